From an optimization exercise on the open Yosys and OpenROAD flow, aimed at small area; shortcuts taken in it are not production practice.
Where RTL was checked, it was by simulation tests only, not by an equivalence proof against the original.
Order is by start time. A run may have started before the one above it ended, and the first run may already hold edits.
The series may have gaps, and a smaller design here may also do less where the tests do not look.
No functional check of the RTL was part of run 12.

[design/flow/config.mk]
export PLATFORM = sky130hd
export DESIGN_NAME = riscvTop
export DESIGN_NICKNAME = riscvTop
export VERILOG_FILES = /design/flow/design.v
export SDC_FILE = /design/flow/constraint.sdc
export NUM_CORES = 4
export LEC_CHECK = 0
export CAP_MARGIN = 20
export CORE_MARGIN = 2
export CORE_UTILIZATION = 40
export SLEW_MARGIN = 20
[design/flow/constraint.sdc]
create_clock -name core_clock -period 6.0 [get_ports {clk}]
set_input_delay 1.2000 -clock core_clock [delete_from_list [all_inputs] [get_ports {clk}]]
set_output_delay 1.2000 -clock core_clock [all_outputs]
set_load 0.01 [all_outputs]
[design/flow/design.v]
`timescale 1ns/100ps
`default_nettype none
module riscvTop (
    input  logic        clk,
    input  logic        rst,
    input  logic [31:0] mem_rdata,
    input  logic        mem_ready,
    output logic [14:0] mem_addr,
    output logic [31:0] mem_wdata,
    output logic        mem_we,
    output logic        mem_strobe
);
    localparam logic [3:0] S_FETCH  = 4'd0;    
    localparam logic [3:0] S_RS1    = 4'd1;    
    localparam logic [3:0] S_ADDR   = 4'd2;    
    localparam logic [3:0] S_RDATA  = 4'd3;    
    localparam logic [3:0] S_ROT    = 4'd4;    
    localparam logic [3:0] S_LEXT   = 4'd5;    
    localparam logic [3:0] S_FETCH2 = 4'd6;    
    localparam logic [3:0] S_RS2    = 4'd7;    
    localparam logic [3:0] S_SROT2  = 4'd8;    
    localparam logic [3:0] S_WRA    = 4'd9;    
    localparam logic [3:0] S_WRR    = 4'd10;   
    localparam logic [3:0] S_ALU    = 4'd11;   
    localparam logic [3:0] S_SETLT  = 4'd12;   
    localparam logic [3:0] S_SR     = 4'd13;   
    localparam logic [3:0] S_SL     = 4'd14;   
    localparam logic [3:0] S_SLZ    = 4'd15;   
    localparam logic [1:0] T_OP    = 2'd0;
    localparam logic [1:0] T_LOAD  = 2'd1;
    localparam logic [1:0] T_STORE = 2'd2;
    logic [3:0]  state;
    logic [14:0] pc;
    logic [31:0] w;
    logic [16:0] im;
    logic [3:0]  idx;
    logic [2:0]  f3;
    logic [1:0]  typ;
    logic [4:0]  cnt;
    logic        c;
    logic        is32;
    logic [4:0]  major;
    logic        dLui;
    logic        dOp;
    logic        dLoad;
    logic        dStore;
    assign is32 = mem_rdata[1:0] == 2'b11;
    assign major = mem_rdata[6:2];
    assign dLui = is32 && major == 5'b01101;
    assign dOp = is32 && major == 5'b00100;
    assign dLoad = is32 && major == 5'b00000;
    assign dStore = is32 && major == 5'b01000;
    logic x;
    logic y;
    logic cmpSub;
    logic flip;
    logic ax;
    logic ay;
    logic sum;
    logic cout;
    assign x = w[0];
    assign y = im[0];
    assign cmpSub = (state == S_ALU) && (f3[2:1] == 2'b01);
    assign flip = cmpSub && !f3[0] && (cnt == 5'd31);
    assign ax = x ^ flip;
    assign ay = y ^ cmpSub ^ flip;
    assign sum = ax ^ ay ^ c;
    assign cout = (ax & ay) | (ax & c) | (ay & c);
    logic aluBit;
    always_comb begin
        case (f3)
            3'd0: aluBit = sum;
            3'd4: aluBit = x ^ y;
            3'd6: aluBit = x | y;
            3'd7: aluBit = x & y;
            default: aluBit = 1'b0;
        endcase
    end
    logic [1:0] lane;
    logic [4:0] target;
    logic       hitTarget;
    assign lane = f3[1] ? 2'b00 : {im[1], im[0] & !f3[0]};
    assign target = (typ == T_OP) ? im[4:0] : {lane, 3'b000};
    assign hitTarget = cnt == target;
    logic hitInv;
    assign hitInv = cnt == ~im[4:0];
    logic keep;
    assign keep = f3[1] || (!cnt[4] && (f3[0] || !cnt[3]));
    logic [3:0] byteEn;
    assign byteEn = {f3[1], f3[1], f3[1] | f3[0], 1'b1};
    always_comb begin
        mem_strobe = 1'b0;
        mem_we = 1'b0;
        mem_addr = pc;
        case (state)
            S_FETCH, S_FETCH2: begin
                mem_strobe = 1'b1;
                mem_addr = pc;
            end
            S_RS1, S_RS2: begin
                mem_strobe = 1'b1;
                mem_addr = {11'd0, idx};
            end
            S_RDATA: begin
                mem_strobe = 1'b1;
                mem_addr = im[16:2];
            end
            S_WRA: begin
                mem_strobe = 1'b1;
                mem_we = 1'b1;
                mem_addr = im[16:2];
            end
            S_WRR: begin
                mem_strobe = 1'b1;
                mem_we = 1'b1;
                mem_addr = {11'd0, idx};
            end
            default: ;
        endcase
    end
    assign mem_wdata = w;
    always_ff @(posedge clk) begin
        if (rst) begin
            state <= S_FETCH;
            pc <= 15'h400;
            cnt <= 5'd0;
        end else begin
            case (state)
                S_FETCH: begin
                    if (mem_ready) begin
                        f3 <= mem_rdata[14:12];
                        typ <= dLoad ? T_LOAD : dStore ? T_STORE : T_OP;
                        im <= dStore ? {{5{mem_rdata[31]}}, mem_rdata[31:25], mem_rdata[11:7]}
                                     : {{5{mem_rdata[31]}}, mem_rdata[31:20]};
                        if (dLui) begin
                            w <= {mem_rdata[31:12], 12'd0};
                            idx <= mem_rdata[10:7];
                            state <= S_WRR;
                        end else if (dOp || dLoad || dStore) begin
                            idx <= mem_rdata[18:15];
                            state <= S_RS1;
                        end else begin
                            pc <= pc + 15'd1;
                        end
                    end
                end
                S_RS1: begin
                    if (mem_ready) begin
                        w <= mem_rdata;
                        c <= (typ == T_OP) && (f3[2:1] == 2'b01);
                        if (typ != T_OP) begin
                            state <= S_ADDR;
                        end else if (f3 == 3'd5) begin
                            state <= S_SR;
                        end else if (f3 == 3'd1) begin
                            state <= S_SL;
                        end else begin
                            state <= S_ALU;
                        end
                    end
                end
                S_ADDR: begin
                    w <= {w[0], w[31:1]};
                    im <= {sum, im[16:1]};
                    c <= cout;
                    cnt <= cnt + 5'd1;
                    if (cnt == 5'd16) begin
                        cnt <= 5'd0;
                        state <= S_RDATA;
                    end
                end
                S_RDATA: begin
                    if (mem_ready) begin
                        w <= mem_rdata;
                        state <= S_ROT;
                    end
                end
                S_ROT: begin
                    if (hitTarget) begin
                        if (typ == T_LOAD) begin
                            cnt <= 5'd0;
                            state <= S_LEXT;
                        end else begin
                            state <= S_FETCH2;
                        end
                    end else begin
                        w <= {w[0], w[31:1]};
                        cnt <= cnt + 5'd1;
                    end
                end
                S_LEXT: begin
                    w <= {keep ? x : (!f3[2] & c), w[31:1]};
                    if (keep) c <= x;
                    cnt <= cnt + 5'd1;
                    if (cnt == 5'd31) begin
                        state <= S_FETCH2;
                    end
                end
                S_FETCH2: begin
                    if (mem_ready) begin
                        if (typ == T_STORE) begin
                            idx <= mem_rdata[23:20];
                            state <= S_RS2;
                        end else begin
                            idx <= mem_rdata[10:7];
                            state <= S_WRR;
                        end
                    end
                end
                S_RS2: begin
                    if (mem_ready) begin
                        for (int i = 0; i < 4; i++) begin
                            if (byteEn[i]) w[8*i +: 8] <= mem_rdata[8*i +: 8];
                        end
                        state <= S_SROT2;
                    end
                end
                S_SROT2: begin
                    if (cnt == 5'd0) begin
                        state <= S_WRA;
                    end else begin
                        w <= {w[0], w[31:1]};
                        cnt <= cnt + 5'd1;
                    end
                end
                S_WRA, S_WRR: begin
                    if (mem_ready) begin
                        pc <= pc + 15'd1;
                        state <= S_FETCH;
                    end
                end
                S_ALU: begin
                    w <= {aluBit, w[31:1]};
                    im <= {im[16], im[16:1]};
                    c <= cout;
                    cnt <= cnt + 5'd1;
                    if (cnt == 5'd31) begin
                        state <= (f3[2:1] == 2'b01) ? S_SETLT : S_FETCH2;
                    end
                end
                S_SETLT: begin
                    w[0] <= !c;
                    state <= S_FETCH2;
                end
                S_SR: begin
                    if (hitTarget) begin
                        cnt <= 5'd0;
                        state <= S_FETCH2;
                    end else begin
                        w <= {im[10] & w[31], w[31:1]};
                        cnt <= cnt + 5'd1;
                    end
                end
                S_SL: begin
                    w <= {w[0], w[31:1]};
                    cnt <= cnt + 5'd1;
                    if (hitInv) begin
                        if (c) begin
                            cnt <= 5'd0;
                            state <= S_FETCH2;
                        end else begin
                            state <= S_SLZ;
                        end
                    end
                end
                S_SLZ: begin
                    if (cnt == 5'd0) begin
                        c <= 1'b1;
                        state <= S_SL;
                    end else begin
                        w <= {1'b0, w[31:1]};
                        cnt <= cnt + 5'd1;
                    end
                end
                default: state <= S_FETCH;
            endcase
        end
    end
endmodule
`default_nettype wire
[design/flow/run.sh]
#!/bin/bash
# synth_recipe.tcl (not shown) runs the flow's synth.tcl, then flattens the netlist and writes it again
# the make line also repeats each setting of config.mk as NAME=value (left out here)
make -C /OpenROAD-flow-scripts/flow DESIGN_CONFIG=/design/flow/config.mk WORK_HOME=/design/flow/orfs CLKGATE_MAP_FILE= SYNTH_SCRIPT=/design/flow/synth_recipe.tcl finish
==> results by group, run 1 <==
Worst setup path
  – Crit-path max cell delay: ~0.71 ns
  – CP Launch Type: register
  – Cell family with most CP delay: buffers and inverters
  – Crit path top cell by count: nand2_1
  – Reg2Reg Launch Point: state[2]$_SDFFE_PP0P_
  – Critical Path, Cell by Cell: buf_4 > nand2b_1 > nand2_1 > o22ai_1 > buf_4 > nor2_1 > nand2_1 > nand2_1 > clkdlybuf4s50_1
  – R2R cell count: 11
  – CP Data Required Time: ~4.8 ns
  – Reg2reg setup slack: between 2 and 3 ns
  – Critical path class: reg -> out
  – Worst path slowest cell: dfxtp_1
  – Crit path DAT: between 3 and 4 ns
  – WP buf/inv: 3
  – Max FO, Critical Path: 20
  – Worst reg2reg path endpoint: w[31]$_DFFE_PP_
  – CP Capture Type: output pin

Routing
  – Routed wire length: 14,700 µm
  – DR WL/cell: 18.8 µm
  – Starting DRT DRC Count: 548
  – Number of remaining DRC errors: 0
  – Antenna Violating Nets Remaining: 0
  – Drt pass-1 iters: 5
  – Post-DR vias/cell: 5.76
  – Vias: between 4,000 and 5,000

Hold path
  – Min-Delay Endpoint: pc[6]$_SDFFE_PP0P_
  – Hold Path Class: reg -> reg
  – Worst hold path startpoint: pc[6]$_SDFFE_PP0P_
  – Cells on Worst Hold Path: 2

Synthesis
  – Ranking of synthesized cells by area: edfxtp_1 (35%), dfxtp_1 (9.4%), mux2_2 (5.5%), nand2_1 (4.6%), o21ai_0 (4.2%)
  – Post-synthesis cell area: ~5100 µm²
  – Post-synth EDFFs: 59
  – Synthesis Warnings: 1
  – Mean Syn Cell Area: 9.44 µm²
  – Main synth FF type: edfxtp_1
  – Seq cells post-synth: between 80 and 90
  – Share of the synthesized area in the top cell type: 34.7%
  – Top cells by count, synth: nand2_1 (62), edfxtp_1 (59), nor2_1 (46)
  – Post-synthesis async set-or-reset flop share: 0%
  – Leading area contributor after synthesis: edfxtp_1
  – Synthesized instance count: between 500 and 600
  – Most common cell in the synthesized netlist: nand2_1
  – Post-Synthesis Net Count: between 500 and 600
  – Sequential area share after synthesis: between 40% and 50%
  – Synth cell types: 68

Global routing
  – GRT Overall Usage: between 20 and 25%
  – Largest net degree at the start of global routing: 39
  – Initial antenna violation count: 0
  – First-pass GRT wire length: between 20,000 and 25,000 µm
  – Grt ovf: 0
  – Vias in the first global route: 4,264

Final layout
  – Final instance area: between 6000 and 7000 µm²
  – # nets final: 649
  – Layout area overhead: 25.2%
  – ANT cells: 0
  – Fillers: 1,203
  – Layout cell share with drive strength beyond 1: 10.3%

STA
  – Fmax: 0.231 GHz
  – Tcrit/Tclk final: 72.1%
  – RSZ-0062 raised after global routing: false
  – Total negative slack: 0 ns
  – Setup Skew: 0.0121 ns
  – Final Critical Period: between 4 and 5 ns
  – Fin. max-slew vios: 0
  – Relative slew margins: around 30%
  – Count of final setup violators: 0
  – Worst-Margin Slew: roughly 1.0 ns
  – Final worst setup slack: 1.68 ns
  – Hold Vio Cnt, Final: 0

CTS
  – Post-CTS Hold Fix Bufs: 0
  – CTS max path bufs: 2
  – Htree depth: 3
  – Worst-Skew Late Latency: roughly 0.36 ns
  – Total clock sinks: 83
  – TritonCTS clock tree: built
  – Cts repair resizes: 0
  – Num CTS Buffers: 9
  – Clock Root Buffer: clkbuf_16
  – Setup bufs post-CTS: 0
  – Clock transition at path regs: approximately 0.06 ns

Die
  – Initial core utilization: between 40 and 50%
  – Die ar.: ~14,000 µm²
  – Die height: about 120 µm
  – Die width: about 120 µm
  – Ports: 84
  – Core area: ~13,000 µm²
  – FP Rows: approximately 40

Placement
  – Buffers on Ports: 83
  – Area after DPL: 6060 µm²
  – Place WS: 2.02 ns
  – Final GP Congestion: about 0.9
  – Hpwl dp: roughly 11,000 µm

Outcome
  – Outcome: finished clean

Flow run
  – Max-Cap Viols: 0
-- stage by stage --
stage / hold slack, ns / utilization, % / cells
after global placement: 0.471 / 48.4 / 768
after global routing: 0.536 / 51.0 / 784
after detailed placement: 0.481 / 48.4 / 768
after floorplan: 0.458 / - / 540
after CTS: 0.493 / 50.9 / 784
final: 0.491 / 51.0 / 784
-- how the worst max path moves through the flow --
stage | start | to | cells past startpoint
after global routing | state[2]$_SDFFE_PP0P_ | mem_addr[2] | 9
final | state[2]$_SDFFE_PP0P_ | mem_addr[2] | 9
after detailed placement | state[1]$_SDFFE_PP0P_ | mem_addr[0] | 6
after CTS | state[1]$_SDFFE_PP0P_ | mem_addr[0] | 6
after global placement | state[1]$_SDFFE_PP0P_ | mem_addr[0] | 6
after floorplan | mem_rdata[6] | w[10]$_DFFE_PP_ | 7
-- routing by layer --
layer	global-route usage, %	routed length (µm)	part of all wire, %
met3	5.46	1080	7.3
met5	0	0	0
met2	33.7	6660	45
met4	7.29	270	1.8
met1	31.0	6720	46
-- worst register-to-register path: cells and delay by family, from the launching register on --
family / cells / cell delay (ns)
buffers and inverters: 1 / 0.32
AND/OR/NAND/NOR: 5 / 1.18
adder cells (fa/ha/maj): 1 / 0.45
flip-flops: 1 / 0.50
XOR/XNOR: 1 / 0.18
AO/OA/AOI/OAI: 3 / 0.41
-- flip-flops by register name, summed over array words and instances (netlist names) --
register and flops:
f3 3, idx 4, im 17, w 32, state 4, typ 2, c 1, cnt 5
pc 15
-- cells in the final DEF, fill, tap and decap left out, types with 12 or more instances in the layout --
cell type        netlist  routed
clkdlybuf4s50_1        0      83
nor2_1                46      46
nand3_1               16      16
edfxtp_1              59      59
a21oi_1               27      26
inv_1                 14      14
o21ai_0               43      43
dfxtp_1               24      24
xnor2_1               12      12
mux2_2                25      25
nand2_1               62      62
-- kinds of logic (layout without fill, tap and decap cells) --
logic type	count (synthesis)	after routing	share of synthesized area [%]
and+or+nand+nor	199	199	19.5
AOI/OAI and AO/OA	146	146	19.3
DFF	83	83	44.2
buffers and inverters	50	122	4.29
muxes	35	35	7.48
xor gates and xnor gates	20	20	3.44
adders and majority gates	7	7	1.87
-- final cells by class --
cell class / count / area, µm² / share of cell area, %
tap: 172 / 215 / 3.37
inverter: 15 / 56.3 / 0.882
timing repair buffer: 91 / 891 / 14.0
multi-input combinational: 407 / 2650 / 41.5
clock inverter: 7 / 90.1 / 1.41
clock buffer: 9 / 225 / 3.53
sequential: 83 / 2250 / 35.3
Power of run 1 is not shown: the default activity estimate is doubtful for this run.
==> inputs of run 2 (changes only) <==
==> design/flow/design.v (replaced) <==
`timescale 1ns/100ps
`default_nettype none
module riscvTop (
    input  logic        clk,
    input  logic        rst,
    input  logic [31:0] mem_rdata,
    input  logic        mem_ready,
    output logic [14:0] mem_addr,
    output logic [31:0] mem_wdata,
    output logic        mem_we,
    output logic        mem_strobe
);
    localparam logic [3:0] S_FETCH  = 4'b1000;   
    localparam logic [3:0] S_FETCH2 = 4'b1001;   
    localparam logic [3:0] S_RS1    = 4'b1010;   
    localparam logic [3:0] S_RS2    = 4'b1011;   
    localparam logic [3:0] S_RDATA  = 4'b1100;   
    localparam logic [3:0] S_WRA    = 4'b1110;   
    localparam logic [3:0] S_WRR    = 4'b1111;   
    localparam logic [3:0] S_ADDR   = 4'b0000;   
    localparam logic [3:0] S_SHR    = 4'b0001;   
    localparam logic [3:0] S_Z0     = 4'b0010;   
    localparam logic [3:0] S_P32    = 4'b0011;   
    localparam logic [3:0] S_SL     = 4'b0100;   
    localparam logic [3:0] S_PCINC  = 4'b0101;   
    localparam logic [1:0] T_OP    = 2'd0;
    localparam logic [1:0] T_LOAD  = 2'd1;
    localparam logic [1:0] T_STORE = 2'd2;
    logic [3:0]  state;
    logic [14:0] pc;
    logic [31:0] w;
    logic [16:0] im;
    logic [3:0]  idx;
    logic [2:0]  f3;
    logic [1:0]  typ;
    logic [4:0]  cnt;
    logic        c;
    logic isOp;
    logic isLoad;
    logic isStore;
    assign isOp = typ == T_OP;
    assign isLoad = typ == T_LOAD;
    assign isStore = typ == T_STORE;
    logic        is32;
    logic [4:0]  major;
    logic        dLui;
    logic        dOp;
    logic        dLoad;
    logic        dStore;
    assign is32 = mem_rdata[1:0] == 2'b11;
    assign major = mem_rdata[6:2];
    assign dLui = is32 && major == 5'b01101;
    assign dOp = is32 && major == 5'b00100;
    assign dLoad = is32 && major == 5'b00000;
    assign dStore = is32 && major == 5'b01000;
    logic inFetch;
    logic inFetch2;
    logic inRs1;
    logic inRs2;
    logic inRdata;
    logic inWrite;
    logic inAddr;
    logic inShr;
    logic inZ0;
    logic inP32;
    logic inSl;
    logic inPcInc;
    assign inFetch = state == S_FETCH;
    assign inFetch2 = state == S_FETCH2;
    assign inRs1 = state == S_RS1;
    assign inRs2 = state == S_RS2;
    assign inRdata = state == S_RDATA;
    assign inWrite = state == S_WRA || state == S_WRR;
    assign inAddr = state == S_ADDR;
    assign inShr = state == S_SHR;
    assign inZ0 = state == S_Z0;
    assign inP32 = state == S_P32;
    assign inSl = state == S_SL;
    assign inPcInc = state == S_PCINC;
    logic x;
    logic y;
    logic last;
    logic cmp;
    logic flip;
    logic ax;
    logic ay;
    logic sum;
    logic cout;
    assign x = w[0];
    assign y = im[0];
    assign last = cnt == 5'd31;
    assign cmp = inP32 && isOp && f3[2:1] == 2'b01;
    assign flip = cmp && !f3[0] && last;
    assign ax = x ^ flip;
    assign ay = y ^ cmp ^ flip;
    assign sum = ax ^ ay ^ c;
    assign cout = (ax & ay) | (ax & c) | (ay & c);
    logic aluBit;
    always_comb begin
        case (f3)
            3'd0: aluBit = sum;
            3'd4: aluBit = x ^ y;
            3'd6: aluBit = x | y;
            3'd7: aluBit = x & y;
            default: aluBit = 1'b0;
        endcase
    end
    logic keep;
    logic extBit;
    assign keep = f3[1] || (!cnt[4] && (f3[0] || !cnt[3]));
    assign extBit = keep ? x : (!f3[2] & c);
    logic [1:0] lane;
    logic [4:0] target;
    logic       hit;
    logic       hitInv;
    logic       hit0;
    assign lane = f3[1] ? 2'b00 : {im[1], im[0] & !f3[0]};
    assign target = isOp ? im[4:0] : {lane, 3'b000};
    assign hit = cnt == target;
    assign hitInv = cnt == ~im[4:0];
    assign hit0 = cnt == 5'd0;
    logic nb;
    always_comb begin
        if (inShr) nb = isOp ? (im[10] & w[31]) : x;
        else if (inZ0) nb = isStore & x;
        else if (inP32) nb = isLoad ? extBit : aluBit;
        else nb = x;
    end
    logic shW;
    logic setLt;
    logic [3:0] ldW;
    assign shW = inAddr || (inShr && !hit) || (inZ0 && !hit0) || inP32 || inSl;
    assign setLt = cmp && last;
    always_comb begin
        ldW = 4'b0000;
        if (mem_ready) begin
            if (inFetch && dLui) ldW = 4'b1111;
            if (inRs1 || inRdata) ldW = 4'b1111;
            if (inRs2) ldW = {f3[1], f3[1], f3[1] | f3[0], 1'b1};
        end
    end
    logic [31:0] ldData;
    logic [31:0] shData;
    logic [31:0] ldMask;
    logic        holdW;
    assign ldData = (inFetch ? {mem_rdata[31:12], 12'd0} : mem_rdata);
    assign shData = {nb, w[31:2], setLt ? !cout : w[1]};
    assign ldMask = {{8{ldW[3]}}, {8{ldW[2]}}, {8{ldW[1]}}, {8{ldW[0]}}};
    assign holdW = !shW;
    assign mem_strobe = state[3];
    assign mem_we = inWrite;
    always_comb begin
        if (inFetch || inFetch2) mem_addr = pc;
        else if (inRdata || state == S_WRA) mem_addr = im[16:2];
        else mem_addr = {11'd0, idx};
    end
    assign mem_wdata = w;
    always_ff @(posedge clk) begin
        w <= (ldMask & ldData) | ({32{shW}} & shData) | (~ldMask & {32{holdW}} & w);
    end
    logic cntClr;
    logic cntInc;
    assign cntClr = state[3] && !(isStore && (inFetch2 || inRs2));
    assign cntInc = shW || inPcInc;
    always_ff @(posedge clk) begin
        if (rst) begin
            state <= S_FETCH;
            pc <= 15'h400;
            cnt <= 5'd0;
        end else begin
            if (cntClr) cnt <= 5'd0;
            else if (cntInc) cnt <= cnt + 5'd1;
            case (state)
                S_FETCH: begin
                    if (mem_ready) begin
                        f3 <= mem_rdata[14:12];
                        typ <= dLoad ? T_LOAD : dStore ? T_STORE : T_OP;
                        im <= dStore ? {{5{mem_rdata[31]}}, mem_rdata[31:25], mem_rdata[11:7]}
                                     : {{5{mem_rdata[31]}}, mem_rdata[31:20]};
                        idx <= dLui ? mem_rdata[10:7] : mem_rdata[18:15];
                        c <= 1'b1;
                        if (dLui) begin
                            state <= S_WRR;
                        end else if (dOp || dLoad || dStore) begin
                            state <= S_RS1;
                        end else begin
                            state <= S_PCINC;
                        end
                    end
                end
                S_RS1: begin
                    if (mem_ready) begin
                        c <= isOp && f3[2:1] == 2'b01;
                        if (!isOp) begin
                            state <= S_ADDR;
                        end else if (f3 == 3'd5) begin
                            state <= S_SHR;
                        end else if (f3 == 3'd1) begin
                            state <= S_SL;
                        end else begin
                            state <= S_P32;
                        end
                    end
                end
                S_ADDR: begin
                    im <= {sum, im[16:1]};
                    c <= cout;
                    if (cnt == 5'd16) state <= S_RDATA;
                end
                S_RDATA: begin
                    if (mem_ready) state <= S_SHR;
                end
                S_SHR: begin
                    if (hit) state <= S_FETCH2;
                end
                S_FETCH2: begin
                    if (mem_ready) begin
                        idx <= isStore ? mem_rdata[23:20] : mem_rdata[10:7];
                        state <= isStore ? S_RS2 : isLoad ? S_P32 : S_WRR;
                    end
                end
                S_RS2: begin
                    if (mem_ready) state <= S_Z0;
                end
                S_Z0: begin
                    if (hit0) begin
                        c <= 1'b1;
                        state <= isStore ? S_WRA : S_SL;
                    end
                end
                S_SL: begin
                    if (hitInv) state <= c ? S_FETCH2 : S_Z0;
                end
                S_P32: begin
                    im <= {im[16], im[16:1]};
                    if (isLoad) begin
                        if (keep) c <= x;
                    end else begin
                        c <= cout;
                    end
                    if (last) state <= isLoad ? S_WRR : S_FETCH2;
                end
                S_WRA, S_WRR: begin
                    if (mem_ready) begin
                        c <= 1'b1;
                        state <= S_PCINC;
                    end
                end
                S_PCINC: begin
                    pc <= {pc[0] ^ c, pc[14:1]};
                    c <= pc[0] & c;
                    if (cnt == 5'd14) state <= S_FETCH;
                end
                default: state <= S_FETCH;
            endcase
        end
    end
endmodule
`default_nettype wire
==> results by group, run 2 <==
Outcome
  – Outcome: finished clean

CTS
  – CTS max path bufs: 2 (unchanged)
  – Cts repair resizes: 0 (unchanged)
  – Post-CTS Hold Fix Bufs: 0 (unchanged)
  – Worst-Skew Late Latency: 0.34 ns (-0.02 ns)
  – Setup bufs post-CTS: 0 (unchanged)
  – Htree depth: 3 (unchanged)
  – Total clock sinks: 83 (unchanged)
  – Num CTS Buffers: 9 (unchanged)
  – TritonCTS clock tree: built
  – Clock Root Buffer: clkbuf_16
  – Clock transition at path regs: 0.06 ns (about the same)

Global routing
  – GRT Overall Usage: 21.0% (-1.1 points)
  – Grt ovf: 0 (unchanged)
  – Initial antenna violation count: 0 (unchanged)
  – Vias in the first global route: 3,945 (-7.5%)
  – First-pass GRT wire length: 21,000 µm (-8.4%)
  – Largest net degree at the start of global routing: 45 (+15%)

Worst setup path
  – Max FO, Critical Path: 27 (+35%)
  – CP Launch Type: register
  – Cell family with most CP delay: simple AND/OR/NAND/NOR gates
  – Critical Path, Cell by Cell: nand2b_1 > nor2_2 > a22o_1 > clkdlybuf4s50_1
  – WP buf/inv: 1 (-2)
  – Crit-path max cell delay: 0.84 ns (+0.13 ns)
  – Critical path class: reg -> out
  – CP Capture Type: output pin
  – Worst path slowest cell: dfxtp_1
  – Crit path DAT: 2.97 ns (-0.15 ns)
  – CP Data Required Time: 4.80 ns (about the same)

Synthesis
  – Ranking of synthesized cells by area: dfxtp_1 (24%), edfxtp_1 (17%), nand2_1 (5.6%), a22o_1 (4.9%), a21o_1 (3.7%)
  – Share of the synthesized area in the top cell type: 24.1% (-11 points)
  – Mean Syn Cell Area: 9.10 µm² (-3.6%)
  – Leading area contributor after synthesis: dfxtp_1
  – Seq cells post-synth: 83 (unchanged)
  – Synthesis Warnings: 1 (unchanged)
  – Post-synthesis async set-or-reset flop share: 0% (unchanged)
  – Sequential area share after synthesis: 41.5% (-2.7 points)
  – Post-Synthesis Net Count: 558 (-4.1%)
  – Post-synthesis cell area: 4660 µm² (-8.6%)
  – Main synth FF type: dfxtp_1
  – Synth cell types: 61 (-10%)
  – Post-synth EDFFs: 27 (-54%)
  – Most common cell in the synthesized netlist: nand2_1
  – Synthesized instance count: 512 (-5.2%)
  – Top cells by count, synth: nand2_1 (70), dfxtp_1 (56), nor2_1 (38)

Routing
  – Starting DRT DRC Count: 267 (-51%)
  – Antenna Violating Nets Remaining: 0 (unchanged)
  – Routed wire length: 13,300 µm (-10%)
  – DR WL/cell: 18.3 µm (-2.4%)
  – Drt pass-1 iters: 4 (-1)
  – Vias: 4,136 (-8.4%)
  – Post-DR vias/cell: 5.72 (-0.71%)
  – Number of remaining DRC errors: 0 (unchanged)

STA
  – Final Critical Period: 4.17 ns (-0.155 ns)
  – Setup Skew: 0.00570 ns (-0.00636 ns)
  – Fmax: 0.240 GHz (+3.7%)
  – Total negative slack: 0 ns (unchanged)
  – Relative slew margins: 29.9% (-0.35 points)
  – Worst-Margin Slew: 1.05 ns (+0.0132 ns)
  – Fin. max-slew vios: 0 (unchanged)
  – Tcrit/Tclk final: 69.5% (-2.6 points)
  – Count of final setup violators: 0 (unchanged)
  – Hold Vio Cnt, Final: 0 (unchanged)
  – RSZ-0062 raised after global routing: false

Placement
  – Hpwl dp: 9660 µm (-8.7%)
  – Final GP Congestion: 0.911 (-0.25%)
  – Buffers on Ports: 83 (unchanged)

Final layout
  – Largest reg by FF count: w
  – Layout cell share with drive strength beyond 1: 6.03% (-4.3 points)
  – Layout area overhead: 25.1% (about the same)
  – ANT cells: 0 (unchanged)
  – Most frequent cells in the layout: clkdlybuf4s50_1 (83), nand2_1 (70), dfxtp_1 (56)
  – # nets final: 621 (-4.3%)
  – Largest registers: w x32, im x17, pc x15
  – Most common cell after layout, fill and taps aside: clkdlybuf4s50_1
  – Number of flip-flops in the largest register: 32 (unchanged)

Die
  – Die height: 112 µm (-4.3%)
  – Core area: 11,400 µm² (-9.2%)
  – FP Rows: 39 (-4.9%)
  – Ports: 84 (unchanged)
  – Die width: 112 µm (-4.3%)
  – Die ar.: 12,500 µm² (-8.3%)
  – Initial core utilization: 41.0% (+0.25 points)

Hold path
  – Hold Path Class: reg -> reg

Flow run
  – Max-Cap Viols: 0 (unchanged)
-- run 2: cell count changes after synthesis, moves of 7 or more --
cell | before | now
a21o_1 | 5 | 23
a221o_1 | 2 | 16
a22o_1 | 11 | 26
dfxtp_1 | 24 | 56
edfxtp_1 | 59 | 27
mux2_2 | 25 | 6
nand2_1 | 62 | 70
nor2_1 | 46 | 38
nor3b_1 | 3 | 10
o21ai_0 | 43 | 19
-- run 2: metrics by stage --
stage	util [%]	cell area (µm²)	setup WS [ns]	instances	hold slack [ns]
floorplan	-	4660	2.80	512	0.445
global placement	48.7	5530	2.05	707	0.458
detailed placement	48.7	5530	1.88	707	0.464
CTS	51.2	5820	1.52	723	0.473
global route	51.3	5830	1.62	723	0.491
finish	51.3	5830	1.83	723	0.471
-- run 2: area by class of cell --
cell class	count	area [µm²]
clock inverter	5	52.6
clock buffer	11	233
inverter	11	41.3
tap	143	179
multi-input combinational	380	2510
timing repair buffer	90	883
sequential	83	1930
fill	1084	5540
-- run 2: per-layer routing --
layer	routed length [µm]	part of all wire, %	GRT usage, %
met1	6180	47	28.3
met2	6160	46	34.0
met3	683	5.2	4.08
met4	230	1.7	7.15
met5	0	0	0
-- run 2: logic make-up after synthesis --
kind of cell | count (synthesis) | synth area share [%]
flops | 83 | 41.5
compound gates | 159 | 25.0
mux | 21 | 4.67
simple gates | 180 | 19.1
fa+ha+maj | 11 | 3.11
buf+inv | 49 | 4.97
xor+xnor | 9 | 1.69
-- run 2: path summary, 6_finish.rpt --
path / from / endpoint / slack, ns / cells past startpoint
max: state[3]$_SDFFE_PP1P_ / mem_addr[5] / 1.83 / 4
min reg2reg: pc[9]$_SDFFE_PP0P_ / pc[9]$_SDFFE_PP0P_ / 0.47 / 2
min: pc[9]$_SDFFE_PP0P_ / pc[9]$_SDFFE_PP0P_ / 0.47 / 2
max reg2reg: state[0]$_SDFFE_PP0P_ / w[31]$_DFF_P_ / 2.36 / 11
-- run 2: worst reg2reg max path, stage by stage, from the launching register on --
cell and delay [ns]:
dfxtp_1 0.74, nand2_1 0.28, nor2_1 0.28, nand2_1 0.11, nor3b_1 0.24, xnor2_1 0.12
fa_1 0.52, or4b_2 0.59, a211oi_1 0.27, a211o_1 0.17, and3_1 0.17, a221o_1 0.10
Power of run 2 is not shown: the default activity estimate is doubtful for this run.
==> inputs of run 3 (changes only) <==
--- a/design/flow/config.mk
+++ b/design/flow/config.mk
@@ -10,2 +10,3 @@
 export CORE_UTILIZATION = 40
+export CTS_BUF_LIST = sky130_fd_sc_hd__clkbuf_8
 export SLEW_MARGIN = 20
==> results by group, run 3 <==
Final layout
  – Layout area overhead: 23.0%
  – Layout cell share with drive strength beyond 1: 6.03% (unchanged)
  – Layout Utilization: 50.4% (-0.89 points)
  – Most common cell after layout, fill and taps aside: clkdlybuf4s50_1
  – Largest registers: w x32, im x17, pc x15
  – ANT cells: 0 (unchanged)
  – # nets final: 621 (unchanged)
  – Fillers: 1,091 (+0.65%)
  – Largest reg by FF count: w
  – Number of flip-flops in the largest register: 32 (unchanged)
  – Most frequent cells in the layout: clkdlybuf4s50_1 (83), nand2_1 (70), dfxtp_1 (56)

Synthesis
  – Sequential area share after synthesis: 41.5% (unchanged)
  – Post-synthesis cell area: 4660 µm² (unchanged)
  – Share of the synthesized area in the top cell type: 24.1% (unchanged)
  – Mean Syn Cell Area: 9.10 µm² (unchanged)
  – Synthesis Warnings: 1 (unchanged)
  – Seq cells post-synth: 83 (unchanged)
  – Main synth FF type: dfxtp_1
  – Synth cell types: 61 (unchanged)
  – Synthesized instance count: 512 (unchanged)
  – Leading area contributor after synthesis: dfxtp_1
  – Ranking of synthesized cells by area: dfxtp_1 (24%), edfxtp_1 (17%), nand2_1 (5.6%), a22o_1 (4.9%), a21o_1 (3.7%)
  – Post-synthesis async set-or-reset flop share: 0% (unchanged)
  – Post-Synthesis Net Count: 558 (unchanged)
  – Top cells by count, synth: nand2_1 (70), dfxtp_1 (56), nor2_1 (38)
  – Most common cell in the synthesized netlist: nand2_1
  – Post-synth EDFFs: 27 (unchanged)

STA
  – Tcrit/Tclk final: 69.5% (about the same)
  – Count of final setup violators: 0 (unchanged)
  – Total negative slack: 0 ns (unchanged)
  – Final Critical Period: 4.17 ns (+0.00416 ns)
  – RSZ-0062 raised after global routing: false
  – Worst-Margin Slew: 1.01 ns (-0.0372 ns)
  – Hold Vio Cnt, Final: 0 (unchanged)
  – Relative slew margins: 32.4% (+2.5 points)
  – Fmax: 0.240 GHz (about the same)
  – Setup Skew: 0.0103 ns (+0.00462 ns)
  – Fin. max-slew vios: 0 (unchanged)

CTS
  – Post-CTS Hold Fix Bufs: 0 (unchanged)
  – Num CTS Buffers: 9 (unchanged)
  – CTS max path bufs: 2 (unchanged)
  – Htree depth: 3 (unchanged)
  – Setup bufs post-CTS: 0 (unchanged)
  – Total clock sinks: 83 (unchanged)
  – Clock transition at path regs: 0.09 ns (+0.03 ns)
  – Clock Root Buffer: clkbuf_8
  – Worst-Skew Late Latency: 0.36 ns (+0.02 ns)
  – TritonCTS clock tree: built
  – Cts repair resizes: 0 (unchanged)

Global routing
  – Grt ovf: 0 (unchanged)
  – GRT Overall Usage: 20.9% (-0.080 points)
  – Initial antenna violation count: 0 (unchanged)
  – Largest net degree at the start of global routing: 45 (unchanged)
  – Vias in the first global route: 3,916 (-0.74%)
  – First-pass GRT wire length: 21,000 µm (-0.36%)

Die
  – Die ar.: 12,500 µm² (unchanged)
  – FP Rows: 39 (unchanged)
  – Initial core utilization: 41.0% (unchanged)
  – Die width: 112 µm (unchanged)
  – Die height: 112 µm (unchanged)
  – Ports: 84 (unchanged)
  – Core area: 11,400 µm² (unchanged)

Hold path
  – Min-Delay Endpoint: pc[9]$_SDFFE_PP0P_
  – Cells on Worst Hold Path: 2 (unchanged)
  – Worst hold path startpoint: pc[9]$_SDFFE_PP0P_
  – Hold Path Class: reg -> reg

Routing
  – Starting DRT DRC Count: 280 (+4.9%)
  – Routed wire length: 13,300 µm (about the same)
  – Number of remaining DRC errors: 0 (unchanged)
  – Vias: 4,173 (+0.89%)
  – DR WL/cell: 18.3 µm (about the same)
  – Drt pass-1 iters: 5 (+1)
  – Antenna Violating Nets Remaining: 0 (unchanged)
  – Post-DR vias/cell: 5.77 (+0.89%)

Outcome
  – Outcome: finished clean

Worst setup path
  – Crit path DAT: 2.97 ns (about the same)
  – Max FO, Critical Path: 27 (unchanged)
  – Reg2Reg Launch Point: state[0]$_SDFFE_PP0P_
  – Reg2reg setup slack: 2.38 ns (+0.02 ns)
  – Critical path class: reg -> out
  – R2R cell count: 11 (unchanged)
  – CP Data Required Time: 4.80 ns (about the same)
  – CP Capture Type: output pin
  – Worst reg2reg path endpoint: w[31]$_DFF_P_
  – CP Launch Type: register

Placement
  – Final GP Congestion: 0.911 (unchanged)
  – Hpwl dp: 9660 µm (unchanged)
  – Buffers on Ports: 83 (unchanged)

Flow run
  – Max-Cap Viols: 0 (unchanged)
-- run 3: cell families (layout without fill, tap and decap cells) --
logic type / count (synthesis) / after routing / share of synthesized area, %
adders and majority gates: 11 / 11 / 3.11
xor gates and xnor gates: 9 / 9 / 1.69
DFF: 83 / 83 / 41.5
muxes: 21 / 21 / 4.67
AOI/OAI and AO/OA: 159 / 159 / 25.0
buffers and inverters: 49 / 117 / 4.97
and+or+nand+nor: 180 / 180 / 19.1
-- run 3: worst max-delay path, stage by stage, from the launching register on --
cell and delay [ns]:
dfxtp_1 0.84, nand2_1 0.23, nor2_2 0.62, mux2i_1 0.16
o21ai_0 0.20, clkdlybuf4s50_1 0.57
-- run 3: area by class of cell --
class / count / area, µm² / area share [%]
clock buffers: 9 / 124 / 2.16
repair buffers: 90 / 883 / 15.4
flip-flops and latches: 83 / 1930 / 33.7
multi-input cells: 380 / 2510 / 43.8
clock inverters: 7 / 60.1 / 1.05
inverters: 11 / 41.3 / 0.721
well taps: 143 / 179 / 3.12
-- run 3: routing by layer --
layer	track usage, %	wire, µm
met1	28.4	6220
met2	33.8	6110
met3	5.06	722
met4	5.20	199
met5	0	0
-- run 3: worst max-delay path by stage --
stage,cells past startpoint,from,end,slack [ns]
2_1_floorplan,14,typ[0]$_SDFFCE_PP1P_,w[31]$_DFF_P_,2.80
3_3_place_gp,4,state[3]$_SDFFE_PP1P_,mem_addr[4],2.05
3_5_place_dp,5,state[3]$_SDFFE_PP1P_,mem_addr[0],1.88
4_1_cts,5,state[3]$_SDFFE_PP1P_,mem_addr[0],1.48
5_1_grt,5,state[3]$_SDFFE_PP1P_,mem_addr[1],1.58
6_report,5,state[3]$_SDFFE_PP1P_,mem_addr[1],1.83
-- run 3: stage by stage --
| step | std cells | hold WS (ns) | setup WS [ns] | instance area, µm² |
|---|---|---|---|---|
| final | 723 | 0.474 | 1.83 | 5730 |
| after global routing | 723 | 0.497 | 1.58 | 5730 |
| after CTS | 723 | 0.476 | 1.48 | 5720 |
| after detailed placement | 707 | 0.464 | 1.88 | 5530 |
| after global placement | 707 | 0.458 | 2.05 | 5530 |
| after floorplan | 512 | 0.445 | 2.80 | 4660 |
Power of run 3 is not shown: the default activity estimate is doubtful for this run.
==> inputs of run 4 (changes only) <==
==> design/flow/flow/run.sh (new file) <==
#!/bin/bash
# Standard layout, but with the smallest buffer on every input and output port.
set -euo pipefail
export BUFFER_PORTS_ARGS="-buffer_cell sky130_fd_sc_hd__buf_1"
bash standard.sh > standard_flow.log 2>&1
==> design/flow/standard.sh (new file) <==
#!/bin/bash
# synth_recipe.tcl (not shown) runs the flow's synth.tcl, then flattens the netlist and writes it again
# the make line also repeats each setting of config.mk as NAME=value (left out here)
make -C /OpenROAD-flow-scripts/flow DESIGN_CONFIG=/design/flow/config.mk WORK_HOME=/design/flow/orfs CLKGATE_MAP_FILE= SYNTH_SCRIPT=/design/flow/synth_recipe.tcl "${@:-finish}"
removed: design/flow/run.sh
==> results by group, run 4 <==
STA
  – Fin. max-slew vios: 0 (unchanged)
  – Count of final setup violators: 0 (unchanged)
  – Tcrit/Tclk final: 65.0% (-4.5 points)
  – Fmax: 0.256 GHz (+7.0%)
  – Final Critical Period: 3.90 ns (-0.272 ns)
  – Worst-Margin Slew: 0.955 ns (-0.0596 ns)
  – RSZ-0062 raised after global routing: false
  – Relative slew margins: 36.3% (+3.9 points)
  – Hold Vio Cnt, Final: 0 (unchanged)
  – Setup Skew: 0.0135 ns (+0.00322 ns)
  – Total negative slack: 0 ns (unchanged)

Final layout
  – # nets final: 622 (+0.16%)
  – Layout cell share with drive strength beyond 1: 6.20% (+0.16 points)
  – Number of flip-flops in the largest register: 32 (unchanged)
  – Fillers: 1,142 (+4.7%)
  – FF+latch area: 1930 µm² (unchanged)
  – Most frequent cells in the layout: buf_1 (83), nand2_1 (70), dfxtp_1 (56)
  – Most common cell after layout, fill and taps aside: buf_1
  – Area of the multi-input gates: 2500 µm² (-0.20%)
  – Largest registers: w x32, im x17, pc x15
  – Largest reg by FF count: w
  – Layout area overhead: 12.1%
  – ANT cells: 0 (unchanged)

Global routing
  – Vias in the first global route: 3,844 (-1.8%)
  – M1 GR Usage: 29.9% (+1.5 points)
  – Largest net degree at the start of global routing: 45 (unchanged)
  – Grt met2 use: 30.7% (-3.0 points)
  – First-pass GRT wire length: 20,700 µm (-1.4%)
  – GRT met3 Usage: 4.79% (-0.27 points)
  – Grt peak-use layer: met2
  – Initial antenna violation count: 0 (unchanged)
  – Grt ovf: 0 (unchanged)
  – GRT Overall Usage: 20.7% (-0.16 points)

Synthesis
  – Post-synth EDFFs: 27 (unchanged)
  – Sequential area share after synthesis: 41.5% (unchanged)
  – Post-synthesis cell area: 4660 µm² (unchanged)
  – Post-Synthesis Net Count: 558 (unchanged)
  – Post-synthesis simple-gate area fraction: 19.1% (unchanged)
  – Ranking of synthesized cells by area: dfxtp_1 (24%), edfxtp_1 (17%), nand2_1 (5.6%), a22o_1 (4.9%), a21o_1 (3.7%)
  – Post-synthesis async set-or-reset flop share: 0% (unchanged)
  – Synthesized instance count: 512 (unchanged)
  – Xor/xnor cell area share of the yosys netlist: 1.69% (unchanged)
  – Compound-gate portion of the synthesized area: 25.0% (unchanged)
  – Mux cell area share after synthesis: 4.67% (unchanged)
  – Top cells by count, synth: nand2_1 (70), dfxtp_1 (56), nor2_1 (38)
  – Main synth FF type: dfxtp_1
  – Leading area contributor after synthesis: dfxtp_1
  – Share of the synthesized area in the top cell type: 24.1% (unchanged)
  – Most common cell in the synthesized netlist: nand2_1
  – Seq cells post-synth: 83 (unchanged)
  – Combinational family with the most area after synthesis: compound AO/OA/AOI/OAI gates
  – Mean Syn Cell Area: 9.10 µm² (unchanged)
  – Synth cell types: 61 (unchanged)
  – Post-synthesis adder-cell area fraction: 3.11% (unchanged)
  – Synthesis Warnings: 1 (unchanged)

Placement
  – Buffers on Ports: 83 (unchanged)
  – Final GP Congestion: 0.954 (+4.8%)
  – Hpwl dp: 9400 µm (-2.7%)

Die
  – Core area: 11,400 µm² (unchanged)
  – Ports: 84 (unchanged)
  – FP Rows: 39 (unchanged)
  – Die width: 112 µm (unchanged)
  – Initial core utilization: 41.0% (unchanged)
  – Die height: 112 µm (unchanged)
  – Die ar.: 12,500 µm² (unchanged)

Worst setup path
  – Reg2reg setup slack: 2.33 ns (-0.05 ns)
  – Crit path DAT: 2.70 ns (-0.27 ns)
  – Reg2Reg Launch Point: state[0]$_SDFFE_PP0P_
  – Max FO, Critical Path: 27 (unchanged)
  – CP Capture Type: output pin
  – Crit-path max cell delay: 0.88 ns (+0.04 ns)
  – Worst Setup SP: state[3]$_SDFFE_PP1P_
  – CP Launch Type: register
  – Critical Path, Cell by Cell: nand2_1 > nor2_2 > mux2i_1 > o21ai_0 > buf_1
  – CP Data Required Time: 4.80 ns (about the same)
  – Worst path slowest cell: dfxtp_1
  – WP buf/inv: 1 (unchanged)
  – Cell family with most CP delay: flip-flops
  – Critical path class: reg -> out

Hold path
  – Hold Path Class: reg -> reg
  – Worst hold path startpoint: pc[1]$_SDFFE_PP0P_

CTS
  – Worst-Skew Late Latency: 0.37 ns (about the same)
  – Clock transition at path regs: 0.09 ns (about the same)
  – Post-CTS Hold Fix Bufs: 0 (unchanged)
  – Clock Root Buffer: clkbuf_8
  – Num CTS Buffers: 9 (unchanged)
  – TritonCTS clock tree: built
  – Setup bufs post-CTS: 0 (unchanged)
  – Cts repair resizes: 0 (unchanged)
  – Htree depth: 3 (unchanged)
  – Total clock sinks: 83 (unchanged)
  – CTS max path bufs: 2 (unchanged)

Routing
  – Vias: 4,221 (+1.2%)
  – Routed wire length: 12,900 µm (-2.4%)
  – Number of remaining DRC errors: 0 (unchanged)
  – Starting DRT DRC Count: 302 (+7.9%)
  – Post-DR vias/cell: 5.83 (+1.0%)
  – Drt pass-1 iters: 5 (unchanged)
  – Antenna Violating Nets Remaining: 0 (unchanged)
  – DR WL/cell: 17.9 µm (-2.5%)

Outcome
  – Outcome: finished clean

Flow run
  – Max-Cap Viols: 0 (unchanged)
==> run 4: cell counts after synthesis <==
Identical to the previous run, type by type.
==> run 4: cell families after synthesis <==
group | count (synthesis)
simple gates | 180
compound gates | 159
flops | 83
buf+inv | 49
mux | 21
fa+ha+maj | 11
xor+xnor | 9
==> run 4: worst reg2reg max path: cells and delay by family, from the launching register on <==
kind                       cells  cell delay (ns)
DFF                            1             0.76
AOI/OAI and AO/OA              3             0.54
and+or+nand+nor                6             1.67
xor gates and xnor gates       1             0.13
adders and majority gates      1             0.50
==> run 4: area by class of cell <==
| type | instances | share of cell area [%] |
|---|---|---|
| clock buffer | 10 | 2.63 |
| clock inverter | 6 | 1.10 |
| inverter | 11 | 0.790 |
| multi-input combinational | 380 | 48.0 |
| sequential | 83 | 37.0 |
| tap | 143 | 3.43 |
| timing repair buffer | 91 | 7.11 |
==> run 4: final timing paths <==
| check | end | cells past startpoint |
|---|---|---|
| worst min-delay path | pc[1]$_SDFFE_PP0P_ | 2 |
| worst max register to register | w[31]$_DFF_P_ | 11 |
| worst min register to register | pc[1]$_SDFFE_PP0P_ | 2 |
| worst max-delay path | mem_addr[1] | 5 |
==> run 4: per-layer routing <==
| layer | part of all wire, % | vias to the layer above |
|---|---|---|
| li1 | - | 2024 |
| met1 | 48 | 2030 |
| met2 | 44 | 145 |
| met3 | 5.5 | 22 |
| met4 | 2.0 | 0 |
| met5 | 0 | - |
==> run 4: metrics by stage <==
step | utilization, % | hold slack (ns) | worst slack [ns] | std cells | area, µm²
6_report | 45.9 | 0.476 | 2.10 | 724 | 5220
5_1_grt | 45.9 | 0.495 | 1.89 | 724 | 5220
4_1_cts | 45.9 | 0.476 | 1.68 | 724 | 5220
3_5_place_dp | 44.2 | 0.463 | 2.08 | 708 | 5020
3_3_place_gp | 44.2 | 0.456 | 2.29 | 708 | 5020
2_1_floorplan | - | 0.445 | 2.80 | 512 | 4660
Power of run 4 is not shown: the default activity estimate is doubtful for this run.
==> inputs of run 5 (changes only) <==
--- a/design/flow/design.v
+++ b/design/flow/design.v
@@ -90,3 +90,3 @@
     assign y = im[0];
-    assign last = cnt == 5'd31;
+    assign last = &cnt;
     assign cmp = inP32 && isOp && f3[2:1] == 2'b01;
@@ -99,14 +99,11 @@
     always_comb begin
-        case (f3)
-            3'd0: aluBit = sum;
-            3'd4: aluBit = x ^ y;
-            3'd6: aluBit = x | y;
-            3'd7: aluBit = x & y;
-            default: aluBit = 1'b0;
-        endcase
-    end
+        if (!f3[2]) aluBit = !f3[1] & sum;
+        else if (!f3[1]) aluBit = x ^ y;
+        else if (!f3[0]) aluBit = x | y;
+        else aluBit = x & y;
+    end
+    logic fill;
+    assign fill = (isOp ? im[10] : !f3[2]) & w[31];
     logic keep;
-    logic extBit;
     assign keep = f3[1] || (!cnt[4] && (f3[0] || !cnt[3]));
-    assign extBit = keep ? x : (!f3[2] & c);
     logic [1:0] lane;
@@ -114,3 +111,2 @@
     logic       hit;
-    logic       hitInv;
     logic       hit0;
@@ -118,4 +114,3 @@
     assign target = isOp ? im[4:0] : {lane, 3'b000};
-    assign hit = cnt == target;
-    assign hitInv = cnt == ~im[4:0];
+    assign hit = (cnt ^ {5{inSl}}) == target;
     assign hit0 = cnt == 5'd0;
@@ -123,5 +118,5 @@
     always_comb begin
-        if (inShr) nb = isOp ? (im[10] & w[31]) : x;
+        if (inShr) nb = isOp ? fill : x;
         else if (inZ0) nb = isStore & x;
-        else if (inP32) nb = isLoad ? extBit : aluBit;
+        else if (inP32) nb = isLoad ? (keep ? x : fill) : aluBit;
         else nb = x;
@@ -136,4 +131,3 @@
         if (mem_ready) begin
-            if (inFetch && dLui) ldW = 4'b1111;
-            if (inRs1 || inRdata) ldW = 4'b1111;
+            if ((inFetch && dLui) || inRs1 || inRdata) ldW = 4'b1111;
             if (inRs2) ldW = {f3[1], f3[1], f3[1] | f3[0], 1'b1};
@@ -145,3 +139,3 @@
     logic        holdW;
-    assign ldData = (inFetch ? {mem_rdata[31:12], 12'd0} : mem_rdata);
+    assign ldData = {mem_rdata[31:12], mem_rdata[11:0] & {12{!inFetch}}};
     assign shData = {nb, w[31:2], setLt ? !cout : w[1]};
@@ -165,2 +159,6 @@
     always_ff @(posedge clk) begin
+        if (cntClr) cnt <= 5'd0;
+        else if (cntInc) cnt <= cnt + 5'd1;
+    end
+    always_ff @(posedge clk) begin
         if (rst) begin
@@ -168,6 +166,6 @@
             pc <= 15'h400;
-            cnt <= 5'd0;
         end else begin
-            if (cntClr) cnt <= 5'd0;
-            else if (cntInc) cnt <= cnt + 5'd1;
+            if (state[3] && mem_ready) begin
+                c <= inRs1 ? (isOp && f3[2:1] == 2'b01) : 1'b1;
+            end
             case (state)
@@ -179,6 +177,5 @@
                                      : {{5{mem_rdata[31]}}, mem_rdata[31:20]};
-                        idx <= dLui ? mem_rdata[10:7] : mem_rdata[18:15];
-                        c <= 1'b1;
+                        idx <= mem_rdata[18:15];
                         if (dLui) begin
-                            state <= S_WRR;
+                            state <= S_FETCH2;
                         end else if (dOp || dLoad || dStore) begin
@@ -192,3 +189,2 @@
                     if (mem_ready) begin
-                        c <= isOp && f3[2:1] == 2'b01;
                         if (!isOp) begin
@@ -207,3 +203,3 @@
                     c <= cout;
-                    if (cnt == 5'd16) state <= S_RDATA;
+                    if (cnt[4]) state <= S_RDATA;
                 end
@@ -231,3 +227,3 @@
                 S_SL: begin
-                    if (hitInv) state <= c ? S_FETCH2 : S_Z0;
+                    if (hit) state <= c ? S_FETCH2 : S_Z0;
                 end
@@ -235,7 +231,3 @@
                     im <= {im[16], im[16:1]};
-                    if (isLoad) begin
-                        if (keep) c <= x;
-                    end else begin
-                        c <= cout;
-                    end
+                    c <= cout;
                     if (last) state <= isLoad ? S_WRR : S_FETCH2;
@@ -243,6 +235,3 @@
                 S_WRA, S_WRR: begin
-                    if (mem_ready) begin
-                        c <= 1'b1;
-                        state <= S_PCINC;
-                    end
+                    if (mem_ready) state <= S_PCINC;
                 end
@@ -251,3 +240,3 @@
                     c <= pc[0] & c;
-                    if (cnt == 5'd14) state <= S_FETCH;
+                    if (cnt[3:1] == 3'b111) state <= S_FETCH;
                 end
--- a/design/flow/config.mk
+++ b/design/flow/config.mk
@@ -7,3 +7,4 @@
 export LEC_CHECK = 0
-export CAP_MARGIN = 20
+export ABC_AREA = 1
+export CAP_MARGIN = 0
 export CORE_MARGIN = 2
@@ -11,2 +12,3 @@
 export CTS_BUF_LIST = sky130_fd_sc_hd__clkbuf_8
-export SLEW_MARGIN = 20
+export CTS_CLUSTER_SIZE = 20
+export SLEW_MARGIN = 0
==> results by group, run 5 <==
Outcome
  – Outcome: finished clean

Synthesis
  – Synthesis Warnings: 1 (unchanged)
  – Seq cells post-synth: 83 (unchanged)
  – Most common cell in the synthesized netlist: nand2_1
  – Top cells by count, synth: nand2_1 (195), nor2_1 (71), nand3_1 (63)
  – Post-synthesis simple-gate area fraction: 35.3% (+16 points)
  – Main synth FF type: dfxtp_1
  – Post-synthesis adder-cell area fraction: 2.91% (-0.21 points)
  – Synthesized instance count: 634 (+24%)
  – Post-synthesis cell area: 4560 µm² (-2.1%)
  – Sequential area share after synthesis: 42.3% (+0.88 points)
  – Leading area contributor after synthesis: dfxtp_1
  – Compound-gate portion of the synthesized area: 11.7% (-13 points)
  – Xor/xnor cell area share of the yosys netlist: 0.960% (-0.73 points)
  – Mux cell area share after synthesis: 0% (-4.7 points)
  – Ranking of synthesized cells by area: dfxtp_1 (25%), edfxtp_1 (18%), nand2_1 (16%), nand3_1 (6.9%), o21ai_0 (6.0%)
  – Post-Synthesis Net Count: 679 (+22%)
  – Post-synth EDFFs: 27 (unchanged)
  – Synth cell types: 41 (-33%)
  – Combinational family with the most area after synthesis: simple AND/OR/NAND/NOR gates
  – Mean Syn Cell Area: 7.20 µm² (-21%)
  – Share of the synthesized area in the top cell type: 24.6% (+0.51 points)
  – Post-synthesis async set-or-reset flop share: 0% (unchanged)

Hold path
  – Hold Path Class: reg -> reg
  – Worst hold path startpoint: w[3]$_DFF_P_

Final layout
  – Layout area overhead: 15.0%
  – Number of flip-flops in the largest register: 32 (unchanged)
  – Area of the multi-input gates: 2320 µm² (-7.4%)
  – Fillers: 1,152 (+0.88%)
  – Largest registers: w x32, im x17, pc x15
  – Layout cell share with drive strength beyond 1: 5.88% (-0.31 points)
  – # nets final: 754 (+21%)
  – Largest reg by FF count: w
  – FF+latch area: 1930 µm² (unchanged)
  – Most common cell after layout, fill and taps aside: nand2_1
  – ANT cells: 0 (unchanged)
  – Most frequent cells in the layout: nand2_1 (195), buf_1 (83), nor2_1 (71)

STA
  – Total negative slack: 0 ns (unchanged)
  – Setup Skew: 0.0102 ns (-0.00336 ns)
  – Fin. max-slew vios: 0 (unchanged)
  – Fmax: 0.282 GHz (+10%)
  – Final Critical Period: 3.54 ns (-0.359 ns)
  – Worst-Margin Slew: 1.03 ns (+0.0784 ns)
  – Tcrit/Tclk final: 59.0% (-6.0 points)
  – Hold Vio Cnt, Final: 0 (unchanged)
  – Count of final setup violators: 0 (unchanged)
  – RSZ-0062 raised after global routing: false
  – Relative slew margins: 30.8% (-5.4 points)

Worst setup path
  – Max FO, Critical Path: 13 (-52%)
  – CP Capture Type: output pin
  – Reg2reg setup slack: 2.94 ns (+0.61 ns)
  – Crit path DAT: 2.34 ns (-0.36 ns)
  – Worst Setup SP: state[3]$_SDFFE_PP1P_
  – CP Launch Type: register
  – Crit-path max cell delay: 0.56 ns (-0.32 ns)
  – Worst path slowest cell: dfxtp_1
  – Critical path class: reg -> out
  – Critical Path, Cell by Cell: nand2_1 > nor2_1 > inv_1 > o21ai_0 > buf_1
  – Reg2Reg Launch Point: typ[1]$_SDFFCE_PP0P_
  – CP Data Required Time: 4.80 ns (about the same)

Routing
  – DR WL/cell: 15.0 µm (-16%)
  – Antenna Violating Nets Remaining: 0 (unchanged)
  – Routed wire length: 12,900 µm (-0.49%)
  – Drt pass-1 iters: 5 (unchanged)
  – Starting DRT DRC Count: 334 (+11%)
  – Number of remaining DRC errors: 0 (unchanged)
  – Post-DR vias/cell: 5.29 (-9.3%)
  – Vias: 4,532 (+7.4%)

Die
  – Die width: 111 µm (-1.0%)
  – Ports: 84 (unchanged)
  – Die height: 111 µm (-1.0%)
  – FP Rows: 39 (unchanged)
  – Initial core utilization: 40.5% (-0.50 points)
  – Core area: 11,300 µm² (-0.86%)
  – Die ar.: 12,300 µm² (-2.0%)

CTS
  – Setup bufs post-CTS: 0 (unchanged)
  – Total clock sinks: 83 (unchanged)
  – Clock transition at path regs: 0.08 ns (about the same)
  – Cts repair resizes: 0 (unchanged)
  – Clock Root Buffer: clkbuf_8
  – Htree depth: 3 (unchanged)
  – Num CTS Buffers: 9 (unchanged)
  – Worst-Skew Late Latency: 0.38 ns (about the same)
  – Post-CTS Hold Fix Bufs: 0 (unchanged)
  – CTS max path bufs: 2 (unchanged)
  – TritonCTS clock tree: built

Global routing
  – Initial antenna violation count: 0 (unchanged)
  – Vias in the first global route: 4,118 (+7.1%)
  – Largest net degree at the start of global routing: 36 (-20%)
  – First-pass GRT wire length: 20,900 µm (+0.90%)
  – GRT Overall Usage: 21.0% (+0.30 points)
  – Grt ovf: 0 (unchanged)

Placement
  – Final GP Congestion: 0.988 (+3.5%)
  – Hpwl dp: 9640 µm (+2.6%)
  – Buffers on Ports: 83 (unchanged)

Flow run
  – Max-Cap Viols: 0 (unchanged)
run 5: cell count changes after synthesis, moves of 26 or more:
cell / previous run / this run
a22o_1: 26 / 0
inv_1: 11 / 47
nand2_1: 70 / 195
nand3_1: 10 / 63
nor2_1: 38 / 71
o21ai_0: 19 / 55
run 5: logic make-up after synthesis:
| logic type | count (synthesis) |
|---|---|
| adders and majority gates | 10 |
| buffers and inverters | 74 |
| xor gates and xnor gates | 5 |
| DFF | 83 |
| AOI/OAI and AO/OA | 94 |
| and+or+nand+nor | 368 |
run 5: per-stage QoR:
stage / instances / util (%) / area (µm²) / worst slack (ns) / hold slack [ns]
after detailed placement: 841 / 43.9 / 4950 / 2.86 / 0.469
after floorplan: 634 / - / 4560 / 3.34 / 0.452
final: 857 / 46.6 / 5250 / 2.46 / 0.488
after global placement: 841 / 43.9 / 4950 / 2.85 / 0.460
after CTS: 857 / 46.6 / 5250 / 2.42 / 0.487
after global routing: 857 / 46.6 / 5250 / 2.27 / 0.507
run 5: final timing paths:
| path | to | cells past startpoint |
|---|---|---|
| worst max-delay path | mem_addr[14] | 5 |
| worst min register to register | w[3]$_DFF_P_ | 2 |
| worst max register to register | w[31]$_DFF_P_ | 16 |
| worst min-delay path | w[3]$_DFF_P_ | 2 |
run 5: cell type report:
type,instances,area share (%)
Clock inverter,7,3.24
Timing Repair Buffer,84,6.08
Tap cell,143,3.41
Sequential cell,83,36.8
Inverter,54,3.91
Clock buffer,9,2.36
Multi-Input combinational cell,477,44.2
run 5: critical path: cells and delay by family, from the launching register on:
kind            cells  cell delay, ns
buf+inv             2            0.50
flops               1            0.56
compound gates      1            0.29
simple gates        2            0.60
run 5: routing by layer:
| metal | routed length (µm) | track usage, % | vias to the layer above | part of all wire (%) |
|---|---|---|---|---|
| li1 | - | - | 2258 | - |
| met1 | 6050 | 29.3 | 2093 | 47 |
| met2 | 5810 | 33.0 | 168 | 45 |
| met3 | 859 | 4.65 | 13 | 6.7 |
| met4 | 161 | 5.83 | 0 | 1.3 |
| met5 | 0 | 0 | - | 0 |
Power of run 5 is not shown: the default activity estimate is doubtful for this run.
==> inputs of run 6 (changes only) <==
--- a/design/flow/config.mk
+++ b/design/flow/config.mk
@@ -7,4 +7,3 @@
 export LEC_CHECK = 0
-export ABC_AREA = 1
-export CAP_MARGIN = 0
+export CAP_MARGIN = 20
 export CORE_MARGIN = 2
@@ -12,3 +11,2 @@
 export CTS_BUF_LIST = sky130_fd_sc_hd__clkbuf_8
-export CTS_CLUSTER_SIZE = 20
-export SLEW_MARGIN = 0
+export SLEW_MARGIN = 20
==> results by group, run 6 <==
Global routing
  – First-pass GRT wire length: 20,500 µm (-1.5%)
  – Vias in the first global route: 3,985 (-3.2%)
  – Largest net degree at the start of global routing: 28 (-22%)
  – Initial antenna violation count: 0 (unchanged)
  – Grt ovf: 0 (unchanged)
  – GRT Overall Usage: 20.5% (-0.59 points)

Worst setup path
  – CP Capture Type: output pin
  – CP Data Required Time: 4.80 ns (about the same)
  – Worst path slowest cell: dfxtp_1
  – Critical Path, Cell by Cell: nand2_1 > nor2_1 > mux2i_1 > o21ai_0 > buf_1
  – Crit path DAT: 2.89 ns (+0.55 ns)
  – CP Launch Type: register
  – Cell family with most CP delay: simple AND/OR/NAND/NOR gates
  – Crit-path max cell delay: 0.90 ns (+0.34 ns)
  – Critical path class: reg -> out
  – WP buf/inv: 1 (-1)
  – Max FO, Critical Path: 22 (+9)

Die
  – Die ar.: 12,400 µm² (+1.0%)
  – Die height: 111 µm (+0.51%)
  – Ports: 84 (unchanged)
  – FP Rows: 39 (unchanged)
  – Core area: 11,300 µm² (+0.43%)
  – Die width: 111 µm (+0.51%)
  – Initial core utilization: 40.7% (+0.26 points)

STA
  – Setup Skew: 0.0109 ns (+0.000680 ns)
  – Final Hold Slack: 0.482 ns (-0.00633 ns)
  – Fin. max-slew vios: 0 (unchanged)
  – Final Critical Period: 4.09 ns (+0.552 ns)
  – RSZ-0062 raised after global routing: false
  – Fmax: 0.244 GHz (-13%)
  – Relative slew margins: 29.0% (-1.8 points)
  – Worst-Margin Slew: 1.06 ns (+0.0275 ns)
  – Count of final setup violators: 0 (unchanged)
  – Total negative slack: 0 ns (unchanged)
  – Hold Vio Cnt, Final: 0 (unchanged)
  – Tcrit/Tclk final: 68.2% (+9.2 points)

Synthesis
  – Top cells by count, synth: nand2_1 (93), dfxtp_1 (56), a21oi_1 (33), a22o_1 (33), nor2_1 (31)
  – Post-synth EDFFs: 27 (unchanged)
  – Share of the synthesized area in the top cell type: 24.3% (-0.26 points)
  – Synthesis Warnings: 1 (unchanged)
  – Seq cells post-synth: 83 (unchanged)
  – Sequential area share after synthesis: 41.9% (-0.45 points)
  – Main synth FF type: dfxtp_1
  – Post-synthesis async set-or-reset flop share: 0% (unchanged)
  – Post-synthesis cell area: 4610 µm² (+1.1%)
  – Post-Synthesis Net Count: 566 (-17%)
  – Synth cell types: 65 (+59%)
  – Most common cell in the synthesized netlist: nand2_1
  – Mean Syn Cell Area: 8.85 µm² (+23%)
  – Leading area contributor after synthesis: dfxtp_1
  – Ranking of synthesized cells by area: dfxtp_1 (24%), edfxtp_1 (18%), nand2_1 (7.6%), a22o_1 (6.3%), a21o_1 (4.4%)
  – Synthesized instance count: 521 (-18%)

CTS
  – Total clock sinks: 83 (unchanged)
  – Cts repair resizes: 0 (unchanged)
  – TritonCTS clock tree: built
  – Clock transition at path regs: 0.09 ns (about the same)
  – Post-CTS Hold Fix Bufs: 0 (unchanged)
  – Num CTS Buffers: 9 (unchanged)
  – Htree depth: 3 (unchanged)
  – Clock Root Buffer: clkbuf_8
  – CTS max path bufs: 2 (unchanged)
  – Worst-Skew Late Latency: 0.36 ns (-0.02 ns)
  – Setup bufs post-CTS: 0 (unchanged)

Routing
  – Drt pass-1 iters: 5 (unchanged)
  – Number of remaining DRC errors: 0 (unchanged)
  – DR WL/cell: 17.4 µm (+16%)
  – Starting DRT DRC Count: 331 (-0.90%)
  – Vias: 4,238 (-6.5%)
  – Post-DR vias/cell: 5.79 (+9.5%)
  – Antenna Violating Nets Remaining: 0 (unchanged)
  – Routed wire length: 12,700 µm (-1.2%)

Final layout
  – Most frequent cells in the layout: nand2_1 (93), buf_1 (83), dfxtp_1 (56)
  – ANT cells: 0 (unchanged)
  – Largest reg by FF count: w
  – Layout area overhead: 12.6%
  – Final cell count without fillers: 732 (-15%)
  – Largest registers: w x32, im x17, pc x15
  – Fillers: 1,152 (unchanged)
  – Number of flip-flops in the largest register: 32 (unchanged)
  – Layout cell share with drive strength beyond 1: 5.09% (-0.79 points)
  – FF+latch area: 1930 µm² (unchanged)
  – Area of the multi-input gates: 2480 µm² (+7.1%)
  – Most common cell after layout, fill and taps aside: nand2_1
  – # nets final: 629 (-17%)

Placement
  – Final GP Congestion: 0.910 (-7.8%)
  – Hpwl dp: 9400 µm (-2.5%)
  – Buffers on Ports: 83 (unchanged)
  – Placed cells: 716 (-15%)

Flow run
  – Max-Cap Viols: 0 (unchanged)

Outcome
  – Outcome: finished clean

Hold path
  – Hold Path Class: reg -> reg
[run 6: cell count changes after synthesis, sizes merged, moves of 27 or more]
cell / change
nand3: -59
nor2: -45
inv: -42
a22o: +33
a21o: +27
nand2: -109
o21ai: -33
[run 6: cell type report]
| class | instances | area share [%] |
|---|---|---|
| multi-input cells | 391 | 47.8 |
| flip-flops and latches | 83 | 37.2 |
| repair buffers | 85 | 6.29 |
| well taps | 143 | 3.44 |
| clock buffers | 9 | 2.38 |
| clock inverters | 7 | 1.90 |
| inverters | 14 | 1.01 |
[run 6: metal layers]
metal,part of all wire (%),track usage (%),up-vias
met4,2.2,7.00,0
met2,45,32.1,166
met1,47,28.2,2004
li1,-,-,2043
met5,0,0,-
met3,6.1,4.46,25
[run 6: cells by family (layout without fill, tap and decap cells)]
family | count (synthesis) | in the layout | share of synthesized area [%]
xor+xnor | 6 | 6 | 1.14
buf+inv | 47 | 115 | 4.77
compound gates | 169 | 169 | 26.3
flops | 83 | 83 | 41.9
fa+ha+maj | 10 | 10 | 2.88
simple gates | 193 | 193 | 20.1
mux | 13 | 13 | 2.88
[run 6: path summary, 6_finish.rpt]
kind         depth (start not counted)            end                  start  slack (ns)
min reg2reg                          2   w[2]$_DFF_P_           w[2]$_DFF_P_        0.48
max reg2reg                          6  w[21]$_DFF_P_  state[2]$_SDFFE_PP0P_        2.29
min                                  2   w[2]$_DFF_P_           w[2]$_DFF_P_        0.48
max                                  5    mem_addr[3]  state[2]$_SDFFE_PP0P_        1.91
[run 6: worst register-to-register path, stage by stage (launching register included)]
cell and delay (ns):
dfxtp_1 0.90, nand2b_1 0.37, a21oi_1 0.18, o21ai_1 0.79, nor2_2 0.36, nor2_1 0.84, a21o_1 0.22
[run 6: through the flow]
stage          util, %  cell area (µm²)  setup WS, ns
6_report          45.9             5190          1.91
3_3_place_gp      43.9             4970          2.11
3_5_place_dp      43.9             4970          2.04
4_1_cts           45.8             5190          1.82
2_1_floorplan        -             4610          2.98
5_1_grt           45.9             5190          1.69
Power of run 6 is not shown: the default activity estimate is doubtful for this run.
==> inputs of run 7 (changes only) <==
--- a/design/flow/config.mk
+++ b/design/flow/config.mk
@@ -7,3 +7,3 @@
 export LEC_CHECK = 0
-export CAP_MARGIN = 20
+export CAP_MARGIN = 0
 export CORE_MARGIN = 2
@@ -11,2 +11,3 @@
 export CTS_BUF_LIST = sky130_fd_sc_hd__clkbuf_8
-export SLEW_MARGIN = 20
+export CTS_CLUSTER_SIZE = 30
+export SLEW_MARGIN = 0
==> results by group, run 7 <==
Synthesis
  – Top cells by count, synth: nand2_1 (93), dfxtp_1 (56), a21oi_1 (33), a22o_1 (33), nor2_1 (31)
  – Synthesized instance count: 521 (unchanged)
  – Synthesis Warnings: 1 (unchanged)
  – Post-synth EDFFs: 27 (unchanged)
  – Post-synthesis cell area: 4610 µm² (unchanged)
  – Sequential area share after synthesis: 41.9% (unchanged)
  – Mean Syn Cell Area: 8.85 µm² (unchanged)
  – Ranking of synthesized cells by area: dfxtp_1 (24%), edfxtp_1 (18%), nand2_1 (7.6%), a22o_1 (6.3%), a21o_1 (4.4%)
  – Most common cell in the synthesized netlist: nand2_1
  – Share of the synthesized area in the top cell type: 24.3% (unchanged)
  – Main synth FF type: dfxtp_1
  – Synth cell types: 65 (unchanged)
  – Post-synthesis async set-or-reset flop share: 0% (unchanged)
  – Leading area contributor after synthesis: dfxtp_1
  – Post-Synthesis Net Count: 566 (unchanged)
  – Seq cells post-synth: 83 (unchanged)

CTS
  – Worst-Skew Late Latency: 0.36 ns (about the same)
  – Post-CTS Hold Fix Bufs: 0 (unchanged)
  – Num CTS Buffers: 9 (unchanged)
  – Setup bufs post-CTS: 0 (unchanged)
  – Htree depth: 3 (unchanged)
  – Total clock sinks: 83 (unchanged)
  – Cts repair resizes: 0 (unchanged)
  – TritonCTS clock tree: built
  – Clock transition at path regs: 0.08 ns (about the same)
  – Clock Root Buffer: clkbuf_8
  – CTS max path bufs: 2 (unchanged)

Final layout
  – Most common cell after layout, fill and taps aside: nand2_1
  – Most frequent cells in the layout: nand2_1 (93), buf_1 (83), dfxtp_1 (56)
  – Layout cell share with drive strength beyond 1: 5.09% (unchanged)
  – Largest reg by FF count: w
  – ANT cells: 0 (unchanged)
  – Largest registers: w x32, im x17, pc x15
  – Layout area overhead: 12.5%
  – # nets final: 629 (unchanged)
  – Number of flip-flops in the largest register: 32 (unchanged)

Worst setup path
  – Crit path DAT: 3.02 ns (+0.13 ns)
  – CP Capture Type: output pin
  – Critical path class: reg -> out
  – CP Launch Type: register
  – CP Data Required Time: 4.80 ns (about the same)
  – Max FO, Critical Path: 22 (unchanged)

Routing
  – Vias: 4,229 (-0.21%)
  – Antenna Violating Nets Remaining: 0 (unchanged)
  – Post-DR vias/cell: 5.78 (-0.21%)
  – DR WL/cell: 17.4 µm (-0.16%)
  – Drt pass-1 iters: 5 (unchanged)
  – Number of remaining DRC errors: 0 (unchanged)
  – Routed wire length: 12,700 µm (-0.16%)
  – Starting DRT DRC Count: 342 (+3.3%)

Global routing
  – Largest net degree at the start of global routing: 28 (unchanged)
  – Initial antenna violation count: 0 (unchanged)
  – Grt ovf: 0 (unchanged)
  – First-pass GRT wire length: 20,500 µm (unchanged)
  – GRT Overall Usage: 20.5% (unchanged)
  – Vias in the first global route: 3,985 (unchanged)

STA
  – Hold Vio Cnt, Final: 0 (unchanged)
  – Final Critical Period: 4.22 ns (+0.123 ns)
  – RSZ-0062 raised after global routing: false
  – Final Hold Slack: 0.482 ns (-0.000488 ns)
  – Total negative slack: 0 ns (unchanged)
  – Tcrit/Tclk final: 70.3% (+2.0 points)
  – Count of final setup violators: 0 (unchanged)
  – Fin. max-slew vios: 0 (unchanged)
  – Fmax: 0.237 GHz (-2.9%)
  – Setup Skew: 0.0101 ns (-0.000787 ns)
  – Relative slew margins: 28.2% (-0.78 points)
  – Worst-Margin Slew: 1.07 ns (+0.0117 ns)

Outcome
  – Outcome: finished clean

Placement
  – Buffers on Ports: 83 (unchanged)
  – Hpwl dp: 9400 µm (unchanged)
  – Final GP Congestion: 0.910 (unchanged)

Die
  – Ports: 84 (unchanged)
  – Die width: 111 µm (unchanged)
  – Initial core utilization: 40.7% (unchanged)
  – FP Rows: 39 (unchanged)
  – Die height: 111 µm (unchanged)
  – Die ar.: 12,400 µm² (unchanged)
  – Core area: 11,300 µm² (unchanged)

Flow run
  – Max-Cap Viols: 0 (unchanged)

Hold path
  – Hold Path Class: reg -> reg
==> run 7: area by class of cell <==
class	count	area (µm²)
Inverter	14	52.6
Clock buffer	9	124
Clock inverter	7	98.8
Fill cell	1151	6130
Sequential cell	83	1930
Tap cell	143	179
Timing Repair Buffer	85	327
Multi-Input combinational cell	391	2480
==> run 7: worst paths after layout <==
check                                      startpoint             to  slack [ns]  depth (start not counted)
worst max-delay path            state[3]$_SDFFE_PP1P_    mem_addr[3]        1.78                          4
worst min register to register           w[2]$_DFF_P_   w[2]$_DFF_P_        0.48                          2
worst max register to register  state[2]$_SDFFE_PP0P_  w[20]$_DFF_P_        2.35                          6
worst min-delay path                     w[2]$_DFF_P_   w[2]$_DFF_P_        0.48                          2
==> run 7: worst max-delay path: stages, from the launching register on <==
cell	delay (ns)
dfxtp_1	0.82
clkinv_1	0.48
nor3_2	0.90
o21ai_0	0.27
buf_1	0.18
==> run 7: cells by family (layout without fill, tap and decap cells) <==
| family | after synthesis | after routing | synth area share [%] |
|---|---|---|---|
| and+or+nand+nor | 193 | 193 | 20.1 |
| AOI/OAI and AO/OA | 169 | 169 | 26.3 |
| DFF | 83 | 83 | 41.9 |
| buffers and inverters | 47 | 115 | 4.77 |
| muxes | 13 | 13 | 2.88 |
| adders and majority gates | 10 | 10 | 2.88 |
| xor gates and xnor gates | 6 | 6 | 1.14 |
==> run 7: per-stage QoR <==
| stage | util, % | area, µm² | setup WS [ns] | cells |
|---|---|---|---|---|
| after floorplan | - | 4610 | 2.98 | 521 |
| after global placement | 43.9 | 4970 | 2.11 | 716 |
| after detailed placement | 43.9 | 4970 | 2.04 | 716 |
| after CTS | 45.8 | 5190 | 1.82 | 732 |
| after global routing | 45.8 | 5190 | 1.53 | 732 |
| final | 45.8 | 5190 | 1.78 | 732 |
==> run 7: layer usage <==
layer	routed length, µm	share of wire (%)	vias up	GRT usage [%]
met2	5720	45	168	32.1
met1	5920	47	2004	28.2
li1	-	-	2041	-
met4	215	1.7	0	7.00
met5	0	0	-	0
met3	845	6.7	16	4.46
Power of run 7 is not shown: the default activity estimate is doubtful for this run.
==> inputs of run 8 (changes only) <==
==> design/flow/config.mk (replaced) <==
export PLATFORM = sky130hd
export DESIGN_NAME = riscvTop
export DESIGN_NICKNAME = riscvTop
export VERILOG_FILES = /design/flow/design.v
export SDC_FILE = /design/flow/constraint.sdc
export NUM_CORES = 4
export LEC_CHECK = 0
export CAP_MARGIN = 20
export CORE_MARGIN = 2
export CORE_UTILIZATION = 40
export CTS_BUF_LIST = sky130_fd_sc_hd__clkbuf_16
export CTS_CLUSTER_SIZE = 40
export SLEW_MARGIN = 20
==> results by group, run 8 <==
Routing
  – Starting DRT DRC Count: 316 (-7.6%)
  – Antenna Violating Nets Remaining: 0 (unchanged)
  – Routed wire length: 12,700 µm (about the same)
  – Number of remaining DRC errors: 0 (unchanged)
  – DR WL/cell: 17.4 µm (about the same)
  – Vias: 4,269 (+0.95%)
  – Drt pass-1 iters: 5 (unchanged)
  – Post-DR vias/cell: 5.83 (+0.95%)

Synthesis
  – Synthesis Warnings: 1 (unchanged)
  – Ranking of synthesized cells by area: dfxtp_1 (24%), edfxtp_1 (18%), nand2_1 (7.6%), a22o_1 (6.3%), a21o_1 (4.4%)
  – Most common cell in the synthesized netlist: nand2_1
  – Sequential area share after synthesis: 41.9% (unchanged)
  – Top cells by count, synth: nand2_1 (93), dfxtp_1 (56), a21oi_1 (33), a22o_1 (33), nor2_1 (31)
  – Mean Syn Cell Area: 8.85 µm² (unchanged)
  – Post-Synthesis Net Count: 566 (unchanged)
  – Post-synthesis cell area: 4610 µm² (unchanged)
  – Main synth FF type: dfxtp_1
  – Seq cells post-synth: 83 (unchanged)
  – Share of the synthesized area in the top cell type: 24.3% (unchanged)
  – Synth cell types: 65 (unchanged)
  – Post-synth EDFFs: 27 (unchanged)
  – Post-synthesis async set-or-reset flop share: 0% (unchanged)
  – Synthesized instance count: 521 (unchanged)
  – Leading area contributor after synthesis: dfxtp_1

Final layout
  – Layout area overhead: 14.7%
  – Number of flip-flops in the largest register: 32 (unchanged)
  – ANT cells: 0 (unchanged)
  – Layout cell share with drive strength beyond 1: 5.09% (unchanged)
  – Most frequent cells in the layout: nand2_1 (93), buf_1 (83), dfxtp_1 (56)
  – Largest registers: w x32, im x17, pc x15
  – Fillers: 1,139 (-1.0%)
  – # nets final: 629 (unchanged)
  – Most common cell after layout, fill and taps aside: nand2_1
  – Largest reg by FF count: w

Worst setup path
  – Reg2reg setup slack: 2.31 ns (-0.04 ns)
  – Worst Setup SP: state[2]$_SDFFE_PP0P_
  – Max FO, Critical Path: 22 (unchanged)
  – CP Data Required Time: 4.80 ns (about the same)
  – Worst reg2reg path endpoint: w[20]$_DFF_P_
  – R2R cell count: 6 (unchanged)
  – Crit path DAT: 2.87 ns (-0.15 ns)
  – CP Launch Type: register
  – Critical path class: reg -> out
  – Reg2Reg Launch Point: state[2]$_SDFFE_PP0P_
  – Crit path to: mem_addr[3]
  – CP Capture Type: output pin

STA
  – Setup Skew: 0.00731 ns (-0.00276 ns)
  – Total negative slack: 0 ns (unchanged)
  – Relative slew margins: 29.0% (+0.76 points)
  – Tcrit/Tclk final: 67.9% (-2.4 points)
  – Fin. max-slew vios: 0 (unchanged)
  – Hold Vio Cnt, Final: 0 (unchanged)
  – RSZ-0062 raised after global routing: false
  – Final Critical Period: 4.07 ns (-0.143 ns)
  – Count of final setup violators: 0 (unchanged)
  – Worst-Margin Slew: 1.06 ns (-0.0114 ns)
  – Fmax: 0.246 GHz (+3.5%)

CTS
  – Worst-Skew Late Latency: 0.34 ns (-0.02 ns)
  – Total clock sinks: 83 (unchanged)
  – Setup bufs post-CTS: 0 (unchanged)
  – Htree depth: 3 (unchanged)
  – Clock Root Buffer: clkbuf_16
  – Num CTS Buffers: 9 (unchanged)
  – CTS max path bufs: 2 (unchanged)
  – Cts repair resizes: 0 (unchanged)
  – Post-CTS Hold Fix Bufs: 0 (unchanged)
  – TritonCTS clock tree: built
  – Clock transition at path regs: 0.06 ns (-0.02 ns)

Hold path
  – Hold Path Class: reg -> reg
  – Cells on Worst Hold Path: 2 (unchanged)

Die
  – Core area: 11,300 µm² (unchanged)
  – Die ar.: 12,400 µm² (unchanged)
  – FP Rows: 39 (unchanged)
  – Ports: 84 (unchanged)
  – Die width: 111 µm (unchanged)
  – Initial core utilization: 40.7% (unchanged)
  – Die height: 111 µm (unchanged)

Global routing
  – Initial antenna violation count: 0 (unchanged)
  – Largest net degree at the start of global routing: 28 (unchanged)
  – GRT Overall Usage: 20.4% (-0.046 points)
  – Grt ovf: 0 (unchanged)
  – Vias in the first global route: 4,005 (+0.50%)
  – First-pass GRT wire length: 20,500 µm (about the same)

Placement
  – Final GP Congestion: 0.910 (unchanged)
  – Hpwl dp: 9400 µm (unchanged)
  – Buffers on Ports: 83 (unchanged)

Outcome
  – Outcome: finished clean

Flow run
  – Max-Cap Viols: 0 (unchanged)
run 8: final cells by class:
class / instances / area, µm² / area share (%)
inverter: 14 / 52.6 / 0.993
multi-input combinational: 391 / 2480 / 46.9
sequential: 83 / 1930 / 36.5
tap: 143 / 179 / 3.38
timing repair buffer: 85 / 327 / 6.17
clock buffer: 10 / 250 / 4.73
clock inverter: 6 / 68.8 / 1.30
run 8: through the flow:
| step | hold WS, ns | util (%) | instances | setup WS (ns) | instance area, µm² |
|---|---|---|---|---|---|
| after CTS | 0.477 | 46.7 | 732 | 1.87 | 5290 |
| final | 0.479 | 46.7 | 732 | 1.93 | 5290 |
| after global placement | 0.458 | 43.9 | 716 | 2.11 | 4970 |
| after floorplan | 0.445 | - | 521 | 2.98 | 4610 |
| after detailed placement | 0.466 | 43.9 | 716 | 2.04 | 4970 |
| after global routing | 0.501 | 46.7 | 732 | 1.75 | 5290 |
run 8: how the worst min path moves through the flow:
stage	start	slack [ns]	end
finish	w[2]$_DFF_P_	0.48	w[2]$_DFF_P_
global route	w[4]$_DFF_P_	0.50	w[4]$_DFF_P_
CTS	w[2]$_DFF_P_	0.48	w[2]$_DFF_P_
detailed placement	w[26]$_DFF_P_	0.47	w[26]$_DFF_P_
global placement	w[2]$_DFF_P_	0.46	w[2]$_DFF_P_
floorplan	pc[2]$_SDFFE_PP0P_	0.45	pc[1]$_SDFFE_PP0P_
run 8: metal layers:
metal,track usage [%],part of all wire (%),wire length [µm]
met3,4.19,6.1,771
met5,0,0,0
met2,32.5,46,5810
met4,6.91,1.9,238
met1,27.9,46,5890
run 8: critical path, cell delays in order (launching register included):
cell and delay (ns):
dfxtp_1 0.88, nand2_1 0.20, nor2_1 0.85, mux2i_1 0.20
o21ai_0 0.23, buf_1 0.17
run 8: cell families after synthesis:
| logic type | share of synthesized area (%) |
|---|---|
| fa+ha+maj | 2.88 |
| flops | 41.9 |
| mux | 2.88 |
| xor+xnor | 1.14 |
| compound gates | 26.3 |
| buf+inv | 4.77 |
| simple gates | 20.1 |
Power of run 8 is not shown: the default activity estimate is doubtful for this run.
==> inputs of run 9 (changes only) <==
==> design/flow/flow/run.sh (replaced) <==
#!/bin/bash
# The standard layout (standard.sh), with two changes:
# - synthesis maps the logic with an area-oriented ABC script (flow/abc_area.script,
#   used through ABC_AREA=1 in config.mk); registers are mapped exactly as before;
# - every input and output port gets the smallest buffer, sky130_fd_sc_hd__buf_1.
set -euo pipefail
rm -rf myscripts
cp -r "$FLOW_HOME/scripts" myscripts
cp flow/abc_area.script myscripts/abc_area.script
export SCRIPTS_DIR="$PWD/myscripts"
export BUFFER_PORTS_ARGS="-buffer_cell sky130_fd_sc_hd__buf_1"
bash standard.sh > standard_flow.log 2>&1
==> design/flow/flow/abc_area.script (new file) <==
strash
&get -n
&st
&deepsyn -T 10
&put
dch -f
amap
topo
==> design/flow/config.mk (replaced) <==
export PLATFORM = sky130hd
export DESIGN_NAME = riscvTop
export DESIGN_NICKNAME = riscvTop
export VERILOG_FILES = /design/flow/design.v
export SDC_FILE = /design/flow/constraint.sdc
export NUM_CORES = 4
export LEC_CHECK = 0
export ABC_AREA = 1
export CAP_MARGIN = 0
export CORE_MARGIN = 2
export CORE_UTILIZATION = 40
export CTS_BUF_LIST = sky130_fd_sc_hd__clkbuf_8
export CTS_CLUSTER_SIZE = 30
export SLEW_MARGIN = 0
==> results by group, run 9 <==
CTS
  – Setup bufs post-CTS: 0 (unchanged)
  – Clock Root Buffer: clkbuf_8
  – Worst-Skew Late Latency: 0.35 ns (about the same)
  – Htree depth: 3 (unchanged)
  – Total clock sinks: 83 (unchanged)
  – Clock transition at path regs: 0.08 ns (+0.02 ns)
  – Post-CTS Hold Fix Bufs: 0 (unchanged)
  – CTS max path bufs: 2 (unchanged)
  – Num CTS Buffers: 9 (unchanged)
  – Cts repair resizes: 0 (unchanged)
  – TritonCTS clock tree: built

Worst setup path
  – Worst path slowest cell: nor2_1
  – Critical Path, Cell by Cell: clkinv_1 > ha_1 > clkinv_1 > nor2_1 > nor2_1 > a21oi_1 > nand3_1 > nor3_1 > nor3_1 > a31oi_1 > nand2_1 > nor2_1 > clkinv_1 > nor2_1 > a222oi_1 > clkinv_1
  – CP Data Required Time: 6.30 ns (+1.50 ns)
  – CP Capture Type: register
  – Crit path DAT: 4.90 ns (+2.03 ns)
  – Max FO, Critical Path: 16 (-27%)
  – Reg2reg setup slack: 1.40 ns (-0.91 ns)
  – Crit-path max cell delay: 0.98 ns (+0.10 ns)
  – CP Launch Type: register
  – Critical path class: reg -> reg

Die
  – Ports: 84 (unchanged)
  – Die height: 104 µm (-6.5%)
  – Initial core utilization: 41.2% (+0.45 points)
  – Die width: 104 µm (-6.5%)
  – Die ar.: 10,800 µm² (-13%)
  – Core area: 9730 µm² (-14%)
  – FP Rows: 36 (-7.7%)

Global routing
  – First-pass GRT wire length: 18,900 µm (-8.0%)
  – Grt ovf: 0 (unchanged)
  – Initial antenna violation count: 0 (unchanged)
  – Largest net degree at the start of global routing: 19 (-32%)
  – Vias in the first global route: 3,786 (-5.5%)
  – GRT Overall Usage: 21.6% (+1.2 points)

Synthesis
  – Post-synth EDFFs: 27 (unchanged)
  – Synth cell types: 36 (-45%)
  – Leading area contributor after synthesis: dfxtp_1
  – Mean Syn Cell Area: 8.47 µm² (-4.3%)
  – Share of the synthesized area in the top cell type: 28.0% (+3.7 points)
  – Synthesized instance count: 473 (-9.2%)
  – Synthesis Warnings: 1 (unchanged)
  – Post-synthesis async set-or-reset flop share: 0% (unchanged)
  – Ranking of synthesized cells by area: dfxtp_1 (28%), edfxtp_1 (20%), clkinv_1 (9.6%), nor2_1 (6.7%), o22ai_1 (4.4%)
  – Most common cell in the synthesized netlist: clkinv_1
  – Sequential area share after synthesis: 48.2% (+6.3 points)
  – Seq cells post-synth: 83 (unchanged)
  – Post-Synthesis Net Count: 518 (-8.5%)
  – Post-synthesis cell area: 4010 µm² (-13%)
  – Top cells by count, synth: clkinv_1 (103), nor2_1 (72), dfxtp_1 (56)
  – Main synth FF type: dfxtp_1

STA
  – Total negative slack: 0 ns (unchanged)
  – Tcrit/Tclk final: 76.6% (+8.8 points)
  – Relative slew margins: 26.0% (-3.0 points)
  – Fin. max-slew vios: 0 (unchanged)
  – RSZ-0062 raised after global routing: false
  – Fmax: 0.217 GHz (-11%)
  – Setup Skew: 0.0118 ns (+0.00452 ns)
  – Final Critical Period: 4.60 ns (+0.525 ns)
  – Hold Vio Cnt, Final: 0 (unchanged)
  – Count of final setup violators: 0 (unchanged)
  – Worst-Margin Slew: 1.11 ns (+0.0453 ns)

Routing
  – Antenna Violating Nets Remaining: 0 (unchanged)
  – Post-DR vias/cell: 5.53 (-5.1%)
  – Vias: 3,933 (-7.9%)
  – Routed wire length: 11,500 µm (-9.3%)
  – Drt pass-1 iters: 6 (+1)
  – Number of remaining DRC errors: 0 (unchanged)
  – DR WL/cell: 16.2 µm (-6.6%)
  – Starting DRT DRC Count: 274 (-13%)

Final layout
  – Largest registers: w x32, im x17, pc x15
  – Number of flip-flops in the largest register: 32 (unchanged)
  – # nets final: 618 (-1.7%)
  – Largest reg by FF count: w
  – ANT cells: 0 (unchanged)
  – Layout area overhead: 17.7%
  – Most common cell after layout, fill and taps aside: clkinv_1
  – Layout cell share with drive strength beyond 1: 3.46% (-1.6 points)
  – Layout Utilization: 48.5% (+1.7 points)
  – Most frequent cells in the layout: clkinv_1 (103), buf_1 (83), nor2_1 (72)

Flow run
  – Max-Cap Viols: 0 (unchanged)

Placement
  – Buffers on Ports: 83 (unchanged)
  – Final GP Congestion: 0.938 (+3.1%)
  – Hpwl dp: 8880 µm (-5.5%)

Outcome
  – Outcome: finished clean

Hold path
  – Hold Path Class: reg -> reg
-- run 9: final timing paths --
path,start,to,depth (start not counted)
max,typ[0]$_SDFFCE_PP1P_,w[26]$_DFF_P_,16
min,pc[2]$_SDFFE_PP0P_,pc[1]$_SDFFE_PP0P_,2
max reg2reg,typ[0]$_SDFFCE_PP1P_,w[26]$_DFF_P_,16
min reg2reg,pc[2]$_SDFFE_PP0P_,pc[1]$_SDFFE_PP0P_,2
-- run 9: area by class of cell --
cell class              instances  area (µm²)
well taps                     133         166
fillers                      1011        5010
clock buffers                   9         124
repair buffers                 90         364
multi-input cells             286        1690
inverters                     103         387
clock inverters                 7        57.6
flip-flops and latches         83        1930
-- run 9: kinds of logic (layout without fill, tap and decap cells) --
| family | count (synthesis) | after routing | synth area share (%) |
|---|---|---|---|
| AO/OA/AOI/OAI | 145 | 145 | 25.3 |
| AND/OR/NAND/NOR | 131 | 131 | 13.3 |
| buffers and inverters | 104 | 209 | 9.83 |
| flip-flops | 83 | 83 | 48.2 |
| adder cells (fa/ha/maj) | 10 | 10 | 3.31 |
-- run 9: critical path: cells and delay by family (launching register included) --
family	cells	cell delay [ns]
simple gates	8	2.26
buf+inv	4	0.95
compound gates	3	0.69
flops	1	0.41
fa+ha+maj	1	0.22
-- run 9: per-stage QoR --
| step | area [µm²] | worst slack (ns) | hold slack, ns | std cells |
|---|---|---|---|---|
| global placement | 4540 | 1.43 | 0.464 | 695 |
| CTS | 4720 | 1.53 | 0.481 | 711 |
| floorplan | 4010 | 1.82 | 0.445 | 473 |
| finish | 4720 | 1.40 | 0.478 | 711 |
| global route | 4720 | 1.02 | 0.503 | 711 |
| detailed placement | 4540 | 1.47 | 0.467 | 695 |
-- run 9: metal layers --
| layer | part of all wire (%) | track usage [%] | up-vias |
|---|---|---|---|
| met5 | 0 | 0 | - |
| met4 | 1.5 | 5.98 | 0 |
| met3 | 6.2 | 4.26 | 14 |
| met2 | 47 | 35.3 | 133 |
| met1 | 45 | 29.2 | 1861 |
| li1 | - | - | 1925 |
Power of run 9 is not shown: the default activity estimate is doubtful for this run.
==> inputs of run 10 (changes only) <==
--- a/design/flow/flow/run.sh
+++ b/design/flow/flow/run.sh
@@ -11,2 +11,3 @@
 export BUFFER_PORTS_ARGS="-buffer_cell sky130_fd_sc_hd__buf_1"
+export CTS_ARGS="-sink_clustering_enable -repair_clock_nets -buf_list sky130_fd_sc_hd__clkbuf_4 -root_buf sky130_fd_sc_hd__clkbuf_8 -sink_clustering_size 12 -sink_clustering_max_diameter 60"
 bash standard.sh > standard_flow.log 2>&1
==> results by group, run 10 <==
Synthesis
  – Synth cell types: 36 (unchanged)
  – Mean Syn Cell Area: 8.47 µm² (unchanged)
  – Sequential area share after synthesis: 48.2% (unchanged)
  – Post-synth EDFFs: 27 (unchanged)
  – Synthesis Warnings: 1 (unchanged)
  – Post-synthesis cell area: 4010 µm² (unchanged)
  – Synthesized instance count: 473 (unchanged)
  – Leading area contributor after synthesis: dfxtp_1
  – Most common cell in the synthesized netlist: clkinv_1
  – Post-synthesis async set-or-reset flop share: 0% (unchanged)
  – Top cells by count, synth: clkinv_1 (103), nor2_1 (72), dfxtp_1 (56)
  – Share of the synthesized area in the top cell type: 28.0% (unchanged)
  – Seq cells post-synth: 83 (unchanged)
  – Ranking of synthesized cells by area: dfxtp_1 (28%), edfxtp_1 (20%), clkinv_1 (9.6%), nor2_1 (6.7%), o22ai_1 (4.4%)
  – Post-Synthesis Net Count: 518 (unchanged)
  – Main synth FF type: dfxtp_1

Routing
  – Number of remaining DRC errors: 0 (unchanged)
  – Vias: 3,926 (-0.18%)
  – Routed wire length: 11,500 µm (about the same)
  – Post-DR vias/cell: 5.52 (-0.18%)
  – Antenna Violating Nets Remaining: 0 (unchanged)
  – Drt pass-1 iters: 5 (-1)
  – Starting DRT DRC Count: 247 (-9.9%)
  – DR WL/cell: 16.2 µm (about the same)

Final layout
  – Most frequent cells in the layout: clkinv_1 (103), buf_1 (83), nor2_1 (72)
  – # nets final: 618 (unchanged)
  – Layout cell share with drive strength beyond 1: 4.15% (+0.69 points)
  – Most common cell after layout, fill and taps aside: clkinv_1
  – Number of flip-flops in the largest register: 32 (unchanged)
  – Largest reg by FF count: w
  – Layout area overhead: 18.1%
  – Largest registers: w x32, im x17, pc x15
  – Final instance area: 4730 µm² (+0.32%)
  – ANT cells: 0 (unchanged)

CTS
  – Worst-Skew Late Latency: 0.35 ns (about the same)
  – Num CTS Buffers: 9 (unchanged)
  – Total clock sinks: 83 (unchanged)
  – Cts repair resizes: 0 (unchanged)
  – CTS max path bufs: 2 (unchanged)
  – Post-CTS Hold Fix Bufs: 0 (unchanged)
  – Clock Root Buffer: clkbuf_8
  – TritonCTS clock tree: built
  – Clock transition at path regs: 0.07 ns (about the same)
  – Setup bufs post-CTS: 0 (unchanged)
  – Htree depth: 3 (unchanged)

Worst setup path
  – CP Data Required Time: 6.29 ns (about the same)
  – CP Capture Type: register
  – Crit path DAT: 4.90 ns (about the same)
  – Crit-path max cell delay: 0.97 ns (about the same)
  – Critical path class: reg -> reg
  – CP Launch Type: register
  – Max FO, Critical Path: 16 (unchanged)
  – Critical Path, Cell by Cell: clkinv_1 > ha_1 > clkinv_1 > nor2_1 > nor2_1 > a21oi_1 > nand3_1 > nor3_1 > nor3_1 > a31oi_1 > nand2_1 > nor2_1 > clkinv_1 > nor2_1 > a222oi_1 > clkinv_1
  – Worst path slowest cell: nor2_1

Global routing
  – GRT Overall Usage: 21.7% (+0.10 points)
  – Initial antenna violation count: 0 (unchanged)
  – Vias in the first global route: 3,804 (+0.48%)
  – Grt ovf: 0 (unchanged)
  – Largest net degree at the start of global routing: 19 (unchanged)
  – First-pass GRT wire length: 19,000 µm (+0.33%)

Placement
  – Area after DPL: 4540 µm² (unchanged)
  – Final GP Congestion: 0.938 (unchanged)
  – Hpwl dp: 8880 µm (unchanged)
  – Buffers on Ports: 83 (unchanged)

STA
  – Fin. max-slew vios: 0 (unchanged)
  – Fmax: 0.217 GHz (-0.24%)
  – Count of final setup violators: 0 (unchanged)
  – Hold Vio Cnt, Final: 0 (unchanged)
  – Total negative slack: 0 ns (unchanged)
  – Worst-Margin Slew: 1.09 ns (-0.0182 ns)
  – Relative slew margins: 27.2% (+1.2 points)
  – Setup Skew: 0.0114 ns (-0.000414 ns)
  – Final Critical Period: 4.61 ns (+0.0113 ns)
  – Tcrit/Tclk final: 76.8% (+0.19 points)
  – RSZ-0062 raised after global routing: false

Die
  – Die height: 104 µm (unchanged)
  – Die width: 104 µm (unchanged)
  – FP Rows: 36 (unchanged)
  – Core area: 9730 µm² (unchanged)
  – Initial core utilization: 41.2% (unchanged)
  – Ports: 84 (unchanged)
  – Die ar.: 10,800 µm² (unchanged)

Hold path
  – Hold Path Class: reg -> reg

Flow run
  – Max-Cap Viols: 0 (unchanged)

Outcome
  – Outcome: finished clean
==> run 10: cell type report <==
type | count | area (µm²)
Fill cell | 1009 | 5000
Multi-Input combinational cell | 286 | 1690
Clock buffer | 13 | 154
Inverter | 103 | 387
Clock inverter | 3 | 42.5
Tap cell | 133 | 166
Sequential cell | 83 | 1930
Timing Repair Buffer | 90 | 364
==> run 10: cells by family (layout without fill, tap and decap cells) <==
logic type / count (synthesis) / count (layout) / share of synthesized area (%)
buffers and inverters: 104 / 209 / 9.83
adders and majority gates: 10 / 10 / 3.31
and+or+nand+nor: 131 / 131 / 13.3
DFF: 83 / 83 / 48.2
AOI/OAI and AO/OA: 145 / 145 / 25.3
==> run 10: per-layer routing <==
layer  global-route usage, %  vias up  part of all wire [%]  wire length [µm]
li1                        -     1919                     -                 -
met1                    29.2     1830                    44              5080
met2                    35.4      159                    47              5430
met3                    4.07       18                   6.8               788
met4                    6.85        0                   2.0               227
met5                       0        -                     0                 0
==> run 10: path summary, 6_finish.rpt <==
check	slack [ns]	from	endpoint	cells after the start
max reg2reg	1.39	typ[1]$_SDFFCE_PP0P_	w[28]$_DFF_P_	16
min	0.48	pc[4]$_SDFFE_PP0P_	pc[3]$_SDFFE_PP0P_	2
min reg2reg	0.48	pc[4]$_SDFFE_PP0P_	pc[3]$_SDFFE_PP0P_	2
max	1.39	typ[1]$_SDFFCE_PP0P_	w[28]$_DFF_P_	16
==> run 10: critical path, delay by kind of cell, from the launching register on <==
family	cells	cell delay, ns
buffers and inverters	4	0.97
adder cells (fa/ha/maj)	1	0.23
AND/OR/NAND/NOR	8	2.25
flip-flops	1	0.41
AO/OA/AOI/OAI	3	0.69
==> run 10: per-stage QoR <==
step | std cells | util [%] | worst slack, ns | hold slack (ns)
CTS | 711 | 48.6 | 1.50 | 0.482
detailed placement | 695 | 46.6 | 1.47 | 0.467
finish | 711 | 48.6 | 1.39 | 0.478
global route | 711 | 48.6 | 0.997 | 0.503
floorplan | 473 | - | 1.82 | 0.445
global placement | 695 | 46.6 | 1.43 | 0.464
Power of run 10 is not shown: the default activity estimate is doubtful for this run.
==> inputs of run 11 (changes only) <==
--- a/design/flow/flow/run.sh
+++ b/design/flow/flow/run.sh
@@ -11,3 +11,3 @@
 export BUFFER_PORTS_ARGS="-buffer_cell sky130_fd_sc_hd__buf_1"
-export CTS_ARGS="-sink_clustering_enable -repair_clock_nets -buf_list sky130_fd_sc_hd__clkbuf_4 -root_buf sky130_fd_sc_hd__clkbuf_8 -sink_clustering_size 12 -sink_clustering_max_diameter 60"
+export CTS_ARGS="-sink_clustering_enable -repair_clock_nets -buf_list sky130_fd_sc_hd__clkbuf_8 -sink_clustering_size 30 -sink_clustering_max_diameter 200 -sink_buffer_max_cap_derate 1.0"
 bash standard.sh > standard_flow.log 2>&1
==> results by group, run 11 <==
Outcome
  – Outcome: finished clean

Synthesis
  – Top cells by count, synth: clkinv_1 (103), nor2_1 (72), dfxtp_1 (56)
  – Sequential area share after synthesis: 48.2% (unchanged)
  – Synth cell types: 36 (unchanged)
  – Synthesized instance count: 473 (unchanged)
  – Most common cell in the synthesized netlist: clkinv_1
  – Post-synthesis cell area: 4010 µm² (unchanged)
  – Main synth FF type: dfxtp_1
  – Ranking of synthesized cells by area: dfxtp_1 (28%), edfxtp_1 (20%), clkinv_1 (9.6%), nor2_1 (6.7%), o22ai_1 (4.4%)
  – Post-synth EDFFs: 27 (unchanged)
  – Seq cells post-synth: 83 (unchanged)
  – Leading area contributor after synthesis: dfxtp_1
  – Post-Synthesis Net Count: 518 (unchanged)
  – Share of the synthesized area in the top cell type: 28.0% (unchanged)
  – Mean Syn Cell Area: 8.47 µm² (unchanged)
  – Post-synthesis async set-or-reset flop share: 0% (unchanged)
  – Synthesis Warnings: 1 (unchanged)

STA
  – Final Hold Slack: 0.478 ns (+0.000621 ns)
  – Setup Skew: 0.0118 ns (+0.000414 ns)
  – Count of final setup violators: 0 (unchanged)
  – Fin. max-slew vios: 0 (unchanged)
  – Relative slew margins: 26.0% (-1.2 points)
  – Fmax: 0.217 GHz (+0.24%)
  – Final Critical Period: 4.60 ns (-0.0113 ns)
  – Tcrit/Tclk final: 76.6% (-0.19 points)
  – Total negative slack: 0 ns (unchanged)
  – RSZ-0062 raised after global routing: false
  – Hold Vio Cnt, Final: 0 (unchanged)
  – Worst-Margin Slew: 1.11 ns (+0.0182 ns)

Final layout
  – Most frequent cells in the layout: clkinv_1 (103), buf_1 (83), nor2_1 (72)
  – # nets final: 618 (unchanged)
  – Largest registers: w x32, im x17, pc x15
  – Layout cell share with drive strength beyond 1: 3.46% (-0.69 points)
  – Most common cell after layout, fill and taps aside: clkinv_1
  – ANT cells: 0 (unchanged)
  – Largest reg by FF count: w
  – Final instance area: 4720 µm² (-0.32%)
  – Number of flip-flops in the largest register: 32 (unchanged)
  – Layout area overhead: 17.7%

Hold path
  – Hold Path Class: reg -> reg

Global routing
  – Grt ovf: 0 (unchanged)
  – GRT Overall Usage: 21.6% (-0.10 points)
  – First-pass GRT wire length: 18,900 µm (-0.33%)
  – Initial antenna violation count: 0 (unchanged)
  – Largest net degree at the start of global routing: 19 (unchanged)
  – Vias in the first global route: 3,786 (-0.47%)

Routing
  – Vias: 3,933 (+0.18%)
  – Starting DRT DRC Count: 274 (+11%)
  – Post-DR vias/cell: 5.53 (+0.18%)
  – Number of remaining DRC errors: 0 (unchanged)
  – Drt pass-1 iters: 6 (+1)
  – Antenna Violating Nets Remaining: 0 (unchanged)
  – DR WL/cell: 16.2 µm (about the same)
  – Routed wire length: 11,500 µm (about the same)

Worst setup path
  – CP Capture Type: register
  – CP Launch Type: register
  – Crit path DAT: 4.90 ns (about the same)
  – Critical path class: reg -> reg
  – Max FO, Critical Path: 16 (unchanged)
  – CP Data Required Time: 6.30 ns (about the same)

CTS
  – Clock transition at path regs: 0.08 ns (about the same)
  – Num CTS Buffers: 9 (unchanged)
  – Post-CTS Hold Fix Bufs: 0 (unchanged)
  – Total clock sinks: 83 (unchanged)
  – Cts repair resizes: 0 (unchanged)
  – TritonCTS clock tree: built
  – Setup bufs post-CTS: 0 (unchanged)
  – Htree depth: 3 (unchanged)
  – Clock Root Buffer: clkbuf_8
  – Worst-Skew Late Latency: 0.35 ns (about the same)
  – CTS max path bufs: 2 (unchanged)

Die
  – Ports: 84 (unchanged)
  – Core area: 9730 µm² (unchanged)
  – FP Rows: 36 (unchanged)
  – Initial core utilization: 41.2% (unchanged)
  – Die height: 104 µm (unchanged)
  – Die ar.: 10,800 µm² (unchanged)
  – Die width: 104 µm (unchanged)

Placement
  – Area after DPL: 4540 µm² (unchanged)
  – Buffers on Ports: 83 (unchanged)
  – Final GP Congestion: 0.938 (unchanged)
  – Hpwl dp: 8880 µm (unchanged)

Flow run
  – Max-Cap Viols: 0 (unchanged)
## run 11: cell types whose count changed in the layout (fill, tap and decap cells not counted), sizes merged
cell	before	now
clkbuf	13	9
inv	0	4
## run 11: per-layer routing
layer  share of wire (%)  track usage (%)
met4                 1.5             5.98
met2                  47             35.3
met5                   0                0
met3                 6.2             4.26
met1                  45             29.2
## run 11: layout make-up
class,instances,area (µm²)
Clock buffer,9,124
Clock inverter,7,57.6
Fill cell,1011,5010
Inverter,103,387
Multi-Input combinational cell,286,1690
Sequential cell,83,1930
Tap cell,133,166
Timing Repair Buffer,90,364
## run 11: logic make-up after synthesis
group | share of synthesized area (%)
adders and majority gates | 3.31
DFF | 48.2
and+or+nand+nor | 13.3
buffers and inverters | 9.83
AOI/OAI and AO/OA | 25.3
## run 11: through the flow
stage	cells	setup WS [ns]	utilization (%)
after global placement	695	1.43	46.6
after detailed placement	695	1.47	46.6
after floorplan	473	1.82	-
after global routing	711	1.02	48.5
final	711	1.40	48.5
after CTS	711	1.53	48.5
## run 11: final timing paths
kind                             start            endpoint  slack [ns]  cells after the start
setup / recovery  typ[0]$_SDFFCE_PP1P_       w[26]$_DFF_P_        1.40                     16
hold / removal      pc[2]$_SDFFE_PP0P_  pc[1]$_SDFFE_PP0P_        0.48                      2
setup reg to reg  typ[0]$_SDFFCE_PP1P_       w[26]$_DFF_P_        1.40                     16
hold reg to reg     pc[2]$_SDFFE_PP0P_  pc[1]$_SDFFE_PP0P_        0.48                      2
## run 11: worst max-delay path, cell delays in order, from the launching register on
cell and delay [ns]:
edfxtp_1 0.41, clkinv_1 0.09, ha_1 0.22, clkinv_1 0.23, nor2_1 0.21, nor2_1 0.06
a21oi_1 0.20, nand3_1 0.11, nor3_1 0.18, nor3_1 0.07, a31oi_1 0.20, nand2_1 0.10
nor2_1 0.55, clkinv_1 0.55, nor2_1 0.98, a222oi_1 0.29, clkinv_1 0.08
Power of run 11 is not shown: the default activity estimate is doubtful for this run.
==> inputs of run 12 (changes only) <==
--- a/design/flow/design.v
+++ b/design/flow/design.v
@@ -40,5 +40,5 @@
     logic isStore;
-    assign isOp = typ == T_OP;
-    assign isLoad = typ == T_LOAD;
-    assign isStore = typ == T_STORE;
+    assign isOp = !typ[0] && !typ[1];
+    assign isLoad = typ[0];
+    assign isStore = typ[1];
     logic        is32;
@@ -71,4 +71,4 @@
     assign inRs2 = state == S_RS2;
-    assign inRdata = state == S_RDATA;
-    assign inWrite = state == S_WRA || state == S_WRR;
+    assign inRdata = state[3] && state[2] && !state[1];
+    assign inWrite = state[3] && state[2] && state[1];
     assign inAddr = state == S_ADDR;
@@ -77,4 +77,4 @@
     assign inP32 = state == S_P32;
-    assign inSl = state == S_SL;
-    assign inPcInc = state == S_PCINC;
+    assign inSl = !state[3] && state[2] && !state[0];
+    assign inPcInc = !state[3] && state[2] && state[0];
     logic x;
@@ -146,4 +146,4 @@
     always_comb begin
-        if (inFetch || inFetch2) mem_addr = pc;
-        else if (inRdata || state == S_WRA) mem_addr = im[16:2];
+        if (!state[2] && !state[1]) mem_addr = pc;
+        else if (state[2] && !state[0]) mem_addr = im[16:2];
         else mem_addr = {11'd0, idx};
--- a/design/flow/flow/run.sh
+++ b/design/flow/flow/run.sh
@@ -11,3 +11,2 @@
 export BUFFER_PORTS_ARGS="-buffer_cell sky130_fd_sc_hd__buf_1"
-export CTS_ARGS="-sink_clustering_enable -repair_clock_nets -buf_list sky130_fd_sc_hd__clkbuf_8 -sink_clustering_size 30 -sink_clustering_max_diameter 200 -sink_buffer_max_cap_derate 1.0"
 bash standard.sh > standard_flow.log 2>&1
==> design/flow/flow/abc_area.script (replaced) <==
strash
&get -n
&st
&deepsyn -T 10
&put
dch -f
amap -F 10
topo
==> results by group, run 12 <==
Hold path
  – Hold Path Class: reg -> reg

Synthesis
  – Sequential area share after synthesis: 49.5% (+1.3 points)
  – Post-synthesis cell area: 3900 µm² (-2.6%)
  – Post-synth EDFFs: 27 (unchanged)
  – Synthesized instance count: 438 (-7.4%)
  – Top cells by count, synth: clkinv_1 (97), dfxtp_1 (56), nor2_1 (41)
  – Post-Synthesis Net Count: 480 (-7.3%)
  – Leading area contributor after synthesis: dfxtp_1
  – Ranking of synthesized cells by area: dfxtp_1 (29%), edfxtp_1 (21%), clkinv_1 (9.3%), a222oi_1 (8.7%), o22ai_1 (4.5%)
  – Share of the synthesized area in the top cell type: 28.7% (+0.73 points)
  – Most common cell in the synthesized netlist: clkinv_1
  – Main synth FF type: dfxtp_1
  – Synth cell types: 34 (-5.6%)
  – Post-synthesis async set-or-reset flop share: 0% (unchanged)
  – Synthesis Warnings: 1 (unchanged)
  – Mean Syn Cell Area: 8.92 µm² (+5.2%)
  – Seq cells post-synth: 83 (unchanged)

Routing
  – Starting DRT DRC Count: 426 (+55%)
  – Met3 wire length: 819 µm (+16%)
  – Drt pass-1 iters: 8 (+2)
  – Vias: 3,891 (-1.1%)
  – Number of remaining DRC errors: 0 (unchanged)
  – Antenna Violating Nets Remaining: 0 (unchanged)
  – DR WL/cell: 17.6 µm (+8.6%)
  – Post-DR vias/cell: 5.80 (+4.8%)
  – Met2 Wirelength: 5180 µm (-4.5%)
  – Routed wire length: 11,800 µm (+2.5%)
  – Max Used Layer: met4
  – Post-route met1 wirelength: 5490 µm (+5.0%)

Worst setup path
  – CP Capture Type: register
  – Critical Path, Cell by Cell: nor2_1 > clkinv_1 > nor3_1 > nand3_1 > o211ai_1 > a21oi_1 > fa_1 > nor3_1 > a211oi_1 > o21a_1 > nor3_1 > a222oi_1 > clkinv_1
  – Crit-path max cell delay: 0.57 ns (-0.41 ns)
  – CP Data Required Time: 6.26 ns (-0.04 ns)
  – Reg2reg setup slack: 1.90 ns (+0.50 ns)
  – Crit path DAT: 4.36 ns (-0.54 ns)
  – Critical path class: reg -> reg
  – Crit path top cell by count: nor3_1
  – Worst path slowest cell: fa_1
  – CP Launch Type: register
  – Max FO, Critical Path: 9 (-7)

STA
  – Count of final setup violators: 0 (unchanged)
  – Final Critical Period: 4.10 ns (-0.497 ns)
  – Tcrit/Tclk final: 68.3% (-8.3 points)
  – Fmax: 0.244 GHz (+12%)
  – Hold Vio Cnt, Final: 0 (unchanged)
  – Relative slew margins: 30.9% (+4.9 points)
  – RSZ-0062 raised after global routing: false
  – Setup Skew: 0.0142 ns (+0.00238 ns)
  – Worst-Margin Slew: 1.03 ns (-0.0795 ns)
  – Total negative slack: 0 ns (unchanged)
  – Fin. max-slew vios: 0 (unchanged)

Die
  – Die height: 103 µm (-1.2%)
  – Ports: 84 (unchanged)
  – Initial core utilization: 40.5% (-0.68 points)
  – Die ar.: 10,600 µm² (-2.5%)
  – FP Rows: 36 (unchanged)
  – Core area: 9640 µm² (-0.93%)
  – Die width: 103 µm (-1.2%)

CTS
  – Num CTS Buffers: 9 (unchanged)
  – Post-CTS Hold Fix Bufs: 0 (unchanged)
  – CTS max path bufs: 2 (unchanged)
  – Cts repair resizes: 0 (unchanged)
  – Clock Root Buffer: clkbuf_8
  – Clock transition at path regs: 0.09 ns (about the same)
  – Worst-Skew Late Latency: 0.37 ns (+0.02 ns)
  – Total clock sinks: 83 (unchanged)
  – TritonCTS clock tree: built
  – Setup bufs post-CTS: 0 (unchanged)
  – Htree depth: 3 (unchanged)

Final layout
  – Most frequent cells in the layout: clkinv_1 (98), buf_1 (83), dfxtp_1 (56)
  – Most common cell after layout, fill and taps aside: clkinv_1
  – Largest reg by FF count: w
  – Layout cell share with drive strength beyond 1: 3.35% (-0.11 points)
  – ANT cells: 0 (unchanged)
  – Number of flip-flops in the largest register: 32 (unchanged)
  – # nets final: 575 (-7.0%)
  – Largest registers: w x32, im x17, pc x15
  – Fillers: 989 (-2.2%)
  – Layout area overhead: 17.5%
  – Final instance area: 4590 µm² (-2.7%)

Placement
  – Buffers on Ports: 83 (unchanged)
  – Final GP Congestion: 0.953 (+1.6%)
  – Area after DPL: 4400 µm² (-3.0%)
  – Hpwl dp: 8850 µm (-0.34%)

Outcome
  – Outcome: finished clean

Global routing
  – GRT Overall Usage: 23.2% (+1.6 points)
  – Grt ovf: 0 (unchanged)
  – Largest net degree at the start of global routing: 23 (+4)
  – Vias in the first global route: 3,631 (-4.1%)
  – Initial antenna violation count: 0 (unchanged)
  – First-pass GRT wire length: 18,800 µm (-0.44%)

Flow run
  – Max-Cap Viols: 0 (unchanged)
[run 12: cell types whose count changed after synthesis, sizes merged, moves of 3 or more]
cell,delta
a21oi,+8
ha,-3
a221oi,-4
o221ai,-3
a22oi,-8
nand4,+3
clkinv,-6
nand3,+4
a222oi,+18
nand2,-7
a211oi,-3
nor2,-31
[run 12: metal layers]
metal | global-route usage (%) | up-vias
li1 | - | 1845
met1 | 32.8 | 1833
met2 | 35.0 | 183
met3 | 4.41 | 30
met4 | 9.92 | 0
met5 | 0 | -
[run 12: worst max-delay path, delay by kind of cell (launching register included)]
family                   cells  cell delay, ns
AND/OR/NAND/NOR              5            1.31
flip-flops                   1            0.52
AO/OA/AOI/OAI                5            1.12
buffers and inverters        2            0.47
adder cells (fa/ha/maj)      1            0.57
[run 12: kinds of logic (layout without fill, tap and decap cells)]
logic type | Yosys count | count (layout) | synth area share (%)
simple gates | 98 | 98 | 10.7
buf+inv | 98 | 198 | 9.52
fa+ha+maj | 7 | 7 | 2.44
compound gates | 152 | 152 | 27.8
flops | 83 | 83 | 49.5
[run 12: path summary, 6_finish.rpt]
| path | start | endpoint | cells past startpoint |
|---|---|---|---|
| worst max-delay path | typ[0]$_SDFFCE_PP1P_ | w[31]$_DFF_P_ | 13 |
| worst min-delay path | pc[4]$_SDFFE_PP0P_ | pc[3]$_SDFFE_PP0P_ | 2 |
| worst max register to register | typ[0]$_SDFFCE_PP1P_ | w[31]$_DFF_P_ | 13 |
| worst min register to register | pc[4]$_SDFFE_PP0P_ | pc[3]$_SDFFE_PP0P_ | 2 |
[run 12: per-stage QoR]
stage | util, % | setup slack [ns] | hold slack (ns) | std cells
floorplan | - | 1.43 | 0.448 | 438
global placement | 45.6 | 1.76 | 0.461 | 655
detailed placement | 45.6 | 1.82 | 0.469 | 655
CTS | 47.6 | 1.97 | 0.484 | 671
global route | 47.6 | 1.56 | 0.502 | 671
finish | 47.6 | 1.90 | 0.480 | 671
[run 12: area by class of cell]
| type | instances | area (µm²) | area share (%) |
|---|---|---|---|
| clock inverter | 4 | 25.0 | 0.545 |
| timing repair buffer | 85 | 327 | 7.12 |
| tap | 133 | 166 | 3.63 |
| multi-input combinational | 257 | 1610 | 35.1 |
| clock buffer | 12 | 165 | 3.60 |
| sequential | 83 | 1930 | 42.1 |
| inverter | 97 | 364 | 7.94 |
Power of run 12 is not shown: the default activity estimate is doubtful for this run.
==> inputs of run 13 (changes only) <==
--- a/design/flow/design.v
+++ b/design/flow/design.v
@@ -154,2 +154,41 @@
     end
+    logic        ldIm;
+    logic        shIm;
+    logic [16:0] imLoad;
+    logic [16:0] imShift;
+    assign ldIm = inFetch && mem_ready;
+    assign shIm = inAddr || inP32;
+    assign imLoad = dStore ? {{5{mem_rdata[31]}}, mem_rdata[31:25], mem_rdata[11:7]}
+                           : {{5{mem_rdata[31]}}, mem_rdata[31:20]};
+    assign imShift = {inAddr ? sum : im[16], im[16:1]};
+    always_ff @(posedge clk) begin
+        im <= ({17{ldIm}} & imLoad) | ({17{shIm}} & imShift) | ({17{!ldIm && !shIm}} & im);
+    end
+    always_ff @(posedge clk) begin
+        if (ldIm) begin
+            f3 <= mem_rdata[14:12];
+            typ <= {dStore, dLoad};
+        end
+    end
+    always_ff @(posedge clk) begin
+        if (state[3]) begin
+            if (mem_ready) c <= inRs1 ? (isOp && f3[2:1] == 2'b01) : 1'b1;
+        end else if (inAddr || inP32) begin
+            c <= cout;
+        end else if (inZ0) begin
+            if (hit0) c <= 1'b1;
+        end else if (inPcInc) begin
+            c <= pc[0] & c;
+        end
+    end
+    logic ldIdx1;
+    logic ldIdx2;
+    assign ldIdx1 = inFetch && mem_ready;
+    assign ldIdx2 = inFetch2 && mem_ready;
+    always_ff @(posedge clk) begin
+        idx <= ({4{ldIdx1}} & mem_rdata[18:15])
+             | ({4{ldIdx2 && isStore}} & mem_rdata[23:20])
+             | ({4{ldIdx2 && !isStore}} & mem_rdata[10:7])
+             | ({4{!ldIdx1 && !ldIdx2}} & idx);
+    end
     logic cntClr;
@@ -167,5 +206,2 @@
         end else begin
-            if (state[3] && mem_ready) begin
-                c <= inRs1 ? (isOp && f3[2:1] == 2'b01) : 1'b1;
-            end
             case (state)
@@ -173,7 +209,2 @@
                     if (mem_ready) begin
-                        f3 <= mem_rdata[14:12];
-                        typ <= dLoad ? T_LOAD : dStore ? T_STORE : T_OP;
-                        im <= dStore ? {{5{mem_rdata[31]}}, mem_rdata[31:25], mem_rdata[11:7]}
-                                     : {{5{mem_rdata[31]}}, mem_rdata[31:20]};
-                        idx <= mem_rdata[18:15];
                         if (dLui) begin
@@ -201,5 +232,3 @@
                 S_ADDR: begin
-                    im <= {sum, im[16:1]};
-                    c <= cout;
-                    if (cnt[4]) state <= S_RDATA;
+                                        if (cnt[4]) state <= S_RDATA;
                 end
@@ -213,3 +242,2 @@
                     if (mem_ready) begin
-                        idx <= isStore ? mem_rdata[23:20] : mem_rdata[10:7];
                         state <= isStore ? S_RS2 : isLoad ? S_P32 : S_WRR;
@@ -222,4 +250,3 @@
                     if (hit0) begin
-                        c <= 1'b1;
-                        state <= isStore ? S_WRA : S_SL;
+                                                state <= isStore ? S_WRA : S_SL;
                     end
@@ -230,5 +257,3 @@
                 S_P32: begin
-                    im <= {im[16], im[16:1]};
-                    c <= cout;
-                    if (last) state <= isLoad ? S_WRR : S_FETCH2;
+                                        if (last) state <= isLoad ? S_WRR : S_FETCH2;
                 end
@@ -239,4 +264,3 @@
                     pc <= {pc[0] ^ c, pc[14:1]};
-                    c <= pc[0] & c;
-                    if (cnt[3:1] == 3'b111) state <= S_FETCH;
+                                        if (cnt[3:1] == 3'b111) state <= S_FETCH;
                 end
==> results by group, run 13 <==
Outcome
  – Outcome: finished clean

Synthesis
  – Top cells by count, synth: clkinv_1 (105), dfxtp_1 (77), a222oi_1 (44)
  – Synthesis Warnings: 1 (unchanged)
  – Main synth FF type: dfxtp_1
  – Sequential area share after synthesis: 45.5% (-3.9 points)
  – Mean Syn Cell Area: 8.54 µm² (-4.3%)
  – Post-synthesis cell area: 3780 µm² (-3.2%)
  – Seq cells post-synth: 83 (unchanged)
  – Share of the synthesized area in the top cell type: 40.8% (+12 points)
  – Leading area contributor after synthesis: dfxtp_1
  – Ranking of synthesized cells by area: dfxtp_1 (41%), a222oi_1 (12%), clkinv_1 (10%), edfxtp_1 (4.8%), o22ai_1 (4.5%)
  – Post-synthesis async set-or-reset flop share: 0% (unchanged)
  – Most common cell in the synthesized netlist: clkinv_1
  – Post-Synthesis Net Count: 485 (+1.0%)
  – Synthesized instance count: 443 (+1.1%)
  – Post-synth EDFFs: 6 (-78%)
  – Synth cell types: 37 (+8.8%)

Worst setup path
  – Reg2reg setup slack: 1.79 ns (-0.10 ns)
  – Critical path class: reg -> reg
  – Crit path DAT: 4.52 ns (+0.16 ns)
  – Worst path slowest cell: nor2_1
  – R2R cell count: 10 (-3)
  – Reg2Reg Launch Point: state[2]$_SDFFE_PP0P_
  – Critical Path, Cell by Cell: clkinv_1 > nand3_1 > nor2_1 > nor2_1 > clkinv_1 > or3_1 > buf_4 > nor2_1 > a222oi_1 > clkinv_1
  – Cell family with most CP delay: simple AND/OR/NAND/NOR gates
  – WP buf/inv: 4 (+2)
  – Crit-path max cell delay: 0.76 ns (+0.19 ns)
  – CP Data Required Time: 6.31 ns (+0.05 ns)
  – Worst reg2reg path endpoint: w[23]$_DFF_P_
  – Max FO, Critical Path: 35 (+26)
  – CP Launch Type: register
  – CP Capture Type: register
  – Worst Setup SP: state[2]$_SDFFE_PP0P_

Placement
  – Buffers on Ports: 83 (unchanged)
  – Hpwl dp: 8660 µm (-2.2%)
  – Final GP Congestion: 0.940 (-1.3%)

CTS
  – Num CTS Buffers: 9 (unchanged)
  – CTS max path bufs: 2 (unchanged)
  – Post-CTS Hold Fix Bufs: 0 (unchanged)
  – Setup bufs post-CTS: 0 (unchanged)
  – Htree depth: 3 (unchanged)
  – Clock transition at path regs: 0.10 ns (about the same)
  – Clock Root Buffer: clkbuf_8
  – Cts repair resizes: 0 (unchanged)
  – Worst-Skew Late Latency: 0.36 ns (about the same)
  – Total clock sinks: 83 (unchanged)
  – TritonCTS clock tree: built

Final layout
  – Most common cell after layout, fill and taps aside: clkinv_1
  – Largest registers: w x32, im x17, pc x15
  – # nets final: 581 (+1.0%)
  – Layout area overhead: 17.4% (about the same)
  – Largest reg by FF count: w
  – Most frequent cells in the layout: clkinv_1 (105), buf_1 (83), dfxtp_1 (77)
  – ANT cells: 0 (unchanged)
  – Layout cell share with drive strength beyond 1: 3.49% (+0.15 points)
  – Number of flip-flops in the largest register: 32 (unchanged)

STA
  – Hold Vio Cnt, Final: 0 (unchanged)
  – Final Critical Period: 4.21 ns (+0.105 ns)
  – Worst-Margin Slew: 0.954 ns (-0.0735 ns)
  – Fin. max-slew vios: 0 (unchanged)
  – Relative slew margins: 36.2% (+5.3 points)
  – Count of final setup violators: 0 (unchanged)
  – Tcrit/Tclk final: 70.1% (+1.7 points)
  – Setup Skew: 0.0131 ns (-0.00115 ns)
  – Fmax: 0.238 GHz (-2.5%)
  – Total negative slack: 0 ns (unchanged)
  – RSZ-0062 raised after global routing: false

Global routing
  – Initial antenna violation count: 0 (unchanged)
  – GRT Overall Usage: 22.4% (-0.88 points)
  – First-pass GRT wire length: 17,900 µm (-4.8%)
  – Grt ovf: 0 (unchanged)
  – Largest net degree at the start of global routing: 36 (+57%)
  – Vias in the first global route: 3,470 (-4.4%)

Routing
  – Post-DR vias/cell: 5.87 (+1.2%)
  – Routed wire length: 11,400 µm (-3.2%)
  – Drt pass-1 iters: 9 (+1)
  – Number of remaining DRC errors: 0 (unchanged)
  – Vias: 3,845 (-1.2%)
  – Starting DRT DRC Count: 435 (+2.1%)
  – DR WL/cell: 17.5 µm (-0.86%)
  – Antenna Violating Nets Remaining: 0 (unchanged)

Hold path
  – Cells on Worst Hold Path: 2 (unchanged)
  – Hold Path Class: reg -> reg
  – Worst hold path startpoint: pc[14]$_SDFFE_PP0N_
  – Min-Delay Endpoint: pc[13]$_SDFFE_PP0N_

Flow run
  – Max-Cap Viols: 0 (unchanged)

Die
  – Ports: 84 (unchanged)
  – Die width: 101 µm (-1.5%)
  – Initial core utilization: 41.1% (+0.60 points)
  – Core area: 9200 µm² (-4.6%)
  – Die ar.: 10,200 µm² (-3.1%)
  – Die height: 101 µm (-1.5%)
  – FP Rows: 35 (-2.8%)
## run 13: worst max path at each step
stage	depth (start not counted)	slack (ns)	endpoint
final	10	1.79	w[23]$_DFF_P_
after global routing	10	1.32	w[26]$_DFF_P_
after CTS	10	1.80	w[23]$_DFF_P_
after detailed placement	10	1.83	w[23]$_DFF_P_
after global placement	10	1.94	w[29]$_DFF_P_
after floorplan	8	2.36	w[17]$_DFF_P_
## run 13: per-stage QoR
stage / utilization, % / cell area (µm²) / hold WS, ns / setup slack, ns / std cells
floorplan: - / 3780 / 0.448 / 2.36 / 443
global placement: 46.2 / 4250 / 0.464 / 1.94 / 639
detailed placement: 46.2 / 4250 / 0.468 / 1.83 / 639
CTS: 48.3 / 4440 / 0.482 / 1.80 / 655
global route: 48.3 / 4440 / 0.504 / 1.32 / 655
finish: 48.3 / 4440 / 0.480 / 1.79 / 655
## run 13: routing by layer
layer	global-route usage [%]	up-vias	wire (µm)	share of wire [%]
li1	-	1864	-	-
met1	31.9	1804	5260	46
met2	33.8	151	5110	45
met3	4.14	26	768	6.7
met4	8.32	0	294	2.6
met5	0	-	0	0
## run 13: layout make-up
class / count / area, µm²
repair buffers: 86 / 334
well taps: 111 / 139
inverters: 105 / 394
multi-input cells: 254 / 1660
clock buffers: 11 / 151
flip-flops and latches: 83 / 1720
clock inverters: 5 / 42.5
fillers: 946 / 4760
## run 13: kinds of logic after synthesis
logic type	synth area share [%]
simple gates	11.3
flops	45.5
buf+inv	10.6
compound gates	30.1
fa+ha+maj	2.51
## run 13: tightest hold or removal path, stage by stage, from the launching register on
cell and delay, ns:
dfxtp_1 0.31, clkinv_1 0.06, o22ai_1 0.07
Power of run 13 is not shown: the default activity estimate is doubtful for this run.
==> inputs of run 14 (changes only) <==
--- a/design/flow/flow/run.sh
+++ b/design/flow/flow/run.sh
@@ -11,2 +11,3 @@
 export BUFFER_PORTS_ARGS="-buffer_cell sky130_fd_sc_hd__buf_1"
+export CTS_ARGS="-sink_clustering_enable -repair_clock_nets -buf_list sky130_fd_sc_hd__clkbuf_8 -sink_clustering_size 30 -dont_use_dummy_load"
 bash standard.sh > standard_flow.log 2>&1
==> results by group, run 14 <==
Final layout
  – # nets final: 581 (unchanged)
  – ANT cells: 0 (unchanged)
  – Most frequent cells in the layout: clkinv_1 (105), buf_1 (83), dfxtp_1 (77)
  – Layout area overhead: 15.6%
  – Layout cell share with drive strength beyond 1: 2.23% (-1.3 points)
  – Most common cell after layout, fill and taps aside: clkinv_1
  – Number of flip-flops in the largest register: 32 (unchanged)
  – Largest registers: w x32, im x17, pc x15
  – Largest reg by FF count: w
  – Fillers: 955 (+0.95%)

Die
  – Ports: 84 (unchanged)
  – Die height: 101 µm (unchanged)
  – Die width: 101 µm (unchanged)
  – FP Rows: 35 (unchanged)
  – Die ar.: 10,200 µm² (unchanged)
  – Initial core utilization: 41.1% (unchanged)
  – Core area: 9200 µm² (unchanged)

Worst setup path
  – CP Launch Type: register
  – Crit path DAT: 4.52 ns (about the same)
  – Max FO, Critical Path: 35 (unchanged)
  – Critical Path, Cell by Cell: clkinv_1 > nand3_1 > nor2_1 > nor2_1 > clkinv_1 > or3_1 > buf_4 > nor2_1 > a222oi_1 > clkinv_1
  – CP Data Required Time: 6.28 ns (-0.03 ns)
  – Crit-path max cell delay: 0.80 ns (+0.04 ns)
  – CP Capture Type: register
  – Worst path slowest cell: nor2_1
  – Critical path class: reg -> reg

STA
  – RSZ-0062 raised after global routing: false
  – Hold Vio Cnt, Final: 0 (unchanged)
  – Total negative slack: 0 ns (unchanged)
  – Relative slew margins: 33.2% (-3.0 points)
  – Fin. max-slew vios: 0 (unchanged)
  – Worst-Margin Slew: 0.998 ns (+0.0449 ns)
  – Setup Skew: 0.0319 ns (+0.0189 ns)
  – Tcrit/Tclk final: 70.6% (+0.50 points)
  – Final Critical Period: 4.24 ns (+0.0300 ns)
  – Fmax: 0.236 GHz (-0.71%)
  – Count of final setup violators: 0 (unchanged)

Placement
  – Buffers on Ports: 83 (unchanged)
  – Final GP Congestion: 0.940 (unchanged)
  – Hpwl dp: 8660 µm (unchanged)

Synthesis
  – Main synth FF type: dfxtp_1
  – Leading area contributor after synthesis: dfxtp_1
  – Ranking of synthesized cells by area: dfxtp_1 (41%), a222oi_1 (12%), clkinv_1 (10%), edfxtp_1 (4.8%), o22ai_1 (4.5%)
  – Post-synthesis async set-or-reset flop share: 0% (unchanged)
  – Seq cells post-synth: 83 (unchanged)
  – Top cells by count, synth: clkinv_1 (105), dfxtp_1 (77), a222oi_1 (44)
  – Synthesis Warnings: 1 (unchanged)
  – Synthesized instance count: 443 (unchanged)
  – Share of the synthesized area in the top cell type: 40.8% (unchanged)
  – Post-Synthesis Net Count: 485 (unchanged)
  – Synth cell types: 37 (unchanged)
  – Mean Syn Cell Area: 8.54 µm² (unchanged)
  – Sequential area share after synthesis: 45.5% (unchanged)
  – Most common cell in the synthesized netlist: clkinv_1
  – Post-synthesis cell area: 3780 µm² (unchanged)
  – Post-synth EDFFs: 6 (unchanged)

CTS
  – Clock Root Buffer: clkbuf_8
  – Worst-Skew Late Latency: 0.36 ns (about the same)
  – Htree depth: 3 (unchanged)
  – Cts repair resizes: 0 (unchanged)
  – CTS max path bufs: 2 (unchanged)
  – Setup bufs post-CTS: 0 (unchanged)
  – Total clock sinks: 83 (unchanged)
  – TritonCTS clock tree: built
  – Clock transition at path regs: 0.09 ns (about the same)
  – Post-CTS Hold Fix Bufs: 0 (unchanged)
  – Num CTS Buffers: 9 (unchanged)

Global routing
  – Vias in the first global route: 3,465 (-0.14%)
  – Initial antenna violation count: 0 (unchanged)
  – First-pass GRT wire length: 17,900 µm (about the same)
  – GRT Overall Usage: 22.4% (about the same)
  – Grt ovf: 0 (unchanged)
  – Largest net degree at the start of global routing: 36 (unchanged)

Routing
  – Post-DR vias/cell: 5.91 (+0.69%)
  – Vias: 3,830 (-0.39%)
  – Routed wire length: 11,400 µm (-0.43%)
  – Number of remaining DRC errors: 0 (unchanged)
  – DR WL/cell: 17.6 µm (+0.65%)
  – Drt pass-1 iters: 7 (-2)
  – Starting DRT DRC Count: 461 (+6.0%)
  – Antenna Violating Nets Remaining: 0 (unchanged)

Outcome
  – Outcome: finished clean

Hold path
  – Hold Path Class: reg -> reg

Flow run
  – Max-Cap Viols: 0 (unchanged)
[run 14: cell types whose count changed in the layout (fill, tap and decap cells not counted)]
cell	before	now
inv_4	1	0
clkinv_4	1	0
inv_6	1	0
clkinvlp_4	1	0
inv_8	1	0
clkbuf_8	11	9
[run 14: final cells by class]
class	count	area (µm²)	share of cell area (%)
well taps	111	139	3.18
multi-input cells	254	1660	37.9
flip-flops and latches	83	1720	39.4
clock buffers	9	124	2.83
inverters	105	394	9.02
repair buffers	86	334	7.64
[run 14: worst paths after layout]
| kind | to | start | depth (start not counted) | slack, ns |
|---|---|---|---|---|
| setup / recovery | w[21]$_DFF_P_ | state[2]$_SDFFE_PP0P_ | 10 | 1.76 |
| hold / removal | pc[13]$_SDFFE_PP0N_ | pc[14]$_SDFFE_PP0N_ | 2 | 0.47 |
| setup reg to reg | w[21]$_DFF_P_ | state[2]$_SDFFE_PP0P_ | 10 | 1.76 |
| hold reg to reg | pc[13]$_SDFFE_PP0N_ | pc[14]$_SDFFE_PP0N_ | 2 | 0.47 |
[run 14: cell families after synthesis]
family | Yosys count | share of synthesized area (%)
buf+inv | 106 | 10.6
compound gates | 151 | 30.1
fa+ha+maj | 7 | 2.51
simple gates | 96 | 11.3
flops | 83 | 45.5
[run 14: metal layers]
layer  part of all wire, %  global-route usage [%]  routed length [µm]  vias to the layer above
met5                     0                       0                   0                        -
met4                   1.9                    8.00                 221                        0
met3                   6.6                    4.14                 757                       23
met2                    45                    33.7                5160                      156
met1                    46                    32.0                5240                     1796
li1                      -                       -                   -                     1855
[run 14: critical path, delay by kind of cell, from the launching register on]
kind	cells	cell delay [ns]
flip-flops	1	0.56
buffers and inverters	4	1.14
AO/OA/AOI/OAI	1	0.28
AND/OR/NAND/NOR	5	2.19
[run 14: through the flow]
step / hold slack [ns] / instances / setup slack (ns) / utilization [%] / area, µm²
after CTS: 0.475 / 648 / 1.80 / 47.5 / 4370
after global placement: 0.464 / 639 / 1.94 / 46.2 / 4250
after floorplan: 0.448 / 443 / 2.36 / - / 3780
final: 0.468 / 648 / 1.76 / 47.5 / 4370
after global routing: 0.500 / 648 / 1.32 / 47.5 / 4370
after detailed placement: 0.468 / 639 / 1.83 / 46.2 / 4250
Power of run 14 is not shown: the default activity estimate is doubtful for this run.
==> inputs of run 15 (changes only) <==
--- a/design/flow/design.v
+++ b/design/flow/design.v
@@ -32,3 +32,2 @@
     logic [16:0] im;
-    logic [3:0]  idx;
     logic [2:0]  f3;
@@ -111,3 +110,3 @@
     logic       hit;
-    logic       hit0;
+    logic       hitZ;
     assign lane = f3[1] ? 2'b00 : {im[1], im[0] & !f3[0]};
@@ -115,3 +114,3 @@
     assign hit = (cnt ^ {5{inSl}}) == target;
-    assign hit0 = cnt == 5'd0;
+    assign hitZ = cnt == {isStore & (lane[1] ^ lane[0]), isStore & lane[0], 3'b000};
     logic nb;
@@ -126,3 +125,3 @@
     logic [3:0] ldW;
-    assign shW = inAddr || (inShr && !hit) || (inZ0 && !hit0) || inP32 || inSl;
+    assign shW = inAddr || (inShr && !hit) || (inZ0 && !hitZ) || inP32 || inSl;
     assign setLt = cmp && last;
@@ -148,3 +147,3 @@
         else if (state[2] && !state[0]) mem_addr = im[16:2];
-        else mem_addr = {11'd0, idx};
+        else mem_addr = {11'd0, cnt[3:0]};
     end
@@ -178,3 +177,3 @@
         end else if (inZ0) begin
-            if (hit0) c <= 1'b1;
+            if (hitZ) c <= 1'b1;
         end else if (inPcInc) begin
@@ -183,18 +182,15 @@
     end
-    logic ldIdx1;
-    logic ldIdx2;
-    assign ldIdx1 = inFetch && mem_ready;
-    assign ldIdx2 = inFetch2 && mem_ready;
-    always_ff @(posedge clk) begin
-        idx <= ({4{ldIdx1}} & mem_rdata[18:15])
-             | ({4{ldIdx2 && isStore}} & mem_rdata[23:20])
-             | ({4{ldIdx2 && !isStore}} & mem_rdata[10:7])
-             | ({4{!ldIdx1 && !ldIdx2}} & idx);
-    end
-    logic cntClr;
-    logic cntInc;
-    assign cntClr = state[3] && !(isStore && (inFetch2 || inRs2));
+    logic       cntInc;
+    logic       cntLd;
+    logic [3:0] cntLdVal;
     assign cntInc = shW || inPcInc;
-    always_ff @(posedge clk) begin
-        if (cntClr) cnt <= 5'd0;
+    assign cntLd = mem_strobe && mem_ready;
+    always_comb begin
+        if (inFetch) cntLdVal = mem_rdata[18:15] & {4{dOp || dLoad || dStore}};
+        else if (inFetch2) cntLdVal = isStore ? mem_rdata[23:20] : mem_rdata[10:7];
+        else cntLdVal = 4'd0;
+    end
+    always_ff @(posedge clk) begin
+        if (cntLd) cnt <= {1'b0, cntLdVal};
+        else if (inShr && hit && isLoad) cnt <= 5'd0;
         else if (cntInc) cnt <= cnt + 5'd1;
@@ -238,3 +234,3 @@
                 S_SHR: begin
-                    if (hit) state <= S_FETCH2;
+                    if (hit) state <= isLoad ? S_P32 : S_FETCH2;
                 end
@@ -242,3 +238,3 @@
                     if (mem_ready) begin
-                        state <= isStore ? S_RS2 : isLoad ? S_P32 : S_WRR;
+                        state <= isStore ? S_RS2 : S_WRR;
                     end
@@ -249,3 +245,3 @@
                 S_Z0: begin
-                    if (hit0) begin
+                    if (hitZ) begin
                                                 state <= isStore ? S_WRA : S_SL;
@@ -257,3 +253,3 @@
                 S_P32: begin
-                                        if (last) state <= isLoad ? S_WRR : S_FETCH2;
+                                        if (last) state <= S_FETCH2;
                 end
--- a/design/flow/flow/run.sh
+++ b/design/flow/flow/run.sh
@@ -11,3 +11,3 @@
 export BUFFER_PORTS_ARGS="-buffer_cell sky130_fd_sc_hd__buf_1"
-export CTS_ARGS="-sink_clustering_enable -repair_clock_nets -buf_list sky130_fd_sc_hd__clkbuf_8 -sink_clustering_size 30 -dont_use_dummy_load"
+export CTS_ARGS="-sink_clustering_enable -repair_clock_nets -buf_list {sky130_fd_sc_hd__clkbuf_4 sky130_fd_sc_hd__clkbuf_8} -root_buf sky130_fd_sc_hd__clkbuf_8 -dont_use_dummy_load"
 bash standard.sh > standard_flow.log 2>&1
==> results by group, run 15 <==
Outcome
  – Outcome: finished clean

Synthesis
  – Sequential area share after synthesis: 45.0% (-0.51 points)
  – Most common cell in the synthesized netlist: clkinv_1
  – Mean Syn Cell Area: 8.37 µm² (-1.9%)
  – Synth cell types: 33 (-11%)
  – Leading area contributor after synthesis: dfxtp_1
  – Ranking of synthesized cells by area: dfxtp_1 (37%), clkinv_1 (10%), a222oi_1 (10%), edfxtp_1 (8.0%), o22ai_1 (6.0%)
  – Synthesis Warnings: 1 (unchanged)
  – Post-synth EDFFs: 10 (+4)
  – Share of the synthesized area in the top cell type: 37.0% (-3.8 points)
  – Synthesized instance count: 446 (+0.68%)
  – Top cells by count, synth: clkinv_1 (104), dfxtp_1 (69), nor2_1 (44)
  – Post-synthesis async set-or-reset flop share: 0% (unchanged)
  – Seq cells post-synth: 79 (-4.8%)
  – Post-Synthesis Net Count: 488 (+0.62%)
  – Main synth FF type: dfxtp_1
  – Post-synthesis cell area: 3730 µm² (-1.2%)

STA
  – Final Critical Period: 5.00 ns (+0.769 ns)
  – Worst-Margin Slew: 0.937 ns (-0.0616 ns)
  – Total negative slack: 0 ns (unchanged)
  – Hold Vio Cnt, Final: 0 (unchanged)
  – Count of final setup violators: 0 (unchanged)
  – Fin. max-slew vios: 0 (unchanged)
  – RSZ-0062 raised after global routing: false
  – Final Hold Slack: 0.466 ns (-0.00206 ns)
  – Fmax: 0.200 GHz (-15%)
  – Tcrit/Tclk final: 83.4% (+13 points)
  – Setup Skew: 0.0186 ns (-0.0133 ns)
  – Relative slew margins: 37.3% (+4.1 points)

Global routing
  – Grt ovf: 0 (unchanged)
  – Initial antenna violation count: 0 (unchanged)
  – First-pass GRT wire length: 17,900 µm (-0.23%)
  – Vias in the first global route: 3,502 (+1.1%)
  – Largest net degree at the start of global routing: 22 (-39%)
  – GRT Overall Usage: 22.7% (+0.36 points)

Worst setup path
  – Reg2Reg Launch Point: state[2]$_SDFFE_PP0P_
  – Critical path class: reg -> reg
  – CP Data Required Time: 6.21 ns (-0.07 ns)
  – Crit path DAT: 5.21 ns (+0.69 ns)
  – Max FO, Critical Path: 14 (-60%)
  – Worst reg2reg path endpoint: w[11]$_DFF_P_
  – Worst Setup SP: state[2]$_SDFFE_PP0P_
  – CP Launch Type: register
  – R2R cell count: 17 (+7)
  – Reg2reg setup slack: 1.0 ns (-0.77 ns)
  – Crit path to: w[11]$_DFF_P_
  – CP Capture Type: register

Final layout
  – Layout cell share with drive strength beyond 1: 2.40% (+0.17 points)
  – ANT cells: 0 (unchanged)
  – Fillers: 911 (-4.6%)
  – Layout area overhead: 16.0%
  – Largest reg by FF count: w
  – Final cell count without fillers: 652 (+0.62%)
  – Most frequent cells in the layout: clkinv_1 (104), buf_1 (83), dfxtp_1 (69)
  – Most common cell after layout, fill and taps aside: clkinv_1
  – Largest registers: w x32, im x17, pc x15
  – Number of flip-flops in the largest register: 32 (unchanged)
  – # nets final: 585 (+0.69%)

Die
  – Die height: 101 µm (-0.59%)
  – Core area: 9150 µm² (-0.48%)
  – Die ar.: 10,100 µm² (-1.2%)
  – Initial core utilization: 40.8% (-0.31 points)
  – FP Rows: 35 (unchanged)
  – Die width: 101 µm (-0.59%)
  – Ports: 84 (unchanged)

CTS
  – Clock Root Buffer: clkbuf_8
  – Post-CTS Hold Fix Bufs: 0 (unchanged)
  – Total clock sinks: 79 (-4.8%)
  – Cts repair resizes: 0 (unchanged)
  – TritonCTS clock tree: built
  – CTS max path bufs: 2 (unchanged)
  – Clock transition at path regs: 0.08 ns (about the same)
  – Htree depth: 3 (unchanged)
  – Num CTS Buffers: 9 (unchanged)
  – Worst-Skew Late Latency: 0.35 ns (about the same)
  – Setup bufs post-CTS: 0 (unchanged)

Routing
  – Vias: 3,825 (-0.13%)
  – DR WL/cell: 17.5 µm (-0.43%)
  – Starting DRT DRC Count: 464 (+0.65%)
  – Antenna Violating Nets Remaining: 0 (unchanged)
  – Number of remaining DRC errors: 0 (unchanged)
  – Post-DR vias/cell: 5.87 (-0.74%)
  – Drt pass-1 iters: 8 (+1)
  – Routed wire length: 11,400 µm (+0.18%)

Flow run
  – Max-Cap Viols: 0 (unchanged)

Hold path
  – Hold Path Class: reg -> reg

Placement
  – Placed cells: 643 (+0.63%)
  – Buffers on Ports: 83 (unchanged)
  – Hpwl dp: 8800 µm (+1.6%)
  – Final GP Congestion: 0.981 (+4.3%)
## run 15: worst min-delay path by stage
| stage | slack (ns) | startpoint | cells after the start | endpoint |
|---|---|---|---|---|
| after detailed placement | 0.46 | im[8]$_DFF_P_ | 2 | im[7]$_DFF_P_ |
| after floorplan | 0.43 | im[8]$_DFF_P_ | 2 | im[7]$_DFF_P_ |
| after global routing | 0.50 | w[15]$_DFF_P_ | 2 | w[14]$_DFF_P_ |
| after global placement | 0.47 | pc[7]$_SDFFE_PP0N_ | 2 | pc[7]$_SDFFE_PP0N_ |
| after CTS | 0.47 | im[8]$_DFF_P_ | 2 | im[7]$_DFF_P_ |
| final | 0.47 | im[8]$_DFF_P_ | 2 | im[7]$_DFF_P_ |
## run 15: metrics by stage
step	worst slack [ns]	utilization, %	instance area (µm²)
final	0.995	47.3	4330
after global routing	0.399	47.3	4330
after CTS	1.01	47.3	4330
after detailed placement	1.05	46.0	4210
after global placement	1.19	46.0	4210
after floorplan	1.27	-	3730
## run 15: kinds of logic after synthesis
| logic type | Yosys count | share of synthesized area (%) |
|---|---|---|
| AOI/OAI and AO/OA | 157 | 30.6 |
| adders and majority gates | 7 | 2.55 |
| buffers and inverters | 105 | 10.7 |
| DFF | 79 | 45.0 |
| and+or+nand+nor | 98 | 11.2 |
## run 15: cell type report
type / instances / area, µm² / share of cell area [%]
flip-flops and latches: 79 / 1680 / 38.8
multi-input cells: 262 / 1660 / 38.2
inverters: 104 / 390 / 9.01
repair buffers: 87 / 342 / 7.89
well taps: 111 / 139 / 3.21
clock buffers: 9 / 124 / 2.86
## run 15: critical path, cell delays in order (launching register included)
cell and delay (ns):
dfxtp_1 0.38, nor2_1 0.69, clkinv_1 0.54, nor3_1 0.44, nor2_1 0.12, nand3_1 0.19, clkinv_1 0.11, nor2_1 0.14
nand2_1 0.14, clkinv_1 0.28, a21oi_1 0.17, a31oi_1 0.20, buf_4 0.23, clkinv_1 0.17, o21ai_0 0.27, nor2_1 0.25
a222oi_1 0.42, clkinv_1 0.10
## run 15: routing by layer
| layer | share of wire, % | global-route usage [%] | vias up |
|---|---|---|---|
| li1 | - | - | 1861 |
| met1 | 47 | 32.6 | 1764 |
| met2 | 44 | 33.7 | 179 |
| met3 | 7.2 | 4.92 | 21 |
| met4 | 1.6 | 7.80 | 0 |
| met5 | 0 | 0 | - |
Power of run 15 is not shown: the default activity estimate is doubtful for this run.
==> inputs of run 16 (changes only) <==
--- a/design/flow/flow/run.sh
+++ b/design/flow/flow/run.sh
@@ -11,3 +11,3 @@
 export BUFFER_PORTS_ARGS="-buffer_cell sky130_fd_sc_hd__buf_1"
-export CTS_ARGS="-sink_clustering_enable -repair_clock_nets -buf_list {sky130_fd_sc_hd__clkbuf_4 sky130_fd_sc_hd__clkbuf_8} -root_buf sky130_fd_sc_hd__clkbuf_8 -dont_use_dummy_load"
+export CTS_ARGS="-sink_clustering_enable -repair_clock_nets -buf_list sky130_fd_sc_hd__clkbuf_4 -root_buf sky130_fd_sc_hd__clkbuf_8 -sink_buffer_max_cap_derate 0.5 -dont_use_dummy_load"
 bash standard.sh > standard_flow.log 2>&1
==> results by group, run 16 <==
Synthesis
  – Synthesis Warnings: 1 (unchanged)
  – Ranking of synthesized cells by area: dfxtp_1 (37%), clkinv_1 (10%), a222oi_1 (10%), edfxtp_1 (8.0%), o22ai_1 (6.0%)
  – Mean Syn Cell Area: 8.37 µm² (unchanged)
  – Synthesized instance count: 446 (unchanged)
  – Post-synthesis async set-or-reset flop share: 0% (unchanged)
  – Seq cells post-synth: 79 (unchanged)
  – Most common cell in the synthesized netlist: clkinv_1
  – Top cells by count, synth: clkinv_1 (104), dfxtp_1 (69), nor2_1 (44)
  – Post-synthesis simple-gate area fraction: 11.2% (unchanged)
  – Post-synthesis cell area: 3730 µm² (unchanged)
  – Post-Synthesis Net Count: 488 (unchanged)
  – Mux cell area share after synthesis: 0% (unchanged)
  – Share of the synthesized area in the top cell type: 37.0% (unchanged)
  – Post-synthesis adder-cell area fraction: 2.55% (unchanged)
  – Leading area contributor after synthesis: dfxtp_1
  – Synth cell types: 33 (unchanged)
  – Combinational family with the most area after synthesis: compound AO/OA/AOI/OAI gates
  – Main synth FF type: dfxtp_1
  – Xor/xnor cell area share of the yosys netlist: 0% (unchanged)
  – Sequential area share after synthesis: 45.0% (unchanged)
  – Post-synth EDFFs: 10 (unchanged)
  – Compound-gate portion of the synthesized area: 30.6% (unchanged)

Hold path
  – Hold Path Class: reg -> reg
  – Cells on Worst Hold Path: 2 (unchanged)
  – Worst hold path startpoint: im[8]$_DFF_P_
  – Min-Delay Endpoint: im[7]$_DFF_P_

Outcome
  – Outcome: finished clean

CTS
  – Num CTS Buffers: 9 (unchanged)
  – Worst-Skew Late Latency: 0.35 ns (about the same)
  – TritonCTS clock tree: built
  – Clock Root Buffer: clkbuf_8
  – Total clock sinks: 79 (unchanged)
  – Setup bufs post-CTS: 0 (unchanged)
  – Htree depth: 3 (unchanged)
  – Post-CTS Hold Fix Bufs: 0 (unchanged)
  – Cts repair resizes: 0 (unchanged)
  – CTS max path bufs: 2 (unchanged)
  – Clock transition at path regs: 0.08 ns (about the same)

Routing
  – Vias: 3,825 (unchanged)
  – Starting DRT DRC Count: 464 (unchanged)
  – Number of remaining DRC errors: 0 (unchanged)
  – Post-DR vias/cell: 5.87 (unchanged)
  – Antenna Violating Nets Remaining: 0 (unchanged)
  – DR WL/cell: 17.5 µm (unchanged)
  – Routed wire length: 11,400 µm (unchanged)
  – Drt pass-1 iters: 8 (unchanged)

STA
  – Total negative slack: 0 ns (unchanged)
  – Count of final setup violators: 0 (unchanged)
  – Hold Vio Cnt, Final: 0 (unchanged)
  – Fmax: 0.200 GHz (unchanged)
  – Final Critical Period: 5.00 ns (unchanged)
  – RSZ-0062 raised after global routing: false
  – Fin. max-slew vios: 0 (unchanged)
  – Relative slew margins: 37.3% (unchanged)
  – Worst-Margin Slew: 0.937 ns (unchanged)
  – Setup Skew: 0.0186 ns (unchanged)
  – Tcrit/Tclk final: 83.4% (unchanged)

Worst setup path
  – Max FO, Critical Path: 14 (unchanged)
  – Worst reg2reg path endpoint: w[11]$_DFF_P_
  – Cell family with most CP delay: simple AND/OR/NAND/NOR gates
  – Worst path slowest cell: nor2_1
  – CP Data Required Time: 6.21 ns (about the same)
  – Worst Setup SP: state[2]$_SDFFE_PP0P_
  – R2R cell count: 17 (unchanged)
  – CP Capture Type: register
  – Reg2reg setup slack: 1.0 ns (about the same)
  – CP Launch Type: register
  – Critical Path, Cell by Cell: nor2_1 > clkinv_1 > nor3_1 > nor2_1 > nand3_1 > clkinv_1 > nor2_1 > nand2_1 > clkinv_1 > a21oi_1 > a31oi_1 > buf_4 > clkinv_1 > o21ai_0 > nor2_1 > a222oi_1 > clkinv_1
  – Crit-path max cell delay: 0.69 ns (about the same)
  – WP buf/inv: 6 (unchanged)
  – Critical path class: reg -> reg
  – Reg2Reg Launch Point: state[2]$_SDFFE_PP0P_
  – Crit path DAT: 5.21 ns (about the same)
  – Crit path top cell by count: clkinv_1

Die
  – Core area: 9150 µm² (unchanged)
  – Die ar.: 10,100 µm² (unchanged)
  – Die width: 101 µm (unchanged)
  – FP Rows: 35 (unchanged)
  – Initial core utilization: 40.8% (unchanged)
  – Ports: 84 (unchanged)
  – Die height: 101 µm (unchanged)

Final layout
  – ANT cells: 0 (unchanged)
  – Layout area overhead: 16.0% (unchanged)
  – Largest registers: w x32, im x17, pc x15
  – Most common cell after layout, fill and taps aside: clkinv_1
  – Layout cell share with drive strength beyond 1: 2.40% (unchanged)
  – Largest reg by FF count: w
  – Most frequent cells in the layout: clkinv_1 (104), buf_1 (83), dfxtp_1 (69)
  – # nets final: 585 (unchanged)
  – Number of flip-flops in the largest register: 32 (unchanged)

Global routing
  – Vias in the first global route: 3,502 (unchanged)
  – Largest net degree at the start of global routing: 22 (unchanged)
  – First-pass GRT wire length: 17,900 µm (unchanged)
  – GRT Overall Usage: 22.7% (unchanged)
  – Grt ovf: 0 (unchanged)
  – Initial antenna violation count: 0 (unchanged)

Placement
  – Hpwl dp: 8800 µm (unchanged)
  – Buffers on Ports: 83 (unchanged)
  – Final GP Congestion: 0.981 (unchanged)

Flow run
  – Max-Cap Viols: 0 (unchanged)
run 16: worst register-to-register path: stages (launching register included):
cell	delay, ns
dfxtp_1	0.38
nor2_1	0.69
clkinv_1	0.54
nor3_1	0.44
nor2_1	0.12
nand3_1	0.19
clkinv_1	0.11
nor2_1	0.14
nand2_1	0.14
clkinv_1	0.28
a21oi_1	0.17
a31oi_1	0.20
buf_4	0.23
clkinv_1	0.17
o21ai_0	0.27
nor2_1	0.25
a222oi_1	0.42
clkinv_1	0.10
run 16: stage by stage:
stage	hold WS [ns]	setup slack (ns)	area [µm²]	std cells	utilization, %
after floorplan	0.434	1.27	3730	446	-
after global placement	0.467	1.19	4210	643	46.0
after detailed placement	0.462	1.05	4210	643	46.0
after CTS	0.465	1.01	4330	652	47.3
after global routing	0.503	0.399	4330	652	47.3
final	0.466	0.995	4330	652	47.3
run 16: cells by family (layout without fill, tap and decap cells):
group                    after synthesis  in the layout
adder cells (fa/ha/maj)                7              7
flip-flops                            79             79
buffers and inverters                105            200
AO/OA/AOI/OAI                        157            157
AND/OR/NAND/NOR                       98             98
run 16: worst max path at each step:
stage,endpoint,slack (ns),depth (start not counted)
2_1_floorplan,w[10]$_DFF_P_,1.27,16
3_3_place_gp,w[22]$_DFF_P_,1.19,14
3_5_place_dp,w[11]$_DFF_P_,1.05,17
4_1_cts,w[15]$_DFF_P_,1.01,17
5_1_grt,w[21]$_DFF_P_,0.40,14
6_report,w[11]$_DFF_P_,1.0,17
run 16: layer usage:
metal  track usage, %  part of all wire [%]
met5                0                     0
met2             33.7                    44
met4             7.80                   1.6
met3             4.92                   7.2
met1             32.6                    47
run 16: layout make-up:
class                      count  area, µm²
inverter                     104        390
fill                         911       4820
timing repair buffer          87        342
multi-input combinational    262       1660
sequential                    79       1680
tap                          111        139
clock buffer                   9        124
Power of run 16 is not shown: the default activity estimate is doubtful for this run.
==> inputs of run 17 (changes only) <==
--- a/design/flow/config.mk
+++ b/design/flow/config.mk
@@ -10,5 +10,6 @@
 export CORE_MARGIN = 2
-export CORE_UTILIZATION = 40
+export CORE_UTILIZATION = 65
 export CTS_BUF_LIST = sky130_fd_sc_hd__clkbuf_8
 export CTS_CLUSTER_SIZE = 30
+export PLACE_DENSITY = 0.8
 export SLEW_MARGIN = 0
==> results by group, run 17 <==
Outcome
  – Outcome: finished clean

Placement
  – Area after DPL: 4170 µm² (-0.98%)
  – Final GP Congestion: 0.999 (+1.8%)
  – Buffers on Ports: 83 (unchanged)
  – Place WS: 1.51 ns (+0.464 ns)
  – Hpwl dp: 8540 µm (-2.9%)

Synthesis
  – Share of the synthesized area in the top cell type: 37.0% (unchanged)
  – Mean Syn Cell Area: 8.37 µm² (unchanged)
  – Leading area contributor after synthesis: dfxtp_1
  – Synthesized instance count: 446 (unchanged)
  – Sequential area share after synthesis: 45.0% (unchanged)
  – Most common cell in the synthesized netlist: clkinv_1
  – Ranking of synthesized cells by area: dfxtp_1 (37%), clkinv_1 (10%), a222oi_1 (10%), edfxtp_1 (8.0%), o22ai_1 (6.0%)
  – Synthesis Warnings: 1 (unchanged)
  – Post-synthesis cell area: 3730 µm² (unchanged)
  – Post-synth EDFFs: 10 (unchanged)
  – Post-synthesis async set-or-reset flop share: 0% (unchanged)
  – Main synth FF type: dfxtp_1
  – Synth cell types: 33 (unchanged)
  – Top cells by count, synth: clkinv_1 (104), dfxtp_1 (69), nor2_1 (44)
  – Seq cells post-synth: 79 (unchanged)
  – Post-Synthesis Net Count: 488 (unchanged)

STA
  – RSZ-0062 raised after global routing: false
  – Fin. max-slew vios: 0 (unchanged)
  – Hold Vio Cnt, Final: 0 (unchanged)
  – Count of final setup violators: 0 (unchanged)
  – Total negative slack: 0 ns (unchanged)
  – Final worst setup slack: 1.28 ns (+0.287 ns)
  – Relative slew margins: 32.2% (-5.1 points)
  – Setup Skew: 0.0318 ns (+0.0132 ns)
  – Worst-Margin Slew: 1.01 ns (+0.0767 ns)
  – Fmax: 0.212 GHz (+6.1%)
  – Tcrit/Tclk final: 78.6% (-4.8 points)
  – Final Critical Period: 4.72 ns (-0.287 ns)

Routing
  – Drt pass-1 iters: 7 (-1)
  – Number of remaining DRC errors: 0 (unchanged)
  – Starting DRT DRC Count: 626 (+35%)
  – Routed wire length: 11,500 µm (+0.78%)
  – Antenna Violating Nets Remaining: 0 (unchanged)
  – Vias: 4,141 (+8.3%)
  – Post-DR vias/cell: 6.74 (+15%)
  – DR WL/cell: 18.7 µm (+7.0%)

Final layout
  – # nets final: 586 (+0.17%)
  – Fillers: 401 (-56%)
  – Most frequent cells in the layout: clkinv_1 (104), buf_1 (83), dfxtp_1 (69)
  – Largest registers: w x32, im x17, pc x15
  – Layout area overhead: 14.9%
  – ANT cells: 0 (unchanged)
  – Final instance area: 4290 µm² (-0.95%)
  – Most common cell after layout, fill and taps aside: clkinv_1
  – Largest reg by FF count: w
  – Number of flip-flops in the largest register: 32 (unchanged)
  – Layout cell share with drive strength beyond 1: 2.58% (+0.18 points)

CTS
  – Post-CTS Hold Fix Bufs: 0 (unchanged)
  – CTS max path bufs: 2 (unchanged)
  – Clock transition at path regs: 0.08 ns (about the same)
  – Num CTS Buffers: 9 (unchanged)
  – Total clock sinks: 79 (unchanged)
  – TritonCTS clock tree: built
  – Worst-Skew Late Latency: 0.37 ns (+0.02 ns)
  – Clock Root Buffer: clkbuf_8
  – Htree depth: 3 (unchanged)
  – Setup bufs post-CTS: 0 (unchanged)
  – Cts repair resizes: 0 (unchanged)

Global routing
  – Grt ovf: 0 (unchanged)
  – First-pass GRT wire length: 18,000 µm (+0.89%)
  – GRT Overall Usage: 37.0% (+14 points)
  – Initial antenna violation count: 0 (unchanged)
  – Largest net degree at the start of global routing: 22 (unchanged)
  – Vias in the first global route: 3,752 (+7.1%)

Worst setup path
  – CP Data Required Time: 6.23 ns (+0.02 ns)
  – CP Launch Type: register
  – Max FO, Critical Path: 14 (unchanged)
  – Crit path DAT: 4.95 ns (-0.26 ns)
  – CP Capture Type: register
  – Critical path class: reg -> reg

Die
  – Ports: 84 (unchanged)
  – Core area: 5540 µm² (-39%)
  – Initial core utilization: 67.4% (+27 points)
  – FP Rows: 27 (-23%)
  – Die width: 79.8 µm (-21%)
  – Die ar.: 6370 µm² (-37%)
  – Die height: 79.8 µm (-21%)

Hold path
  – Hold Path Class: reg -> reg

Flow run
  – Max-Cap Viols: 0 (unchanged)
-- run 17: cell counts after synthesis --
Identical to the previous run, type by type.
-- run 17: cell type report --
cell class | count | area, µm² | share of cell area, %
repair buffers | 88 | 349 | 8.14
flip-flops and latches | 79 | 1680 | 39.2
multi-input cells | 262 | 1660 | 38.6
well taps | 72 | 90.1 | 2.10
clock buffers | 9 | 124 | 2.89
inverters | 104 | 390 | 9.10
-- run 17: final timing paths --
path | startpoint | endpoint | slack, ns | cells after the start
setup reg to reg | state[2]$_SDFFE_PP0P_ | w[12]$_DFF_P_ | 1.28 | 18
hold reg to reg | im[7]$_DFF_P_ | im[6]$_DFF_P_ | 0.47 | 2
setup / recovery | state[2]$_SDFFE_PP0P_ | w[12]$_DFF_P_ | 1.28 | 18
hold / removal | im[7]$_DFF_P_ | im[6]$_DFF_P_ | 0.47 | 2
-- run 17: worst max-delay path, cell delays in order (launching register included) --
cell      delay, ns
dfxtp_1        0.40
nor2_1         0.13
buf_4          0.21
clkinv_1       0.33
nor3_1         0.42
nor2_1         0.12
nand3_1        0.20
clkinv_1       0.12
nor2_1         0.16
nand2_1        0.16
clkinv_1       0.31
a21oi_1        0.19
a31oi_1        0.24
buf_4          0.26
clkinv_1       0.19
o21ai_0        0.32
nor2_1         0.28
a222oi_1       0.43
clkinv_1       0.13
-- run 17: cells by family after synthesis --
family          share of synthesized area (%)
compound gates                           30.6
fa+ha+maj                                2.55
simple gates                             11.2
flops                                    45.0
buf+inv                                  10.7
-- run 17: routing by layer --
layer	track usage, %	up-vias	share of wire, %
met1	46.5	1893	38
met5	0	-	0
met3	9.84	56	12
met2	58.6	322	45
met4	18.6	0	4.3
li1	-	1870	-
-- run 17: stage by stage --
step / cells / utilization, % / hold slack (ns)
6_report: 614 / 77.4 / 0.474
4_1_cts: 614 / 77.4 / 0.471
5_1_grt: 614 / 77.4 / 0.494
2_1_floorplan: 446 / - / 0.434
3_5_place_dp: 605 / 75.2 / 0.459
3_3_place_gp: 605 / 75.2 / 0.461
Power of run 17 is not shown: the default activity estimate is doubtful for this run.
==> inputs of run 18 (changes only) <==
--- a/design/flow/flow/run.sh
+++ b/design/flow/flow/run.sh
@@ -11,3 +11,3 @@
 export BUFFER_PORTS_ARGS="-buffer_cell sky130_fd_sc_hd__buf_1"
-export CTS_ARGS="-sink_clustering_enable -repair_clock_nets -buf_list sky130_fd_sc_hd__clkbuf_4 -root_buf sky130_fd_sc_hd__clkbuf_8 -sink_buffer_max_cap_derate 0.5 -dont_use_dummy_load"
+export CTS_ARGS="-sink_clustering_enable -repair_clock_nets -buf_list sky130_fd_sc_hd__clkbuf_8 -sink_clustering_size 30 -dont_use_dummy_load"
 bash standard.sh > standard_flow.log 2>&1
--- a/design/flow/config.mk
+++ b/design/flow/config.mk
@@ -10,6 +10,5 @@
 export CORE_MARGIN = 2
-export CORE_UTILIZATION = 65
+export CORE_UTILIZATION = 40
 export CTS_BUF_LIST = sky130_fd_sc_hd__clkbuf_8
 export CTS_CLUSTER_SIZE = 30
-export PLACE_DENSITY = 0.8
 export SLEW_MARGIN = 0
==> results by group, run 18 <==
Die
  – Die ar.: 10,100 µm² (+59%)
  – Ports: 84 (unchanged)
  – Die width: 101 µm (+26%)
  – Initial core utilization: 40.8% (-27 points)
  – Die height: 101 µm (+26%)
  – Core area: 9150 µm² (+65%)
  – FP Rows: 35 (+30%)

Worst setup path
  – Cell family with most CP delay: simple AND/OR/NAND/NOR gates
  – CP Capture Type: register
  – Crit path DAT: 5.21 ns (+0.26 ns)
  – Critical Path, Cell by Cell: nor2_1 > clkinv_1 > nor3_1 > nor2_1 > nand3_1 > clkinv_1 > nor2_1 > nand2_1 > clkinv_1 > a21oi_1 > a31oi_1 > buf_4 > clkinv_1 > o21ai_0 > nor2_1 > a222oi_1 > clkinv_1
  – Max FO, Critical Path: 14 (unchanged)
  – Worst path slowest cell: nor2_1
  – Crit path top cell by count: clkinv_1
  – WP buf/inv: 6 (-1)
  – Critical path class: reg -> reg
  – Crit-path max cell delay: 0.69 ns (+0.26 ns)
  – CP Launch Type: register
  – CP Data Required Time: 6.21 ns (-0.02 ns)

STA
  – Total negative slack: 0 ns (unchanged)
  – Final Critical Period: 5.00 ns (+0.287 ns)
  – Hold Vio Cnt, Final: 0 (unchanged)
  – RSZ-0062 raised after global routing: false
  – Count of final setup violators: 0 (unchanged)
  – Fmax: 0.200 GHz (-5.7%)
  – Worst-Margin Slew: 0.937 ns (-0.0767 ns)
  – Tcrit/Tclk final: 83.4% (+4.8 points)
  – Relative slew margins: 37.3% (+5.1 points)
  – Final Hold Slack: 0.466 ns (-0.00788 ns)
  – Fin. max-slew vios: 0 (unchanged)
  – Setup Skew: 0.0186 ns (-0.0132 ns)

Global routing
  – Largest net degree at the start of global routing: 22 (unchanged)
  – GRT Overall Usage: 22.7% (-14 points)
  – First-pass GRT wire length: 17,900 µm (-0.88%)
  – Grt ovf: 0 (unchanged)
  – Vias in the first global route: 3,502 (-6.7%)
  – Initial antenna violation count: 0 (unchanged)

Routing
  – Drt pass-1 iters: 8 (+1)
  – Number of remaining DRC errors: 0 (unchanged)
  – Routed wire length: 11,400 µm (-0.77%)
  – Post-DR vias/cell: 5.87 (-13%)
  – Antenna Violating Nets Remaining: 0 (unchanged)
  – Starting DRT DRC Count: 464 (-26%)
  – Vias: 3,825 (-7.6%)
  – DR WL/cell: 17.5 µm (-6.6%)

Final layout
  – Layout cell share with drive strength beyond 1: 2.40% (-0.18 points)
  – ANT cells: 0 (unchanged)
  – Final instance area: 4330 µm² (+0.96%)
  – Number of flip-flops in the largest register: 32 (unchanged)
  – Most common cell after layout, fill and taps aside: clkinv_1
  – Largest registers: w x32, im x17, pc x15
  – Layout area overhead: 16.0%
  – # nets final: 585 (-0.17%)
  – Most frequent cells in the layout: clkinv_1 (104), buf_1 (83), dfxtp_1 (69)
  – Largest reg by FF count: w

Synthesis
  – Leading area contributor after synthesis: dfxtp_1
  – Post-synthesis cell area: 3730 µm² (unchanged)
  – Mean Syn Cell Area: 8.37 µm² (unchanged)
  – Synthesis Warnings: 1 (unchanged)
  – Synthesized instance count: 446 (unchanged)
  – Synth cell types: 33 (unchanged)
  – Post-Synthesis Net Count: 488 (unchanged)
  – Share of the synthesized area in the top cell type: 37.0% (unchanged)
  – Ranking of synthesized cells by area: dfxtp_1 (37%), clkinv_1 (10%), a222oi_1 (10%), edfxtp_1 (8.0%), o22ai_1 (6.0%)
  – Top cells by count, synth: clkinv_1 (104), dfxtp_1 (69), nor2_1 (44)
  – Main synth FF type: dfxtp_1
  – Most common cell in the synthesized netlist: clkinv_1
  – Sequential area share after synthesis: 45.0% (unchanged)
  – Post-synth EDFFs: 10 (unchanged)
  – Seq cells post-synth: 79 (unchanged)
  – Post-synthesis async set-or-reset flop share: 0% (unchanged)

CTS
  – Cts repair resizes: 0 (unchanged)
  – Total clock sinks: 79 (unchanged)
  – Clock Root Buffer: clkbuf_8
  – Htree depth: 3 (unchanged)
  – CTS max path bufs: 2 (unchanged)
  – TritonCTS clock tree: built
  – Num CTS Buffers: 9 (unchanged)
  – Setup bufs post-CTS: 0 (unchanged)
  – Post-CTS Hold Fix Bufs: 0 (unchanged)
  – Clock transition at path regs: 0.08 ns (about the same)
  – Worst-Skew Late Latency: 0.35 ns (-0.02 ns)

Placement
  – Final GP Congestion: 0.981 (-1.8%)
  – Hpwl dp: 8800 µm (+3.0%)
  – Buffers on Ports: 83 (unchanged)
  – Area after DPL: 4210 µm² (+0.99%)

Flow run
  – Max-Cap Viols: 0 (unchanged)

Hold path
  – Hold Path Class: reg -> reg

Outcome
  – Outcome: finished clean
[run 18: routing by layer]
metal | global-route usage, % | vias up | wire, µm
met5 | 0 | - | 0
met4 | 7.80 | 0 | 180
met3 | 4.92 | 21 | 823
met2 | 33.7 | 179 | 4990
met1 | 32.6 | 1764 | 5410
li1 | - | 1861 | -
[run 18: path summary, 6_finish.rpt]
check                        startpoint       endpoint  slack, ns  cells past startpoint
setup / recovery  state[2]$_SDFFE_PP0P_  w[11]$_DFF_P_        1.0                     17
hold / removal            im[8]$_DFF_P_  im[7]$_DFF_P_       0.47                      2
setup reg to reg  state[2]$_SDFFE_PP0P_  w[11]$_DFF_P_        1.0                     17
hold reg to reg           im[8]$_DFF_P_  im[7]$_DFF_P_       0.47                      2
[run 18: metrics by stage]
step           utilization (%)  worst slack (ns)  cells
3_5_place_dp              46.0              1.05    643
2_1_floorplan                -              1.27    446
5_1_grt                   47.3             0.399    652
4_1_cts                   47.3              1.01    652
3_3_place_gp              46.0              1.19    643
6_report                  47.3             0.995    652
[run 18: area by class of cell]
cell class                      instances  area (µm²)
Sequential cell                        79        1680
Fill cell                             911        4820
Tap cell                              111         139
Inverter                              104         390
Clock buffer                            9         124
Multi-Input combinational cell        262        1660
Timing Repair Buffer                   87         342
[run 18: cell families after synthesis]
family,synth area share (%)
AOI/OAI and AO/OA,30.6
adders and majority gates,2.55
and+or+nand+nor,11.2
buffers and inverters,10.7
DFF,45.0
[run 18: worst register-to-register path: stages (launching register included)]
cell	delay [ns]
dfxtp_1	0.38
nor2_1	0.69
clkinv_1	0.54
nor3_1	0.44
nor2_1	0.12
nand3_1	0.19
clkinv_1	0.11
nor2_1	0.14
nand2_1	0.14
clkinv_1	0.28
a21oi_1	0.17
a31oi_1	0.20
buf_4	0.23
clkinv_1	0.17
o21ai_0	0.27
nor2_1	0.25
a222oi_1	0.42
clkinv_1	0.10
Power of run 18 is not shown: the default activity estimate is doubtful for this run.
==> inputs of run 19 (changes only) <==
--- a/design/flow/design.v
+++ b/design/flow/design.v
@@ -29,5 +29,9 @@
     logic [3:0]  state;
+    logic [14:0] pcn;    
     logic [14:0] pc;
+    assign pc = ~pcn;
     logic [31:0] w;
+    logic [16:0] imn;    
     logic [16:0] im;
+    assign im = ~imn;
     logic [2:0]  f3;
@@ -112,5 +116,9 @@
     assign lane = f3[1] ? 2'b00 : {im[1], im[0] & !f3[0]};
-    assign target = isOp ? im[4:0] : {lane, 3'b000};
+    always_comb begin
+        if (inZ0) target = {isStore & (lane[1] ^ lane[0]), isStore & lane[0], 3'b000};
+        else if (isOp) target = im[4:0];
+        else target = {lane, 3'b000};
+    end
     assign hit = (cnt ^ {5{inSl}}) == target;
-    assign hitZ = cnt == {isStore & (lane[1] ^ lane[0]), isStore & lane[0], 3'b000};
+    assign hitZ = hit;
     logic nb;
@@ -163,3 +171,3 @@
     always_ff @(posedge clk) begin
-        im <= ({17{ldIm}} & imLoad) | ({17{shIm}} & imShift) | ({17{!ldIm && !shIm}} & im);
+        imn <= ~(({17{ldIm}} & imLoad) | ({17{shIm}} & imShift) | ({17{!ldIm && !shIm}} & im));
     end
@@ -200,3 +208,3 @@
             state <= S_FETCH;
-            pc <= 15'h400;
+            pcn <= ~15'h400;
         end else begin
@@ -259,3 +267,3 @@
                 S_PCINC: begin
-                    pc <= {pc[0] ^ c, pc[14:1]};
+                    pcn <= {!(pc[0] ^ c), pcn[14:1]};
                                         if (cnt[3:1] == 3'b111) state <= S_FETCH;
==> results by group, run 19 <==
Outcome
  – Outcome: finished clean

Synthesis
  – Leading area contributor after synthesis: dfxtp_1
  – Mean Syn Cell Area: 8.93 µm² (+6.6%)
  – Post-synth EDFFs: 10 (unchanged)
  – Synthesized instance count: 408 (-8.5%)
  – Most common cell in the synthesized netlist: clkinv_1
  – Share of the synthesized area in the top cell type: 37.9% (+0.93 points)
  – Synthesis Warnings: 1 (unchanged)
  – Synth cell types: 32 (-3.0%)
  – Main synth FF type: dfxtp_1
  – Post-Synthesis Net Count: 449 (-8.0%)
  – Sequential area share after synthesis: 46.2% (+1.1 points)
  – Top cells by count, synth: clkinv_1 (81), dfxtp_1 (69), a222oi_1 (45), nor2_1 (45), o22ai_1 (23)
  – Seq cells post-synth: 79 (unchanged)
  – Ranking of synthesized cells by area: dfxtp_1 (38%), a222oi_1 (12%), clkinv_1 (8.3%), edfxtp_1 (8.2%), nor2_1 (4.6%)
  – Post-synthesis async set-or-reset flop share: 0% (unchanged)
  – Post-synthesis cell area: 3640 µm² (-2.4%)

Global routing
  – Largest net degree at the start of global routing: 35 (+59%)
  – Grt ovf: 0 (unchanged)
  – Vias in the first global route: 3,413 (-2.5%)
  – First-pass GRT wire length: 17,800 µm (-0.35%)
  – Initial antenna violation count: 0 (unchanged)
  – GRT Overall Usage: 22.7% (-0.027 points)

CTS
  – TritonCTS clock tree: built
  – Htree depth: 3 (unchanged)
  – Total clock sinks: 79 (unchanged)
  – Clock transition at path regs: 0.08 ns (about the same)
  – Num CTS Buffers: 9 (unchanged)
  – Clock Root Buffer: clkbuf_8
  – CTS max path bufs: 2 (unchanged)
  – Cts repair resizes: 0 (unchanged)
  – Post-CTS Hold Fix Bufs: 0 (unchanged)
  – Worst-Skew Late Latency: 0.34 ns (about the same)
  – Setup bufs post-CTS: 0 (unchanged)

Placement
  – Hpwl dp: 8460 µm (-3.8%)
  – Area after DPL: 4120 µm² (-2.2%)
  – Buffers on Ports: 83 (unchanged)
  – Final GP Congestion: 0.962 (-1.9%)
  – Place WS: 2.01 ns (+0.965 ns)

Routing
  – Antenna Violating Nets Remaining: 0 (unchanged)
  – Vias: 3,747 (-2.0%)
  – Routed wire length: 11,300 µm (-1.2%)
  – DR WL/cell: 18.4 µm (+5.4%)
  – Number of remaining DRC errors: 0 (unchanged)
  – Drt pass-1 iters: 10 (+2)
  – Post-DR vias/cell: 6.13 (+4.5%)
  – Starting DRT DRC Count: 535 (+15%)

Final layout
  – # nets final: 546 (-6.7%)
  – Largest registers: w x32, imn x17, pcn x15
  – Final instance area: 4240 µm² (-2.1%)
  – ANT cells: 0 (unchanged)
  – Number of flip-flops in the largest register: 32 (unchanged)
  – Most common cell after layout, fill and taps aside: buf_1
  – Largest reg by FF count: w
  – Layout cell share with drive strength beyond 1: 2.78% (+0.38 points)
  – Most frequent cells in the layout: buf_1 (83), clkinv_1 (81), dfxtp_1 (69)
  – Layout area overhead: 16.4%

Die
  – FP Rows: 34 (-2.9%)
  – Ports: 84 (unchanged)
  – Die ar.: 9890 µm² (-2.4%)
  – Die width: 99.4 µm (-1.2%)
  – Die height: 99.4 µm (-1.2%)
  – Core area: 8760 µm² (-4.3%)
  – Initial core utilization: 41.6% (+0.77 points)

STA
  – Fmax: 0.249 GHz (+25%)
  – Final Hold Slack: 0.488 ns (+0.0214 ns)
  – Final Critical Period: 4.01 ns (-0.992 ns)
  – Count of final setup violators: 0 (unchanged)
  – Tcrit/Tclk final: 66.9% (-17 points)
  – Setup Skew: 0.0280 ns (+0.00938 ns)
  – Total negative slack: 0 ns (unchanged)
  – Final worst setup slack: 1.99 ns (+0.992 ns)
  – Fin. max-slew vios: 0 (unchanged)
  – Worst-Margin Slew: 1.12 ns (+0.184 ns)
  – Relative slew margins: 25.0% (-12 points)
  – Hold Vio Cnt, Final: 0 (unchanged)
  – RSZ-0062 raised after global routing: false

Worst setup path
  – Reg2reg setup slack: 1.99 ns (+0.99 ns)
  – CP Capture Type: register
  – Critical path class: reg -> reg
  – CP Data Required Time: 6.28 ns (+0.07 ns)
  – Critical Path, Cell by Cell: clkinv_1 > nor2_1 > clkinv_1 > nor4_1 > a31oi_1 > o21ai_0 > nor2_2 > nor2_1 > a222oi_1 > clkinv_1
  – Crit path to: w[16]$_DFF_P_
  – CP Launch Type: register
  – Crit path DAT: 4.29 ns (-0.92 ns)
  – Worst reg2reg path endpoint: w[16]$_DFF_P_
  – R2R cell count: 10 (-7)
  – Max FO, Critical Path: 16 (+2)
  – Worst path slowest cell: nor2_1
  – Crit-path max cell delay: 0.87 ns (+0.18 ns)
  – Reg2Reg Launch Point: state[2]$_SDFFE_PP0P_
  – Worst Setup SP: state[2]$_SDFFE_PP0P_
  – Crit path top cell by count: clkinv_1

Flow run
  – Max-Cap Viols: 0 (unchanged)

Hold path
  – Hold Path Class: reg -> reg
-- run 19: metrics by stage --
step / std cells / utilization [%]
floorplan: 408 / -
global placement: 602 / 47.0
detailed placement: 602 / 47.0
CTS: 611 / 48.4
global route: 611 / 48.4
finish: 611 / 48.4
-- run 19: worst min path at each step --
stage,start,to,slack [ns],cells after the start
after floorplan,imn[11]$_DFF_P_,imn[11]$_DFF_P_,0.43,2
after global placement,w[18]$_DFF_P_,w[18]$_DFF_P_,0.47,2
final,imn[7]$_DFF_P_,imn[6]$_DFF_P_,0.49,2
after detailed placement,imn[8]$_DFF_P_,imn[7]$_DFF_P_,0.47,2
after global routing,imn[11]$_DFF_P_,imn[11]$_DFF_P_,0.50,2
after CTS,imn[8]$_DFF_P_,imn[7]$_DFF_P_,0.48,2
-- run 19: layout make-up --
type | instances | area [µm²]
inverter | 81 | 304
multi-input combinational | 247 | 1650
sequential | 79 | 1680
tap | 108 | 135
clock buffer | 9 | 124
fill | 877 | 4520
timing repair buffer | 87 | 342
-- run 19: per-layer routing --
metal  global-route usage, %  routed length (µm)  vias up
met2                    34.5                5090      182
met5                       0                   0        -
met3                    5.13                 829        9
met4                    6.85                 146        0
li1                        -                   -     1795
met1                    32.3                5210     1761
-- run 19: critical path, delay by kind of cell, from the launching register on --
family,cells,cell delay (ns)
AND/OR/NAND/NOR,4,1.81
buffers and inverters,3,0.85
AO/OA/AOI/OAI,3,0.78
flip-flops,1,0.50
-- run 19: logic make-up (layout without fill, tap and decap cells) --
family,after synthesis,count (layout),synth area share [%]
compound gates,152,152,32.6
simple gates,89,89,10.5
buf+inv,82,177,8.55
flops,79,79,46.2
fa+ha+maj,6,6,2.27
Power of run 19 is not shown: the default activity estimate is doubtful for this run.
==> inputs of run 20 (changes only) <==
--- a/design/flow/flow/run.sh
+++ b/design/flow/flow/run.sh
@@ -1,6 +1,9 @@
 #!/bin/bash
-# The standard layout (standard.sh), with two changes:
+# The standard layout (standard.sh), with three changes:
 # - synthesis maps the logic with an area-oriented ABC script (flow/abc_area.script,
-#   used through ABC_AREA=1 in config.mk); registers are mapped exactly as before;
-# - every input and output port gets the smallest buffer, sky130_fd_sc_hd__buf_1.
+#   used through ABC_AREA=1 in config.mk); the registers are mapped exactly as before;
+# - every input and output port gets the smallest buffer, sky130_fd_sc_hd__buf_1;
+# - clock tree synthesis uses clkbuf_8 and inserts no dummy loads.
+# Each tool's output goes to the ORFS logs under orfs/logs; make's output to
+# standard_flow.log.
 set -euo pipefail
==> results by group, run 20 <==
Placement
  – Placed cells: 602 (unchanged)
  – Final GP Congestion: 0.962 (unchanged)
  – Buffers on Ports: 83 (unchanged)
  – Hpwl dp: 8460 µm (unchanged)

Worst setup path
  – CP Capture Type: register
  – CP Data Required Time: 6.28 ns (about the same)
  – Worst path slowest cell: nor2_1
  – Reg2reg setup slack: 1.99 ns (about the same)
  – Critical Path, Cell by Cell: clkinv_1 > nor2_1 > clkinv_1 > nor4_1 > a31oi_1 > o21ai_0 > nor2_2 > nor2_1 > a222oi_1 > clkinv_1
  – Crit path DAT: 4.29 ns (about the same)
  – R2R cell count: 10 (unchanged)
  – CP Launch Type: register
  – Reg2Reg Launch Point: state[2]$_SDFFE_PP0P_
  – Max FO, Critical Path: 16 (unchanged)
  – Crit path top cell by count: clkinv_1
  – Worst reg2reg path endpoint: w[16]$_DFF_P_
  – Critical path class: reg -> reg
  – Crit-path max cell delay: 0.87 ns (about the same)

Die
  – Die height: 99.4 µm (unchanged)
  – Initial core utilization: 41.6% (unchanged)
  – FP Rows: 34 (unchanged)
  – Die ar.: 9890 µm² (unchanged)
  – Ports: 84 (unchanged)
  – Core area: 8760 µm² (unchanged)
  – Die width: 99.4 µm (unchanged)

Synthesis
  – Mux cell area share after synthesis: 0% (unchanged)
  – Post-synth EDFFs: 10 (unchanged)
  – Ranking of synthesized cells by area: dfxtp_1 (38%), a222oi_1 (12%), clkinv_1 (8.3%), edfxtp_1 (8.2%), nor2_1 (4.6%)
  – Xor/xnor cell area share of the yosys netlist: 0% (unchanged)
  – Post-synthesis async set-or-reset flop share: 0% (unchanged)
  – Mean Syn Cell Area: 8.93 µm² (unchanged)
  – Share of the synthesized area in the top cell type: 37.9% (unchanged)
  – Post-synthesis adder-cell area fraction: 2.27% (unchanged)
  – Most common cell in the synthesized netlist: clkinv_1
  – Sequential area share after synthesis: 46.2% (unchanged)
  – Post-Synthesis Net Count: 449 (unchanged)
  – Synthesized instance count: 408 (unchanged)
  – Post-synthesis simple-gate area fraction: 10.5% (unchanged)
  – Post-synthesis cell area: 3640 µm² (unchanged)
  – Combinational family with the most area after synthesis: compound AO/OA/AOI/OAI gates
  – Leading area contributor after synthesis: dfxtp_1
  – Top cells by count, synth: clkinv_1 (81), dfxtp_1 (69), a222oi_1 (45), nor2_1 (45), o22ai_1 (23)
  – Synthesis Warnings: 1 (unchanged)
  – Synth cell types: 32 (unchanged)
  – Seq cells post-synth: 79 (unchanged)
  – Compound-gate portion of the synthesized area: 32.6% (unchanged)
  – Main synth FF type: dfxtp_1

STA
  – Total negative slack: 0 ns (unchanged)
  – RSZ-0062 raised after global routing: false
  – Final Critical Period: 4.01 ns (unchanged)
  – Count of final setup violators: 0 (unchanged)
  – Fin. max-slew vios: 0 (unchanged)
  – Worst-Margin Slew: 1.12 ns (unchanged)
  – Tcrit/Tclk final: 66.9% (unchanged)
  – Setup Skew: 0.0280 ns (unchanged)
  – Fmax: 0.249 GHz (unchanged)
  – Hold Vio Cnt, Final: 0 (unchanged)
  – Relative slew margins: 25.0% (unchanged)

CTS
  – Setup bufs post-CTS: 0 (unchanged)
  – Worst-Skew Late Latency: 0.34 ns (about the same)
  – Num CTS Buffers: 9 (unchanged)
  – Post-CTS Hold Fix Bufs: 0 (unchanged)
  – Cts repair resizes: 0 (unchanged)
  – Clock transition at path regs: 0.08 ns (about the same)
  – Htree depth: 3 (unchanged)
  – Total clock sinks: 79 (unchanged)
  – CTS max path bufs: 2 (unchanged)
  – Clock Root Buffer: clkbuf_8
  – TritonCTS clock tree: built

Final layout
  – Fillers: 877 (unchanged)
  – Area of the multi-input gates: 1650 µm² (unchanged)
  – FF+latch area: 1680 µm² (unchanged)
  – Most common cell after layout, fill and taps aside: buf_1
  – Number of flip-flops in the largest register: 32 (unchanged)
  – Most frequent cells in the layout: buf_1 (83), clkinv_1 (81), dfxtp_1 (69)
  – Layout area overhead: 16.4% (unchanged)
  – ANT cells: 0 (unchanged)
  – Largest registers: w x32, imn x17, pcn x15
  – Largest reg by FF count: w
  – Final cell count without fillers: 611 (unchanged)
  – # nets final: 546 (unchanged)
  – Layout cell share with drive strength beyond 1: 2.78% (unchanged)

Routing
  – DR WL/cell: 18.4 µm (unchanged)
  – Antenna Violating Nets Remaining: 0 (unchanged)
  – Drt pass-1 iters: 10 (unchanged)
  – Routed wire length: 11,300 µm (unchanged)
  – Number of remaining DRC errors: 0 (unchanged)
  – Post-DR vias/cell: 6.13 (unchanged)
  – Vias: 3,747 (unchanged)
  – Starting DRT DRC Count: 535 (unchanged)

Global routing
  – Vias in the first global route: 3,413 (unchanged)
  – GRT Overall Usage: 22.7% (unchanged)
  – First-pass GRT wire length: 17,800 µm (unchanged)
  – Largest net degree at the start of global routing: 35 (unchanged)
  – Initial antenna violation count: 0 (unchanged)
  – Grt ovf: 0 (unchanged)

Hold path
  – Worst hold path startpoint: imn[7]$_DFF_P_
  – Cells on Worst Hold Path: 2 (unchanged)
  – Min-Delay Endpoint: imn[6]$_DFF_P_
  – Hold Path Class: reg -> reg

Flow run
  – Max-Cap Viols: 0 (unchanged)

Outcome
  – Outcome: finished clean
==> run 20: cells by family after synthesis <==
kind of cell               count (synthesis)
buffers and inverters                     82
and+or+nand+nor                           89
DFF                                       79
adders and majority gates                  6
AOI/OAI and AO/OA                        152
==> run 20: cell type report <==
| cell class | instances | share of cell area [%] |
|---|---|---|
| Clock buffer | 9 | 2.92 |
| Multi-Input combinational cell | 247 | 39.0 |
| Sequential cell | 79 | 39.7 |
| Inverter | 81 | 7.17 |
| Tap cell | 108 | 3.19 |
| Timing Repair Buffer | 87 | 8.06 |
==> run 20: worst max-delay path by stage <==
stage	startpoint	to	slack [ns]	cells past startpoint
3_5_place_dp	mem_ready	w[30]$_DFF_P_	2.01	9
2_1_floorplan	typ[1]$_DFFE_PP_	w[16]$_DFF_P_	2.05	12
3_3_place_gp	mem_ready	w[25]$_DFF_P_	2.04	9
6_report	state[2]$_SDFFE_PP0P_	w[16]$_DFF_P_	1.99	10
5_1_grt	state[2]$_SDFFE_PP0P_	w[30]$_DFF_P_	1.69	10
4_1_cts	state[0]$_SDFFE_PP0P_	w[31]$_DFF_P_	2.07	16
==> run 20: per-layer routing <==
metal | GRT usage (%) | part of all wire (%) | vias up
met3 | 5.13 | 7.4 | 9
met4 | 6.85 | 1.3 | 0
li1 | - | - | 1795
met5 | 0 | 0 | -
met1 | 32.3 | 46 | 1761
met2 | 34.5 | 45 | 182
==> run 20: worst max-delay path: cells and delay by family (launching register included) <==
family | cells | cell delay [ns]
buffers and inverters | 3 | 0.85
AND/OR/NAND/NOR | 4 | 1.81
AO/OA/AOI/OAI | 3 | 0.78
flip-flops | 1 | 0.50
==> run 20: metrics by stage <==
stage          hold WS, ns  utilization [%]  instance area [µm²]  setup WS [ns]
4_1_cts              0.485             48.4                 4240           2.07
3_3_place_gp         0.468             47.0                 4120           2.04
5_1_grt              0.504             48.4                 4240           1.69
3_5_place_dp         0.470             47.0                 4120           2.01
2_1_floorplan        0.432                -                 3640           2.05
6_report             0.488             48.4                 4240           1.99
Power of run 20 is not shown: the default activity estimate is doubtful for this run.
==> inputs of run 21 (changes only) <==
--- a/design/flow/config.mk
+++ b/design/flow/config.mk
@@ -13,2 +13,5 @@
 export CTS_CLUSTER_SIZE = 30
+export GPL_ROUTABILITY_DRIVEN = 0
+export GPL_TIMING_DRIVEN = 0
 export SLEW_MARGIN = 0
+export TNS_END_PERCENT = 0
==> results by group, run 21 <==
Global routing
  – Grt ovf: 0 (unchanged)
  – Initial antenna violation count: 0 (unchanged)
  – First-pass GRT wire length: 17,500 µm (-1.9%)
  – GRT Overall Usage: 22.2% (-0.54 points)
  – Largest net degree at the start of global routing: 23 (-34%)
  – Vias in the first global route: 3,423 (+0.29%)

Flow run
  – Max-Cap Viols: 0 (unchanged)

STA
  – Relative slew margins: 21.6% (-3.4 points)
  – Hold Vio Cnt, Final: 0 (unchanged)
  – Total negative slack: 0 ns (unchanged)
  – RSZ-0062 raised after global routing: false
  – Setup Skew: 0.0356 ns (+0.00765 ns)
  – Fin. max-slew vios: 0 (unchanged)
  – Count of final setup violators: 0 (unchanged)
  – Final Hold Slack: 0.494 ns (+0.00605 ns)
  – Worst-Margin Slew: 1.17 ns (+0.0503 ns)
  – Tcrit/Tclk final: 71.1% (+4.2 points)
  – Fmax: 0.234 GHz (-5.9%)
  – Final Critical Period: 4.26 ns (+0.253 ns)

Worst setup path
  – Number of cells on the critical path: 10 (unchanged)
  – Max FO, Critical Path: 16 (unchanged)
  – Crit-path max cell delay: 0.89 ns (+0.02 ns)
  – Crit path DAT: 4.55 ns (+0.26 ns)
  – R2R cell count: 10 (unchanged)
  – Reg2reg setup slack: 1.74 ns (-0.25 ns)
  – CP Launch Type: register
  – CP Data Required Time: 6.28 ns (about the same)
  – Critical Path, Cell by Cell: clkinv_1 > nor2_1 > clkinv_1 > nor4_1 > a31oi_1 > o21ai_0 > nor2_2 > nor2_1 > a222oi_1 > clkinv_1
  – CP Capture Type: register
  – WP buf/inv: 3 (unchanged)
  – Cell family with most CP delay: simple AND/OR/NAND/NOR gates
  – Crit path top cell by count: clkinv_1
  – Worst path slowest cell: nor2_1
  – Critical path class: reg -> reg

Die
  – Die height: 99.4 µm (unchanged)
  – Core area: 8760 µm² (unchanged)
  – FP Rows: 34 (unchanged)
  – Die ar.: 9890 µm² (unchanged)
  – Initial core utilization: 41.6% (unchanged)
  – Ports: 84 (unchanged)
  – Die width: 99.4 µm (unchanged)

Synthesis
  – Share of the synthesized area in the top cell type: 37.9% (unchanged)
  – Seq cells post-synth: 79 (unchanged)
  – Ranking of synthesized cells by area: dfxtp_1 (38%), a222oi_1 (12%), clkinv_1 (8.3%), edfxtp_1 (8.2%), nor2_1 (4.6%)
  – Top cells by count, synth: clkinv_1 (81), dfxtp_1 (69), a222oi_1 (45), nor2_1 (45), o22ai_1 (23)
  – Leading area contributor after synthesis: dfxtp_1
  – Synthesized instance count: 408 (unchanged)
  – Main synth FF type: dfxtp_1
  – Mean Syn Cell Area: 8.93 µm² (unchanged)
  – Sequential area share after synthesis: 46.2% (unchanged)
  – Post-synthesis async set-or-reset flop share: 0% (unchanged)
  – Post-synthesis cell area: 3640 µm² (unchanged)
  – Synthesis Warnings: 1 (unchanged)
  – Post-synth EDFFs: 10 (unchanged)
  – Synth cell types: 32 (unchanged)
  – Post-Synthesis Net Count: 449 (unchanged)
  – Most common cell in the synthesized netlist: clkinv_1

CTS
  – Clock Root Buffer: clkbuf_8
  – Htree depth: 3 (unchanged)
  – Cts repair resizes: 0 (unchanged)
  – TritonCTS clock tree: built
  – Clock transition at path regs: 0.08 ns (about the same)
  – Setup bufs post-CTS: 0 (unchanged)
  – Worst-Skew Late Latency: 0.36 ns (+0.02 ns)
  – CTS max path bufs: 2 (unchanged)
  – Num CTS Buffers: 9 (unchanged)
  – Post-CTS Hold Fix Bufs: 0 (unchanged)
  – Total clock sinks: 79 (unchanged)

Final layout
  – Largest registers: w x32, imn x17, pcn x15
  – Most common cell after layout, fill and taps aside: buf_1
  – Largest reg by FF count: w
  – ANT cells: 0 (unchanged)
  – Layout cell share with drive strength beyond 1: 2.59% (-0.19 points)
  – Most frequent cells in the layout: buf_1 (83), clkinv_1 (81), dfxtp_1 (69)
  – Layout area overhead: 16.7%
  – Fillers: 917 (+4.6%)
  – Number of flip-flops in the largest register: 32 (unchanged)
  – # nets final: 545 (-0.18%)

Routing
  – Number of remaining DRC errors: 0 (unchanged)
  – Post-DR vias/cell: 6.17 (+0.59%)
  – Routed wire length: 11,000 µm (-2.7%)
  – Antenna Violating Nets Remaining: 0 (unchanged)
  – Drt pass-1 iters: 9 (-1)
  – Vias: 3,763 (+0.43%)
  – Starting DRT DRC Count: 435 (-19%)
  – DR WL/cell: 18.0 µm (-2.5%)

Hold path
  – Hold Path Class: reg -> reg
  – Cells on Worst Hold Path: 2 (unchanged)

Placement
  – Hpwl dp: 8160 µm (-3.5%)
  – Buffers on Ports: 83 (unchanged)

Outcome
  – Outcome: finished clean
run 21: cell types whose count changed in the layout (fill, tap and decap cells not counted):
cell and delta:
buf_4 -3, buf_16 +1, buf_2 +1
run 21: final cells by class:
| type | count | area (µm²) | share of cell area, % |
|---|---|---|---|
| Tap cell | 108 | 135 | 3.18 |
| Clock buffer | 9 | 124 | 2.91 |
| Buffer | 1 | 7.51 | 0.177 |
| Multi-Input combinational cell | 247 | 1650 | 38.9 |
| Sequential cell | 79 | 1680 | 39.6 |
| Timing Repair Buffer | 85 | 344 | 8.10 |
| Inverter | 81 | 304 | 7.15 |
run 21: kinds of logic after synthesis:
group,share of synthesized area [%]
AND/OR/NAND/NOR,10.5
AO/OA/AOI/OAI,32.6
adder cells (fa/ha/maj),2.27
flip-flops,46.2
buffers and inverters,8.55
run 21: path summary, 6_finish.rpt:
kind                                       to                  start
worst max-delay path            w[23]$_DFF_P_  state[2]$_SDFFE_PP0P_
worst min-delay path            w[29]$_DFF_P_          w[29]$_DFF_P_
worst max register to register  w[23]$_DFF_P_  state[2]$_SDFFE_PP0P_
worst min register to register  w[29]$_DFF_P_          w[29]$_DFF_P_
run 21: worst reg2reg max path, cell delays in order (launching register included):
cell and delay [ns]:
dfxtp_1 0.52, clkinv_1 0.31, nor2_1 0.41, clkinv_1 0.46
nor4_1 0.41, a31oi_1 0.15, o21ai_0 0.49, nor2_2 0.30
nor2_1 0.90, a222oi_1 0.18, clkinv_1 0.08
run 21: stage by stage:
stage / cell area [µm²] / setup slack (ns) / std cells / util, %
global placement: 4090 / 0.375 / 599 / 46.7
finish: 4250 / 1.74 / 610 / 48.5
global route: 4250 / 1.38 / 610 / 48.5
CTS: 4250 / 1.83 / 610 / 48.5
detailed placement: 4130 / 1.53 / 601 / 47.1
floorplan: 3640 / 2.05 / 408 / -
run 21: per-layer routing:
layer	global-route usage [%]	vias up	routed length [µm]
met2	34.3	166	4940
met3	4.22	21	791
met4	7.27	0	196
met5	0	-	0
met1	31.4	1793	5040
li1	-	1783	-
Power of run 21 is not shown: the default activity estimate is doubtful for this run.

-- separate check: timing with driven ports --
In the flow no input, the clock included, has a driving cell. The finished layouts below were timed again as built, in two steps. Step 1 assumes that a clkbuf_16 drives the clock port and a buf_2 every other input. Step 2 also shifts input and output timing later by t, the mid clock arrival at the registers, as if the neighbouring blocks saw the same clock. a / b / c = ideal ports / drivers / drivers and shift; a / b = the first two.
run | t (ns) | setup WS [ns] | hold slack, ns
run 1 | 0.393 | 1.676 / 1.632 / 1.998 | 0.491 / 0.491 / 0.491
run 2 | 0.379 | 1.831 / 1.790 / 2.168 | 0.471 / 0.471 / 0.471
run 3 | 0.394 | 1.827 / 1.790 / 2.184 | 0.474 / 0.474 / 0.474
run 4 | 0.399 | 2.100 / 2.064 / 2.330 | 0.476 / 0.476 / 0.476
run 5 | 0.407 | 2.459 / 2.426 / 2.833 | 0.488 / 0.488 / 0.488
run 6 | 0.389 | 1.907 / 1.874 / 2.086 | 0.482 / 0.482 / 0.482
run 7 | 0.388 | 1.784 / 1.751 / 2.100 | 0.482 / 0.482 / 0.482
run 8 | 0.377 | 1.927 / 1.888 / 2.086 | 0.479 / 0.479 / 0.479
run 9 | 0.377 | 1.402 / 1.402 / 1.402 | 0.478 / 0.478 / 0.478
run 10 | 0.378 | 1.391 / 1.391 / 1.391 | 0.478 / 0.478 / 0.478
run 11 | 0.377 | 1.402 / 1.402 / 1.402 | 0.478 / 0.478 / 0.478
run 12 | 0.398 | 1.899 / 1.899 / 1.769 | 0.480 / 0.480 / 0.480
run 13 | 0.390 | 1.794 / 1.794 / 1.794 | 0.480 / 0.480 / 0.480
run 14 | 0.375 | 1.764 / 1.764 / 1.764 | 0.468 / 0.468 / 0.468
run 15 | 0.376 | 0.995 / 0.995 / 0.995 | 0.466 / 0.466 / 0.466
run 16 | 0.376 | 0.995 / 0.995 / 0.995 | 0.466 / 0.466 / 0.466
run 17 | 0.388 | 1.282 / 1.282 / 1.282 | 0.474 / 0.474 / 0.474
run 18 | 0.376 | 0.995 / 0.995 / 0.995 | 0.466 / 0.466 / 0.466
run 19 | 0.366 | 1.988 / 1.988 / 1.988 | 0.488 / 0.488 / 0.488
run 20 | 0.366 | 1.988 / 1.988 / 1.988 | 0.488 / 0.488 / 0.488
run 21 | 0.369 | 1.735 / 1.735 / 1.549 | 0.494 / 0.494 / 0.494
After both steps every run listed still meets setup and hold. For run 21, which loses most, drivers alone change the setup slack by 0.000 ns; drivers and shift together by -0.186 ns.
